Context: an optimization exercise on an open-source flow, tuned for small area. The choices shown serve that exercise and are no tape-out recipe. Where RTL was checked, it was by simulation tests only, not by an equivalence proof against the original. The runs stand in the order in which they began. Some may have run side by side, so a run need not build on the results above it, and the first need not be the original design. Some runs may be left out. An edit can pass the tests and still lose a function that they never use. For runs 9 and 11 to 13, only the layout was checked, not whether the RTL still works. The clock port is modelled as an ideal driver; clocking choices that lean on that would not hold on a real chip. No activity file was given, so power comes from the tool's default toggle rates.

==> design/flow/design.v <==
`timescale 1ns/1ps
`default_nettype none
module snake_game_top (
    input  logic       clock_25,
    input  logic       reset,            
    input  logic       game_tik,
    input  logic       right_btn,
    input  logic       left_btn,
    output logic [6:0] head_x,
    output logic [6:0] head_y,
    output logic [6:0] fruit_x,
    output logic [6:0] fruit_y,
    output logic [7:0] score,
    output logic [3:0] snake_length,
    output logic [1:0] heading,
    output logic       game_over
);
    localparam logic [2:0] ST_IDLE = 3'd0, ST_WAIT = 3'd1, ST_MOVING = 3'd2, ST_MOVE_DONE = 3'd3,
                           ST_EATEN = 3'd4, ST_FRUIT_UPDATE = 3'd5, ST_COLLISION = 3'd6;
    function automatic logic [6:0] inc7(input logic [6:0] a);
        logic c;
        c = 1'b1;
        for (int k = 0; k < 7; k++) begin
            inc7[k] = a[k] ^ c;
            c = c & a[k];
        end
    endfunction
    function automatic logic [6:0] dec7(input logic [6:0] a);
        logic c;
        c = 1'b1;
        for (int k = 0; k < 7; k++) begin
            dec7[k] = a[k] ^ c;
            c = c & ~a[k];
        end
    endfunction
    function automatic logic [7:0] sub7(input logic [6:0] a, input logic [6:0] b);
        logic c;
        c = 1'b1;
        for (int k = 0; k < 7; k++) begin
            sub7[k] = a[k] ^ ~b[k] ^ c;
            c = (a[k] & ~b[k]) | (a[k] & c) | (~b[k] & c);
        end
        sub7[7] = ~c;
    endfunction
    function automatic logic [5:0] addsub6(input logic [5:0] a, input logic [5:0] b, input logic sub);
        logic c;
        logic bb;
        c = sub;
        for (int k = 0; k < 6; k++) begin
            bb = b[k] ^ sub;
            addsub6[k] = a[k] ^ bb ^ c;
            c = (a[k] & bb) | (a[k] & c) | (bb & c);
        end
    endfunction
    function automatic logic [3:0] inc4(input logic [3:0] a, input logic e);
        logic c;
        c = e;
        for (int k = 0; k < 4; k++) begin
            inc4[k] = a[k] ^ c;
            c = c & a[k];
        end
    endfunction
    logic [1:0] right_shift, left_shift;
    logic       right_pulse, left_pulse;
    always_ff @(posedge clock_25 or negedge reset) begin
        if (!reset) begin
            right_shift <= 2'b00;
            left_shift  <= 2'b00;
            right_pulse <= 1'b0;
            left_pulse  <= 1'b0;
        end else begin
            right_shift <= {right_shift[0], right_btn};
            left_shift  <= {left_shift[0], left_btn};
            right_pulse <= right_shift[0] & ~right_shift[1];
            left_pulse  <= left_shift[0] & ~left_shift[1];
        end
    end
    wire start_press = right_pulse | left_pulse;
    logic [2:0] state, next_state;
    logic       collision, fruit_eaten, fruit_bad;
    wire restart  = (state == ST_IDLE) || (state == ST_COLLISION);
    wire step     = state == ST_MOVE_DONE;
    wire eat      = state == ST_EATEN;
    wire resample = (state == ST_EATEN) || (state == ST_FRUIT_UPDATE);
    assign game_over = state == ST_COLLISION;
    always_comb begin
        next_state = state;
        case (state)
            ST_IDLE:         if (start_press) next_state = ST_WAIT;
            ST_WAIT:         if (game_tik) next_state = ST_MOVING;
            ST_MOVING:       next_state = ST_MOVE_DONE;
            ST_MOVE_DONE:    next_state = collision ? ST_COLLISION : fruit_eaten ? ST_EATEN : ST_WAIT;
            ST_EATEN:        next_state = ST_FRUIT_UPDATE;
            ST_FRUIT_UPDATE: if (!fruit_bad) next_state = ST_WAIT;
            ST_COLLISION:    if (start_press) next_state = ST_IDLE;
            default:         next_state = ST_IDLE;
        endcase
    end
    always_ff @(posedge clock_25 or negedge reset) begin
        if (!reset) state <= ST_IDLE;
        else        state <= next_state;
    end
    logic [1:0] turn;                
    always_ff @(posedge clock_25 or negedge reset) begin
        if (!reset)                         turn <= 2'b00;
        else if (restart)                   turn <= 2'b00;
        else if (right_pulse && left_pulse) turn <= 2'b00;
        else if (right_pulse)               turn <= 2'b10;
        else if (left_pulse)                turn <= 2'b01;
        else if (step)                      turn <= 2'b00;
    end
    logic [1:0] dir [0:13];          
    always_ff @(posedge clock_25 or negedge reset) begin
        if (!reset)             heading <= 2'd0;
        else if (restart)       heading <= 2'd0;
        else if (turn != 2'b00) heading <= {~dir[0][1], dir[0][0] ^ dir[0][1] ^ turn[1]};
    end
    logic       grow_pending;        
    logic       len_sat;             
    logic [3:0] live;                
    assign snake_length = len_sat ? 4'd15 : 4'd6 + score[3:0];
    assign live = snake_length - 4'd1 - {3'b000, grow_pending};
    logic [6:0] next_x, next_y;
    always_comb begin
        next_x = head_x;
        next_y = head_y;
        case (heading)
            2'd0: next_x = inc7(head_x);
            2'd1: next_x = dec7(head_x);
            2'd2: next_y = dec7(head_y);
            default: next_y = inc7(head_y);
        endcase
    end
    wire wall_hit = (head_x == 7'd0   && heading == 2'd1)
                 || (head_x == 7'd123 && heading == 2'd0)
                 || (head_y == 7'd0   && heading == 2'd2)
                 || (head_y == 7'd80  && heading == 2'd3);
    always_ff @(posedge clock_25) begin
        if (restart) begin
            head_x <= 7'd8;
            head_y <= 7'd40;
        end else if (step && !collision) begin
            head_x <= next_x;
            head_y <= next_y;
        end
    end
    always_ff @(posedge clock_25) begin
        if (step) begin
            dir[0] <= heading;
            for (int i = 1; i < 14; i++) dir[i] <= dir[i-1];
        end
        if (restart)
            for (int i = 0; i < 5; i++) dir[i] <= 2'd0;
    end
    always_ff @(posedge clock_25) begin
        if (restart) begin
            grow_pending <= 1'b0;
            len_sat      <= 1'b0;
        end else if (eat) begin
            grow_pending <= ~len_sat;
            len_sat      <= len_sat | score[3];
        end else if (step) begin
            grow_pending <= 1'b0;
        end
    end
    logic [6:0] lfsr_x, lfsr_y;
    always_ff @(posedge clock_25 or negedge reset) begin
        if (!reset) begin
            lfsr_x <= 7'b0011100;
            lfsr_y <= 7'b0110000;
        end else begin
            lfsr_x <= {lfsr_x[5:0], lfsr_x[6] ^ lfsr_x[5]};
            lfsr_y <= {lfsr_y[5:0], lfsr_y[6] ^ lfsr_y[5]};
        end
    end
    always_ff @(posedge clock_25) begin
        if (restart) begin
            fruit_x <= 7'd8;
            fruit_y <= 7'd42;
        end else if (resample && (eat || fruit_bad)) begin
            fruit_x <= lfsr_x;
            fruit_y <= lfsr_y;
        end
    end
    logic [7:0] score_inc;
    always_comb begin
        logic c;
        c = 1'b1;
        for (int k = 0; k < 8; k++) begin
            score_inc[k] = score[k] ^ c;
            c = c & score[k];
        end
    end
    always_ff @(posedge clock_25 or negedge reset) begin
        if (!reset)       score <= 8'd0;
        else if (restart) score <= 8'd0;
        else if (eat)     score <= score_inc;
    end
    wire [7:0] fx = sub7(fruit_x, head_x);
    wire [7:0] fy = sub7(fruit_y, head_y);
    assign fruit_eaten = (fx == 8'd0) && (fy == 8'd0);
    wire fx_near = (fx[7:4] == 4'b0000) || (fx[7:4] == 4'b1111);
    wire fy_near = (fy[7:4] == 4'b0000) || (fy[7:4] == 4'b1111);
    wire [5:0] fu = addsub6({fx[4], fx[4:0]}, {fy[4], fy[4:0]}, 1'b0);
    wire [5:0] fw = addsub6({fx[4], fx[4:0]}, {fy[4], fy[4:0]}, 1'b1);
    wire fu_near = fu[5] == fu[4];
    wire fw_near = fw[5] == fw[4];
    wire       t_ok  = step | (fx_near & fy_near & fu_near & fw_near);
    wire       t_par = ~step & fu[0];
    wire [3:0] t_u   = step ? 4'b1111 : ~fu[4:1];
    wire [3:0] t_w   = step ? 4'b1111 : ~fw[4:1];
    logic [3:0] au [0:14];
    logic [3:0] aw [0:14];
    logic       hit;
    always_comb begin
        au[0] = t_u;
        aw[0] = t_w;
        for (int i = 0; i < 14; i++) begin
            au[i+1] = inc4(au[i], dir[i][0] ^ dir[i][1]);    
            aw[i+1] = inc4(aw[i], dir[i][0]);
        end
        hit = 1'b0;
        for (int i = 0; i < 14; i++) begin
            if ((i < 5 || live > 4'(i)) && t_par == 1'((i + 1) % 2)
                && au[i+1] == 4'((i + 2) / 2 - 1) && aw[i+1] == 4'((i + 2) / 2 - 1))
                hit = 1'b1;
        end
        hit = hit & t_ok;
    end
    assign collision = hit | wall_hit;
    assign fruit_bad = fruit_x >= 7'd124 || fruit_y >= 7'd81 || fruit_eaten || hit;
endmodule
`default_nettype wire
==> design/flow/run.sh <==
#!/bin/bash
# synth_recipe.tcl (not shown) runs the flow's synth.tcl, then flattens the netlist and writes it again
# the make line also repeats each setting of config.mk as NAME=value (left out here)
make -C /OpenROAD-flow-scripts/flow DESIGN_CONFIG=/design/flow/config.mk WORK_HOME=/design/flow/orfs CLKGATE_MAP_FILE= SYNTH_SCRIPT=/design/flow/synth_recipe.tcl finish
==> design/flow/config.mk <==
export PLATFORM = sky130hd
export DESIGN_NAME = snake_game_top
export DESIGN_NICKNAME = snake_game_top
export VERILOG_FILES = /design/flow/design.v
export SDC_FILE = /design/flow/constraint.sdc
export NUM_CORES = 4
export LEC_CHECK = 0
export CAP_MARGIN = 20
export CORE_MARGIN = 2
export CORE_UTILIZATION = 40
export SLEW_MARGIN = 20
==> design/flow/constraint.sdc <==
create_clock -name core_clock -period 7.0 [get_ports {clock_25}]
set_input_delay 1.4000 -clock core_clock [delete_from_list [all_inputs] [get_ports {clock_25}]]
set_output_delay 1.4000 -clock core_clock [all_outputs]
set_load 0.01 [all_outputs]
==> results.cfg, run 1 <==
[status]
outcome = failed layout checks
check.faults = setup timing

[layout]
final_common_cell = ha_4
fin_nets = 899
drive_gt1_frac = 0.3082
diodes = 0
final_cell_mix = ha_4 (78), buf_4 (69), nand2_1 (50)
layout.cells.non_filler = 1002
fin_area_um2 = 9613
area_growth_pct = 40.38
final_util = 0.5776
num-fill-cells = 1340

[setup_path]
crit_top_cell = ha_4
end_kind = flip-flop
timing.rr.start = fruit_y[0]$_SDFFE_PN0P_
critPathKind = flip-flop to flip-flop
critPathBufInv = 4
cp-start-kind = flip-flop
cp_max_fo = 6
slowest_stage = fa_1
worstSetupStartpoint = fruit_y[0]$_SDFFE_PN0P_
slowest_delay_ns = 0.46
critPathTopFamily = adder cells
arrival_ns = 8.09
cp.required_ns = 7.24

[synth]
synth.yosys.seq_area_share = 0.3247
synth_top_area_share = 0.1845
yosysWarnings = 4
synth_top_area_cell = ha_1
synth_ff_type = dfxtp_1
avgSynthCellArea_um2 = 10.41
synth_cell_types = 70
synth-edff-count = 18
synthTopCellsByArea = ha_1 (18%), dfxtp_1 (12%), dfrtp_1 (11%)
syn_area_um2 = 6848
synth_nets = 780
netlist_instances = 658
synthArstFlopShare = 0.3763
synth-seq-cells = 93

[grt]
first_global_vias = 5684
track_usage = 0.2133
antenna_found_initial = 0
grt_max_degree = 36
grt_pass1_wl_um = 30170
grt.overflow.total = 0

[sta]
max_freq_mhz = 127.3
fin_crit_sh = 1.122
rsz0062_at_grt = yes
setup_ws_ns = -0.8549
hold_viol = 0
setup_viol = 31
finalClockSkew_ns = 0.01362
worst_slew_pin_slew_ns = 1.040
relSlewSlack = 0.3060
slew_violations = 0
period_needed_ns = 7.855

[floorplanning]
dieArea_um2 = 18180
ioPinCount = 48
core_area_um2 = 16640
rows = 47
die_w_um = 134.8
fp.dieH_um = 134.8
initial_core_util = 0.4115

[drt]
drc = 0
vias = 5487
drtPass1Iterations = 5
via_per_inst = 5.476
wl_per_cell_um = 18.76
antenna_left = 0
drtIter0Drc = 266
wl_um = 18790

[place]
dp.cells = 972
portBuffers = 47
pre_cts_ws_ns = -1.889
placed_area_um2 = 8053
routabilityCongestion = 0.8905
dp_hpwl_um = 12760

[clock_tree]
htree_levels = 3
cts_hold_buf = 0
clock_path_buffers = 2
cts_inserted_buffers = 9
clock_sinks = 93
insertion_delay_ns = 0.36
cts-root-buf = clkbuf_16
cts_tree = done
clk_pin_slew_ns = 0.07

[min_path]
min_from = right_shift[0]$_DFF_PN0_
min_path_type = flip-flop to flip-flop

[run]
max_cap_viol_count = 0
-- final timing paths --
kind	end	slack, ns	cells past startpoint
max	fruit_y[1]$_SDFFE_PN1P_	-0.85	33
min	right_shift[1]$_DFF_PN0_	0.37	0
max reg2reg	fruit_y[1]$_SDFFE_PN1P_	-0.85	33
min reg2reg	right_shift[1]$_DFF_PN0_	0.37	0
max in group asynchronous	lfsr_x[2]$_DFF_PN1_	5.22	2
min in group asynchronous	lfsr_y[6]$_DFF_PN0_	1.45	2
-- routing by layer --
metal	routed length (um)	global-route usage	share of wire	vias to the layer above
met1	8484	0.2771	0.45	2707
met2	9371	0.3635	0.50	123
met5	0	0	0	-
met4	356	0.06374	0.019	0
li1	-	-	-	2632
met3	582	0.03754	0.031	25
-- cell families after synthesis --
logic type / share of synthesized area
buffers and inverters: 0.03636
flip-flops: 0.3247
XOR/XNOR: 0.1206
AND/OR/NAND/NOR: 0.1518
adder cells (fa/ha/maj): 0.2313
multiplexers: 0.03654
AO/OA/AOI/OAI: 0.09867
-- sequential cells by signal (all words and copies together), names as in the netlist --
name	flops
dir	28
fruit_x	7
fruit_y	7
grow_pending	1
head_x	7
head_y	7
heading	2
left_pulse	1
left_shift	2
len_sat	1
lfsr_x	7
lfsr_y	7
right_pulse	1
right_shift	2
score	8
state	3
turn	2
-- synthesized netlist by cell type, types with 4 or more instances --
cell and number:
and4_1 4, fa_1 16, clkbuf_1 13, or4_1 4, a31oi_1 6, dfrtp_1 30, nand2_1 53, nor4b_1 5
dfxtp_1 40, o31ai_1 6, edfxtp_1 18, o21ai_0 10, nor4_1 7, nand3b_1 4, a22o_1 8, nor3_1 16
nand4_1 6, xnor2_1 36, nor4bb_1 5, and3_1 4, dfstp_2 5, o311ai_0 4, ha_1 101, mux2i_1 16
xnor3_1 7, nand3_1 14, inv_1 42, nand2b_1 16, mux2_2 8, a21oi_1 28, nor2_1 31, a31o_2 4
xor2_1 33
-- final cells by class --
type | count | area [um^2] | area share
well taps | 220 | 275.3 | 0.02863
clock inverters | 6 | 45.04 | 0.004686
repair buffers | 124 | 1091 | 0.1135
clock buffers | 10 | 229.0 | 0.02382
multi-input cells | 507 | 5583 | 0.5808
flip-flops and latches | 93 | 2232 | 0.2322
inverters | 42 | 157.7 | 0.01640
-- through the flow --
stage	setup TNS, ns	hold WS, ns
2_1_floorplan	-35.51	0.3465
3_3_place_gp	-50.25	0.3528
3_5_place_dp	-54.95	0.3569
4_1_cts	-20.77	0.3679
5_1_grt	-29.98	0.3714
6_report	-23.94	0.3693
-- repair_timing --
item	CTS	global route
setup buffers	7	5
pin swaps	34	19
endpoints found under the setup margin	31	31
cloned	2	0
resized for setup	104	22
Power of run 1 is left out: the tool's default activity adds up to more than one toggle a clock period on the data nets, which glitch-free logic cannot reach.
==> inputs of run 2 (changes only) <==
--- a/design/flow/design.v
+++ b/design/flow/design.v
@@ -111,3 +111,3 @@
     end
-    logic [1:0] dir [0:13];          
+    logic [1:0] dir [0:13];
     always_ff @(posedge clock_25 or negedge reset) begin
@@ -115,3 +115,3 @@
         else if (restart)       heading <= 2'd0;
-        else if (turn != 2'b00) heading <= {~dir[0][1], dir[0][0] ^ dir[0][1] ^ turn[1]};
+        else if (turn != 2'b00) heading <= {~(dir[0][1] ^ dir[0][0]), dir[0][1] ^ turn[1]};
     end
@@ -137,10 +137,16 @@
                  || (head_y == 7'd80  && heading == 2'd3);
-    always_ff @(posedge clock_25) begin
+    always_comb begin
+        head_x_d = head_x;
+        head_y_d = head_y;
         if (restart) begin
-            head_x <= 7'd8;
-            head_y <= 7'd40;
+            head_x_d = 7'd8;
+            head_y_d = 7'd40;
         end else if (step && !collision) begin
-            head_x <= next_x;
-            head_y <= next_y;
-        end
+            head_x_d = next_x;
+            head_y_d = next_y;
+        end
+    end
+    always_ff @(posedge clock_25) begin
+        head_x <= head_x_d;
+        head_y <= head_y_d;
     end
@@ -148,3 +154,3 @@
         if (step) begin
-            dir[0] <= heading;
+            dir[0] <= {heading[0] ^ heading[1], heading[0]};
             for (int i = 1; i < 14; i++) dir[i] <= dir[i-1];
@@ -166,2 +172,4 @@
     logic [6:0] lfsr_x, lfsr_y;
+    assign lfsr_x_d = {lfsr_x[5:0], lfsr_x[6] ^ lfsr_x[5]};
+    assign lfsr_y_d = {lfsr_y[5:0], lfsr_y[6] ^ lfsr_y[5]};
     always_ff @(posedge clock_25 or negedge reset) begin
@@ -171,4 +179,4 @@
         end else begin
-            lfsr_x <= {lfsr_x[5:0], lfsr_x[6] ^ lfsr_x[5]};
-            lfsr_y <= {lfsr_y[5:0], lfsr_y[6] ^ lfsr_y[5]};
+            lfsr_x <= lfsr_x_d;
+            lfsr_y <= lfsr_y_d;
         end
@@ -198,5 +206,6 @@
     end
-    wire [7:0] fx = sub7(fruit_x, head_x);
-    wire [7:0] fy = sub7(fruit_y, head_y);
-    assign fruit_eaten = (fx == 8'd0) && (fy == 8'd0);
+    wire self_mode = state == ST_MOVING;
+    logic [6:0] lfsr_x_d, lfsr_y_d, head_x_d, head_y_d;
+    wire [7:0] fx = sub7(lfsr_x_d, head_x_d);
+    wire [7:0] fy = sub7(lfsr_y_d, head_y_d);
     wire fx_near = (fx[7:4] == 4'b0000) || (fx[7:4] == 4'b1111);
@@ -207,6 +216,14 @@
     wire fw_near = fw[5] == fw[4];
-    wire       t_ok  = step | (fx_near & fy_near & fu_near & fw_near);
-    wire       t_par = ~step & fu[0];
-    wire [3:0] t_u   = step ? 4'b1111 : ~fu[4:1];
-    wire [3:0] t_w   = step ? 4'b1111 : ~fw[4:1];
+    logic       f_ok, f_par;
+    logic [3:0] f_u, f_w;
+    always_ff @(posedge clock_25) begin
+        f_ok  <= fx_near & fy_near & fu_near & fw_near;
+        f_par <= fu[0];
+        f_u   <= ~fu[4:1];
+        f_w   <= ~fw[4:1];
+    end
+    wire       t_ok  = self_mode | f_ok;
+    wire       t_par = ~self_mode & f_par;
+    wire [3:0] t_u   = self_mode ? 4'b1111 : f_u;
+    wire [3:0] t_w   = self_mode ? 4'b1111 : f_w;
     logic [3:0] au [0:14];
@@ -218,3 +235,3 @@
         for (int i = 0; i < 14; i++) begin
-            au[i+1] = inc4(au[i], dir[i][0] ^ dir[i][1]);    
+            au[i+1] = inc4(au[i], dir[i][1]);
             aw[i+1] = inc4(aw[i], dir[i][0]);
@@ -229,4 +246,8 @@
     end
-    assign collision = hit | wall_hit;
-    assign fruit_bad = fruit_x >= 7'd124 || fruit_y >= 7'd81 || fruit_eaten || hit;
+    logic check;
+    always_ff @(posedge clock_25)
+        check <= hit | (~self_mode & (lfsr_x >= 7'd124 || lfsr_y >= 7'd81 || (f_ok && !f_par && f_u == 4'b1111 && f_w == 4'b1111)));
+    assign fruit_eaten = (fruit_x == head_x) && (fruit_y == head_y);
+    assign collision   = check | wall_hit;
+    assign fruit_bad   = check;
 endmodule
==> run 2 against run 1 <==
The run now finishes clean. First-iteration DRC count shrank 1.9%. Register-to-register slack gained 1.1 ns. Non-clock buffer count shrank 68. Critical path type unchanged. Critical path depth shrank 9. Die area grew 6.7%. Synthesized area grew 6.9%.
==> results.cfg, run 2 <==
[layout]
num-fill-cells = 1626
final_common_cell = ha_1
largest_reg_flops = 28
drive_gt1_frac = 0.09383
fin_nets = 902
diodes = 0
layout.cells.non_filler = 1007
final_cell_mix = ha_1 (89), nand2_1 (71), inv_1 (53)
top_register = dir
largestRegisters = dir x28, score x8
area_growth_pct = 16.23

[clock_tree]
insertion_delay_ns = 0.36
cts_tree = done
cts_inserted_buffers = 9
clock_sinks = 104
cts-root-buf = clkbuf_16
clk_pin_slew_ns = 0.07
clock_path_buffers = 2
htree_levels = 3
cts_hold_buf = 0

[synth]
synth-edff-count = 18
netlist_instances = 733
synth-seq-cells = 104
synth_nets = 862
synth.yosys.seq_area_share = 0.3337
synth_cell_types = 70
avgSynthCellArea_um2 = 9.991
synth_top_area_cell = ha_1
yosysWarnings = 4
synth_ff_type = dfxtp_1
synth_top_area_share = 0.1777
yosys-top-cells-count = ha_1 (104), nand2_1 (71), inv_1 (53)
synthMostInstantiatedCell = ha_1
syn_area_um2 = 7323
synthTopCellsByArea = ha_1 (18%), dfxtp_1 (14%), dfrtp_1 (10%)
synthArstFlopShare = 0.3365

[setup_path]
slowest_stage = or4b_1
rrSetupSlack_ns = 0.23
critPathKind = flip-flop to flip-flop
critPathBufInv = 0
critPathTopFamily = adder cells
ff2ff_path_depth = 24
slowest_delay_ns = 0.50
cp.required_ns = 7.29
arrival_ns = 7.05
r2r_end = check$_DFF_P_
path_cells = or3b_4 -> nand2b_1 -> ha_1 -> ha_1 -> ha_1 -> ha_1 -> ha_1 -> ha_1 -> ha_1 -> ha_1 -> ha_1 -> ha_4 -> ha_4 -> ha_1 -> ha_1 -> ha_1 -> ha_1 -> xnor2_1 -> xnor2_1 -> xnor2_1 -> xnor3_1 -> xnor2_1 -> or4b_1 -> nand4_1
cp_max_fo = 5
timing.rr.start = state[2]$_DFFE_PN0P_
end_kind = flip-flop
cp-start-kind = flip-flop
crit_top_cell = ha_1

[run]
max_cap_viol_count = 0

[sta]
max_freq_mhz = 147.8
fin_crit_sh = 0.9667
hold_viol = 0
setup_viol = 0
relSlewSlack = 0.4137
worst_slew_pin_slew_ns = 0.8728
period_needed_ns = 6.767
slew_violations = 0
finalClockSkew_ns = 0.01239

[min_path]
worstHoldEndpoint = right_shift[1]$_DFF_PN0_
whs_path_depth = 0
min_path_type = flip-flop to flip-flop
min_from = right_shift[0]$_DFF_PN0_

[grt]
first_global_vias = 5556
grt.overflow.total = 0
antenna_found_initial = 0
grt_pass1_wl_um = 28520
grt_max_degree = 40
track_usage = 0.1822

[drt]
wl_per_cell_um = 17.40
drtIter0Drc = 261
via_per_inst = 5.401
drtPass1Iterations = 5
antenna_left = 0
vias = 5439
drc = 0
wl_um = 17520

[floorplanning]
dieArea_um2 = 19410
die_w_um = 139.3
ioPinCount = 48
core_area_um2 = 17960
rows = 49
initial_core_util = 0.4077
fp.dieH_um = 139.3

[place]
routabilityCongestion = 0.9010
dp_hpwl_um = 13530
portBuffers = 47
dp.cells = 990

[status]
outcome = complete, no violations
[run 2: cell count changes after synthesis, sizes merged, moves of 9 or more]
cell / delta
nand2: +19
mux2i: -15
a21oi: +13
clkbuf: +12
dfxtp: +11
inv: +11
o21ai: +11
xnor2: +10
xor2: -9
[run 2: how the worst max path moves through the flow]
stage	from	to	slack [ns]	depth (start not counted)
floorplan	state[0]$_DFFE_PN0P_	check$_DFF_P_	0.13	23
global placement	state[2]$_DFFE_PN0P_	check$_DFF_P_	0.15	22
detailed placement	state[0]$_DFFE_PN0P_	check$_DFF_P_	0.02	22
CTS	state[2]$_DFFE_PN0P_	check$_DFF_P_	0.11	22
global route	state[2]$_DFFE_PN0P_	check$_DFF_P_	-0.02	24
finish	state[2]$_DFFE_PN0P_	check$_DFF_P_	0.23	24
[run 2: metal layers]
metal  up-vias  global-route usage  routed length (um)
met5         -                   0                   0
met4         0             0.05316                 264
met3        21             0.02409                 693
met2        94              0.2944                8222
met1      2662              0.2563                8343
li1       2662                   -                   -
[run 2: area by class of cell]
| type | instances | area, um^2 | area share |
|---|---|---|---|
| tap | 229 | 286.5 | 0.03366 |
| sequential | 104 | 2444 | 0.2871 |
| clock inverter | 7 | 52.55 | 0.006174 |
| multi-input combinational | 549 | 4767 | 0.5600 |
| clock buffer | 9 | 225.2 | 0.02646 |
| timing repair buffer | 56 | 538.0 | 0.06321 |
| inverter | 53 | 198.9 | 0.02337 |
[run 2: kinds of logic (layout without fill, tap and decap cells)]
logic type	Yosys count	after routing	synth area share
mux	3	3	0.004442
simple gates	237	237	0.1784
buf+inv	80	125	0.04254
fa+ha+maj	124	124	0.2324
xor+xnor	80	80	0.1194
flops	104	104	0.3337
compound gates	105	105	0.08919
[run 2: per-stage QoR]
stage	setup slack (ns)	hold WS (ns)	cell area [um^2]	TNS, ns	util
after global routing	-0.02043	0.3870	8512	-0.02043	0.4738
after CTS	0.1117	0.3766	8313	0	0.4628
final	0.2334	0.3718	8512	0	0.4738
after global placement	0.1463	0.3548	8033	0	0.4472
after detailed placement	0.01888	0.3609	8033	0	0.4472
after floorplan	0.1303	0.3465	7323	0	-
[run 2: timing repair]
action,4_1_cts,5_1_grt
setup buffers,0,1
gates resized for setup,1,15
pin swaps,0,2
hold endpoints to repair,0,0
setup endpoints to repair,1,1
[run 2: worst reg2reg max path, stage by stage (launching register included)]
cell,delay [ns]
dfrtp_1,0.40
or3b_4,0.44
nand2b_1,0.10
ha_1,0.24
ha_1,0.19
ha_1,0.17
ha_1,0.29
ha_1,0.32
ha_1,0.32
ha_1,0.33
ha_1,0.33
ha_1,0.36
ha_4,0.28
ha_4,0.24
ha_1,0.31
ha_1,0.32
ha_1,0.32
ha_1,0.22
xnor2_1,0.18
xnor2_1,0.15
xnor2_1,0.15
xnor3_1,0.28
xnor2_1,0.15
or4b_1,0.50
nand4_1,0.10
Power of run 2 is left out for the same reason.
==> inputs of run 3 (changes only) <==
--- a/design/flow/config.mk
+++ b/design/flow/config.mk
@@ -9,3 +9,6 @@
 export CORE_MARGIN = 2
-export CORE_UTILIZATION = 40
+export CORE_UTILIZATION = 60
+export CTS_BUF_LIST = sky130_fd_sc_hd__clkbuf_8
+export CTS_CLUSTER_SIZE = 40
+export GPL_TIMING_DRIVEN = 0
 export SLEW_MARGIN = 20
==> run 3 against run 2 <==
Via count grew 2.8%. Highest routed layer unchanged. Setup slack worse by 0.032 ns. Hold slack gained 0.0092 ns. Critical path type unchanged. Non-clock buffer count is 23 higher. Synthesized cell count did not move. Sequential cell count stayed put. Critical path depth is the same. Largest cell class unchanged. Final cell count fell by 5.9%. First-iteration DRC count increased by 20%. Register-to-register slack lost 0.03 ns.
==> results.cfg, run 3 <==
[layout]
final_cell_mix = ha_1 (85), nand2_1 (71), inv_1 (53)
diodes = 0
top_register = dir
num-fill-cells = 915
layout.cells.non_filler = 948
fin_nets = 925
area_growth_pct = 16.15
final_common_cell = ha_1
largestRegisters = dir x28, score x8
final_util = 0.7111
drive_gt1_frac = 0.09488
largest_reg_flops = 28

[grt]
grt_max_degree = 29
grtUsageMet2 = 0.4868
track_usage = 0.2764
first_global_vias = 5706
grt_pass1_wl_um = 28080
antenna_found_initial = 0
grt_util_met1 = 0.3462
use_met3 = 0.03864
grt.overflow.total = 0
grt.busiest_layer = met2

[setup_path]
arrival_ns = 7.13
timing.rr.start = state[0]$_DFFE_PN0P_
critPathKind = flip-flop to flip-flop
cp-start-kind = flip-flop
rrSetupSlack_ns = 0.20
cp_max_fo = 6
ff2ff_path_depth = 24
cp.required_ns = 7.33
end_kind = flip-flop
r2r_end = check$_DFF_P_

[synth]
synth_top_area_cell = ha_1
synth_cell_types = 70
synthArstFlopShare = 0.3365
yosys-top-cells-count = ha_1 (104), nand2_1 (71), inv_1 (53)
synthTopCellsByArea = ha_1 (18%), dfxtp_1 (14%), dfrtp_1 (10%)
synth-edff-count = 18
synth_top_area_share = 0.1777
avgSynthCellArea_um2 = 9.991
yosysWarnings = 4
synth.yosys.seq_area_share = 0.3337
synth-seq-cells = 104
netlist_instances = 733
synth_nets = 862
synth_ff_type = dfxtp_1
syn_area_um2 = 7323
synthMostInstantiatedCell = ha_1

[drt]
antenna_left = 0
wl_um = 17300
drc = 0
via_per_inst = 5.900
drtIter0Drc = 312
wl_per_cell_um = 18.25
vias = 5593
drtPass1Iterations = 4

[sta]
worst_slew_pin_slew_ns = 0.9012
finalClockSkew_ns = 0.01516
fin_crit_sh = 0.9713
slew_violations = 0
relSlewSlack = 0.3946
max_freq_mhz = 147.1
setup_viol = 0
hold_viol = 0
tns_ns = 0
period_needed_ns = 6.799

[min_path]
min_from = right_shift[0]$_DFF_PN0_
min_path_type = flip-flop to flip-flop
whs_path_depth = 0
worstHoldEndpoint = right_shift[1]$_DFF_PN0_

[floorplanning]
core_area_um2 = 11960
fp.dieH_um = 114.5
ioPinCount = 48
die_w_um = 114.5
dieArea_um2 = 13110
initial_core_util = 0.6122
rows = 40

[clock_tree]
clk_pin_slew_ns = 0.10
cts_inserted_buffers = 9
insertion_delay_ns = 0.39
clock_path_buffers = 2
cts_hold_buf = 0
cts_tree = done
clock_sinks = 104
cts-root-buf = clkbuf_8
htree_levels = 3

[place]
dp_hpwl_um = 13500
portBuffers = 47
routabilityCongestion = 0.9340
dp.cells = 928

[run]
max_cap_viol_count = 0

[status]
outcome = complete, no violations
[run 3: cell counts after synthesis]
No cell type changed its count.
[run 3: area by class of cell]
type | instances | area (um^2) | area share
multi-input cells | 549 | 4808 | 0.5653
flip-flops and latches | 104 | 2444 | 0.2873
repair buffers | 53 | 523.0 | 0.06149
inverters | 53 | 198.9 | 0.02339
well taps | 147 | 183.9 | 0.02162
clock buffers | 11 | 151.4 | 0.01780
plain buffers | 26 | 110.1 | 0.01295
clock inverters | 5 | 86.33 | 0.01015
[run 3: worst max path at each step]
| stage | slack (ns) | start | to | cells after the start |
|---|---|---|---|---|
| 2_1_floorplan | 0.13 | state[0]$_DFFE_PN0P_ | check$_DFF_P_ | 23 |
| 3_3_place_gp | -0.40 | state[0]$_DFFE_PN0P_ | check$_DFF_P_ | 23 |
| 3_5_place_dp | -0.47 | state[0]$_DFFE_PN0P_ | check$_DFF_P_ | 23 |
| 4_1_cts | 0.02 | state[2]$_DFFE_PN0P_ | check$_DFF_P_ | 22 |
| 5_1_grt | -0.04 | state[0]$_DFFE_PN0P_ | check$_DFF_P_ | 24 |
| 6_report | 0.20 | state[0]$_DFFE_PN0P_ | check$_DFF_P_ | 24 |
[run 3: cells by family (layout without fill, tap and decap cells)]
logic type	count (synthesis)	count (layout)	share of synthesized area
AND/OR/NAND/NOR	237	237	0.1784
flip-flops	104	104	0.3337
adder cells (fa/ha/maj)	124	124	0.2324
buffers and inverters	80	148	0.04254
multiplexers	3	3	0.004442
XOR/XNOR	80	80	0.1194
AO/OA/AOI/OAI	105	105	0.08919
[run 3: repair_timing]
item	4_1_cts	5_1_grt
pin swaps	1	1
setup endpoints to repair	1	1
gates cloned	0	0
setup buffers	5	0
gates resized for setup	3	17
[run 3: layer usage]
layer  routed length [um]  share of wire  up-vias
met4                  452          0.026        0
met1                 7460           0.43     2698
li1                     -              -     2713
met5                    0              0        -
met2                 8747           0.51      154
met3                  638          0.037       28
[run 3: per-stage QoR]
stage                     hold slack (ns)  worst slack (ns)  cell area, um^2
after floorplan                    0.3465            0.1303             7323
after global placement             0.3610           -0.3965             7978
after detailed placement           0.3615           -0.4667             7994
after CTS                          0.3850           0.02407             8293
after global routing               0.4015          -0.04358             8506
final                              0.3810            0.2010             8506
[run 3: worst max-delay path: stages (launching register included)]
cell and delay, ns:
dfrtp_1 0.40, or3b_4 0.46, nand2b_1 0.10, ha_1 0.25, ha_1 0.32, ha_1 0.30
ha_1 0.31, ha_1 0.30, ha_1 0.34, ha_4 0.25, ha_1 0.20, ha_1 0.33
ha_1 0.33, ha_1 0.21, ha_1 0.29, ha_1 0.31, ha_1 0.32, ha_1 0.21
xnor2_1 0.17, xnor2_1 0.15, xnor2_1 0.15, xnor3_1 0.28, xnor2_1 0.16, or4b_1 0.51
nand4_1 0.10
Power of run 3 is left out for the same reason.
==> inputs of run 4 (changes only) <==
--- a/design/flow/design.v
+++ b/design/flow/design.v
@@ -54,2 +54,14 @@
     endfunction
+    function automatic logic [3:0] add42(input logic [3:0] a, input logic b, input logic c);
+        logic s0, s1, k;
+        s0 = b ^ c;
+        s1 = b & c;
+        add42[0] = a[0] ^ s0;
+        k = a[0] & s0;
+        add42[1] = a[1] ^ s1 ^ k;
+        k = (a[1] & s1) | (a[1] & k) | (s1 & k);
+        add42[2] = a[2] ^ k;
+        k = a[2] & k;
+        add42[3] = a[3] ^ k;
+    endfunction
     function automatic logic [3:0] inc4(input logic [3:0] a, input logic e);
@@ -216,28 +228,29 @@
     wire fw_near = fw[5] == fw[4];
-    logic       f_ok, f_par;
-    logic [3:0] f_u, f_w;
-    always_ff @(posedge clock_25) begin
-        f_ok  <= fx_near & fy_near & fu_near & fw_near;
-        f_par <= fu[0];
-        f_u   <= ~fu[4:1];
-        f_w   <= ~fw[4:1];
-    end
-    wire       t_ok  = self_mode | f_ok;
-    wire       t_par = ~self_mode & f_par;
-    wire [3:0] t_u   = self_mode ? 4'b1111 : f_u;
-    wire [3:0] t_w   = self_mode ? 4'b1111 : f_w;
-    logic [3:0] au [0:14];
-    logic [3:0] aw [0:14];
+    wire self_next = (state == ST_WAIT) && game_tik;
+    logic       t_ok, t_par;
+    logic [3:0] t_u, t_w;
+    always_ff @(posedge clock_25) begin
+        t_ok  <= self_next | (fx_near & fy_near & fu_near & fw_near);
+        t_par <= ~self_next & fu[0];
+        t_u   <= self_next ? 4'b1111 : ~fu[4:1];
+        t_w   <= self_next ? 4'b1111 : ~fw[4:1];
+    end
+    logic [3:0] wu [0:7];
+    logic [3:0] ww [0:7];
     logic       hit;
     always_comb begin
-        au[0] = t_u;
-        aw[0] = t_w;
-        for (int i = 0; i < 14; i++) begin
-            au[i+1] = inc4(au[i], dir[i][1]);
-            aw[i+1] = inc4(aw[i], dir[i][0]);
+        wu[0] = t_u;
+        ww[0] = t_w;
+        for (int j = 0; j < 7; j++) begin
+            wu[j+1] = add42(wu[j], dir[2*j][1], dir[2*j+1][1]);
+            ww[j+1] = add42(ww[j], dir[2*j][0], dir[2*j+1][0]);
         end
         hit = 1'b0;
-        for (int i = 0; i < 14; i++) begin
-            if ((i < 5 || live > 4'(i)) && t_par == 1'((i + 1) % 2)
-                && au[i+1] == 4'((i + 2) / 2 - 1) && aw[i+1] == 4'((i + 2) / 2 - 1))
+        for (int j = 0; j < 7; j++) begin
+            if ((2*j < 5 || live > 4'(2*j)) && t_par == 1'b1
+                && wu[j] == (dir[2*j][1] ? 4'(j - 1) : 4'(j))
+                && ww[j] == (dir[2*j][0] ? 4'(j - 1) : 4'(j)))
+                hit = 1'b1;
+            if ((2*j+1 < 5 || live > 4'(2*j+1)) && t_par == 1'b0
+                && wu[j+1] == 4'(j) && ww[j+1] == 4'(j))
                 hit = 1'b1;
@@ -248,3 +261,3 @@
     always_ff @(posedge clock_25)
-        check <= hit | (~self_mode & (lfsr_x >= 7'd124 || lfsr_y >= 7'd81 || (f_ok && !f_par && f_u == 4'b1111 && f_w == 4'b1111)));
+        check <= hit | (~self_mode & (lfsr_x >= 7'd124 || lfsr_y >= 7'd81 || (t_ok && !t_par && t_u == 4'b1111 && t_w == 4'b1111)));
     assign fruit_eaten = (fruit_x == head_x) && (fruit_y == head_y);
--- a/design/flow/config.mk
+++ b/design/flow/config.mk
@@ -9,6 +9,3 @@
 export CORE_MARGIN = 2
-export CORE_UTILIZATION = 60
-export CTS_BUF_LIST = sky130_fd_sc_hd__clkbuf_8
-export CTS_CLUSTER_SIZE = 40
-export GPL_TIMING_DRIVEN = 0
+export CORE_UTILIZATION = 40
 export SLEW_MARGIN = 20
==> run 4 against run 3 <==
Register-to-register slack improved by 1.0 ns. Setup slack better by 1.0 ns. Clock skew decreased by 0.0039 ns. Critical path type unchanged. Critical endpoint unchanged. Largest cell class unchanged. Highest routed layer unchanged.
==> results.cfg, run 4 <==
[layout]
final_util = 0.4659
largest_reg_flops = 28
top_register = dir
regArea_um2 = 2444
drive_gt1_frac = 0.05989
area_growth_pct = 14.88
multiInputGateArea_um2 = 3849
fin_nets = 814
num-fill-cells = 1570
fin_area_um2 = 7671
final_cell_mix = nand2_1 (85), inv_1 (75), ha_1 (62)
largestRegisters = dir x28, score x8
layout.cells.non_filler = 938
final_common_cell = nand2_1
diodes = 0

[setup_path]
critPathKind = flip-flop to flip-flop
rrSetupSlack_ns = 1.24
cp.required_ns = 7.29
ff2ff_path_depth = 16
cp-start-kind = flip-flop
timing.rr.start = dir[0][1]$_SDFFE_PN0P_
worstSetupStartpoint = dir[0][1]$_SDFFE_PN0P_
setup.worst_path.end = check$_DFF_P_
cp_max_fo = 8
r2r_end = check$_DFF_P_
arrival_ns = 6.06
end_kind = flip-flop

[drt]
vias = 4832
drc = 0
antenna_left = 0
drtIter0Drc = 184
drtPass1Iterations = 4
wl_um = 14820
wl_per_cell_um = 15.80
via_per_inst = 5.151

[grt]
grt_max_degree = 36
first_global_vias = 4882
antenna_found_initial = 0
grt.overflow.total = 0
grt_pass1_wl_um = 25100
track_usage = 0.1782

[synth]
synth_ff_type = dfxtp_1
synth_cell_types = 66
synthArstFlopShare = 0.3365
synth_nets = 776
synth.yosys.seq_area_share = 0.3659
synth_compound_gate_area_share = 0.09181
synth-seq-cells = 104
synthAdderAreaFrac = 0.2181
avgSynthCellArea_um2 = 9.893
synthMostInstantiatedCell = nand2_1
synth_comb_area_leader = adder cells
synth_top_area_share = 0.1529
synth_mux_area_frac = 0.006371
synthTopCellsByArea = dfxtp_1 (15%), ha_1 (12%), dfrtp_1 (11%)
synth_xor_area_frac = 0.08563
synth_top_area_cell = dfxtp_1
synth-simple-area-share = 0.1731
yosys-top-cells-count = nand2_1 (85), inv_1 (75), ha_1 (62)
synth-edff-count = 18
netlist_instances = 675
yosysWarnings = 4
syn_area_um2 = 6678

[status]
outcome = complete, no violations

[sta]
worst_slew_pin_slew_ns = 0.9913
slew_violations = 0
tns_ns = 0
hold_viol = 0
setup_viol = 0
max_freq_mhz = 173.5
relSlewSlack = 0.3356
rsz0062_at_grt = no
finalClockSkew_ns = 0.01126
fin_crit_sh = 0.8234
period_needed_ns = 5.764

[floorplanning]
die_w_um = 133.2
ioPinCount = 48
core_area_um2 = 16470
rows = 47
fp.dieH_um = 133.2
dieArea_um2 = 17740
initial_core_util = 0.4055

[clock_tree]
cts-root-buf = clkbuf_16
insertion_delay_ns = 0.35
post_cts_buffers = 0
htree_levels = 3
cts_tree = done
cts.repair.resized = 0
clock_path_buffers = 2
cts_inserted_buffers = 9
clock_sinks = 104
clk_pin_slew_ns = 0.08
cts_hold_buf = 0

[run]
max_cap_viol_count = 0

[place]
dp.cells = 922
portBuffers = 47
dp_hpwl_um = 11280
placed_area_um2 = 7352
routabilityCongestion = 0.8703

[min_path]
min_path_type = flip-flop to flip-flop
## run 4: cell count changes in the layout (fill, tap and decap cells not counted), sizes merged, moves of 8 or more
cell,previous run,this run
inv,54,76
o21ai,22,14
xnor2,47,16
xor2,24,33
fa,20,34
clkbuf,35,13
ha,104,62
nand2,72,85
a21oi,41,32
## run 4: critical path, cell delays in order, from the launching register on
cell and delay (ns):
dfxtp_1 0.46, ha_1 0.28, ha_1 0.20, fa_1 0.50
inv_1 0.06, fa_1 0.55, fa_1 0.55, fa_1 0.56
fa_1 0.56, fa_1 0.58, fa_1 0.44, inv_1 0.06
ha_1 0.16, xor3_1 0.30, nor4_1 0.28, nor4_1 0.07
o21ai_1 0.08
## run 4: layer usage
layer	GRT usage	wire, um	up-vias
li1	-	-	2390
met1	0.2441	6908	2329
met2	0.2830	7048	97
met3	0.02588	478	16
met4	0.07801	381	0
met5	0	0	-
## run 4: kinds of logic after synthesis
family / count (synthesis)
and+or+nand+nor: 222
DFF: 104
buffers and inverters: 101
adders and majority gates: 96
AOI/OAI and AO/OA: 93
xor gates and xnor gates: 55
muxes: 4
## run 4: how the worst min path moves through the flow
stage          cells past startpoint                startpoint                        to  slack, ns
6_report                           0   left_shift[0]$_DFF_PN0_   left_shift[1]$_DFF_PN0_       0.37
5_1_grt                            0   left_shift[0]$_DFF_PN0_   left_shift[1]$_DFF_PN0_       0.40
4_1_cts                            0  right_shift[0]$_DFF_PN0_  right_shift[1]$_DFF_PN0_       0.38
3_5_place_dp                       0  right_shift[0]$_DFF_PN0_  right_shift[1]$_DFF_PN0_       0.36
3_3_place_gp                       0  right_shift[0]$_DFF_PN0_  right_shift[1]$_DFF_PN0_       0.36
2_1_floorplan                      0   left_shift[0]$_DFF_PN0_   left_shift[1]$_DFF_PN0_       0.35
## run 4: per-stage QoR
step | setup WS [ns] | hold WS, ns
2_1_floorplan | 1.547 | 0.3465
3_3_place_gp | 1.295 | 0.3555
3_5_place_dp | 1.245 | 0.3614
4_1_cts | 1.217 | 0.3779
5_1_grt | 0.9084 | 0.3977
6_report | 1.236 | 0.3738
## run 4: cell type report
class | count | share of cell area
clock inverter | 3 | 0.006198
multi-input combinational | 470 | 0.5017
timing repair buffer | 51 | 0.06459
sequential | 104 | 0.3185
tap | 220 | 0.03588
inverter | 77 | 0.03768
clock buffer | 13 | 0.03539
Power of run 4 is left out for the same reason.
==> inputs of run 5 (changes only) <==
==> design/flow/flow/run.sh (new file) <==
#!/bin/bash
# The standard layout flow (standard.sh), with one change in synthesis: the final
# ABC technology mapping uses flow/abc_area.script (an area-oriented mapping) instead
# of ORFS's abc_speed.script. Everything before it (Yosys synth, flip-flop mapping,
# register names) and everything after it (floorplan to route) is unchanged.
set -euo pipefail
W=$(pwd)

# Synthesis script: synth_recipe.tcl, sourcing a copy of ORFS's synth.tcl in which the
# ABC script argument is replaced after synth_preamble.tcl has set it
sed -e "s#^source \$::env(SCRIPTS_DIR)/synth_preamble.tcl\$#&\nlset abc_args 1 $W/flow/abc_area.script#" \
    "$FLOW_HOME/scripts/synth.tcl" > "$W/synth_orfs_area.tcl"
grep -q "lset abc_args 1" "$W/synth_orfs_area.tcl"
sed -e "s#^source \$::env(SCRIPTS_DIR)/synth.tcl\$#source $W/synth_orfs_area.tcl#" \
    synth_recipe.tcl > "$W/synth_recipe_area.tcl"
grep -q "synth_orfs_area.tcl" "$W/synth_recipe_area.tcl"
sed -e "s#SYNTH_SCRIPT=[^ ]*#SYNTH_SCRIPT=$W/synth_recipe_area.tcl#" standard.sh > "$W/standard_area.sh"
grep -q "synth_recipe_area.tcl" "$W/standard_area.sh"

bash "$W/standard_area.sh" > "$W/flow_make.log" 2>&1
==> design/flow/flow/abc_area.script (new file) <==
strash
ifraig
scorr
dc2
dretime
strash
&get -n
&dch -f
&nf -R 1000
&put
==> design/flow/standard.sh (new file) <==
#!/bin/bash
# synth_recipe.tcl (not shown) runs the flow's synth.tcl, then flattens the netlist and writes it again
# the make line also repeats each setting of config.mk as NAME=value (left out here)
make -C /OpenROAD-flow-scripts/flow DESIGN_CONFIG=/design/flow/config.mk WORK_HOME=/design/flow/orfs CLKGATE_MAP_FILE= SYNTH_SCRIPT=/design/flow/synth_recipe.tcl "${@:-finish}"
removed: design/flow/run.sh
==> run 5 against run 4 <==
Still clean. Sequential cell count unchanged. Register-to-register slack got worse by 0.25 ns. Final cell count is 1.6% lower. Hold slack improved by 0.0029 ns. Sequential share of layout area increased by 1.5 points. Critical path type unchanged. Critical endpoint unchanged.
==> results.cfg, run 5 <==
[synth]
netlist_instances = 643
synthArstFlopShare = 0.3365
synth_nets = 744
yosysWarnings = 4
synth_top_area_cell = dfxtp_1
synth_ff_type = dfxtp_1
synth.yosys.seq_area_share = 0.3904
avgSynthCellArea_um2 = 9.733
yosys-top-cells-count = clkinv_1 (85), nor2_1 (70), ha_1 (62)
syn_area_um2 = 6259
synthTopCellsByArea = dfxtp_1 (16%), ha_1 (12%), dfrtp_1 (12%)
synth-seq-cells = 104
synthMostInstantiatedCell = clkinv_1
synth-edff-count = 18
synth_top_area_share = 0.1631
synth_cell_types = 50

[grt]
antenna_found_initial = 0
use_met3 = 0.04129
grt.busiest_layer = met2
grtUsageMet2 = 0.3187
grt_util_met1 = 0.2320
grt_pass1_wl_um = 24120
first_global_vias = 4806
grt_max_degree = 36
grt.overflow.total = 0
track_usage = 0.1867

[layout]
final_cell_mix = clkinv_1 (85), nor2_1 (70), ha_1 (62)
fin_nets = 808
area_growth_pct = 17.23
regArea_um2 = 2444
final_common_cell = clkinv_1
multiInputGateArea_um2 = 3502
top_register = dir
num-fill-cells = 1455
diodes = 0
largest_reg_flops = 28
largestRegisters = dir x28, score x8
drive_gt1_frac = 0.03933

[setup_path]
slowest_delay_ns = 0.58
arrival_ns = 6.32
worstSetupStartpoint = dir[0][0]$_SDFFE_PN0P_
cp-start-kind = flip-flop
path_cells = ha_1 -> ha_1 -> fa_1 -> clkinv_1 -> fa_1 -> fa_1 -> fa_1 -> fa_1 -> fa_1 -> fa_1 -> clkinv_1 -> ha_1 -> nor4b_1 -> nand4b_1 -> nor4_1 -> nor3_1 -> o21ai_0 -> nand2_1 -> nand2_1
critPathBufInv = 2
timing.rr.start = dir[0][0]$_SDFFE_PN0P_
crit_top_cell = fa_1
critPathTopFamily = adder cells
cp.required_ns = 7.31
critPathKind = flip-flop to flip-flop
slowest_stage = fa_1
cp_max_fo = 6
end_kind = flip-flop

[clock_tree]
clock_sinks = 104
cts_inserted_buffers = 9
clock_path_buffers = 2
cts_hold_buf = 0
htree_levels = 3
clk_pin_slew_ns = 0.07
insertion_delay_ns = 0.36
post_cts_buffers = 0
cts-root-buf = clkbuf_16
cts_tree = done
cts.repair.resized = 0

[run]
max_cap_viol_count = 0

[sta]
relSlewSlack = 0.4506
slew_violations = 0
fin_crit_sh = 0.8587
setup_viol = 0
rsz0062_at_grt = no
hold_viol = 0
worst_slew_pin_slew_ns = 0.8242
max_freq_mhz = 166.4
period_needed_ns = 6.011
finalClockSkew_ns = 0.009331
tns_ns = 0

[floorplanning]
initial_core_util = 0.4102
fp.dieH_um = 129.1
dieArea_um2 = 16660
core_area_um2 = 15260
rows = 45
die_w_um = 129.1
ioPinCount = 48

[min_path]
min_from = right_shift[0]$_DFF_PN0_
min_path_type = flip-flop to flip-flop

[drt]
drc = 0
vias = 4727
drtIter0Drc = 193
drtPass1Iterations = 4
wl_per_cell_um = 15.64
wl_um = 14440
antenna_left = 0
via_per_inst = 5.121

[place]
routabilityCongestion = 0.9318
portBuffers = 47
dp_hpwl_um = 11170

[status]
outcome = complete, no violations
==> run 5: cell types whose count changed in the layout (fill, tap and decap cells not counted), moves of 4 or more <==
cell / previous run / this run
o2111ai_1: 4 / 0
xor2_1: 33 / 21
or2_0: 0 / 4
inv_1: 75 / 0
nand3b_1: 6 / 1
nand3_1: 17 / 10
clkinv_1: 2 / 85
a22o_1: 9 / 4
nor2_1: 30 / 70
or2_2: 6 / 0
nand2_1: 85 / 41
o21ai_0: 12 / 44
==> run 5: final timing paths <==
check / endpoint / slack, ns / depth (start not counted)
max in group asynchronous: turn[0]$_DFFE_PN0P_ / 5.34 / 1
setup / recovery: check$_DFF_P_ / 0.99 / 19
setup reg to reg: check$_DFF_P_ / 0.99 / 19
hold / removal: right_shift[1]$_DFF_PN0_ / 0.38 / 0
hold reg to reg: right_shift[1]$_DFF_PN0_ / 0.38 / 0
min in group asynchronous: lfsr_y[1]$_DFF_PN0_ / 1.13 / 1
==> run 5: cells by family after synthesis <==
group                      after synthesis  share of synthesized area
and+or+nand+nor                        195                     0.1505
AOI/OAI and AO/OA                      121                     0.1156
DFF                                    104                     0.3904
adders and majority gates               96                     0.2327
buffers and inverters                   85                    0.05098
xor gates and xnor gates                38                    0.05318
muxes                                    4                   0.006597
==> run 5: per-layer routing <==
| layer | wire, um | share of wire |
|---|---|---|
| met1 | 6457 | 0.45 |
| met2 | 7110 | 0.49 |
| met3 | 458 | 0.032 |
| met4 | 414 | 0.029 |
| met5 | 0 | 0 |
==> run 5: cell type report <==
class                           count  area share
Clock buffer                       10     0.03121
Clock inverter                      6    0.006992
Inverter                           85     0.04349
Multi-Input combinational cell    454      0.4773
Sequential cell                   104      0.3330
Tap cell                          211     0.03598
Timing Repair Buffer               53     0.07196
==> run 5: per-stage QoR <==
| step | area (um^2) | utilization | hold slack [ns] | cells | setup slack, ns |
|---|---|---|---|---|---|
| after floorplan | 6259 | - | 0.3465 | 643 | 1.371 |
| after global placement | 7025 | 0.4604 | 0.3694 | 906 | 1.094 |
| after detailed placement | 7025 | 0.4604 | 0.3643 | 906 | 0.8675 |
| after CTS | 7306 | 0.4788 | 0.3817 | 922 | 0.8268 |
| after global routing | 7337 | 0.4809 | 0.3886 | 923 | 0.6068 |
| final | 7337 | 0.4809 | 0.3766 | 923 | 0.9888 |
Power of run 5 is left out for the same reason.
==> inputs of run 6 (changes only) <==
--- a/design/flow/flow/run.sh
+++ b/design/flow/flow/run.sh
@@ -1,6 +1,9 @@
 #!/bin/bash
-# The standard layout flow (standard.sh), with one change in synthesis: the final
-# ABC technology mapping uses flow/abc_area.script (an area-oriented mapping) instead
-# of ORFS's abc_speed.script. Everything before it (Yosys synth, flip-flop mapping,
-# register names) and everything after it (floorplan to route) is unchanged.
+# The standard layout flow (standard.sh) with two changes:
+#  - synthesis: the final ABC technology mapping uses flow/abc_area.script (an
+#    area-oriented mapping) instead of ORFS's abc_speed.script. Everything before it
+#    (Yosys synth, flip-flop mapping, register names) is unchanged.
+#  - placement: every input and output port still gets its own buffer, but a buf_1
+#    (buffer_ports -buffer_cell) instead of the default pick.
+# Floorplan, power grid, tap cells, CTS and routing are the standard ones.
 set -euo pipefail
@@ -19,2 +22,3 @@
 
+export BUFFER_PORTS_ARGS="-buffer_cell sky130_fd_sc_hd__buf_1"
 bash "$W/standard_area.sh" > "$W/flow_make.log" 2>&1
--- a/design/flow/config.mk
+++ b/design/flow/config.mk
@@ -10,2 +10,3 @@
 export CORE_UTILIZATION = 40
+export CTS_BUF_LIST = sky130_fd_sc_hd__clkbuf_8
 export SLEW_MARGIN = 20
==> run 6 against run 5 <==
Register-to-register slack got worse by 0.07 ns. Global-route usage is 0.44 points lower. Final area shrank 5.0%. Maximum frequency decreased by 1.2%. Sequential cell count is the same. Critical path depth unchanged. Clock skew increased by 0.0089 ns. Synthesized cell count unchanged. Sequential share of layout area increased by 1.8 points. Synthesized area unchanged.
==> results.cfg, run 6 <==
[status]
outcome = complete, no violations

[synth]
synthTopCellsByArea = dfxtp_1 (16%), ha_1 (12%), dfrtp_1 (12%)
avgSynthCellArea_um2 = 9.733
netlist_instances = 643
synth_top_area_share = 0.1631
synth_cell_types = 50
syn_area_um2 = 6259
synth.yosys.seq_area_share = 0.3904
synth_top_area_cell = dfxtp_1
synth-seq-cells = 104
synth-edff-count = 18
synth_nets = 744
yosys-top-cells-count = clkinv_1 (85), nor2_1 (70), ha_1 (62)
synth_ff_type = dfxtp_1
synthMostInstantiatedCell = clkinv_1
yosysWarnings = 4
synthArstFlopShare = 0.3365

[layout]
final_common_cell = clkinv_1
largestRegisters = dir x28, score x8
drive_gt1_frac = 0.03944
area_growth_pct = 11.36
multiInputGateArea_um2 = 3502
diodes = 0
num-fill-cells = 1467
largest_reg_flops = 28
top_register = dir
regArea_um2 = 2444
fin_nets = 806
final_cell_mix = clkinv_1 (84), nor2_1 (70), ha_1 (62)

[clock_tree]
clock_path_buffers = 2
htree_levels = 3
insertion_delay_ns = 0.39
cts.repair.resized = 0
clk_pin_slew_ns = 0.11
post_cts_buffers = 0
cts_hold_buf = 0
cts_tree = done
clock_sinks = 104
cts-root-buf = clkbuf_8
cts_inserted_buffers = 9

[floorplanning]
dieArea_um2 = 16660
initial_core_util = 0.4102
fp.dieH_um = 129.1
core_area_um2 = 15260
ioPinCount = 48
rows = 45
die_w_um = 129.1

[setup_path]
cp-start-kind = flip-flop
arrival_ns = 6.42
critPathKind = flip-flop to flip-flop
cp.required_ns = 7.34
cp_max_fo = 6
end_kind = flip-flop

[run]
max_cap_viol_count = 0

[drt]
via_per_inst = 5.138
wl_um = 14290
drtPass1Iterations = 5
drc = 0
drtIter0Drc = 264
antenna_left = 0
wl_per_cell_um = 15.51
vias = 4732

[sta]
max_freq_mhz = 164.4
relSlewSlack = 0.3610
fin_crit_sh = 0.8691
worst_slew_pin_slew_ns = 0.9585
setup_viol = 0
finalClockSkew_ns = 0.01822
slew_violations = 0
rsz0062_at_grt = no
period_needed_ns = 6.084
hold_viol = 0
tns_ns = 0

[grt]
antenna_found_initial = 0
track_usage = 0.1823
first_global_vias = 4754
grt_max_degree = 36
grt.overflow.total = 0
grt_pass1_wl_um = 23600

[place]
portBuffers = 47
routabilityCongestion = 0.9163
dp_hpwl_um = 11140

[min_path]
min_path_type = flip-flop to flip-flop
-- run 6: kinds of logic after synthesis --
group | Yosys count | share of synthesized area
mux | 4 | 0.006597
buf+inv | 85 | 0.05098
flops | 104 | 0.3904
fa+ha+maj | 96 | 0.2327
compound gates | 121 | 0.1156
simple gates | 195 | 0.1505
xor+xnor | 38 | 0.05318
-- run 6: critical path: stages, from the launching register on --
cell      delay, ns
dfxtp_1        0.46
ha_1           0.28
ha_1           0.21
fa_1           0.51
clkinv_1       0.09
fa_1           0.57
fa_1           0.58
fa_1           0.58
fa_1           0.56
fa_1           0.56
fa_1           0.44
clkinv_1       0.06
ha_1           0.11
nor4b_1        0.24
nand4b_1       0.14
nor4_1         0.24
nor3_1         0.07
o21ai_0        0.20
nand2_1        0.08
nand2_1        0.06
-- run 6: worst paths after layout --
| check | from | end | slack [ns] | cells after the start |
|---|---|---|---|---|
| max in group asynchronous | reset | state[0]$_DFFE_PN0P_ | 5.27 | 1 |
| max reg2reg | dir[0][0]$_SDFFE_PN0P_ | check$_DFF_P_ | 0.92 | 19 |
| min reg2reg | left_shift[0]$_DFF_PN0_ | left_shift[1]$_DFF_PN0_ | 0.38 | 0 |
| max | dir[0][0]$_SDFFE_PN0P_ | check$_DFF_P_ | 0.92 | 19 |
| min in group asynchronous | reset | lfsr_y[2]$_DFF_PN0_ | 1.13 | 1 |
| min | left_shift[0]$_DFF_PN0_ | left_shift[1]$_DFF_PN0_ | 0.38 | 0 |
-- run 6: per-layer routing --
metal  GRT usage  share of wire  wire (um)  vias to the layer above
li1            -              -          -                     2336
met1      0.2288           0.44       6253                     2273
met2      0.3115           0.50       7179                      101
met3     0.03675          0.036        519                       22
met4     0.06969          0.023        333                        0
met5           0              0          0                        -
-- run 6: stage by stage --
stage	instance area, um^2	worst slack [ns]	util	hold slack [ns]	instances
after floorplan	6259	1.371	-	0.3465	643
after global placement	6730	1.084	0.4411	0.3619	905
after detailed placement	6730	0.9435	0.4411	0.3656	905
after CTS	6963	0.9052	0.4563	0.3865	921
after global routing	6969	0.5395	0.4567	0.3954	921
final	6969	0.9163	0.4567	0.3833	921
-- run 6: area by class of cell --
cell class | instances | area share
clock buffers | 9 | 0.01777
clock inverters | 7 | 0.01562
inverters | 85 | 0.04578
multi-input cells | 454 | 0.5025
flip-flops and latches | 104 | 0.3506
well taps | 211 | 0.03788
repair buffers | 51 | 0.02980
Power of run 6 is left out for the same reason.
==> inputs of run 7 (changes only) <==
--- a/design/flow/flow/run.sh
+++ b/design/flow/flow/run.sh
@@ -7,3 +7,5 @@
 #    (buffer_ports -buffer_cell) instead of the default pick.
-# Floorplan, power grid, tap cells, CTS and routing are the standard ones.
+#  - CTS: the standard clock_tree_synthesis call, with clkbuf_8 buffers and without
+#    dummy loads (-dont_use_dummy_load).
+# Floorplan, power grid, tap cells, placement and routing are the standard ones.
 set -euo pipefail
@@ -23,2 +25,3 @@
 export BUFFER_PORTS_ARGS="-buffer_cell sky130_fd_sc_hd__buf_1"
+export CTS_ARGS="-sink_clustering_enable -repair_clock_nets -dont_use_dummy_load -buf_list sky130_fd_sc_hd__clkbuf_8"
 bash "$W/standard_area.sh" > "$W/flow_make.log" 2>&1
==> run 7 against run 6 <==
Global-route usage rose by 0.053 points. First-iteration DRC count rose by 5.3%. Sequential share of layout area rose by 0.56 points. Synthesized area did not move. Clock skew rose by 0.016 ns. Utilization fell by 0.72 points. Synthesized cell count did not move. Critical path type unchanged.
==> results.cfg, run 7 <==
[status]
outcome = complete, no violations

[layout]
largest_reg_flops = 28
drive_gt1_frac = 0.02983
regArea_um2 = 2444
final_common_cell = clkinv_1
largestRegisters = dir x28, score x8
diodes = 0
final_cell_mix = clkinv_1 (84), nor2_1 (70), ha_1 (62)
layout.cells.non_filler = 915
fin_nets = 807
fin_area_um2 = 6859
num-fill-cells = 1477
multiInputGateArea_um2 = 3496
top_register = dir
area_growth_pct = 9.596

[setup_path]
arrival_ns = 6.40
critPathKind = flip-flop to flip-flop
path_cells = ha_1 -> ha_1 -> fa_1 -> clkinv_1 -> fa_1 -> fa_1 -> fa_1 -> fa_1 -> fa_1 -> fa_1 -> clkinv_1 -> ha_1 -> nor4b_1 -> nand4b_1 -> nor4_1 -> nor3_1 -> o21ai_0 -> nand2_1 -> nand2_1
crit_top_cell = fa_1
cp.required_ns = 7.31
critPathTopFamily = adder cells
slowest_stage = fa_1
cp_max_fo = 6
cp-start-kind = flip-flop
end_kind = flip-flop
critPathBufInv = 2
slowest_delay_ns = 0.58

[synth]
synth.yosys.seq_area_share = 0.3904
synth_ff_type = dfxtp_1
synthArstFlopShare = 0.3365
synth_top_area_share = 0.1631
synthTopCellsByArea = dfxtp_1 (16%), ha_1 (12%), dfrtp_1 (12%)
syn_area_um2 = 6259
yosys-top-cells-count = clkinv_1 (85), nor2_1 (70), ha_1 (62)
synth_nets = 744
synth-edff-count = 18
avgSynthCellArea_um2 = 9.733
netlist_instances = 643
synth_cell_types = 50
yosysWarnings = 4
synth_top_area_cell = dfxtp_1
synthMostInstantiatedCell = clkinv_1
synth-seq-cells = 104

[clock_tree]
clk_pin_slew_ns = 0.10
insertion_delay_ns = 0.40
clock_sinks = 104
cts_inserted_buffers = 9
post_cts_buffers = 0
cts.repair.resized = 0
cts_hold_buf = 0
cts_tree = done

[sta]
relSlewSlack = 0.3693
setup_viol = 0
rsz0062_at_grt = no
fin_crit_sh = 0.8698
slew_violations = 0
worst_slew_pin_slew_ns = 0.9460
tns_ns = 0
period_needed_ns = 6.088
finalClockSkew_ns = 0.03462
fin_hold_ws_ns = 0.3835
hold_viol = 0
max_freq_mhz = 164.2

[place]
placed_area_um2 = 6730
dp.cells = 905
dp_hpwl_um = 11140
portBuffers = 47
routabilityCongestion = 0.9163

[drt]
drc = 0
drtIter0Drc = 278
wl_um = 14280
drtPass1Iterations = 5
vias = 4698
via_per_inst = 5.134
wl_per_cell_um = 15.60
antenna_left = 0

[grt]
grt.overflow.total = 0
grt_max_degree = 36
track_usage = 0.1829
grt_pass1_wl_um = 23540
antenna_found_initial = 0
first_global_vias = 4718

[run]
max_cap_viol_count = 0

[min_path]
min_path_type = flip-flop to flip-flop

[floorplanning]
fp.dieH_um = 129.1
dieArea_um2 = 16660
initial_core_util = 0.4102
ioPinCount = 48
core_area_um2 = 15260
die_w_um = 129.1
rows = 45
[run 7: cell counts after synthesis]
Identical to the previous run, type by type.
[run 7: path summary, 6_finish.rpt]
kind,startpoint,endpoint,slack (ns),cells past startpoint
max reg2reg,dir[0][0]$_SDFFE_PN0P_,check$_DFF_P_,0.91,19
max in group asynchronous,reset,state[0]$_DFFE_PN0P_,5.25,1
min,left_shift[0]$_DFF_PN0_,left_shift[1]$_DFF_PN0_,0.38,0
min reg2reg,left_shift[0]$_DFF_PN0_,left_shift[1]$_DFF_PN0_,0.38,0
max,dir[0][0]$_SDFFE_PN0P_,check$_DFF_P_,0.91,19
min in group asynchronous,reset,lfsr_y[2]$_DFF_PN0_,1.12,1
[run 7: kinds of logic after synthesis]
group / Yosys count / share of synthesized area
simple gates: 195 / 0.1505
flops: 104 / 0.3904
xor+xnor: 38 / 0.05318
mux: 4 / 0.006597
fa+ha+maj: 96 / 0.2327
compound gates: 121 / 0.1156
buf+inv: 85 / 0.05098
[run 7: cell type report]
| type | count | share of cell area |
|---|---|---|
| flip-flops and latches | 104 | 0.3563 |
| multi-input cells | 454 | 0.5097 |
| clock buffers | 9 | 0.01806 |
| well taps | 211 | 0.03849 |
| inverters | 85 | 0.04652 |
| repair buffers | 52 | 0.03101 |
[run 7: metal layers]
metal,GRT usage,vias to the layer above,part of all wire
met5,0,-,0
met1,0.2262,2231,0.43
met2,0.3091,111,0.50
met3,0.05078,23,0.044
li1,-,2333,-
met4,0.06330,0,0.026
[run 7: per-stage QoR]
| step | setup WS [ns] | utilization |
|---|---|---|
| finish | 0.9115 | 0.4495 |
| global route | 0.5442 | 0.4495 |
| CTS | 0.8965 | 0.4492 |
| detailed placement | 0.9435 | 0.4411 |
| global placement | 1.084 | 0.4411 |
| floorplan | 1.371 | - |
Power of run 7 is left out for the same reason.
==> inputs of run 8 (changes only) <==
--- a/design/flow/flow/run.sh
+++ b/design/flow/flow/run.sh
@@ -1,3 +1,3 @@
 #!/bin/bash
-# The standard layout flow (standard.sh) with two changes:
+# The standard layout flow (standard.sh) with these changes:
 #  - synthesis: the final ABC technology mapping uses flow/abc_area.script (an
@@ -25,3 +25,3 @@
 export BUFFER_PORTS_ARGS="-buffer_cell sky130_fd_sc_hd__buf_1"
-export CTS_ARGS="-sink_clustering_enable -repair_clock_nets -dont_use_dummy_load -buf_list sky130_fd_sc_hd__clkbuf_8"
+export CTS_ARGS="-sink_clustering_enable -repair_clock_nets -dont_use_dummy_load -buf_list sky130_fd_sc_hd__clkbuf_8 -sink_clustering_size 30 -sink_clustering_max_diameter 100"
 bash "$W/standard_area.sh" > "$W/flow_make.log" 2>&1
==> run 8 against run 7 <==
Still clean on timing, DRC and antenna. Clock-buffer cell count stayed put. Clock skew stayed put. Setup slack stayed put. Non-clock buffer count stayed put. Final area stayed put. Critical path type unchanged. Critical endpoint unchanged.
==> results.cfg, run 8 <==
[synth]
syn_area_um2 = 6259
synth-seq-cells = 104
synthArstFlopShare = 0.3365
synth.yosys.seq_area_share = 0.3904
synth_cell_types = 50
synth_ff_type = dfxtp_1
synthMostInstantiatedCell = clkinv_1
yosys-top-cells-count = clkinv_1 (85), nor2_1 (70), ha_1 (62)
synth_top_area_cell = dfxtp_1
netlist_instances = 643
synth_top_area_share = 0.1631
avgSynthCellArea_um2 = 9.733
synthTopCellsByArea = dfxtp_1 (16%), ha_1 (12%), dfrtp_1 (12%)
yosysWarnings = 4
synth_nets = 744
synth-edff-count = 18

[layout]
fin_area_um2 = 6859
layout.cells.non_filler = 915
area_growth_pct = 9.596
final_common_cell = clkinv_1
final_cell_mix = clkinv_1 (84), nor2_1 (70), ha_1 (62)
largest_reg_flops = 28
diodes = 0
top_register = dir
drive_gt1_frac = 0.02983
fin_nets = 807
largestRegisters = dir x28, score x8

[setup_path]
timing.rr.start = dir[0][0]$_SDFFE_PN0P_
critPathKind = flip-flop to flip-flop
worstSetupStartpoint = dir[0][0]$_SDFFE_PN0P_
cp_max_fo = 6
slowest_stage = fa_1
end_kind = flip-flop
arrival_ns = 6.40
cp-start-kind = flip-flop
cp.required_ns = 7.31
rrSetupSlack_ns = 0.91
path_cells = ha_1 -> ha_1 -> fa_1 -> clkinv_1 -> fa_1 -> fa_1 -> fa_1 -> fa_1 -> fa_1 -> fa_1 -> clkinv_1 -> ha_1 -> nor4b_1 -> nand4b_1 -> nor4_1 -> nor3_1 -> o21ai_0 -> nand2_1 -> nand2_1
slowest_delay_ns = 0.58
crit_top_cell = fa_1
ff2ff_path_depth = 19

[grt]
antenna_found_initial = 0
grt_pass1_wl_um = 23540
track_usage = 0.1829
grt_max_degree = 36
first_global_vias = 4718
grt.overflow.total = 0

[sta]
max_freq_mhz = 164.2
hold_viol = 0
period_needed_ns = 6.088
fin_hold_ws_ns = 0.3835
setup_viol = 0
slew_violations = 0
relSlewSlack = 0.3693
tns_ns = 0
fin_crit_sh = 0.8698
rsz0062_at_grt = no
worst_slew_pin_slew_ns = 0.9460
finalClockSkew_ns = 0.03462

[place]
dp_hpwl_um = 11140
portBuffers = 47
placed_area_um2 = 6730
routabilityCongestion = 0.9163
dp.cells = 905

[floorplanning]
fp.dieH_um = 129.1
initial_core_util = 0.4102
die_w_um = 129.1
ioPinCount = 48
core_area_um2 = 15260
dieArea_um2 = 16660
rows = 45

[min_path]
min_from = left_shift[0]$_DFF_PN0_
whs_path_depth = 0
min_path_type = flip-flop to flip-flop

[drt]
antenna_left = 0
drtPass1Iterations = 5
wl_per_cell_um = 15.60
drc = 0
drtIter0Drc = 278
wl_um = 14280
via_per_inst = 5.134
vias = 4698

[clock_tree]
cts_hold_buf = 0
clk_pin_slew_ns = 0.10
post_cts_buffers = 0
cts.repair.resized = 0
insertion_delay_ns = 0.40
clock_sinks = 104
cts_tree = done
cts_inserted_buffers = 9

[status]
outcome = complete, no violations

[run]
max_cap_viol_count = 0
-- run 8: cell counts in the layout (fill, tap and decap cells not counted) --
Identical to the previous run, type by type.
-- run 8: worst paths after layout --
kind,to
max,check$_DFF_P_
min,left_shift[1]$_DFF_PN0_
max reg2reg,check$_DFF_P_
min reg2reg,left_shift[1]$_DFF_PN0_
max in group asynchronous,state[0]$_DFFE_PN0P_
min in group asynchronous,lfsr_y[2]$_DFF_PN0_
-- run 8: critical path: cells and delay by family (launching register included) --
kind | cells | cell delay (ns)
AO/OA/AOI/OAI | 1 | 0.21
adder cells (fa/ha/maj) | 10 | 4.40
flip-flops | 1 | 0.44
buffers and inverters | 2 | 0.15
AND/OR/NAND/NOR | 6 | 0.83
-- run 8: final cells by class --
cell class / count / area, um^2
Multi-Input combinational cell: 454 / 3496
Timing Repair Buffer: 52 / 212.7
Inverter: 85 / 319.1
Sequential cell: 104 / 2444
Fill cell: 1477 / 8399
Tap cell: 211 / 264.0
Clock buffer: 9 / 123.9
-- run 8: kinds of logic after synthesis --
logic type / after synthesis / synth area share
simple gates: 195 / 0.1505
mux: 4 / 0.006597
fa+ha+maj: 96 / 0.2327
flops: 104 / 0.3904
xor+xnor: 38 / 0.05318
buf+inv: 85 / 0.05098
compound gates: 121 / 0.1156
-- run 8: metrics by stage --
stage	utilization	worst slack, ns
6_report	0.4495	0.9115
3_5_place_dp	0.4411	0.9435
3_3_place_gp	0.4411	1.084
5_1_grt	0.4495	0.5442
4_1_cts	0.4492	0.8965
2_1_floorplan	-	1.371
-- run 8: layer usage --
| layer | track usage | part of all wire | up-vias |
|---|---|---|---|
| li1 | - | - | 2333 |
| met1 | 0.2262 | 0.43 | 2231 |
| met2 | 0.3091 | 0.50 | 111 |
| met3 | 0.05078 | 0.044 | 23 |
| met4 | 0.06330 | 0.026 | 0 |
| met5 | 0 | 0 | - |
Power of run 8 is left out for the same reason.
==> inputs of run 9 (changes only) <==
--- a/design/flow/design.v
+++ b/design/flow/design.v
@@ -19,18 +19,2 @@
                            ST_EATEN = 3'd4, ST_FRUIT_UPDATE = 3'd5, ST_COLLISION = 3'd6;
-    function automatic logic [6:0] inc7(input logic [6:0] a);
-        logic c;
-        c = 1'b1;
-        for (int k = 0; k < 7; k++) begin
-            inc7[k] = a[k] ^ c;
-            c = c & a[k];
-        end
-    endfunction
-    function automatic logic [6:0] dec7(input logic [6:0] a);
-        logic c;
-        c = 1'b1;
-        for (int k = 0; k < 7; k++) begin
-            dec7[k] = a[k] ^ c;
-            c = c & ~a[k];
-        end
-    endfunction
     function automatic logic [7:0] sub7(input logic [6:0] a, input logic [6:0] b);
@@ -134,12 +118,13 @@
     assign live = snake_length - 4'd1 - {3'b000, grow_pending};
-    logic [6:0] next_x, next_y;
-    always_comb begin
-        next_x = head_x;
-        next_y = head_y;
-        case (heading)
-            2'd0: next_x = inc7(head_x);
-            2'd1: next_x = dec7(head_x);
-            2'd2: next_y = dec7(head_y);
-            default: next_y = inc7(head_y);
-        endcase
+    wire       step_vert = heading[1];
+    wire       step_down = heading[0] ^ heading[1];       
+    wire [6:0] step_from = step_vert ? head_y : head_x;
+    logic [6:0] step_to;
+    always_comb begin
+        logic c;
+        c = 1'b1;
+        for (int k = 0; k < 7; k++) begin
+            step_to[k] = step_from[k] ^ c;
+            c = c & (step_from[k] ^ step_down);
+        end
     end
@@ -156,4 +141,4 @@
         end else if (step && !collision) begin
-            head_x_d = next_x;
-            head_y_d = next_y;
+            if (step_vert) head_y_d = step_to;
+            else           head_x_d = step_to;
         end
--- a/design/flow/flow/run.sh
+++ b/design/flow/flow/run.sh
@@ -25,3 +25,3 @@
 export BUFFER_PORTS_ARGS="-buffer_cell sky130_fd_sc_hd__buf_1"
-export CTS_ARGS="-sink_clustering_enable -repair_clock_nets -dont_use_dummy_load -buf_list sky130_fd_sc_hd__clkbuf_8 -sink_clustering_size 30 -sink_clustering_max_diameter 100"
+export CTS_ARGS="-sink_clustering_enable -repair_clock_nets -dont_use_dummy_load -buf_list sky130_fd_sc_hd__clkbuf_8"
 bash "$W/standard_area.sh" > "$W/flow_make.log" 2>&1
==> run 9 against run 8 <==
Still clean on timing, DRC and antenna. Clock skew is 0.0013 ns lower. Synthesized area rose by 0.12%. Final cell count is 0.66% lower. First-iteration DRC count decreased by 28%. Die area rose by 0.12%. Routed wire length about the same. Maximum frequency rose by 2.1%. Global-route usage rose by 0.15 points. Via count is 0.28% higher. Critical endpoint unchanged. Largest cell class unchanged.
==> results.cfg, run 9 <==
[status]
outcome = complete, no violations

[floorplanning]
core_area_um2 = 15260
ioPinCount = 48
fp.dieH_um = 129.2
dieArea_um2 = 16680
initial_core_util = 0.4107
die_w_um = 129.2
rows = 45

[grt]
track_usage = 0.1844
first_global_vias = 4897
antenna_found_initial = 0
grt_pass1_wl_um = 24150
grt_max_degree = 36
grt.overflow.total = 0

[layout]
diodes = 0
num-fill-cells = 1471
final_common_cell = clkinv_1
regArea_um2 = 2444
largest_reg_flops = 28
final_cell_mix = clkinv_1 (87), ha_1 (62), nor2_1 (58)
area_growth_pct = 9.625
fin_nets = 801
multiInputGateArea_um2 = 3488
largestRegisters = dir x28, score x8
drive_gt1_frac = 0.02865
top_register = dir

[setup_path]
cp-start-kind = flip-flop
critPathKind = flip-flop to flip-flop
rrSetupSlack_ns = 1.04
critPathTopFamily = adder cells
path_cells = ha_1 -> ha_1 -> fa_1 -> clkinv_1 -> fa_1 -> fa_1 -> fa_1 -> fa_1 -> fa_1 -> fa_1 -> clkinv_1 -> ha_1 -> nor4b_1 -> nand3b_1 -> nor3_1 -> nand4_1 -> nand3_1 -> o21ai_0 -> o21ai_0
worstSetupStartpoint = dir[0][0]$_SDFFE_PN0P_
cp_max_fo = 6
slowest_stage = fa_1
timing.rr.start = dir[0][0]$_SDFFE_PN0P_
critPathBufInv = 2
crit_top_cell = fa_1
ff2ff_path_depth = 19
end_kind = flip-flop
slowest_delay_ns = 0.59
cp.required_ns = 7.23
r2r_end = check$_DFF_P_
arrival_ns = 6.20

[sta]
finalClockSkew_ns = 0.03327
tns_ns = 0
setup_ws_ns = 1.037
setup_viol = 0
period_needed_ns = 5.963
slew_violations = 0
hold_viol = 0
rsz0062_at_grt = no
max_freq_mhz = 167.7
relSlewSlack = 0.3087
worst_slew_pin_slew_ns = 1.037
fin_crit_sh = 0.8518

[synth]
synthArstFlopShare = 0.3365
syn_area_um2 = 6266
synth-seq-cells = 104
yosys-top-cells-count = clkinv_1 (87), ha_1 (62), nor2_1 (58)
synth_cell_types = 49
synth_top_area_share = 0.1629
synthMostInstantiatedCell = clkinv_1
synth_top_area_cell = dfxtp_1
netlist_instances = 638
synth-edff-count = 18
synthTopCellsByArea = dfxtp_1 (16%), ha_1 (12%), dfrtp_1 (12%)
synth_ff_type = dfxtp_1
synth.yosys.seq_area_share = 0.3900
synth_nets = 739
yosysWarnings = 4
avgSynthCellArea_um2 = 9.821

[drt]
vias = 4711
antenna_left = 0
wl_per_cell_um = 15.72
drtPass1Iterations = 4
drtIter0Drc = 199
via_per_inst = 5.183
drc = 0
wl_um = 14290

[min_path]
worstHoldEndpoint = lfsr_y[5]$_DFF_PN1_
min_path_type = flip-flop to flip-flop
whs_path_depth = 0
min_from = lfsr_y[4]$_DFF_PN1_

[place]
dp_hpwl_um = 11140
routabilityCongestion = 0.8507
pre_cts_ws_ns = 1.025
portBuffers = 47

[clock_tree]
cts.repair.resized = 0
clk_pin_slew_ns = 0.09
clock_sinks = 104
post_cts_buffers = 0
insertion_delay_ns = 0.38
cts_hold_buf = 0
cts_tree = done
cts_inserted_buffers = 9

[run]
max_cap_viol_count = 0
==> run 9: cell type report <==
| class | instances | share of cell area |
|---|---|---|
| Clock buffer | 9 | 0.01803 |
| Inverter | 87 | 0.04754 |
| Multi-Input combinational cell | 446 | 0.5078 |
| Sequential cell | 104 | 0.3557 |
| Tap cell | 211 | 0.03843 |
| Timing Repair Buffer | 52 | 0.03242 |
==> run 9: worst max-delay path by stage <==
stage / to / slack (ns) / cells after the start
6_report: check$_DFF_P_ / 1.04 / 19
5_1_grt: check$_DFF_P_ / 0.69 / 19
4_1_cts: check$_DFF_P_ / 1.01 / 19
3_5_place_dp: check$_DFF_P_ / 1.03 / 19
3_3_place_gp: check$_DFF_P_ / 1.22 / 19
2_1_floorplan: check$_DFF_P_ / 1.44 / 19
==> run 9: logic make-up (layout without fill, tap and decap cells) <==
family	after synthesis	in the layout	synth area share
compound gates	123	123	0.1160
xor+xnor	43	43	0.06010
fa+ha+maj	96	96	0.2324
buf+inv	88	148	0.05331
flops	104	104	0.3900
mux	10	10	0.01617
simple gates	174	174	0.1320
==> run 9: through the flow <==
step                hold WS, ns    util  std cells  instance area, um^2
finish                   0.3797  0.4502        909                 6869
global route             0.3876  0.4502        909                 6869
CTS                      0.3812  0.4492        908                 6854
detailed placement       0.3635  0.4411        899                 6730
global placement         0.3575  0.4411        899                 6730
floorplan                0.3465       -        638                 6266
==> run 9: worst reg2reg max path, cell delays in order (launching register included) <==
cell and delay, ns:
dfxtp_1 0.42, ha_1 0.27, ha_1 0.19, fa_1 0.49, clkinv_1 0.11, fa_1 0.56
fa_1 0.56, fa_1 0.56, fa_1 0.58, fa_1 0.59, fa_1 0.46, clkinv_1 0.06
ha_1 0.22, nor4b_1 0.14, nand3b_1 0.11, nor3_1 0.06, nand4_1 0.11, nand3_1 0.08
o21ai_0 0.15, o21ai_0 0.10
==> run 9: metal layers <==
layer / global-route usage / up-vias / part of all wire / wire length (um)
li1: - / 2307 / - / -
met1: 0.2234 / 2306 / 0.44 / 6265
met2: 0.3235 / 84 / 0.51 / 7295
met3: 0.03551 / 14 / 0.034 / 483
met4: 0.07289 / 0 / 0.017 / 247
met5: 0 / - / 0 / 0
Power of run 9 is not shown: the default activity estimate is doubtful for this run.
==> inputs of run 10 (changes only) <==
--- a/design/flow/design.v
+++ b/design/flow/design.v
@@ -19,2 +19,18 @@
                            ST_EATEN = 3'd4, ST_FRUIT_UPDATE = 3'd5, ST_COLLISION = 3'd6;
+    function automatic logic [6:0] inc7(input logic [6:0] a);
+        logic c;
+        c = 1'b1;
+        for (int k = 0; k < 7; k++) begin
+            inc7[k] = a[k] ^ c;
+            c = c & a[k];
+        end
+    endfunction
+    function automatic logic [6:0] dec7(input logic [6:0] a);
+        logic c;
+        c = 1'b1;
+        for (int k = 0; k < 7; k++) begin
+            dec7[k] = a[k] ^ c;
+            c = c & ~a[k];
+        end
+    endfunction
     function automatic logic [7:0] sub7(input logic [6:0] a, input logic [6:0] b);
@@ -118,13 +134,12 @@
     assign live = snake_length - 4'd1 - {3'b000, grow_pending};
-    wire       step_vert = heading[1];
-    wire       step_down = heading[0] ^ heading[1];       
-    wire [6:0] step_from = step_vert ? head_y : head_x;
-    logic [6:0] step_to;
-    always_comb begin
-        logic c;
-        c = 1'b1;
-        for (int k = 0; k < 7; k++) begin
-            step_to[k] = step_from[k] ^ c;
-            c = c & (step_from[k] ^ step_down);
-        end
+    logic [6:0] next_x, next_y;
+    always_comb begin
+        next_x = head_x;
+        next_y = head_y;
+        case (heading)
+            2'd0: next_x = inc7(head_x);
+            2'd1: next_x = dec7(head_x);
+            2'd2: next_y = dec7(head_y);
+            default: next_y = inc7(head_y);
+        endcase
     end
@@ -141,4 +156,4 @@
         end else if (step && !collision) begin
-            if (step_vert) head_y_d = step_to;
-            else           head_x_d = step_to;
+            head_x_d = next_x;
+            head_y_d = next_y;
         end
==> run 10 against run 9 <==
Still clean. Sequential cell count did not move. Via count fell by 0.28%. Final area fell by 0.15%.
==> results.cfg, run 10 <==
[layout]
final_cell_mix = clkinv_1 (84), nor2_1 (70), ha_1 (62)
area_growth_pct = 9.596
diodes = 0
num-fill-cells = 1477
fin_nets = 807
drive_gt1_frac = 0.02983
largest_reg_flops = 28
final_common_cell = clkinv_1
top_register = dir
largestRegisters = dir x28, score x8

[grt]
grt.busiest_layer = met2
antenna_found_initial = 0
grt_util_met1 = 0.2262
grt_pass1_wl_um = 23540
track_usage = 0.1829
grt.overflow.total = 0
use_met3 = 0.05078
grt_max_degree = 36
grtUsageMet2 = 0.3091
first_global_vias = 4718

[synth]
synth-edff-count = 18
synth_nets = 744
yosys-top-cells-count = clkinv_1 (85), nor2_1 (70), ha_1 (62)
synth-seq-cells = 104
synth.yosys.seq_area_share = 0.3904
synthTopCellsByArea = dfxtp_1 (16%), ha_1 (12%), dfrtp_1 (12%)
synthMostInstantiatedCell = clkinv_1
synthArstFlopShare = 0.3365
syn_area_um2 = 6259
netlist_instances = 643
synth_ff_type = dfxtp_1
synth_top_area_share = 0.1631
synth_cell_types = 50
avgSynthCellArea_um2 = 9.733
yosysWarnings = 4
synth_top_area_cell = dfxtp_1

[min_path]
min_path_type = flip-flop to flip-flop

[floorplanning]
fp.dieH_um = 129.1
ioPinCount = 48
dieArea_um2 = 16660
rows = 45
initial_core_util = 0.4102
die_w_um = 129.1
core_area_um2 = 15260

[drt]
drtPass1Iterations = 5
wl_um = 14280
antenna_left = 0
wl_per_cell_um = 15.60
drtIter0Drc = 278
vias = 4698
drc = 0
via_per_inst = 5.134

[sta]
relSlewSlack = 0.3693
hold_viol = 0
fin_crit_sh = 0.8698
finalClockSkew_ns = 0.03462
tns_ns = 0
slew_violations = 0
max_freq_mhz = 164.2
rsz0062_at_grt = no
period_needed_ns = 6.088
worst_slew_pin_slew_ns = 0.9460
setup_viol = 0

[clock_tree]
cts_hold_buf = 0
insertion_delay_ns = 0.40
cts_inserted_buffers = 9
cts.repair.resized = 0
clk_pin_slew_ns = 0.10
post_cts_buffers = 0
cts_tree = done
clock_sinks = 104

[place]
portBuffers = 47
routabilityCongestion = 0.9163
dp_hpwl_um = 11140

[setup_path]
end_kind = flip-flop
critPathKind = flip-flop to flip-flop
cp_max_fo = 6
cp.required_ns = 7.31
cp-start-kind = flip-flop
arrival_ns = 6.40

[status]
outcome = complete, no violations

[run]
max_cap_viol_count = 0
==> run 10: metrics by stage <==
| stage | std cells | instance area (um^2) | hold WS [ns] | util | worst slack (ns) |
|---|---|---|---|---|---|
| floorplan | 643 | 6259 | 0.3465 | - | 1.371 |
| global placement | 905 | 6730 | 0.3619 | 0.4411 | 1.084 |
| detailed placement | 905 | 6730 | 0.3656 | 0.4411 | 0.9435 |
| CTS | 914 | 6854 | 0.3847 | 0.4492 | 0.8965 |
| global route | 915 | 6859 | 0.3934 | 0.4495 | 0.5442 |
| finish | 915 | 6859 | 0.3835 | 0.4495 | 0.9115 |
==> run 10: per-layer routing <==
metal	up-vias	part of all wire
met5	-	0
met4	0	0.026
met3	23	0.044
met2	111	0.50
met1	2231	0.43
li1	2333	-
==> run 10: final timing paths <==
| check | startpoint | to | slack, ns | cells past startpoint |
|---|---|---|---|---|
| worst max-delay path | dir[0][0]$_SDFFE_PN0P_ | check$_DFF_P_ | 0.91 | 19 |
| worst min-delay path | left_shift[0]$_DFF_PN0_ | left_shift[1]$_DFF_PN0_ | 0.38 | 0 |
| worst max register to register | dir[0][0]$_SDFFE_PN0P_ | check$_DFF_P_ | 0.91 | 19 |
| worst min register to register | left_shift[0]$_DFF_PN0_ | left_shift[1]$_DFF_PN0_ | 0.38 | 0 |
| max in group asynchronous | reset | state[0]$_DFFE_PN0P_ | 5.25 | 1 |
| min in group asynchronous | reset | lfsr_y[2]$_DFF_PN0_ | 1.12 | 1 |
==> run 10: logic make-up (layout without fill, tap and decap cells) <==
| family | count (synthesis) | in the layout | synth area share |
|---|---|---|---|
| adder cells (fa/ha/maj) | 96 | 96 | 0.2327 |
| buffers and inverters | 85 | 146 | 0.05098 |
| AO/OA/AOI/OAI | 121 | 121 | 0.1156 |
| XOR/XNOR | 38 | 38 | 0.05318 |
| multiplexers | 4 | 4 | 0.006597 |
| flip-flops | 104 | 104 | 0.3904 |
| AND/OR/NAND/NOR | 195 | 195 | 0.1505 |
==> run 10: critical path, stage by stage (launching register included) <==
cell and delay (ns):
dfxtp_1 0.44, ha_1 0.28, ha_1 0.21, fa_1 0.51, clkinv_1 0.09, fa_1 0.57
fa_1 0.58, fa_1 0.58, fa_1 0.56, fa_1 0.56, fa_1 0.44, clkinv_1 0.06
ha_1 0.11, nor4b_1 0.24, nand4b_1 0.14, nor4_1 0.24, nor3_1 0.07, o21ai_0 0.21
nand2_1 0.08, nand2_1 0.06
==> run 10: cell type report <==
| type | instances | area [um^2] | area share |
|---|---|---|---|
| Clock buffer | 9 | 123.9 | 0.01806 |
| Inverter | 85 | 319.1 | 0.04652 |
| Multi-Input combinational cell | 454 | 3496 | 0.5097 |
| Sequential cell | 104 | 2444 | 0.3563 |
| Tap cell | 211 | 264.0 | 0.03849 |
| Timing Repair Buffer | 52 | 212.7 | 0.03101 |
Power of run 10 is not shown: default switching activity piles up to over one toggle a cycle in this logic, so the estimate is an artifact.
==> inputs of run 11 (changes only) <==
--- a/design/flow/design.v
+++ b/design/flow/design.v
@@ -19,18 +19,2 @@
                            ST_EATEN = 3'd4, ST_FRUIT_UPDATE = 3'd5, ST_COLLISION = 3'd6;
-    function automatic logic [6:0] inc7(input logic [6:0] a);
-        logic c;
-        c = 1'b1;
-        for (int k = 0; k < 7; k++) begin
-            inc7[k] = a[k] ^ c;
-            c = c & a[k];
-        end
-    endfunction
-    function automatic logic [6:0] dec7(input logic [6:0] a);
-        logic c;
-        c = 1'b1;
-        for (int k = 0; k < 7; k++) begin
-            dec7[k] = a[k] ^ c;
-            c = c & ~a[k];
-        end
-    endfunction
     function automatic logic [7:0] sub7(input logic [6:0] a, input logic [6:0] b);
@@ -134,12 +118,13 @@
     assign live = snake_length - 4'd1 - {3'b000, grow_pending};
-    logic [6:0] next_x, next_y;
-    always_comb begin
-        next_x = head_x;
-        next_y = head_y;
-        case (heading)
-            2'd0: next_x = inc7(head_x);
-            2'd1: next_x = dec7(head_x);
-            2'd2: next_y = dec7(head_y);
-            default: next_y = inc7(head_y);
-        endcase
+    wire       step_vert = heading[1];
+    wire       step_down = heading[0] ^ heading[1];       
+    wire [6:0] step_from = step_vert ? head_y : head_x;
+    logic [6:0] step_to;
+    always_comb begin
+        logic c;
+        c = 1'b1;
+        for (int k = 0; k < 7; k++) begin
+            step_to[k] = step_from[k] ^ c;
+            c = c & (step_from[k] ^ step_down);
+        end
     end
@@ -156,4 +141,4 @@
         end else if (step && !collision) begin
-            head_x_d = next_x;
-            head_y_d = next_y;
+            if (step_vert) head_y_d = step_to;
+            else           head_x_d = step_to;
         end
--- a/design/flow/flow/run.sh
+++ b/design/flow/flow/run.sh
@@ -2,5 +2,7 @@
 # The standard layout flow (standard.sh) with these changes:
-#  - synthesis: the final ABC technology mapping uses flow/abc_area.script (an
-#    area-oriented mapping) instead of ORFS's abc_speed.script. Everything before it
-#    (Yosys synth, flip-flop mapping, register names) is unchanged.
+#  - synthesis: the adder extraction step finds full adders only (extract_fa -fa; half
+#    adders are left to ABC), and the final ABC technology mapping uses
+#    flow/abc_area.script (an area-oriented mapping) instead of ORFS's
+#    abc_speed.script. Everything else in synthesis (Yosys synth, flip-flop mapping,
+#    register names) is unchanged.
 #  - placement: every input and output port still gets its own buffer, but a buf_1
@@ -14,6 +16,9 @@
 # Synthesis script: synth_recipe.tcl, sourcing a copy of ORFS's synth.tcl in which the
-# ABC script argument is replaced after synth_preamble.tcl has set it
+# ABC script argument is replaced after synth_preamble.tcl has set it, and the
+# extract_fa call is limited to full adders
 sed -e "s#^source \$::env(SCRIPTS_DIR)/synth_preamble.tcl\$#&\nlset abc_args 1 $W/flow/abc_area.script#" \
+    -e "s#^  extract_fa {\*}\[dont_use_extract_fa_args\]\$#  extract_fa -fa#" \
     "$FLOW_HOME/scripts/synth.tcl" > "$W/synth_orfs_area.tcl"
 grep -q "lset abc_args 1" "$W/synth_orfs_area.tcl"
+grep -q "^  extract_fa -fa\$" "$W/synth_orfs_area.tcl"
 sed -e "s#^source \$::env(SCRIPTS_DIR)/synth.tcl\$#source $W/synth_orfs_area.tcl#" \
==> design/flow/flow/abc_area.script (replaced) <==
strash
ifraig
scorr
dc2
dretime
strash
&get -n
&dch -f
&nf -R 1000 -p -F 8 -C 32
&put
==> run 11 against run 10 <==
Global-route usage barely moved. Sequential cell count is the same. Maximum frequency increased by 4.2%. Critical path depth decreased by 2. Non-clock buffer count decreased by 2. Highest routed layer unchanged. Routed wire length decreased by 2.3%. Via count decreased by 0.74%. Synthesized area down 4.7%. Hold slack lost 0.012 ns.
==> results.cfg, run 11 <==
[clock_tree]
cts_hold_buf = 0
insertion_delay_ns = 0.39
cts_tree = done
post_cts_buffers = 0
cts_inserted_buffers = 9
cts.repair.resized = 0
clock_sinks = 104
clk_pin_slew_ns = 0.10

[layout]
final_cell_mix = nand2_1 (63), nor2_1 (63), dfxtp_1 (51)
drive_gt1_frac = 0.02778
fin_nets = 725
num-fill-cells = 1447
largestRegisters = dir x28, score x8
top_register = dir
fin_area_um2 = 6534
largest_reg_flops = 28
diodes = 0
area_growth_pct = 9.591

[setup_path]
cp-start-kind = flip-flop
ff2ff_path_depth = 17
end_kind = flip-flop
critPathBufInv = 2
rrSetupSlack_ns = 1.15
slowest_delay_ns = 0.78
r2r_end = t_ok$_DFF_P_
crit_top_cell = fa_1
arrival_ns = 6.14
path_cells = or4b_1 -> a2111oi_0 -> a21oi_1 -> o21ai_0 -> nor2_1 -> nand2_1 -> xor2_1 -> or3_1 -> fa_1 -> fa_1 -> clkinv_1 -> fa_1 -> fa_1 -> clkinv_1 -> fa_1 -> xnor2_1 -> o41ai_1
critPathKind = flip-flop to flip-flop
critPathTopFamily = adder cells
cp.required_ns = 7.29
timing.rr.start = heading[1]$_DFFE_PN0P_
slowest_stage = dfrtp_1
cp_max_fo = 20

[synth]
yosysWarnings = 4
synth_top_area_cell = dfxtp_1
synth-edff-count = 18
synthArstFlopShare = 0.3365
netlist_instances = 626
synth-simple-area-share = 0.1868
synth_comb_area_leader = simple AND/OR/NAND/NOR gates
synth-seq-cells = 104
syn_area_um2 = 5962
synth_top_area_share = 0.1712
synth_compound_gate_area_share = 0.1177
synth_cell_types = 48
synth_nets = 665
synth_xor_area_frac = 0.1249
synth.yosys.seq_area_share = 0.4099
yosys-top-cells-count = nand2_1 (63), nor2_1 (63), dfxtp_1 (51)
avgSynthCellArea_um2 = 9.524
synth_mux_area_frac = 0.02204
synthAdderAreaFrac = 0.1142
synth_ff_type = dfxtp_1
synthTopCellsByArea = dfxtp_1 (17%), dfrtp_1 (13%), fa_1 (11%)

[drt]
wl_per_cell_um = 16.07
via_per_inst = 5.372
drtIter0Drc = 243
antenna_left = 0
vias = 4663
drc = 0
wl_um = 13950
drtPass1Iterations = 4

[floorplanning]
initial_core_util = 0.4102
ioPinCount = 48
rows = 44
die_w_um = 126.1
fp.dieH_um = 126.1
core_area_um2 = 14530
dieArea_um2 = 15900

[grt]
grt_max_degree = 36
antenna_found_initial = 0
first_global_vias = 4665
grt.overflow.total = 0
grt_pass1_wl_um = 23250
track_usage = 0.1825

[min_path]
min_from = lfsr_y[4]$_DFF_PN1_
worstHoldEndpoint = lfsr_y[5]$_DFF_PN1_
whs_path_depth = 0
min_path_type = flip-flop to flip-flop

[status]
outcome = complete, no violations

[sta]
finalClockSkew_ns = 0.02461
setup_viol = 0
fin_crit_sh = 0.8351
slew_violations = 0
tns_ns = 0
max_freq_mhz = 171.1
hold_viol = 0
rsz0062_at_grt = no
worst_slew_pin_slew_ns = 1.123
relSlewSlack = 0.2462
period_needed_ns = 5.846

[place]
portBuffers = 47
dp_hpwl_um = 10570
routabilityCongestion = 0.8539
placed_area_um2 = 6377

[run]
max_cap_viol_count = 0
run 11: changes by cell type in the layout (fill, tap and decap cells not counted), moves of 5 or more:
cell | before | now
nand2b_1 | 14 | 21
a21oi_1 | 31 | 40
a211oi_1 | 8 | 3
xnor2_1 | 17 | 38
nor2b_1 | 5 | 12
nand2_1 | 41 | 63
mux2i_1 | 3 | 12
clkinv_1 | 84 | 37
xor2_1 | 21 | 47
ha_1 | 62 | 0
nor2_1 | 70 | 63
and2_0 | 1 | 6
run 11: through the flow:
| step | hold slack [ns] | setup slack, ns | utilization | std cells |
|---|---|---|---|---|
| after floorplan | 0.3465 | 1.590 | - | 626 |
| after global placement | 0.3513 | 1.363 | 0.4388 | 858 |
| after detailed placement | 0.3516 | 1.210 | 0.4388 | 858 |
| after CTS | 0.3732 | 1.185 | 0.4473 | 867 |
| after global routing | 0.3751 | 0.6558 | 0.4496 | 868 |
| final | 0.3717 | 1.154 | 0.4496 | 868 |
run 11: per-layer routing:
layer  global-route usage  vias to the layer above  part of all wire
li1                     -                     2268                 -
met1               0.2331                     2277              0.45
met5                    0                        -                 0
met4              0.05753                        0             0.020
met3              0.04630                       18             0.041
met2               0.3049                      100              0.48
run 11: cells by family (layout without fill, tap and decap cells):
kind of cell             count (synthesis)  count (layout)
multiplexers                            13              13
adder cells (fa/ha/maj)                 34              34
buffers and inverters                   38              96
AND/OR/NAND/NOR                        229             229
AO/OA/AOI/OAI                          123             123
flip-flops                             104             104
XOR/XNOR                                85              85
run 11: worst max path at each step:
| stage | start | end | slack, ns | depth (start not counted) |
|---|---|---|---|---|
| final | heading[1]$_DFFE_PN0P_ | t_ok$_DFF_P_ | 1.15 | 17 |
| after floorplan | dir[0][1]$_SDFFE_PN0P_ | check$_DFF_P_ | 1.59 | 17 |
| after detailed placement | dir[0][1]$_SDFFE_PN0P_ | check$_DFF_P_ | 1.21 | 17 |
| after global placement | dir[0][1]$_SDFFE_PN0P_ | check$_DFF_P_ | 1.36 | 17 |
| after CTS | dir[0][0]$_SDFFE_PN0P_ | check$_DFF_P_ | 1.18 | 17 |
| after global routing | heading[1]$_DFFE_PN0P_ | t_ok$_DFF_P_ | 0.66 | 20 |
run 11: final cells by class:
class,count,area [um^2],share of cell area
Multi-Input combinational cell,484,3377,0.5169
Sequential cell,104,2444,0.3740
Tap cell,184,230.2,0.03524
Timing Repair Buffer,50,220.2,0.03370
Inverter,37,138.9,0.02126
Clock buffer,9,123.9,0.01896
run 11: worst reg2reg max path: stages (launching register included):
cell and delay (ns):
dfrtp_1 0.78, or4b_1 0.49, a2111oi_0 0.40, a21oi_1 0.13, o21ai_0 0.26, nor2_1 0.17, nand2_1 0.25, xor2_1 0.13
or3_1 0.34, fa_1 0.40, fa_1 0.56, clkinv_1 0.15, fa_1 0.42, fa_1 0.37, clkinv_1 0.06, fa_1 0.42
xnor2_1 0.15, o41ai_1 0.28
Power of run 11 is left out for the same reason.
==> inputs of run 12 (changes only) <==
--- a/design/flow/design.v
+++ b/design/flow/design.v
@@ -39,9 +39,7 @@
     function automatic logic [3:0] add42(input logic [3:0] a, input logic b, input logic c);
-        logic s0, s1, k;
-        s0 = b ^ c;
-        s1 = b & c;
-        add42[0] = a[0] ^ s0;
-        k = a[0] & s0;
-        add42[1] = a[1] ^ s1 ^ k;
-        k = (a[1] & s1) | (a[1] & k) | (s1 & k);
+        logic k;
+        add42[0] = a[0] ^ b ^ c;
+        k = (a[0] & b) | (a[0] & c) | (b & c);
+        add42[1] = a[1] ^ k;
+        k = a[1] & k;
         add42[2] = a[2] ^ k;
==> run 12 against run 11 <==
Still clean on timing, DRC and antenna. Hold slack worse by 0.0024 ns. Setup slack better by 0.30 ns. Routed wire length down 0.95%. Largest cell class unchanged.
==> results.cfg, run 12 <==
[status]
outcome = complete, no violations

[drt]
vias = 4557
top_layer = met4
wl_um = 13820
drc = 0
drtIter0Drc = 260
antenna_left = 0
wl_per_cell_um = 16.01
m1WireLength_um = 6086
via_per_inst = 5.280
dr_wl_met2_um = 6594
dr_wl_met3_um = 698
drtPass1Iterations = 5

[synth]
synth_ff_type = dfxtp_1
yosysWarnings = 4
synthArstFlopShare = 0.3365
syn_area_um2 = 5821
yosys-top-cells-count = clkinv_1 (60), nor2_1 (60), nand2_1 (54)
synth_nets = 659
synth.yosys.seq_area_share = 0.4198
synth-seq-cells = 104
synth_cell_types = 43
avgSynthCellArea_um2 = 9.388
synth_top_area_cell = dfxtp_1
synth_top_area_share = 0.1754
netlist_instances = 620
synth-edff-count = 18
synthTopCellsByArea = dfxtp_1 (18%), dfrtp_1 (13%), fa_1 (12%)

[sta]
fin_hold_ws_ns = 0.3693
slew_violations = 0
tns_ns = 0
finalClockSkew_ns = 0.03633
hold_viol = 0
max_freq_mhz = 180.2
fin_crit_sh = 0.7926
relSlewSlack = 0.3491
rsz0062_at_grt = no
worst_slew_pin_slew_ns = 0.9743
setup_viol = 0
period_needed_ns = 5.548

[run]
max_cap_viol_count = 0

[clock_tree]
cts_hold_buf = 0
insertion_delay_ns = 0.40
cts.repair.resized = 0
cts_tree = done
clock_sinks = 104
clk_pin_slew_ns = 0.11
post_cts_buffers = 0
cts_inserted_buffers = 9

[floorplanning]
core_area_um2 = 14370
dieArea_um2 = 15530
die_w_um = 124.6
initial_core_util = 0.4051
fp.dieH_um = 124.6
rows = 44
ioPinCount = 48

[setup_path]
critPathKind = flip-flop to flip-flop
path_cells = fa_1 -> clkinv_1 -> fa_1 -> fa_1 -> fa_1 -> fa_1 -> fa_1 -> clkinv_1 -> fa_1 -> or3_1 -> a2111oi_0 -> a21oi_1 -> o21ai_0 -> o31ai_1 -> o21ai_0
arrival_ns = 5.86
rrSetupSlack_ns = 1.45
end_kind = flip-flop
cp-start-kind = flip-flop
cp.required_ns = 7.31
cp_max_fo = 6
crit_top_cell = fa_1
setup.worst_path.end = check$_DFF_P_
worstSetupStartpoint = dir[0][0]$_SDFFE_PN0P_
timing.rr.start = dir[0][0]$_SDFFE_PN0P_
critPathBufInv = 2
critPathTopFamily = adder cells
slowest_stage = fa_1
r2r_end = check$_DFF_P_
slowest_delay_ns = 0.59
path_depth = 15
ff2ff_path_depth = 15

[place]
portBuffers = 47
routabilityCongestion = 0.9218
dp_hpwl_um = 10410

[layout]
final_util = 0.4437
final_cell_mix = clkinv_1 (60), nor2_1 (60), nand2_1 (54)
largestRegisters = dir x28, score x8
fin_nets = 720
largest_reg_flops = 28
drive_gt1_frac = 0.02798
area_growth_pct = 9.523
diodes = 0
top_register = dir

[grt]
grt_max_degree = 36
track_usage = 0.1851
grt.overflow.total = 0
first_global_vias = 4343
antenna_found_initial = 0
grt_pass1_wl_um = 22770

[min_path]
min_from = lfsr_x[2]$_DFF_PN1_
min_path_type = flip-flop to flip-flop
[run 12: cell count changes in the layout (fill, tap and decap cells not counted), sizes merged, moves of 4 or more]
| cell | delta |
|---|---|
| a21oi | +4 |
| and2 | -5 |
| and3 | +5 |
| clkinv | +23 |
| nand2 | -9 |
| nand4 | -4 |
| nor2b | -5 |
| nor3 | +8 |
| nor4 | -4 |
| o21ai | +4 |
| xnor2 | -7 |
| xor2 | -12 |
[run 12: cells by family (layout without fill, tap and decap cells)]
family                   after synthesis  after routing  share of synthesized area
flip-flops                           104            104                     0.4198
XOR/XNOR                              66             66                    0.09931
AO/OA/AOI/OAI                        135            135                     0.1337
AND/OR/NAND/NOR                      209            209                     0.1713
adder cells (fa/ha/maj)               34             34                     0.1169
multiplexers                          11             11                    0.01892
buffers and inverters                 61            120                    0.03998
[run 12: stage by stage]
step / setup WS [ns] / cell area, um^2 / instances
final: 1.452 / 6375 / 863
after global routing: 0.9612 / 6375 / 863
after CTS: 1.437 / 6375 / 863
after detailed placement: 1.455 / 6251 / 854
after global placement: 1.575 / 6251 / 854
after floorplan: 1.630 / 5821 / 620
[run 12: cell type report]
type                       instances  area, um^2
fill                            1391        7994
multi-input combinational        455        3144
sequential                       104        2444
tap                              184       230.2
inverter                          60       225.2
timing repair buffer              51       207.7
clock buffer                       9       123.9
[run 12: worst register-to-register path, cell delays in order, from the launching register on]
cell,delay (ns)
dfxtp_1,0.39
fa_1,0.57
clkinv_1,0.10
fa_1,0.56
fa_1,0.49
fa_1,0.59
fa_1,0.52
fa_1,0.56
clkinv_1,0.10
fa_1,0.44
or3_1,0.36
a2111oi_0,0.34
a21oi_1,0.11
o21ai_0,0.18
o31ai_1,0.08
o21ai_0,0.07
[run 12: how the worst min path moves through the flow]
| stage | to | slack (ns) | cells past startpoint |
|---|---|---|---|
| floorplan | left_shift[1]$_DFF_PN0_ | 0.35 | 0 |
| global placement | left_shift[1]$_DFF_PN0_ | 0.35 | 0 |
| CTS | lfsr_x[3]$_DFF_PN1_ | 0.37 | 0 |
| global route | lfsr_x[3]$_DFF_PN1_ | 0.38 | 0 |
| finish | lfsr_x[3]$_DFF_PN1_ | 0.37 | 0 |
| detailed placement | right_shift[1]$_DFF_PN0_ | 0.35 | 0 |
[run 12: routing by layer]
layer  global-route usage  vias to the layer above
li1                     -                     2247
met1               0.2399                     2152
met2               0.3005                      128
met3              0.04167                       30
met4              0.07535                        0
met5                    0                        -
Power of run 12 is left out for the same reason.
==> inputs of run 13 (changes only) <==
--- a/design/flow/design.v
+++ b/design/flow/design.v
@@ -106,2 +106,4 @@
     logic [1:0] dir [0:13];
+    logic [1:0] dir_n [0:13];        
+    always_comb for (int i = 0; i < 14; i++) dir[i] = ~dir_n[i];
     always_ff @(posedge clock_25 or negedge reset) begin
@@ -149,7 +151,7 @@
         if (step) begin
-            dir[0] <= {heading[0] ^ heading[1], heading[0]};
-            for (int i = 1; i < 14; i++) dir[i] <= dir[i-1];
+            dir_n[0] <= ~{heading[0] ^ heading[1], heading[0]};
+            for (int i = 1; i < 14; i++) dir_n[i] <= dir_n[i-1];
         end
         if (restart)
-            for (int i = 0; i < 5; i++) dir[i] <= 2'd0;
+            for (int i = 0; i < 5; i++) dir_n[i] <= 2'b11;
     end
==> run 13 against run 12 <==
Still clean on timing, DRC and antenna. Synthesized cell count is 4.4% lower. Global-route usage rose by 0.81 points. Final area shrank 0.96%. Sequential share of layout area is 0.37 points higher. Utilization increased by 0.94 points. Highest routed layer unchanged.
==> results.cfg, run 13 <==
[drt]
via_per_inst = 5.472
drtIter0Drc = 366
drtPass1Iterations = 6
antenna_left = 0
wl_um = 13850
vias = 4558
wl_per_cell_um = 16.63
drc = 0

[synth]
synth-edff-count = 18
synth_top_area_cell = dfxtp_1
synth_nets = 632
synth_xor_area_frac = 0.09750
synthAdderAreaFrac = 0.1184
synth-simple-area-share = 0.1543
synth_cell_types = 43
synth_compound_gate_area_share = 0.1523
synth_mux_area_frac = 0.01980
synthTopCellsByArea = dfxtp_1 (18%), dfrtp_1 (13%), fa_1 (12%)
syn_area_um2 = 5749
synth_top_area_share = 0.1776
netlist_instances = 593
yosys-top-cells-count = a21oi_1 (57), dfxtp_1 (51), nand2_1 (51)
yosysWarnings = 5
synth.yosys.seq_area_share = 0.4250
synth_comb_area_leader = simple AND/OR/NAND/NOR gates
synthArstFlopShare = 0.3365
synth_ff_type = dfxtp_1
synthMostInstantiatedCell = a21oi_1
avgSynthCellArea_um2 = 9.695
synth-seq-cells = 104

[layout]
largest_reg_flops = 28
final_common_cell = a21oi_1
regArea_um2 = 2444
drive_gt1_frac = 0.03369
area_growth_pct = 9.815
num-fill-cells = 1339
fin_nets = 694
multiInputGateArea_um2 = 3126
diodes = 0
final_cell_mix = a21oi_1 (56), nand2_1 (51), dfxtp_1 (51)
layout.cells.non_filler = 833
largestRegisters = dir_n x28, score x8
top_register = dir_n

[grt]
grt_max_degree = 36
first_global_vias = 4353
grt.overflow.total = 0
grt.busiest_layer = met2
grt_pass1_wl_um = 22490
track_usage = 0.1931
antenna_found_initial = 0
grtUsageMet2 = 0.3163
grt_util_met1 = 0.2510
use_met3 = 0.04579

[floorplanning]
core_area_um2 = 13930
fp.dieH_um = 123.9
ioPinCount = 48
initial_core_util = 0.4126
dieArea_um2 = 15350
rows = 43
die_w_um = 123.9

[setup_path]
critPathBufInv = 2
end_kind = flip-flop
timing.rr.start = heading[1]$_DFFE_PN0P_
worstSetupStartpoint = heading[1]$_DFFE_PN0P_
slowest_stage = dfrtp_1
cp.required_ns = 7.30
path_cells = nand2b_1 -> nor4b_1 -> a21oi_1 -> nor2_1 -> a211oi_1 -> nand3_1 -> nor2_1 -> nand2_1 -> nor2_1 -> a21oi_1 -> nand2b_1 -> fa_1 -> fa_1 -> clkinv_1 -> fa_1 -> fa_1 -> clkinv_1 -> fa_1 -> xor2_1 -> nand4_1 -> o31ai_1
cp_max_fo = 17
cp-start-kind = flip-flop
slowest_delay_ns = 0.79
crit_top_cell = fa_1
critPathKind = flip-flop to flip-flop
critPathTopFamily = adder cells
arrival_ns = 6.01

[clock_tree]
cts.repair.resized = 0
cts_hold_buf = 0
post_cts_buffers = 0
clock_sinks = 104
cts_inserted_buffers = 9
insertion_delay_ns = 0.39
clk_pin_slew_ns = 0.11
cts_tree = done

[sta]
fin_crit_sh = 0.8156
relSlewSlack = 0.2987
hold_viol = 0
max_freq_mhz = 175.2
finalClockSkew_ns = 0.02763
slew_violations = 0
rsz0062_at_grt = no
setup_viol = 0
tns_ns = 0
worst_slew_pin_slew_ns = 1.052
period_needed_ns = 5.709

[place]
portBuffers = 47
routabilityCongestion = 0.8651
dp.cells = 824
dp_hpwl_um = 10550

[pwr]
powerDensity_nw_per_um2 = 156.9
p_leak_nw = 2.430
vdd_ir_drop_max_uv = 82.82
power_w = 0.0009908

[status]
outcome = complete, no violations

[min_path]
min_from = lfsr_y[4]$_DFF_PN1_
min_path_type = flip-flop to flip-flop

[run]
max_cap_viol_count = 0
==> run 13: changes by cell type after synthesis, sizes merged, moves of 4 or more <==
cell / delta
a31oi: -4
a21oi: +13
nor3: -10
clkinv: -12
nand2b: -9
a41oi: +4
o21ai: -7
nor2: -14
nor4: +5
==> run 13: final timing paths <==
check                      slack (ns)                endpoint  depth (start not counted)
hold / removal                   0.37     lfsr_y[5]$_DFF_PN1_                          0
setup / recovery                 1.29            t_ok$_DFF_P_                         21
max in group asynchronous        5.27  heading[0]$_DFFE_PN0P_                          1
min in group asynchronous        1.13     lfsr_x[0]$_DFF_PN0_                          1
hold reg to reg                  0.37     lfsr_y[5]$_DFF_PN1_                          0
setup reg to reg                 1.29            t_ok$_DFF_P_                         21
==> run 13: final cells by class <==
cell class                      instances  share of cell area
Clock buffer                            9             0.01962
Timing Repair Buffer                   52             0.03409
Multi-Input combinational cell        440              0.4950
Inverter                               48             0.02854
Tap cell                              180             0.03567
Sequential cell                       104              0.3870
==> run 13: kinds of logic after synthesis <==
group | count (synthesis)
AOI/OAI and AO/OA | 149
xor gates and xnor gates | 64
adders and majority gates | 34
buffers and inverters | 49
DFF | 104
muxes | 11
and+or+nand+nor | 182
==> run 13: per-stage QoR <==
step                  util  setup WS (ns)  hold slack, ns  instance area [um^2]
floorplan                -          1.687          0.3465                  5749
CTS                 0.4531          1.340          0.3739                  6314
finish              0.4531          1.291          0.3737                  6314
global placement    0.4439          1.401          0.3510                  6186
global route        0.4531         0.7624          0.3847                  6314
detailed placement  0.4442          1.358          0.3579                  6190
==> run 13: report_power, final <==
part	internal [W]	leakage, nW	total, W	switching (W)
combinational	0.0000235	1.42	0.0000604	0.0000369
sequential	0.000614	0.949	0.000626	0.0000124
clock	0.000116	0.0647	0.000304	0.000188
total	0.000753	2.43	0.000991	0.000238
==> run 13: per-layer routing <==
layer	up-vias	routed length (um)	part of all wire
li1	2188	-	-
met1	2229	6243	0.45
met2	119	6717	0.48
met3	22	654	0.047
met4	0	237	0.017
met5	-	0	0
==> inputs of run 14 (changes only) <==
--- a/design/flow/design.v
+++ b/design/flow/design.v
@@ -17,4 +17,4 @@
 );
-    localparam logic [2:0] ST_IDLE = 3'd0, ST_WAIT = 3'd1, ST_MOVING = 3'd2, ST_MOVE_DONE = 3'd3,
-                           ST_EATEN = 3'd4, ST_FRUIT_UPDATE = 3'd5, ST_COLLISION = 3'd6;
+    localparam logic [2:0] ST_IDLE = 3'd4, ST_WAIT = 3'd0, ST_MOVING = 3'd1, ST_MOVE_DONE = 3'd2,
+                           ST_EATEN = 3'd6, ST_FRUIT_UPDATE = 3'd7, ST_COLLISION = 3'd5;
     function automatic logic [7:0] sub7(input logic [6:0] a, input logic [6:0] b);
==> run 14 against run 13 <==
Sequential cell count unchanged. Final area shrank 0.75%. Largest cell class unchanged. Global-route usage decreased by 0.16 points. Still clean.
==> results.cfg, run 14 <==
[floorplanning]
fp.dieH_um = 123.4
core_area_um2 = 13930
initial_core_util = 0.4095
dieArea_um2 = 15240
die_w_um = 123.4
rows = 43
ioPinCount = 48

[grt]
grt_pass1_wl_um = 22430
grt_util_met1 = 0.2415
first_global_vias = 4527
grt_max_degree = 36
track_usage = 0.1915
grt.busiest_layer = met2
grt.overflow.total = 0
grtUsageMet2 = 0.3207
use_met3 = 0.04428
antenna_found_initial = 0

[layout]
drive_gt1_frac = 0.03369
diodes = 0
largest_reg_flops = 28
top_register = dir_n
num-fill-cells = 1349
largestRegisters = dir_n x28, score x8
area_growth_pct = 9.800
final_common_cell = nand2_1
final_cell_mix = nand2_1 (57), clkinv_1 (53), dfxtp_1 (51)
final_util = 0.4497
fin_nets = 694

[min_path]
min_path_type = flip-flop to flip-flop

[clock_tree]
post_cts_buffers = 0
insertion_delay_ns = 0.38
clock_sinks = 104
clk_pin_slew_ns = 0.09
cts_tree = done
cts.repair.resized = 0
cts_hold_buf = 0
cts_inserted_buffers = 9

[drt]
wl_per_cell_um = 16.26
drc = 0
antenna_left = 0
drtIter0Drc = 274
drtPass1Iterations = 5
wl_um = 13550
via_per_inst = 5.391
vias = 4491

[sta]
fin_crit_sh = 0.7880
hold_viol = 0
worst_slew_pin_slew_ns = 1.040
slew_violations = 0
tns_ns = 0
rsz0062_at_grt = no
max_freq_mhz = 181.3
setup_viol = 0
period_needed_ns = 5.516
finalClockSkew_ns = 0.02194
relSlewSlack = 0.3043

[synth]
synth-seq-cells = 104
synth-edff-count = 18
avgSynthCellArea_um2 = 9.623
synth_top_area_cell = dfxtp_1
synth_ff_type = dfxtp_1
netlist_instances = 593
yosys-top-cells-count = nand2_1 (57), clkinv_1 (53), dfxtp_1 (51)
syn_area_um2 = 5707
synthTopCellsByArea = dfxtp_1 (18%), dfrtp_1 (13%), fa_1 (12%)
synth_top_area_share = 0.1789
synthMostInstantiatedCell = nand2_1
synth_nets = 632
synthArstFlopShare = 0.3365
yosysWarnings = 5
synth_cell_types = 47
synth.yosys.seq_area_share = 0.4284

[setup_path]
cp-start-kind = flip-flop
critPathKind = flip-flop to flip-flop
end_kind = flip-flop
cp_max_fo = 5
cp.required_ns = 7.27
arrival_ns = 5.78
rrSetupSlack_ns = 1.48

[place]
dp_hpwl_um = 10370
portBuffers = 47
routabilityCongestion = 0.9125

[run]
max_cap_viol_count = 0

[status]
outcome = complete, no violations
## run 14: cell count changes after synthesis, sizes merged, moves of 4 or more
cell / change
nand2: +6
nor4: -4
nand4: +6
nor3: +7
a2111oi: -4
clkinv: +5
mux2i: +4
a41oi: -4
a21oi: -8
## run 14: final cells by class
class / instances / area, um^2 / area share
clock buffer: 9 / 123.9 / 0.01977
inverter: 53 / 198.9 / 0.03175
multi-input combinational: 435 / 3058 / 0.4880
sequential: 104 / 2445 / 0.3902
tap: 180 / 225.2 / 0.03594
timing repair buffer: 52 / 215.2 / 0.03434
## run 14: stage by stage
stage	hold WS, ns	worst slack (ns)	cells	cell area, um^2
6_report	0.3722	1.484	833	6266
4_1_cts	0.3735	1.526	833	6266
3_3_place_gp	0.3518	1.711	824	6142
5_1_grt	0.3762	0.9728	833	6266
3_5_place_dp	0.3605	1.559	824	6142
2_1_floorplan	0.3465	1.728	593	5707
## run 14: routing by layer
metal	wire, um	part of all wire
met2	6546	0.48
met4	269	0.020
met3	562	0.041
met5	0	0
met1	6170	0.46
## run 14: cells by family (layout without fill, tap and decap cells)
| logic type | count (synthesis) | after routing | synth area share |
|---|---|---|---|
| adder cells (fa/ha/maj) | 34 | 34 | 0.1193 |
| flip-flops | 104 | 104 | 0.4284 |
| multiplexers | 12 | 12 | 0.02105 |
| XOR/XNOR | 61 | 61 | 0.09362 |
| AND/OR/NAND/NOR | 193 | 193 | 0.1631 |
| buffers and inverters | 54 | 114 | 0.03618 |
| AO/OA/AOI/OAI | 135 | 135 | 0.1384 |
## run 14: critical path, cell delays in order, from the launching register on
cell and delay (ns):
dfxtp_1 0.43, clkinv_1 0.16, fa_1 0.60, clkinv_1 0.10, fa_1 0.54, fa_1 0.48
fa_1 0.56, fa_1 0.49, fa_1 0.57, clkinv_1 0.12, fa_1 0.38, o21ai_0 0.18
a21oi_1 0.06, o2111ai_1 0.08, o31ai_1 0.11, a32oi_1 0.18, nand3_1 0.10, o21ai_0 0.18
nand2_1 0.07
## run 14: final timing paths
kind | startpoint | end | depth (start not counted)
worst max-delay path | dir_n[0][1]$_SDFFE_PN1P_ | check$_DFF_P_ | 18
worst min-delay path | lfsr_x[2]$_DFF_PN1_ | lfsr_x[3]$_DFF_PN1_ | 0
worst max register to register | dir_n[0][1]$_SDFFE_PN1P_ | check$_DFF_P_ | 18
worst min register to register | lfsr_x[2]$_DFF_PN1_ | lfsr_x[3]$_DFF_PN1_ | 0
max in group asynchronous | reset | score[1]$_DFFE_PN0P_ | 1
min in group asynchronous | reset | lfsr_y[2]$_DFF_PN0_ | 1
Power of run 14 is left out: the tool's default activity adds up to more than one toggle a clock period on the data nets, which glitch-free logic cannot reach.
==> inputs of run 15 (changes only) <==
--- a/design/flow/design.v
+++ b/design/flow/design.v
@@ -205,4 +205,6 @@
     logic [6:0] lfsr_x_d, lfsr_y_d, head_x_d, head_y_d;
-    wire [7:0] fx = sub7(lfsr_x_d, head_x_d);
-    wire [7:0] fy = sub7(lfsr_y_d, head_y_d);
+    wire [6:0] tgt_x = self_mode ? fruit_x : lfsr_x_d;
+    wire [6:0] tgt_y = self_mode ? fruit_y : lfsr_y_d;
+    wire [7:0] fx = sub7(tgt_x, head_x_d);
+    wire [7:0] fy = sub7(tgt_y, head_y_d);
     wire fx_near = (fx[7:4] == 4'b0000) || (fx[7:4] == 4'b1111);
@@ -244,6 +246,7 @@
     end
+    wire tgt_on_head = t_ok && !t_par && t_u == 4'b1111 && t_w == 4'b1111;
     logic check;
     always_ff @(posedge clock_25)
-        check <= hit | (~self_mode & (lfsr_x >= 7'd124 || lfsr_y >= 7'd81 || (t_ok && !t_par && t_u == 4'b1111 && t_w == 4'b1111)));
-    assign fruit_eaten = (fruit_x == head_x) && (fruit_y == head_y);
+        check <= hit | (~self_mode & (lfsr_x >= 7'd124 || lfsr_y >= 7'd81 || tgt_on_head));
+    assign fruit_eaten = tgt_on_head;
     assign collision   = check | wall_hit;
==> run 15 against run 14 <==
Still clean. First-iteration DRC count increased by 2.6%. Synthesized area decreased by 0.92%. Utilization about the same. Sequential share of layout area increased by 0.28 points. Clock-buffer cell count unchanged. Global-route usage about the same. Non-clock buffer count unchanged. Setup slack got worse by 0.20 ns. Synthesized cell count decreased by 1.0%. Via count decreased by 0.85%.
==> results.cfg, run 15 <==
[setup_path]
cp.required_ns = 7.32
arrival_ns = 6.04
critPathKind = flip-flop to flip-flop
rrSetupSlack_ns = 1.28
worstSetupStartpoint = heading[1]$_DFFE_PN0P_
end_kind = flip-flop
r2r_end = t_ok$_DFF_P_
cp_max_fo = 13
timing.rr.start = heading[1]$_DFFE_PN0P_
cp-start-kind = flip-flop
ff2ff_path_depth = 18

[synth]
synth-seq-cells = 104
synthTopCellsByArea = dfxtp_1 (18%), dfrtp_1 (13%), fa_1 (12%)
synth_xor_area_frac = 0.07280
synth.yosys.seq_area_share = 0.4324
synthArstFlopShare = 0.3365
synth_comb_area_leader = simple AND/OR/NAND/NOR gates
synth_nets = 626
synth_compound_gate_area_share = 0.1414
synth_ff_type = dfxtp_1
yosys-top-cells-count = nor2_1 (58), nand2_1 (57), dfxtp_1 (51)
netlist_instances = 587
syn_area_um2 = 5654
synth_top_area_share = 0.1806
synthAdderAreaFrac = 0.1204
synth_cell_types = 49
synth-edff-count = 18
synthMostInstantiatedCell = nor2_1
synth_top_area_cell = dfxtp_1
avgSynthCellArea_um2 = 9.632
yosysWarnings = 5
synth_mux_area_frac = 0.03120
synth-simple-area-share = 0.1753

[drt]
via_per_inst = 5.385
drtIter0Drc = 281
vias = 4453
wl_per_cell_um = 15.86
drc = 0
antenna_left = 0
wl_um = 13120
drtPass1Iterations = 4

[clock_tree]
insertion_delay_ns = 0.40
cts_tree = done
cts_inserted_buffers = 9
clk_pin_slew_ns = 0.10
cts_hold_buf = 0
post_cts_buffers = 0
cts.repair.resized = 0
clock_sinks = 104

[grt]
first_global_vias = 4410
track_usage = 0.1915
grt.overflow.total = 0
grt_pass1_wl_um = 22070
grt_max_degree = 36
antenna_found_initial = 0

[floorplanning]
rows = 43
core_area_um2 = 13830
initial_core_util = 0.4089
die_w_um = 122.9
ioPinCount = 48
dieArea_um2 = 15100
fp.dieH_um = 122.9

[min_path]
min_path_type = flip-flop to flip-flop
worstHoldEndpoint = right_shift[1]$_DFF_PN0_
whs_path_depth = 0
min_from = right_shift[0]$_DFF_PN0_

[place]
dp_hpwl_um = 10020
pre_cts_ws_ns = 1.312
routabilityCongestion = 0.8726
portBuffers = 47

[sta]
relSlewSlack = 0.3789
tns_ns = 0
fin_crit_sh = 0.8172
rsz0062_at_grt = no
period_needed_ns = 5.721
finalClockSkew_ns = 0.03995
worst_slew_pin_slew_ns = 0.9316
setup_ws_ns = 1.279
setup_viol = 0
hold_viol = 0
max_freq_mhz = 174.8
slew_violations = 0

[layout]
top_register = dir_n
fin_nets = 688
diodes = 0
area_growth_pct = 10.02
largestRegisters = dir_n x28, score x8
regArea_um2 = 2445
drive_gt1_frac = 0.03709
largest_reg_flops = 28
multiInputGateArea_um2 = 3069
num-fill-cells = 1310
final_cell_mix = nor2_1 (57), nand2_1 (57), dfxtp_1 (51)

[run]
max_cap_viol_count = 0

[status]
outcome = complete, no violations
[run 15: cell types whose count changed in the layout (fill, tap and decap cells not counted), sizes merged, moves of 5 or more]
cell / change
mux2: +5
nand4: -5
clkinv: -15
nor2b: -6
o21ai: +5
nor2: +11
xnor2: -10
[run 15: cell families (layout without fill, tap and decap cells)]
kind of cell	Yosys count	after routing
simple gates	207	207
compound gates	139	139
flops	104	104
xor+xnor	47	47
buf+inv	39	99
fa+ha+maj	34	34
mux	17	17
[run 15: worst max-delay path by stage]
stage	end	slack (ns)	cells after the start
floorplan	t_ok$_DFF_P_	1.76	13
global placement	t_ok$_DFF_P_	1.43	18
detailed placement	t_ok$_DFF_P_	1.31	18
CTS	t_ok$_DFF_P_	1.27	18
global route	t_ok$_DFF_P_	0.83	19
finish	t_ok$_DFF_P_	1.28	18
[run 15: worst max-delay path: stages (launching register included)]
cell      delay, ns
dfrtp_1        0.69
clkinv_1       0.38
a41oi_1        0.25
a211oi_1       0.09
nor3_1         0.34
nand2_1        0.14
nor2_1         0.47
a21oi_1        0.20
and2_0         0.21
fa_1           0.41
fa_1           0.39
fa_1           0.40
fa_1           0.38
fa_1           0.37
clkinv_1       0.06
fa_1           0.42
o22ai_1        0.15
nand3_1        0.11
o31ai_1        0.18
[run 15: metal layers]
metal	GRT usage	vias up	part of all wire
li1	-	2174	-
met1	0.2284	2164	0.44
met2	0.3363	92	0.50
met3	0.04197	23	0.035
met4	0.07328	0	0.023
met5	0	-	0
[run 15: layout make-up]
type | instances | area share
multi-input cells | 444 | 0.4934
flip-flops and latches | 104 | 0.3930
well taps | 180 | 0.03620
repair buffers | 52 | 0.03459
inverters | 38 | 0.02293
clock buffers | 9 | 0.01991
[run 15: per-stage QoR]
stage | hold WS, ns | utilization | area [um^2] | cells
after floorplan | 0.3465 | - | 5654 | 587
after global placement | 0.3530 | 0.4408 | 6095 | 818
after detailed placement | 0.3574 | 0.4408 | 6095 | 818
after CTS | 0.3820 | 0.4497 | 6218 | 827
after global routing | 0.3896 | 0.4499 | 6221 | 827
final | 0.3783 | 0.4499 | 6221 | 827
Power of run 15 is left out for the same reason.
==> inputs of run 16 (changes only) <==
--- a/design/flow/design.v
+++ b/design/flow/design.v
@@ -17,3 +17,3 @@
 );
-    localparam logic [2:0] ST_IDLE = 3'd4, ST_WAIT = 3'd0, ST_MOVING = 3'd1, ST_MOVE_DONE = 3'd2,
+    localparam logic [2:0] ST_IDLE = 3'd4, ST_WAIT = 3'd0, ST_MOVING = 3'd2, ST_MOVE_DONE = 3'd1,
                            ST_EATEN = 3'd6, ST_FRUIT_UPDATE = 3'd7, ST_COLLISION = 3'd5;
@@ -48,10 +48,3 @@
     endfunction
-    function automatic logic [3:0] inc4(input logic [3:0] a, input logic e);
-        logic c;
-        c = e;
-        for (int k = 0; k < 4; k++) begin
-            inc4[k] = a[k] ^ c;
-            c = c & a[k];
-        end
-    endfunction
+    logic [6:0] lfsr_x_d, lfsr_y_d, head_x_d, head_y_d;
     logic [1:0] right_shift, left_shift;
@@ -169,2 +162,5 @@
     logic [6:0] lfsr_x, lfsr_y;
+    logic [6:0] lfsr_x_n, lfsr_y_n;      
+    assign lfsr_x   = ~lfsr_x_n;
+    assign lfsr_y   = ~lfsr_y_n;
     assign lfsr_x_d = {lfsr_x[5:0], lfsr_x[6] ^ lfsr_x[5]};
@@ -173,7 +169,7 @@
         if (!reset) begin
-            lfsr_x <= 7'b0011100;
-            lfsr_y <= 7'b0110000;
+            lfsr_x_n <= ~7'b0011100;
+            lfsr_y_n <= ~7'b0110000;
         end else begin
-            lfsr_x <= lfsr_x_d;
-            lfsr_y <= lfsr_y_d;
+            lfsr_x_n <= ~lfsr_x_d;
+            lfsr_y_n <= ~lfsr_y_d;
         end
@@ -204,3 +200,2 @@
     wire self_mode = state == ST_MOVING;
-    logic [6:0] lfsr_x_d, lfsr_y_d, head_x_d, head_y_d;
     wire [6:0] tgt_x = self_mode ? fruit_x : lfsr_x_d;
==> run 16 against run 15 <==
Utilization is 0.39 points lower. Synthesized area decreased by 0.93%. Register-to-register slack better by 0.20 ns. Non-clock buffer count fell by 3. Routed wire length is 5.3% lower. Via count decreased by 2.3%. Setup slack improved by 0.20 ns. Clock skew decreased by 0.0040 ns. Synthesized cell count fell by 1.5%. Final area decreased by 1.2%. Sequential share of layout area up 0.58 points. Critical endpoint is now check$_DFF_P_. Largest cell class unchanged.
==> results.cfg, run 16 <==
[status]
outcome = complete, no violations

[layout]
fin_nets = 676
final_cell_mix = a21oi_1 (66), nand2_1 (62), o21ai_0 (54)
diodes = 0
largest_reg_flops = 28
final_common_cell = a21oi_1
drive_gt1_frac = 0.03780
largestRegisters = dir_n x28, score x8
top_register = dir_n
area_growth_pct = 9.672

[synth]
synth_xor_area_frac = 0.07818
synth_mux_area_frac = 0.01966
synth_cell_types = 46
yosys-top-cells-count = a21oi_1 (66), nand2_1 (62), o21ai_0 (54)
avgSynthCellArea_um2 = 9.691
synth.yosys.seq_area_share = 0.4373
synthTopCellsByArea = dfxtp_1 (18%), fa_1 (12%), dfrtp_1 (11%)
synthArstFlopShare = 0.3365
synth_top_area_cell = dfxtp_1
synthAdderAreaFrac = 0.1215
netlist_instances = 578
synth_ff_type = dfxtp_1
syn_area_um2 = 5602
yosysWarnings = 5
synth_nets = 617
synth-seq-cells = 104
synth-simple-area-share = 0.1682
synthMostInstantiatedCell = a21oi_1
synth_comb_area_leader = simple AND/OR/NAND/NOR gates
synth_compound_gate_area_share = 0.1490
synth-edff-count = 18
synth_top_area_share = 0.1823

[min_path]
min_path_type = flip-flop to flip-flop
min_from = lfsr_x_n[0]$_DFF_PN1_
whs_path_depth = 0
worstHoldEndpoint = lfsr_x_n[1]$_DFF_PN1_

[place]
dp_hpwl_um = 9605
portBuffers = 47
routabilityCongestion = 0.8878

[setup_path]
crit_top_cell = fa_1
arrival_ns = 5.83
timing.rr.start = dir_n[0][1]$_SDFFE_PN1P_
path_cells = clkinv_1 -> fa_1 -> clkinv_1 -> fa_1 -> fa_1 -> fa_1 -> fa_1 -> fa_1 -> clkinv_1 -> fa_1 -> nor3_1 -> nand4_1 -> o21ai_0 -> a41o_1 -> o21ai_0 -> o21ai_0
slowest_stage = fa_1
cp.required_ns = 7.30
slowest_delay_ns = 0.60
rrSetupSlack_ns = 1.48
end_kind = flip-flop
ff2ff_path_depth = 16
cp-start-kind = flip-flop
critPathKind = flip-flop to flip-flop
cp_max_fo = 6
r2r_end = check$_DFF_P_

[grt]
first_global_vias = 4219
antenna_found_initial = 0
grt_pass1_wl_um = 20970
track_usage = 0.1809
grt_max_degree = 36
grt.overflow.total = 0

[drt]
vias = 4350
drc = 0
wl_per_cell_um = 15.24
drtIter0Drc = 257
antenna_left = 0
via_per_inst = 5.337
drtPass1Iterations = 5
wl_um = 12420

[clock_tree]
clock_sinks = 104
insertion_delay_ns = 0.39
cts_tree = done
cts_inserted_buffers = 9
post_cts_buffers = 0
clk_pin_slew_ns = 0.11
cts.repair.resized = 0
cts_hold_buf = 0

[sta]
fin_crit_sh = 0.7891
slew_violations = 0
finalClockSkew_ns = 0.03597
max_freq_mhz = 181.0
relSlewSlack = 0.3215
period_needed_ns = 5.524
setup_viol = 0
tns_ns = 0
hold_viol = 0
rsz0062_at_grt = no
worst_slew_pin_slew_ns = 1.018

[floorplanning]
core_area_um2 = 13770
dieArea_um2 = 14970
ioPinCount = 48
initial_core_util = 0.4067
rows = 43
die_w_um = 122.3
fp.dieH_um = 122.3

[run]
max_cap_viol_count = 0
[run 16: through the flow]
stage	cell area [um^2]	hold slack, ns	util	worst slack (ns)	std cells
floorplan	5602	0.3465	-	1.839	578
global placement	6020	0.3582	0.4370	1.590	806
detailed placement	6020	0.3673	0.4370	1.494	806
CTS	6143	0.3592	0.4460	1.500	815
global route	6143	0.3629	0.4460	1.121	815
finish	6143	0.3576	0.4460	1.476	815
[run 16: kinds of logic after synthesis]
family          Yosys count
compound gates          150
xor+xnor                 50
fa+ha+maj                34
buf+inv                  38
flops                   104
mux                      11
simple gates            191
[run 16: how the worst max path moves through the flow]
stage,from,endpoint,slack [ns],depth (start not counted)
CTS,dir_n[0][1]$_SDFFE_PN1P_,check$_DFF_P_,1.50,16
global placement,heading[1]$_DFFE_PN0P_,t_ok$_DFF_P_,1.59,17
detailed placement,heading[1]$_DFFE_PN0P_,t_ok$_DFF_P_,1.49,17
global route,heading[1]$_DFFE_PN0P_,t_ok$_DFF_P_,1.12,17
floorplan,state[1]$_DFFE_PN0P_,t_ok$_DFF_P_,1.84,13
finish,dir_n[0][1]$_SDFFE_PN1P_,check$_DFF_P_,1.48,16
[run 16: layout make-up]
class | instances | area, um^2
well taps | 180 | 225.2
inverters | 37 | 138.9
fillers | 1400 | 7630
clock buffers | 9 | 123.9
multi-input cells | 436 | 3013
flip-flops and latches | 104 | 2450
repair buffers | 49 | 192.7
[run 16: layer usage]
layer,track usage,vias to the layer above,wire [um]
met5,0,-,0
met4,0.07399,0,367
met3,0.04322,30,415
met2,0.3007,88,6149
met1,0.2264,2080,5489
li1,-,2152,-
[run 16: worst max-delay path, delay by kind of cell (launching register included)]
| kind | cells | cell delay [ns] |
|---|---|---|
| compound gates | 4 | 0.62 |
| fa+ha+maj | 7 | 3.73 |
| buf+inv | 3 | 0.35 |
| simple gates | 2 | 0.30 |
| flops | 1 | 0.44 |
Power of run 16 is left out for the same reason.
==> inputs of run 17 (changes only) <==
--- a/design/flow/config.mk
+++ b/design/flow/config.mk
@@ -11,2 +11,3 @@
 export CTS_BUF_LIST = sky130_fd_sc_hd__clkbuf_8
+export GPL_TIMING_DRIVEN = 0
 export SLEW_MARGIN = 20
==> run 17 against run 16 <==
Synthesized area is the same. Non-clock buffer count grew 1. First-iteration DRC count shrank 33%. Clock skew grew 0.0026 ns. Final cell count grew 0.12%. Sequential cell count is the same. Critical endpoint is now t_ok$_DFF_P_.
==> results.cfg, run 17 <==
[layout]
fin_nets = 677
diodes = 0
final_common_cell = a21oi_1
area_growth_pct = 10.25
largestRegisters = dir_n x28, score x8
top_register = dir_n
final_cell_mix = a21oi_1 (66), nand2_1 (62), o21ai_0 (54)
regArea_um2 = 2450
largest_reg_flops = 28
num-fill-cells = 1407
drive_gt1_frac = 0.03931
multiInputGateArea_um2 = 3018

[synth]
synthTopCellsByArea = dfxtp_1 (18%), fa_1 (12%), dfrtp_1 (11%)
yosysWarnings = 5
synthArstFlopShare = 0.3365
synth_ff_type = dfxtp_1
synth_cell_types = 46
synth-seq-cells = 104
synth_top_area_cell = dfxtp_1
yosys-top-cells-count = a21oi_1 (66), nand2_1 (62), o21ai_0 (54)
synthMostInstantiatedCell = a21oi_1
synth_nets = 617
netlist_instances = 578
synth-edff-count = 18
avgSynthCellArea_um2 = 9.691
synth_top_area_share = 0.1823
synth.yosys.seq_area_share = 0.4373
syn_area_um2 = 5602

[setup_path]
cp_max_fo = 19
timing.rr.start = heading[1]$_DFFE_PN0P_
arrival_ns = 6.15
critPathKind = flip-flop to flip-flop
r2r_end = t_ok$_DFF_P_
end_kind = flip-flop
rrSetupSlack_ns = 1.07
ff2ff_path_depth = 17
cp-start-kind = flip-flop
cp.required_ns = 7.22

[sta]
slew_violations = 0
period_needed_ns = 5.926
worst_slew_pin_slew_ns = 1.048
fin_crit_sh = 0.8465
relSlewSlack = 0.3010
finalClockSkew_ns = 0.03856
tns_ns = 0
hold_viol = 0
rsz0062_at_grt = no
max_freq_mhz = 168.8
setup_viol = 0

[min_path]
worstHoldEndpoint = lfsr_y_n[1]$_DFF_PN1_
whs_path_depth = 0
min_from = lfsr_y_n[0]$_DFF_PN1_
min_path_type = flip-flop to flip-flop

[clock_tree]
cts.repair.resized = 0
post_cts_buffers = 0
cts_inserted_buffers = 9
cts_tree = done
cts_hold_buf = 0
clk_pin_slew_ns = 0.11
insertion_delay_ns = 0.39
clock_sinks = 104

[place]
dp_hpwl_um = 9230
portBuffers = 47
routabilityCongestion = 0.8717

[drt]
antenna_left = 0
m1WireLength_um = 5429
drtIter0Drc = 173
dr_wl_met3_um = 416
dr_wl_met2_um = 5857
vias = 4280
top_layer = met4
drtPass1Iterations = 4
wl_um = 12060
via_per_inst = 5.245
drc = 0
wl_per_cell_um = 14.78

[floorplanning]
ioPinCount = 48
dieArea_um2 = 14970
fp.dieH_um = 122.3
die_w_um = 122.3
rows = 43
core_area_um2 = 13770
initial_core_util = 0.4067

[grt]
grt_max_degree = 30
antenna_found_initial = 0
grt.overflow.total = 0
grt_pass1_wl_um = 20090
track_usage = 0.1738
first_global_vias = 4117

[status]
outcome = complete, no violations

[run]
max_cap_viol_count = 0
## run 17: cell counts after synthesis
No cell type changed its count.
## run 17: cell type report
type / instances / share of cell area
Multi-Input combinational cell: 436 / 0.4887
Sequential cell: 104 / 0.3967
Tap cell: 180 / 0.03647
Timing Repair Buffer: 49 / 0.03444
Inverter: 37 / 0.02249
Clock buffer: 9 / 0.02006
Buffer: 1 / 0.001216
## run 17: per-stage QoR
stage	util	setup WS, ns	cells	hold WS [ns]	area, um^2
2_1_floorplan	-	1.839	578	0.3465	5602
3_3_place_gp	0.4359	0.6926	805	0.3559	6003
3_5_place_dp	0.4394	1.094	807	0.3648	6052
4_1_cts	0.4484	1.081	816	0.3665	6176
5_1_grt	0.4484	0.6547	816	0.3706	6176
6_report	0.4484	1.074	816	0.3636	6176
## run 17: how the worst max path moves through the flow
| stage | from | to | slack, ns | depth (start not counted) |
|---|---|---|---|---|
| floorplan | state[1]$_DFFE_PN0P_ | t_ok$_DFF_P_ | 1.84 | 13 |
| global placement | state[1]$_DFFE_PN0P_ | t_ok$_DFF_P_ | 0.69 | 11 |
| detailed placement | heading[1]$_DFFE_PN0P_ | t_ok$_DFF_P_ | 1.09 | 17 |
| CTS | heading[1]$_DFFE_PN0P_ | t_ok$_DFF_P_ | 1.08 | 16 |
| global route | heading[1]$_DFFE_PN0P_ | t_ok$_DFF_P_ | 0.65 | 19 |
| finish | heading[1]$_DFFE_PN0P_ | t_ok$_DFF_P_ | 1.07 | 17 |
## run 17: per-layer routing
metal / GRT usage / vias to the layer above
met5: 0 / -
met4: 0.07830 / 0
met3: 0.03160 / 19
met2: 0.2872 / 71
met1: 0.2223 / 2039
li1: - / 2151
## run 17: cell families after synthesis
| family | after synthesis | share of synthesized area |
|---|---|---|
| compound gates | 150 | 0.1490 |
| xor+xnor | 50 | 0.07818 |
| fa+ha+maj | 34 | 0.1215 |
| buf+inv | 38 | 0.02613 |
| flops | 104 | 0.4373 |
| mux | 11 | 0.01966 |
| simple gates | 191 | 0.1682 |
## run 17: critical path: stages, from the launching register on
cell and delay [ns]:
dfrtp_1 0.61, or4b_1 0.26, o21ai_0 0.07, a31oi_1 0.17, o21ai_0 0.33, nor3b_1 0.77
o21ai_0 0.15, a21oi_1 0.37, nand2_1 0.12, fa_1 0.55, clkinv_1 0.10, fa_1 0.43
fa_1 0.39, fa_1 0.37, clkinv_1 0.06, fa_1 0.43, xnor2_1 0.15, o41ai_1 0.47
Power of run 17 is left out for the same reason.
==> inputs of run 18 (changes only) <==
--- a/design/flow/design.v
+++ b/design/flow/design.v
@@ -211,8 +211,8 @@
     wire self_next = (state == ST_WAIT) && game_tik;
-    logic       t_ok, t_par;
+    wire       near = fx_near & fy_near & fu_near & fw_near;
+    logic       t_par;
     logic [3:0] t_u, t_w;
     always_ff @(posedge clock_25) begin
-        t_ok  <= self_next | (fx_near & fy_near & fu_near & fw_near);
         t_par <= ~self_next & fu[0];
-        t_u   <= self_next ? 4'b1111 : ~fu[4:1];
+        t_u   <= self_next ? 4'b1111 : near ? ~fu[4:1] : 4'b0111;
         t_w   <= self_next ? 4'b1111 : ~fw[4:1];
@@ -239,5 +239,4 @@
         end
-        hit = hit & t_ok;
-    end
-    wire tgt_on_head = t_ok && !t_par && t_u == 4'b1111 && t_w == 4'b1111;
+    end
+    wire tgt_on_head = !t_par && t_u == 4'b1111 && t_w == 4'b1111;
     logic check;
--- a/design/flow/config.mk
+++ b/design/flow/config.mk
@@ -11,3 +11,2 @@
 export CTS_BUF_LIST = sky130_fd_sc_hd__clkbuf_8
-export GPL_TIMING_DRIVEN = 0
 export SLEW_MARGIN = 20
==> run 18 against run 17 <==
Clock skew is 0.0088 ns lower. Synthesized area is 0.56% lower. Largest cell class unchanged. Sequential cell count is 1 lower. Highest routed layer unchanged. Via count is 2.4% higher. First-iteration DRC count is 61% higher. Clock-buffer cell count stayed put. Setup slack worse by 0.23 ns. Final cell count is 0.12% lower. Maximum frequency is 3.8% lower. Critical path depth is 3 higher. Global-route usage is 1.1 points higher. Critical endpoint is now t_u[3]$_SDFF_PP1_. Still clean on timing, DRC and antenna.
==> results.cfg, run 18 <==
[synth]
synth-seq-cells = 103
synth_mux_area_frac = 0.01640
synth_xor_area_frac = 0.08019
synth_ff_type = dfxtp_1
synth-simple-area-share = 0.1741
synth_compound_gate_area_share = 0.1480
synthAdderAreaFrac = 0.1222
yosysWarnings = 5
synth-edff-count = 18
synth_top_area_cell = dfxtp_1
synth_nets = 614
synth_top_area_share = 0.1797
synthTopCellsByArea = dfxtp_1 (18%), fa_1 (12%), dfrtp_1 (11%)
yosys-top-cells-count = a21oi_1 (73), nand2_1 (56), o21ai_0 (51)
synth_comb_area_leader = simple AND/OR/NAND/NOR gates
synthArstFlopShare = 0.3398
synth.yosys.seq_area_share = 0.4362
synthMostInstantiatedCell = a21oi_1
netlist_instances = 575
avgSynthCellArea_um2 = 9.688
synth_cell_types = 46
syn_area_um2 = 5570

[sta]
period_needed_ns = 6.161
fin_crit_sh = 0.8801
worst_slew_pin_slew_ns = 1.026
setup_viol = 0
tns_ns = 0
relSlewSlack = 0.3159
hold_viol = 0
finalClockSkew_ns = 0.02979
slew_violations = 0
rsz0062_at_grt = no
max_freq_mhz = 162.3
setup_ws_ns = 0.8392

[layout]
multiInputGateArea_um2 = 3018
fin_area_um2 = 6132
regArea_um2 = 2430
largestRegisters = dir_n x28, score x8
largest_reg_flops = 28
top_register = dir_n
layout.cells.non_filler = 815
area_growth_pct = 10.09
drive_gt1_frac = 0.04252
diodes = 0
final_cell_mix = a21oi_1 (73), nand2_1 (56), o21ai_0 (51)
num-fill-cells = 1321
fin_nets = 676
final_common_cell = a21oi_1

[place]
pre_cts_ws_ns = 0.8667
placed_area_um2 = 6008
routabilityCongestion = 0.9037
portBuffers = 47
dp.cells = 806
dp_hpwl_um = 9866

[clock_tree]
insertion_delay_ns = 0.38
clk_pin_slew_ns = 0.10
cts_tree = done
cts.repair.resized = 0
cts_inserted_buffers = 9
clock_sinks = 103
post_cts_buffers = 0
cts_hold_buf = 0

[grt]
antenna_found_initial = 0
track_usage = 0.1848
first_global_vias = 4270
grt_pass1_wl_um = 21290
grt_max_degree = 36
grt.overflow.total = 0

[setup_path]
critPathKind = flip-flop to flip-flop
cp-start-kind = flip-flop
crit_top_cell = fa_1
slowest_stage = nor3b_1
end_kind = flip-flop
cp.required_ns = 7.30
path_cells = nor3b_1 -> o211ai_1 -> a21oi_1 -> nor3_1 -> nor3b_1 -> nor2b_1 -> o21ai_0 -> fa_1 -> fa_1 -> clkinv_1 -> fa_1 -> fa_1 -> clkinv_1 -> fa_1 -> xor2_1 -> nand3_1 -> a2111oi_0 -> buf_4 -> clkinv_1 -> o21ai_0
slowest_delay_ns = 0.73
rrSetupSlack_ns = 0.84
arrival_ns = 6.46
cp_max_fo = 19

[min_path]
min_path_type = flip-flop to flip-flop

[floorplanning]
ioPinCount = 48
die_w_um = 122.0
initial_core_util = 0.4060
dieArea_um2 = 14890
fp.dieH_um = 122.0
rows = 43
core_area_um2 = 13720

[drt]
vias = 4382
drtIter0Drc = 278
via_per_inst = 5.377
wl_um = 12870
antenna_left = 0
drtPass1Iterations = 5
drc = 0
wl_per_cell_um = 15.80

[status]
outcome = complete, no violations

[run]
max_cap_viol_count = 0
[run 18: cell types whose count changed after synthesis, sizes merged, moves of 3 or more]
cell    change
xnor2       -4
xor2        +5
clkinv      -5
a21oi       +7
a221oi      -3
o21ai       -3
mux2i       -3
nand2       -6
nor2b       +9
[run 18: final timing paths]
kind                                    startpoint                       to  cells after the start
max                         heading[1]$_DFFE_PN0P_        t_u[3]$_SDFF_PP1_                     20
min                        left_shift[0]$_DFF_PN0_  left_shift[1]$_DFF_PN0_                      0
max reg2reg                 heading[1]$_DFFE_PN0P_        t_u[3]$_SDFF_PP1_                     20
min reg2reg                left_shift[0]$_DFF_PN0_  left_shift[1]$_DFF_PN0_                      0
max in group asynchronous                    reset     score[0]$_DFFE_PN0P_                      1
min in group asynchronous                    reset    lfsr_y_n[4]$_DFF_PN0_                      1
[run 18: cell families after synthesis]
group / Yosys count
AOI/OAI and AO/OA: 150
xor gates and xnor gates: 51
adders and majority gates: 34
buffers and inverters: 33
DFF: 103
muxes: 9
and+or+nand+nor: 195
[run 18: final cells by class]
type	instances	share of cell area
clock buffers	9	0.02020
repair buffers	52	0.03509
inverters	32	0.01959
flip-flops and latches	103	0.3962
well taps	180	0.03673
multi-input cells	439	0.4921
[run 18: stage by stage]
step	hold slack, ns	utilization
after global placement	0.3510	0.4379
after detailed placement	0.3580	0.4379
after CTS	0.3851	0.4470
after global routing	0.3985	0.4470
final	0.3838	0.4470
after floorplan	0.3465	-
[run 18: critical path, delay by kind of cell, from the launching register on]
kind | cells | cell delay (ns)
AND/OR/NAND/NOR | 5 | 1.69
XOR/XNOR | 1 | 0.17
adder cells (fa/ha/maj) | 5 | 2.25
flip-flops | 1 | 0.63
AO/OA/AOI/OAI | 5 | 0.93
buffers and inverters | 4 | 0.42
[run 18: metal layers]
layer | global-route usage | part of all wire | vias to the layer above
met5 | 0 | 0 | -
met4 | 0.07615 | 0.024 | 0
met3 | 0.04775 | 0.051 | 19
met2 | 0.2933 | 0.47 | 124
met1 | 0.2408 | 0.46 | 2101
li1 | - | - | 2138
Power of run 18 is left out for the same reason.
==> inputs of run 19 (changes only) <==
--- a/design/flow/config.mk
+++ b/design/flow/config.mk
@@ -7,3 +7,3 @@
 export LEC_CHECK = 0
-export CAP_MARGIN = 20
+export CAP_MARGIN = 0
 export CORE_MARGIN = 2
@@ -11,2 +11,2 @@
 export CTS_BUF_LIST = sky130_fd_sc_hd__clkbuf_8
-export SLEW_MARGIN = 20
+export SLEW_MARGIN = 0
==> run 19 against run 18 <==
Synthesized area unchanged. Sequential share of layout area did not move. Sequential cell count did not move. Maximum frequency unchanged. Final area unchanged.
==> results.cfg, run 19 <==
[status]
outcome = complete, no violations

[synth]
synth_top_area_cell = dfxtp_1
synthTopCellsByArea = dfxtp_1 (18%), fa_1 (12%), dfrtp_1 (11%)
synth.yosys.seq_area_share = 0.4362
avgSynthCellArea_um2 = 9.688
synthMostInstantiatedCell = a21oi_1
synth_cell_types = 46
synthArstFlopShare = 0.3398
synth_ff_type = dfxtp_1
yosys-top-cells-count = a21oi_1 (73), nand2_1 (56), o21ai_0 (51)
synth_nets = 614
synth_top_area_share = 0.1797
syn_area_um2 = 5570
synth-edff-count = 18
synth-seq-cells = 103
yosysWarnings = 5
netlist_instances = 575

[layout]
largest_reg_flops = 28
area_growth_pct = 10.09
diodes = 0
final_common_cell = a21oi_1
fin_nets = 676
final_cell_mix = a21oi_1 (73), nand2_1 (56), o21ai_0 (51)
fin_area_um2 = 6132
largestRegisters = dir_n x28, score x8
num-fill-cells = 1321
top_register = dir_n
drive_gt1_frac = 0.04252

[drt]
wl_per_cell_um = 15.80
antenna_left = 0
drc = 0
wl_um = 12870
drtIter0Drc = 278
via_per_inst = 5.377
vias = 4382
drtPass1Iterations = 5

[min_path]
worstHoldEndpoint = left_shift[1]$_DFF_PN0_
min_path_type = flip-flop to flip-flop
min_from = left_shift[0]$_DFF_PN0_
whs_path_depth = 0

[sta]
hold_viol = 0
relSlewSlack = 0.3159
setup_viol = 0
max_freq_mhz = 162.3
setup_ws_ns = 0.8392
fin_crit_sh = 0.8801
finalClockSkew_ns = 0.02979
worst_slew_pin_slew_ns = 1.026
rsz0062_at_grt = no
tns_ns = 0
period_needed_ns = 6.161
slew_violations = 0

[setup_path]
critPathBufInv = 4
arrival_ns = 6.46
cp_max_fo = 19
rrSetupSlack_ns = 0.84
critPathTopFamily = adder cells
timing.rr.start = heading[1]$_DFFE_PN0P_
cp.required_ns = 7.30
path_cells = nor3b_1 -> o211ai_1 -> a21oi_1 -> nor3_1 -> nor3b_1 -> nor2b_1 -> o21ai_0 -> fa_1 -> fa_1 -> clkinv_1 -> fa_1 -> fa_1 -> clkinv_1 -> fa_1 -> xor2_1 -> nand3_1 -> a2111oi_0 -> buf_4 -> clkinv_1 -> o21ai_0
critPathKind = flip-flop to flip-flop
r2r_end = t_u[3]$_SDFF_PP1_
ff2ff_path_depth = 20
cp-start-kind = flip-flop
slowest_delay_ns = 0.73
crit_top_cell = fa_1
end_kind = flip-flop
slowest_stage = nor3b_1

[clock_tree]
clk_pin_slew_ns = 0.10
cts_hold_buf = 0
cts_tree = done
cts.repair.resized = 0
post_cts_buffers = 0
cts_inserted_buffers = 9
insertion_delay_ns = 0.38
clock_sinks = 103

[place]
placed_area_um2 = 6008
routabilityCongestion = 0.9037
portBuffers = 47
pre_cts_ws_ns = 0.8667
dp_hpwl_um = 9866

[floorplanning]
dieArea_um2 = 14890
ioPinCount = 48
core_area_um2 = 13720
fp.dieH_um = 122.0
initial_core_util = 0.4060
rows = 43
die_w_um = 122.0

[run]
max_cap_viol_count = 0

[grt]
first_global_vias = 4270
grt.overflow.total = 0
track_usage = 0.1848
grt_max_degree = 36
antenna_found_initial = 0
grt_pass1_wl_um = 21290
run 19: worst reg2reg max path: stages, from the launching register on:
cell       delay (ns)
dfrtp_1          0.63
nor3b_1          0.26
o211ai_1         0.17
a21oi_1          0.06
nor3_1           0.35
nor3b_1          0.73
nor2b_1          0.24
o21ai_0          0.17
fa_1             0.46
fa_1             0.55
clkinv_1         0.11
fa_1             0.44
fa_1             0.37
clkinv_1         0.06
fa_1             0.43
xor2_1           0.17
nand3_1          0.11
a2111oi_0        0.39
buf_4            0.20
clkinv_1         0.05
o21ai_0          0.14
run 19: routing by layer:
metal	vias up	global-route usage	share of wire
met2	124	0.2933	0.47
li1	2138	-	-
met5	-	0	0
met4	0	0.07615	0.024
met1	2101	0.2408	0.46
met3	19	0.04775	0.051
run 19: layout make-up:
type / instances / area, um^2 / area share
sequential: 103 / 2430 / 0.3962
clock buffer: 9 / 123.9 / 0.02020
multi-input combinational: 439 / 3018 / 0.4921
tap: 180 / 225.2 / 0.03673
inverter: 32 / 120.1 / 0.01959
timing repair buffer: 52 / 215.2 / 0.03509
run 19: worst max-delay path by stage:
stage               slack (ns)  depth (start not counted)           endpoint              startpoint
floorplan                 1.01                         18  t_u[3]$_SDFF_PP1_    state[2]$_DFFE_PN1P_
global placement          1.16                         20  t_u[3]$_SDFF_PP1_  heading[1]$_DFFE_PN0P_
detailed placement        0.87                         20  t_u[3]$_SDFF_PP1_  heading[1]$_DFFE_PN0P_
CTS                       0.84                         20  t_u[3]$_SDFF_PP1_  heading[1]$_DFFE_PN0P_
global route              0.27                         21  t_u[3]$_SDFF_PP1_  heading[1]$_DFFE_PN0P_
finish                    0.84                         20  t_u[3]$_SDFF_PP1_  heading[1]$_DFFE_PN0P_
run 19: cells by family after synthesis:
kind of cell               count (synthesis)  synth area share
AOI/OAI and AO/OA                        150            0.1480
xor gates and xnor gates                  51           0.08019
adders and majority gates                 34            0.1222
buffers and inverters                     33           0.02291
DFF                                      103            0.4362
muxes                                      9           0.01640
and+or+nand+nor                          195            0.1741
run 19: through the flow:
| step | cells | utilization | hold WS [ns] |
|---|---|---|---|
| 2_1_floorplan | 575 | - | 0.3465 |
| 3_3_place_gp | 806 | 0.4379 | 0.3510 |
| 3_5_place_dp | 806 | 0.4379 | 0.3580 |
| 4_1_cts | 815 | 0.4470 | 0.3851 |
| 5_1_grt | 815 | 0.4470 | 0.3985 |
| 6_report | 815 | 0.4470 | 0.3838 |
Power of run 19 is left out for the same reason.
==> inputs of run 20 (changes only) <==
--- a/design/flow/config.mk
+++ b/design/flow/config.mk
@@ -7,6 +7,6 @@
 export LEC_CHECK = 0
-export CAP_MARGIN = 0
+export CAP_MARGIN = 20
 export CORE_MARGIN = 2
-export CORE_UTILIZATION = 40
+export CORE_UTILIZATION = 60
 export CTS_BUF_LIST = sky130_fd_sc_hd__clkbuf_8
-export SLEW_MARGIN = 0
+export SLEW_MARGIN = 20
==> run 20 against run 19 <==
Clock skew fell by 0.0030 ns. Die area fell by 32%. Utilization rose by 22 points. Still clean. Hold slack got worse by 0.015 ns. Non-clock buffer count fell by 1. Sequential cell count did not move.
==> results.cfg, run 20 <==
[layout]
diodes = 0
final_cell_mix = a21oi_1 (73), nand2_1 (56), o21ai_0 (51)
fin_nets = 675
final_common_cell = a21oi_1
drive_gt1_frac = 0.04101
area_growth_pct = 8.423
num-fill-cells = 807
largestRegisters = dir_n x28, score x8
top_register = dir_n
largest_reg_flops = 28

[drt]
drc = 0
drtPass1Iterations = 4
via_per_inst = 5.824
wl_um = 12320
drtIter0Drc = 204
vias = 4339
wl_per_cell_um = 16.54
antenna_left = 0

[place]
portBuffers = 47
routabilityCongestion = 0.9188
dp_hpwl_um = 9488

[synth]
synth.yosys.seq_area_share = 0.4362
synth_cell_types = 46
synthArstFlopShare = 0.3398
synth-seq-cells = 103
synth_nets = 614
yosys-top-cells-count = a21oi_1 (73), nand2_1 (56), o21ai_0 (51)
synth_ff_type = dfxtp_1
yosysWarnings = 5
syn_area_um2 = 5570
netlist_instances = 575
synth_top_area_share = 0.1797
synth_top_area_cell = dfxtp_1
synthTopCellsByArea = dfxtp_1 (18%), fa_1 (12%), dfrtp_1 (11%)
avgSynthCellArea_um2 = 9.688
synthMostInstantiatedCell = a21oi_1
synth-edff-count = 18

[sta]
setup_viol = 0
relSlewSlack = 0.3427
max_freq_mhz = 154.0
finalClockSkew_ns = 0.02675
worst_slew_pin_slew_ns = 0.9859
slew_violations = 0
fin_crit_sh = 0.9276
rsz0062_at_grt = no
period_needed_ns = 6.493
tns_ns = 0
hold_viol = 0

[status]
outcome = complete, no violations

[setup_path]
end_kind = flip-flop
setup.worst_path.end = t_u[3]$_SDFF_PP1_
cp.required_ns = 7.28
r2r_end = t_u[3]$_SDFF_PP1_
timing.rr.start = heading[1]$_DFFE_PN0P_
worstSetupStartpoint = heading[1]$_DFFE_PN0P_
ff2ff_path_depth = 19
rrSetupSlack_ns = 0.51
arrival_ns = 6.78
cp_max_fo = 19
cp-start-kind = flip-flop
critPathKind = flip-flop to flip-flop

[floorplanning]
fp.dieH_um = 100.4
rows = 35
core_area_um2 = 9109
initial_core_util = 0.6115
die_w_um = 100.4
ioPinCount = 48
dieArea_um2 = 10070

[grt]
grt.overflow.total = 0
antenna_found_initial = 0
grt_max_degree = 36
grt_pass1_wl_um = 20380
first_global_vias = 4124
track_usage = 0.2597

[clock_tree]
clock_sinks = 103
clk_pin_slew_ns = 0.08
cts_inserted_buffers = 9
insertion_delay_ns = 0.37
cts_tree = done

[min_path]
min_path_type = flip-flop to flip-flop

[run]
max_cap_viol_count = 0
run 20: cell counts after synthesis:
No cell type changed its count.
run 20: cell families after synthesis:
family / count (synthesis) / share of synthesized area
AND/OR/NAND/NOR: 195 / 0.1741
multiplexers: 9 / 0.01640
adder cells (fa/ha/maj): 34 / 0.1222
AO/OA/AOI/OAI: 150 / 0.1480
buffers and inverters: 33 / 0.02291
XOR/XNOR: 51 / 0.08019
flip-flops: 103 / 0.4362
run 20: worst max-delay path: stages (launching register included):
cell and delay (ns):
dfrtp_1 0.62, nor3b_1 0.26, o211ai_1 0.19, a21oi_1 0.07, nor3_1 0.40, nor3b_1 0.68, nor2b_1 0.24, o21ai_0 0.17
fa_1 0.47, fa_1 0.56, clkinv_1 0.12, fa_1 0.45, fa_1 0.38, clkinv_1 0.07, fa_1 0.44, xor2_1 0.19
nand3_1 0.11, a2111oi_1 0.73, clkinv_1 0.13, o21ai_0 0.17
run 20: final cells by class:
| type | count | area, um^2 | share of cell area |
|---|---|---|---|
| multi-input combinational | 439 | 3019 | 0.4999 |
| sequential | 103 | 2430 | 0.4023 |
| timing repair buffer | 51 | 207.7 | 0.03439 |
| tap | 111 | 138.9 | 0.02300 |
| clock buffer | 9 | 123.9 | 0.02051 |
| inverter | 32 | 120.1 | 0.01989 |
run 20: timing repair:
item,4_1_cts,5_1_grt
setup buffers,0,0
hold buffers,0,0
setup endpoints to repair,0,1
resized for setup,0,1
run 20: worst min-delay path by stage:
stage | from | to | slack (ns) | cells after the start
2_1_floorplan | left_shift[0]$_DFF_PN0_ | left_shift[1]$_DFF_PN0_ | 0.35 | 0
3_3_place_gp | left_shift[0]$_DFF_PN0_ | left_shift[1]$_DFF_PN0_ | 0.35 | 0
3_5_place_dp | left_shift[0]$_DFF_PN0_ | left_shift[1]$_DFF_PN0_ | 0.36 | 0
4_1_cts | left_shift[0]$_DFF_PN0_ | left_shift[1]$_DFF_PN0_ | 0.37 | 0
5_1_grt | left_shift[0]$_DFF_PN0_ | left_shift[1]$_DFF_PN0_ | 0.39 | 0
6_report | left_shift[0]$_DFF_PN0_ | left_shift[1]$_DFF_PN0_ | 0.37 | 0
run 20: stage by stage:
stage | instances | area (um^2) | hold slack, ns | setup WS, ns | utilization
finish | 745 | 6040 | 0.3684 | 0.5068 | 0.6630
global route | 745 | 6040 | 0.3913 | 0.1174 | 0.6630
CTS | 745 | 6038 | 0.3699 | 0.3393 | 0.6629
detailed placement | 736 | 5914 | 0.3615 | 0.3425 | 0.6493
global placement | 736 | 5914 | 0.3497 | 0.8814 | 0.6493
floorplan | 575 | 5570 | 0.3465 | 1.011 | -
run 20: per-layer routing:
layer / vias up / routed length (um) / track usage
li1: 2145 / - / -
met1: 2068 / 5358 / 0.3462
met2: 110 / 6160 / 0.4378
met3: 16 / 650 / 0.05153
met4: 0 / 151 / 0.06639
met5: - / 0 / 0
Power of run 20 is left out for the same reason.
==> inputs of run 21 (changes only) <==
--- a/design/flow/flow/run.sh
+++ b/design/flow/flow/run.sh
@@ -30,3 +30,3 @@
 export BUFFER_PORTS_ARGS="-buffer_cell sky130_fd_sc_hd__buf_1"
-export CTS_ARGS="-sink_clustering_enable -repair_clock_nets -dont_use_dummy_load -buf_list sky130_fd_sc_hd__clkbuf_8"
+export CTS_ARGS="-sink_clustering_enable -repair_clock_nets -dont_use_dummy_load -buf_list sky130_fd_sc_hd__clkbuf_8 -sink_buffer_max_cap_derate 1.0"
 bash "$W/standard_area.sh" > "$W/flow_make.log" 2>&1
--- a/design/flow/config.mk
+++ b/design/flow/config.mk
@@ -9,3 +9,3 @@
 export CORE_MARGIN = 2
-export CORE_UTILIZATION = 60
+export CORE_UTILIZATION = 40
 export CTS_BUF_LIST = sky130_fd_sc_hd__clkbuf_8
==> run 21 against run 20 <==
Synthesized cell count unchanged. Global-route usage decreased by 7.5 points. Sequential cell count unchanged. Via count increased by 0.99%. Maximum frequency increased by 5.4%. Utilization decreased by 22 points. Final area increased by 1.5%.
==> results.cfg, run 21 <==
[status]
outcome = complete, no violations

[drt]
dr_wl_met2_um = 6040
dr_wl_met3_um = 654
drtIter0Drc = 278
via_per_inst = 5.377
vias = 4382
m1WireLength_um = 5866
drc = 0
antenna_left = 0
wl_per_cell_um = 15.80
top_layer = met4
wl_um = 12870
drtPass1Iterations = 5

[sta]
max_freq_mhz = 162.3
worst_slew_pin_slew_ns = 1.026
hold_viol = 0
finalClockSkew_ns = 0.02979
fin_crit_sh = 0.8801
relSlewSlack = 0.3159
rsz0062_at_grt = no
slew_violations = 0
setup_viol = 0
period_needed_ns = 6.161
tns_ns = 0

[place]
dp_hpwl_um = 9866
placed_area_um2 = 6008
portBuffers = 47
routabilityCongestion = 0.9037

[synth]
yosys-top-cells-count = a21oi_1 (73), nand2_1 (56), o21ai_0 (51)
synth-seq-cells = 103
syn_area_um2 = 5570
synth_cell_types = 46
synth_top_area_share = 0.1797
synthArstFlopShare = 0.3398
synth.yosys.seq_area_share = 0.4362
netlist_instances = 575
synth_top_area_cell = dfxtp_1
synth-edff-count = 18
synth_nets = 614
yosysWarnings = 5
synthTopCellsByArea = dfxtp_1 (18%), fa_1 (12%), dfrtp_1 (11%)
synth_ff_type = dfxtp_1
avgSynthCellArea_um2 = 9.688
synthMostInstantiatedCell = a21oi_1

[setup_path]
cp_max_fo = 19
cp-start-kind = flip-flop
rrSetupSlack_ns = 0.84
worstSetupStartpoint = heading[1]$_DFFE_PN0P_
arrival_ns = 6.46
setup.worst_path.end = t_u[3]$_SDFF_PP1_
critPathKind = flip-flop to flip-flop
timing.rr.start = heading[1]$_DFFE_PN0P_
cp.required_ns = 7.30
r2r_end = t_u[3]$_SDFF_PP1_
end_kind = flip-flop
ff2ff_path_depth = 20

[clock_tree]
insertion_delay_ns = 0.38
cts_tree = done
cts_hold_buf = 0
clk_pin_slew_ns = 0.10
post_cts_buffers = 0
cts_inserted_buffers = 9
cts.repair.resized = 0
clock_sinks = 103

[layout]
drive_gt1_frac = 0.04252
fin_nets = 676
largestRegisters = dir_n x28, score x8
area_growth_pct = 10.09
fin_area_um2 = 6132
final_common_cell = a21oi_1
largest_reg_flops = 28
final_util = 0.4470
diodes = 0
top_register = dir_n
final_cell_mix = a21oi_1 (73), nand2_1 (56), o21ai_0 (51)

[floorplanning]
rows = 43
die_w_um = 122.0
core_area_um2 = 13720
initial_core_util = 0.4060
fp.dieH_um = 122.0
ioPinCount = 48
dieArea_um2 = 14890

[grt]
antenna_found_initial = 0
grt_pass1_wl_um = 21290
grt_max_degree = 36
grt.overflow.total = 0
track_usage = 0.1848
first_global_vias = 4270

[min_path]
whs_path_depth = 0
min_path_type = flip-flop to flip-flop

[run]
max_cap_viol_count = 0
run 21: stage by stage:
| step | hold slack (ns) | std cells | setup WS, ns |
|---|---|---|---|
| final | 0.3838 | 815 | 0.8392 |
| after global routing | 0.3985 | 815 | 0.2676 |
| after CTS | 0.3851 | 815 | 0.8408 |
| after detailed placement | 0.3580 | 806 | 0.8667 |
| after global placement | 0.3510 | 806 | 1.157 |
| after floorplan | 0.3465 | 575 | 1.011 |
run 21: critical path, cell delays in order (launching register included):
cell	delay, ns
dfrtp_1	0.63
nor3b_1	0.26
o211ai_1	0.17
a21oi_1	0.06
nor3_1	0.35
nor3b_1	0.73
nor2b_1	0.24
o21ai_0	0.17
fa_1	0.46
fa_1	0.55
clkinv_1	0.11
fa_1	0.44
fa_1	0.37
clkinv_1	0.06
fa_1	0.43
xor2_1	0.17
nand3_1	0.11
a2111oi_0	0.39
buf_4	0.20
clkinv_1	0.05
o21ai_0	0.14
run 21: area by class of cell:
class	count	area (um^2)
Clock buffer	9	123.9
Multi-Input combinational cell	439	3018
Sequential cell	103	2430
Inverter	32	120.1
Fill cell	1321	7587
Timing Repair Buffer	52	215.2
Tap cell	180	225.2
run 21: worst min-delay path by stage:
stage | from | end | slack [ns]
after floorplan | left_shift[0]$_DFF_PN0_ | left_shift[1]$_DFF_PN0_ | 0.35
after global placement | right_shift[0]$_DFF_PN0_ | right_shift[1]$_DFF_PN0_ | 0.35
after detailed placement | left_shift[0]$_DFF_PN0_ | left_shift[1]$_DFF_PN0_ | 0.36
after CTS | left_shift[0]$_DFF_PN0_ | left_shift[1]$_DFF_PN0_ | 0.39
after global routing | lfsr_x_n[0]$_DFF_PN1_ | lfsr_x_n[1]$_DFF_PN1_ | 0.40
final | left_shift[0]$_DFF_PN0_ | left_shift[1]$_DFF_PN0_ | 0.38
run 21: layer usage:
metal	GRT usage	up-vias
met1	0.2408	2101
li1	-	2138
met5	0	-
met4	0.07615	0
met3	0.04775	19
met2	0.2933	124
run 21: kinds of logic after synthesis:
| group | after synthesis | synth area share |
|---|---|---|
| AND/OR/NAND/NOR | 195 | 0.1741 |
| AO/OA/AOI/OAI | 150 | 0.1480 |
| flip-flops | 103 | 0.4362 |
| XOR/XNOR | 51 | 0.08019 |
| adder cells (fa/ha/maj) | 34 | 0.1222 |
| buffers and inverters | 33 | 0.02291 |
| multiplexers | 9 | 0.01640 |
Power of run 21 is left out for the same reason.
==> inputs of run 22 (changes only) <==
--- a/design/flow/flow/run.sh
+++ b/design/flow/flow/run.sh
@@ -30,3 +30,3 @@
 export BUFFER_PORTS_ARGS="-buffer_cell sky130_fd_sc_hd__buf_1"
-export CTS_ARGS="-sink_clustering_enable -repair_clock_nets -dont_use_dummy_load -buf_list sky130_fd_sc_hd__clkbuf_8 -sink_buffer_max_cap_derate 1.0"
+export CTS_ARGS="-sink_clustering_enable -repair_clock_nets -dont_use_dummy_load -buf_list sky130_fd_sc_hd__clkbuf_8 -sink_buffer_max_cap_derate 0.5"
 bash "$W/standard_area.sh" > "$W/flow_make.log" 2>&1
==> run 22 against run 21 <==
Highest routed layer unchanged. Routed wire length did not move. Non-clock buffer count did not move. Final area unchanged. Synthesized area is the same. Final cell count unchanged. Utilization stayed put. Global-route usage did not move. Clock skew is the same. Synthesized cell count stayed put.
==> results.cfg, run 22 <==
[status]
outcome = complete, no violations

[synth]
yosysWarnings = 5
synth-seq-cells = 103
synth_cell_types = 46
synth_nets = 614
synthArstFlopShare = 0.3398
avgSynthCellArea_um2 = 9.688
synth.yosys.seq_area_share = 0.4362
yosys-top-cells-count = a21oi_1 (73), nand2_1 (56), o21ai_0 (51)
synthTopCellsByArea = dfxtp_1 (18%), fa_1 (12%), dfrtp_1 (11%)
synth-edff-count = 18
netlist_instances = 575
syn_area_um2 = 5570
synth_ff_type = dfxtp_1
synth_top_area_cell = dfxtp_1
synth_top_area_share = 0.1797
synthMostInstantiatedCell = a21oi_1

[sta]
relSlewSlack = 0.3159
fin_hold_ws_ns = 0.3838
slew_violations = 0
rsz0062_at_grt = no
max_freq_mhz = 162.3
fin_crit_sh = 0.8801
hold_viol = 0
period_needed_ns = 6.161
setup_viol = 0
finalClockSkew_ns = 0.02979
tns_ns = 0
worst_slew_pin_slew_ns = 1.026

[place]
routabilityCongestion = 0.9037
dp_hpwl_um = 9866
portBuffers = 47
placed_area_um2 = 6008

[setup_path]
arrival_ns = 6.46
end_kind = flip-flop
timing.rr.start = heading[1]$_DFFE_PN0P_
crit_top_cell = fa_1
critPathBufInv = 4
cp.required_ns = 7.30
cp-start-kind = flip-flop
path_cells = nor3b_1 -> o211ai_1 -> a21oi_1 -> nor3_1 -> nor3b_1 -> nor2b_1 -> o21ai_0 -> fa_1 -> fa_1 -> clkinv_1 -> fa_1 -> fa_1 -> clkinv_1 -> fa_1 -> xor2_1 -> nand3_1 -> a2111oi_0 -> buf_4 -> clkinv_1 -> o21ai_0
slowest_delay_ns = 0.73
worstSetupStartpoint = heading[1]$_DFFE_PN0P_
critPathKind = flip-flop to flip-flop
cp_max_fo = 19
slowest_stage = nor3b_1
critPathTopFamily = adder cells

[drt]
wl_per_cell_um = 15.80
drtPass1Iterations = 5
wl_um = 12870
via_per_inst = 5.377
drc = 0
drtIter0Drc = 278
vias = 4382
antenna_left = 0

[layout]
drive_gt1_frac = 0.04252
fin_nets = 676
largestRegisters = dir_n x28, score x8
top_register = dir_n
final_common_cell = a21oi_1
fin_area_um2 = 6132
largest_reg_flops = 28
final_cell_mix = a21oi_1 (73), nand2_1 (56), o21ai_0 (51)
area_growth_pct = 10.09
diodes = 0

[floorplanning]
dieArea_um2 = 14890
fp.dieH_um = 122.0
core_area_um2 = 13720
ioPinCount = 48
die_w_um = 122.0
rows = 43
initial_core_util = 0.4060

[run]
max_cap_viol_count = 0

[clock_tree]
clk_pin_slew_ns = 0.10
cts_inserted_buffers = 9
clock_sinks = 103
post_cts_buffers = 0
cts_hold_buf = 0
insertion_delay_ns = 0.38
cts.repair.resized = 0
cts_tree = done

[grt]
grt_pass1_wl_um = 21290
track_usage = 0.1848
first_global_vias = 4270
grt_max_degree = 36
antenna_found_initial = 0
grt.overflow.total = 0

[min_path]
min_from = left_shift[0]$_DFF_PN0_
min_path_type = flip-flop to flip-flop
run 22: cell counts in the layout (fill, tap and decap cells not counted):
No cell type changed its count.
run 22: through the flow:
stage	instances	utilization	setup WS, ns
after detailed placement	806	0.4379	0.8667
after global routing	815	0.4470	0.2676
after global placement	806	0.4379	1.157
after floorplan	575	-	1.011
final	815	0.4470	0.8392
after CTS	815	0.4470	0.8408
run 22: metal layers:
metal / global-route usage / share of wire / routed length (um)
met3: 0.04775 / 0.051 / 654
met1: 0.2408 / 0.46 / 5866
met5: 0 / 0 / 0
met2: 0.2933 / 0.47 / 6040
met4: 0.07615 / 0.024 / 312
run 22: kinds of logic (layout without fill, tap and decap cells):
family,count (synthesis),count (layout),share of synthesized area
buf+inv,33,93,0.02291
compound gates,150,150,0.1480
fa+ha+maj,34,34,0.1222
flops,103,103,0.4362
mux,9,9,0.01640
xor+xnor,51,51,0.08019
simple gates,195,195,0.1741
run 22: path summary, 6_finish.rpt:
check	endpoint	slack, ns	cells past startpoint
hold / removal	left_shift[1]$_DFF_PN0_	0.38	0
hold reg to reg	left_shift[1]$_DFF_PN0_	0.38	0
max in group asynchronous	score[0]$_DFFE_PN0P_	5.26	1
min in group asynchronous	lfsr_y_n[4]$_DFF_PN0_	1.15	1
setup / recovery	t_u[3]$_SDFF_PP1_	0.84	20
setup reg to reg	t_u[3]$_SDFF_PP1_	0.84	20
run 22: area by class of cell:
class	instances	area, um^2
clock buffer	9	123.9
fill	1321	7587
inverter	32	120.1
multi-input combinational	439	3018
sequential	103	2430
tap	180	225.2
timing repair buffer	52	215.2
Power of run 22 is left out for the same reason.

-- separate check: timing with driven ports --
In the flow no input, the clock included, has a driving cell. The finished layouts below were timed again as built, in two steps. Step 1 sets driving cells, clkbuf_16 on the clock port and buf_2 on the other inputs (assumed; they add their load-dependent delay and slew). Step 2 adds t to the input delays and takes it off the output delays; t is the mean of the earliest and latest rising clock arrival at the registers after step 1. Input paths then give back, and output paths get back, about the clock's delay inside the block. Slacks: no drivers / after step 1 / after step 2; pairs: no drivers / after step 1.
run | t (ns) | setup WS [ns] | hold slack, ns | worst setup path after step 2 | clock arrival spread, ns
run 1 | 0.399 | -0.855 / -0.855 / -0.855 | 0.369 / 0.369 / 0.369 | register to register | 0.014 / 0.014
run 2 | 0.395 | 0.233 / 0.233 / 0.233 | 0.372 / 0.372 / 0.372 | register to register | 0.013 / 0.013
run 3 | 0.419 | 0.201 / 0.201 / 0.201 | 0.381 / 0.381 / 0.381 | register to register | 0.016 / 0.016
run 4 | 0.396 | 1.236 / 1.236 / 1.236 | 0.374 / 0.374 / 0.374 | register to register | 0.014 / 0.014
run 5 | 0.399 | 0.989 / 0.989 / 0.989 | 0.377 / 0.377 / 0.377 | register to register | 0.013 / 0.013
run 6 | 0.422 | 0.916 / 0.916 / 0.916 | 0.383 / 0.383 / 0.383 | register to register | 0.019 / 0.019
run 7 | 0.413 | 0.912 / 0.912 / 0.912 | 0.383 / 0.383 / 0.383 | register to register | 0.043 / 0.043
run 8 | 0.413 | 0.912 / 0.912 / 0.912 | 0.383 / 0.383 / 0.383 | register to register | 0.043 / 0.043
run 9 | 0.402 | 1.037 / 1.037 / 1.037 | 0.380 / 0.380 / 0.380 | register to register | 0.042 / 0.042
run 10 | 0.413 | 0.912 / 0.912 / 0.912 | 0.383 / 0.383 / 0.383 | register to register | 0.043 / 0.043
run 11 | 0.411 | 1.154 / 1.154 / 1.154 | 0.372 / 0.372 / 0.372 | register to register | 0.026 / 0.027
run 12 | 0.424 | 1.452 / 1.452 / 1.452 | 0.369 / 0.369 / 0.369 | register to register | 0.036 / 0.037
run 13 | 0.412 | 1.291 / 1.291 / 1.291 | 0.374 / 0.374 / 0.374 | register to register | 0.028 / 0.028
run 14 | 0.405 | 1.484 / 1.484 / 1.484 | 0.372 / 0.372 / 0.372 | register to register | 0.028 / 0.028
run 15 | 0.410 | 1.279 / 1.279 / 1.279 | 0.378 / 0.378 / 0.378 | register to register | 0.041 / 0.041
run 16 | 0.407 | 1.476 / 1.476 / 1.476 | 0.358 / 0.358 / 0.358 | register to register | 0.042 / 0.042
run 17 | 0.406 | 1.074 / 1.074 / 1.074 | 0.364 / 0.364 / 0.364 | register to register | 0.039 / 0.039
run 18 | 0.399 | 0.839 / 0.839 / 0.839 | 0.384 / 0.384 / 0.384 | register to register | 0.030 / 0.030
run 19 | 0.399 | 0.839 / 0.839 / 0.839 | 0.384 / 0.384 / 0.384 | register to register | 0.030 / 0.030
run 20 | 0.386 | 0.507 / 0.507 / 0.507 | 0.368 / 0.368 / 0.368 | register to register | 0.042 / 0.041
run 21 | 0.399 | 0.839 / 0.839 / 0.839 | 0.384 / 0.384 / 0.384 | register to register | 0.030 / 0.030
run 22 | 0.399 | 0.839 / 0.839 / 0.839 | 0.384 / 0.384 / 0.384 | register to register | 0.030 / 0.030
